This is an optimization exercise on Yosys and OpenROAD, whose aim is small area, not a production implementation.
RTL that was checked went through simulation tests only; none was proved equivalent to the original.
The runs stand in the order in which they began. Some may have run side by side, so a run need not build on the results above it, and the first need not be the original design.
Not every run is shown, and edits may drop behaviour that the tests do not exercise.
Function not checked in runs 3, 4, 7 and 14 to 16: the RTL went through the layout flow alone.
Power figures rest on the tool's default switching activity, not on a simulated workload.

<file path="flow/config.mk">
export PLATFORM = sky130hd
export DESIGN_NAME = pcie_rx_dma_app
export DESIGN_NICKNAME = pcie_rx_dma_app
export VERILOG_FILES = /design/flow/design.v
export SDC_FILE = /design/flow/constraint.sdc
export NUM_CORES = 4
export LEC_CHECK = 0
export CAP_MARGIN = 20
export CORE_MARGIN = 2
export CORE_UTILIZATION = 40
export SLEW_MARGIN = 20
</file>
<file path="flow/constraint.sdc">
create_clock -name core_clock -period 5.0 [get_ports {trn_clk}]
set_input_delay 1.0000 -clock core_clock [delete_from_list [all_inputs] [get_ports {trn_clk}]]
set_output_delay 1.0000 -clock core_clock [all_outputs]
set_load 0.01 [all_outputs]
</file>
<file path="flow/design.v">
package pcie_app_pkg;
    localparam int BUF_AW     = 10;              
    localparam int MAX_QWORDS = 16;              
    localparam logic [7:0] BAR_MWR32 = 8'h40;    
    localparam logic [7:0] TLP_MWR64 = 8'h60;    
    localparam logic [7:0] FULL_BE   = 8'hFF;    
    typedef logic [63:0]       qword_t;          
    typedef logic [31:0]       dword_t;
    typedef logic [63:0]       host_addr_t;      
    typedef logic [BUF_AW-1:0] buf_addr_t;       
    typedef logic [4:0]        qword_cnt_t;      
    typedef logic [4:0]        reg_off_t;        
    typedef logic [15:0]       completer_id_t;   
    localparam reg_off_t REG_PAGE1_LO = 5'h00;
    localparam reg_off_t REG_PAGE1_HI = 5'h04;
    localparam reg_off_t REG_PAGE2_LO = 5'h08;
    localparam reg_off_t REG_PAGE2_HI = 5'h0C;
    localparam reg_off_t REG_INT_EN   = 5'h10;   
    typedef struct packed {
        qword_t     data;
        logic [7:0] rem_n;
        logic       sof;
        logic       eof;
        logic       src_rdy;
    } ll_beat_t;
    typedef struct packed {
        logic       valid;                       
        reg_off_t   offset;
        dword_t     data;
    } reg_wr_t;
    typedef struct packed {
        host_addr_t addr;
        logic       ready;                       
    } page_t;
    typedef struct packed {
        host_addr_t addr;                        
        qword_cnt_t qwords;
        buf_addr_t  buf_start;                   
    } tlp_req_t;
    typedef enum logic [2:0] {
        IDLE,
        SEND,
        WAIT_TLP,
        IRQ,
        IRQ_WAIT
    } ctrl_state_e;
endpackage
`timescale 1ns/100ps
module bar_write_decoder (
    input  logic                   trn_clk,
    input  logic                   rst_n,
    input  pcie_app_pkg::ll_beat_t rx_beat,
    input  logic [6:0]             bar_hit_n,
    output pcie_app_pkg::reg_wr_t  reg_wr
);
    logic     in_tlp;                            
    logic     second_beat;                       
    logic     hdr_match;                         
    logic     hdr_ok;
    logic     data_hit;
    logic     wr_valid;
    pcie_app_pkg::reg_off_t wr_off;
    pcie_app_pkg::dword_t   wr_data;
    assign hdr_ok = (rx_beat.data[63:56] == pcie_app_pkg::BAR_MWR32) &&
                    (rx_beat.data[41:32] == 10'd1) &&
                    !bar_hit_n[0];
    assign data_hit = rx_beat.src_rdy && second_beat && hdr_match &&
                      rx_beat.eof && (rx_beat.rem_n == 8'h00);
    always_ff @(posedge trn_clk) begin
        if (!rst_n) begin
            in_tlp      <= 1'b0;
            second_beat <= 1'b0;
            hdr_match   <= 1'b0;
        end else if (rx_beat.src_rdy) begin
            in_tlp      <= !rx_beat.eof;
            second_beat <= rx_beat.sof && !rx_beat.eof;
            if (rx_beat.sof) begin
                hdr_match <= hdr_ok;
            end
        end
    end
    always_ff @(posedge trn_clk) begin
        if (!rst_n) begin
            wr_valid <= 1'b0;
        end else begin
            wr_valid <= data_hit;                
        end
    end
    always_ff @(posedge trn_clk) begin
        if (data_hit) begin
            wr_off  <= rx_beat.data[36:32];      
            wr_data <= rx_beat.data[31:0];
        end
    end
    assign reg_wr.valid  = wr_valid;
    assign reg_wr.offset = wr_off;
    assign reg_wr.data   = wr_data;
endmodule
`timescale 1ns/100ps
module huge_page_regs (
    input  logic                  trn_clk,
    input  logic                  rst_n,
    input  pcie_app_pkg::reg_wr_t reg_wr,
    input  logic                  free_1,
    input  logic                  free_2,
    output pcie_app_pkg::page_t   page_1,
    output pcie_app_pkg::page_t   page_2,
    output logic                  int_en
);
    localparam logic [9:0] LO_OFF = {pcie_app_pkg::REG_PAGE2_LO, pcie_app_pkg::REG_PAGE1_LO};
    localparam logic [9:0] HI_OFF = {pcie_app_pkg::REG_PAGE2_HI, pcie_app_pkg::REG_PAGE1_HI};
    pcie_app_pkg::host_addr_t addr_q [2];
    logic [1:0] ready_q;
    logic [1:0] free;
    assign free = {free_2, free_1};
    for (genvar i = 0; i < 2; i++) begin : g_page
        logic lo_wr;
        logic hi_wr;
        assign lo_wr = reg_wr.valid && (reg_wr.offset == LO_OFF[5*i +: 5]);
        assign hi_wr = reg_wr.valid && (reg_wr.offset == HI_OFF[5*i +: 5]);
        always_ff @(posedge trn_clk) begin
            if (!rst_n) begin
                ready_q[i] <= 1'b0;
            end else if (hi_wr) begin
                ready_q[i] <= 1'b1;              
            end else if (free[i]) begin
                ready_q[i] <= 1'b0;
            end
        end
        always_ff @(posedge trn_clk) begin
            if (lo_wr) begin
                addr_q[i][31:0] <= reg_wr.data;
            end
            if (hi_wr) begin
                addr_q[i][63:32] <= reg_wr.data;
            end
        end
    end
    always_ff @(posedge trn_clk) begin
        if (!rst_n) begin
            int_en <= 1'b0;
        end else if (reg_wr.valid && (reg_wr.offset == pcie_app_pkg::REG_INT_EN)) begin
            int_en <= reg_wr.data[0];
        end
    end
    assign page_1.addr  = addr_q[0];
    assign page_1.ready = ready_q[0];
    assign page_2.addr  = addr_q[1];
    assign page_2.ready = ready_q[1];
endmodule
`timescale 1ns/100ps
module rx_dma_ctrl (
    input  logic                     trn_clk,
    input  logic                     rst_n,
    input  pcie_app_pkg::page_t      page_1,
    input  pcie_app_pkg::page_t      page_2,
    input  logic                     int_en,
    input  logic                     bus_mstr_en,
    input  logic [3:0]               tbuf_av,
    input  logic                     trigger_tlp,
    input  pcie_app_pkg::qword_cnt_t qwords_to_send,
    input  logic                     change_huge_page,
    input  logic                     tlp_done,
    input  logic                     cfg_interrupt_rdy_n,
    output logic                     free_1,
    output logic                     free_2,
    output logic                     trigger_tlp_ack,
    output logic                     change_huge_page_ack,
    output pcie_app_pkg::tlp_req_t   tlp_req,
    output logic                     tlp_start,
    output pcie_app_pkg::buf_addr_t  commited_rd_address,
    output logic                     cfg_interrupt_n
);
    pcie_app_pkg::ctrl_state_e state;
    logic        cur_sel;                        
    pcie_app_pkg::page_t       cur_page;
    logic [20:0]               page_off;                       
    logic        take_trig;
    assign cur_page  = cur_sel ? page_2 : page_1;
    assign take_trig = (state == pcie_app_pkg::IDLE) && !change_huge_page && trigger_tlp &&
                       cur_page.ready && bus_mstr_en && (tbuf_av != 4'd0);
    assign tlp_start            = (state == pcie_app_pkg::SEND);
    assign trigger_tlp_ack      = (state == pcie_app_pkg::WAIT_TLP) && tlp_done;   
    assign change_huge_page_ack = (state == pcie_app_pkg::IRQ_WAIT);
    always_ff @(posedge trn_clk) begin
        if (!rst_n) begin
            state               <= pcie_app_pkg::IDLE;
            cur_sel             <= 1'b0;
            page_off            <= '0;
            commited_rd_address <= '0;
            free_1              <= 1'b0;
            free_2              <= 1'b0;
            cfg_interrupt_n     <= 1'b1;
        end else begin
            free_1 <= 1'b0;
            free_2 <= 1'b0;
            case (state)
                pcie_app_pkg::IDLE: begin
                    if (change_huge_page) begin
                        free_1   <= !cur_sel;    
                        free_2   <= cur_sel;
                        cur_sel  <= !cur_sel;
                        page_off <= '0;
                        if (int_en) begin
                            cfg_interrupt_n <= 1'b0;
                            state           <= pcie_app_pkg::IRQ;
                        end else begin
                            state <= pcie_app_pkg::IRQ_WAIT;
                        end
                    end else if (take_trig) begin
                        state <= pcie_app_pkg::SEND;
                    end
                end
                pcie_app_pkg::SEND: state <= pcie_app_pkg::WAIT_TLP;         
                pcie_app_pkg::WAIT_TLP: begin
                    if (tlp_done) begin
                        commited_rd_address <= commited_rd_address +
                                               pcie_app_pkg::buf_addr_t'(tlp_req.qwords);
                        page_off <= page_off + 21'({tlp_req.qwords, 3'b000});
                        state    <= pcie_app_pkg::IDLE;
                    end
                end
                pcie_app_pkg::IRQ: begin
                    if (!cfg_interrupt_rdy_n) begin
                        cfg_interrupt_n <= 1'b1;     
                        state           <= pcie_app_pkg::IRQ_WAIT;
                    end
                end
                pcie_app_pkg::IRQ_WAIT: state <= pcie_app_pkg::IDLE;         
                default:  state <= pcie_app_pkg::IDLE;
            endcase
        end
    end
    always_ff @(posedge trn_clk) begin
        if (take_trig) begin
            tlp_req.addr      <= cur_page.addr + pcie_app_pkg::host_addr_t'(page_off);
            tlp_req.qwords    <= qwords_to_send;
            tlp_req.buf_start <= commited_rd_address;
        end
    end
endmodule
`timescale 1ns/100ps
module tlp_tx_builder (
    input  logic                        trn_clk,
    input  logic                        rst_n,
    input  pcie_app_pkg::tlp_req_t      tlp_req,
    input  logic                        tlp_start,
    input  pcie_app_pkg::completer_id_t completer_id,
    input  pcie_app_pkg::qword_t        rd_data,
    input  logic                        trn_tdst_rdy_n,
    output pcie_app_pkg::buf_addr_t     rd_addr,
    output pcie_app_pkg::qword_t        trn_td,
    output logic                        trn_tsof_n,
    output logic                        trn_teof_n,
    output logic                        trn_tsrc_rdy_n,
    output logic                        tlp_done
);
    pcie_app_pkg::tlp_req_t   req_q;
    logic       busy;
    logic [1:0] hdr_left;                        
    pcie_app_pkg::qword_cnt_t rd_left;                         
    pcie_app_pkg::qword_cnt_t data_left;                       
    logic       rd_pend;                         
    logic       skid_vld;
    pcie_app_pkg::qword_t     skid_q;
    logic       out_vld;
    logic       out_sof;
    logic       out_eof;
    pcie_app_pkg::qword_t     out_q;
    logic       out_free;
    logic       pay_load;
    logic       skid_nxt;
    logic       skid_load;
    logic       issue;
    pcie_app_pkg::qword_t     hdr0;
    pcie_app_pkg::qword_t     hdr1;
    pcie_app_pkg::qword_t     pay_data;
    assign hdr0 = {pcie_app_pkg::TLP_MWR64, 14'd0, 4'd0, req_q.qwords, 1'b0,
                   completer_id, 8'h00, pcie_app_pkg::FULL_BE};
    assign hdr1 = {req_q.addr[63:2], 2'b00};
    assign out_free  = !out_vld || !trn_tdst_rdy_n;
    assign pay_load  = out_free && busy && (hdr_left == 2'd0) && (skid_vld || rd_pend);
    assign pay_data  = skid_vld ? skid_q : rd_data;    
    assign skid_nxt  = pay_load ? (skid_vld && rd_pend) : (skid_vld || rd_pend);
    assign skid_load = rd_pend && (skid_vld || !pay_load);
    assign issue     = busy && (rd_left != '0) && !skid_nxt &&
                       ((hdr_left == 2'd0) || ((hdr_left == 2'd1) && out_free));
    assign tlp_done  = out_vld && out_eof && !trn_tdst_rdy_n;
    always_ff @(posedge trn_clk) begin
        if (!rst_n) begin
            busy      <= 1'b0;
            hdr_left  <= 2'd0;
            rd_left   <= '0;
            data_left <= '0;
            rd_pend   <= 1'b0;
            skid_vld  <= 1'b0;
            out_vld   <= 1'b0;
            out_sof   <= 1'b0;
            out_eof   <= 1'b0;
            rd_addr   <= '0;
        end else begin
            rd_pend  <= issue;                   
            skid_vld <= skid_nxt;
            if (issue) begin
                rd_addr <= rd_addr + 1'b1;
                rd_left <= rd_left - 1'b1;
            end
            if (tlp_start && !busy) begin
                busy      <= 1'b1;
                hdr_left  <= 2'd2;
                rd_left   <= tlp_req.qwords;
                data_left <= tlp_req.qwords;
                rd_addr   <= tlp_req.buf_start;
            end else if (tlp_done) begin
                busy <= 1'b0;
            end
            if (out_free) begin
                out_vld <= busy && ((hdr_left != 2'd0) || skid_vld || rd_pend);
                out_sof <= (hdr_left == 2'd2);
                out_eof <= (hdr_left == 2'd0) && (data_left == 5'd1);
                if (busy && (hdr_left != 2'd0)) begin
                    hdr_left <= hdr_left - 1'b1;
                end
                if (pay_load) begin
                    data_left <= data_left - 1'b1;
                end
            end
        end
    end
    always_ff @(posedge trn_clk) begin
        if (tlp_start && !busy) begin
            req_q <= tlp_req;
        end
        if (out_free) begin
            out_q <= (hdr_left == 2'd2) ? hdr0 : (hdr_left == 2'd1) ? hdr1 : pay_data;
        end
        if (skid_load) begin
            skid_q <= rd_data;
        end
    end
    assign trn_td         = out_q;
    assign trn_tsrc_rdy_n = !out_vld;
    assign trn_tsof_n     = !(out_vld && out_sof);
    assign trn_teof_n     = !(out_vld && out_eof);
endmodule
`timescale 1ns/100ps
module pcie_rx_dma_app (
    input  logic                     trn_clk,
    input  logic                     rst_n,
    input  pcie_app_pkg::qword_t     trn_rd,
    input  logic [7:0]               trn_rrem,
    input  logic                     trn_rsof_n,
    input  logic                     trn_reof_n,
    input  logic                     trn_rsrc_rdy_n,
    input  logic [6:0]               trn_rbar_hit_n,
    output logic                     trn_rdst_rdy_n,
    output pcie_app_pkg::qword_t     trn_td,
    output logic [7:0]               trn_trem_n,
    output logic                     trn_tsof_n,
    output logic                     trn_teof_n,
    output logic                     trn_tsrc_rdy_n,
    output logic                     trn_tsrc_dsc_n,
    input  logic                     trn_tdst_rdy_n,
    input  logic [3:0]               trn_tbuf_av,
    input  logic [15:0]              cfg_command,
    input  logic [7:0]               cfg_bus_number,
    input  logic [4:0]               cfg_device_number,
    input  logic [2:0]               cfg_function_number,
    output logic                     cfg_interrupt_n,
    input  logic                     cfg_interrupt_rdy_n,
    input  logic                     rx_trigger_tlp,
    output logic                     rx_trigger_tlp_ack,
    input  pcie_app_pkg::qword_cnt_t rx_qwords_to_send,
    input  logic                     rx_change_huge_page,
    output logic                     rx_change_huge_page_ack,
    output logic                     rx_huge_page_status_1,
    output logic                     rx_huge_page_status_2,
    output pcie_app_pkg::buf_addr_t  rx_commited_rd_address,
    output pcie_app_pkg::buf_addr_t  rx_rd_addr,
    input  pcie_app_pkg::qword_t     rx_rd_data
);
    pcie_app_pkg::ll_beat_t      rx_beat;
    pcie_app_pkg::reg_wr_t       reg_wr;
    pcie_app_pkg::page_t         page_1;
    pcie_app_pkg::page_t         page_2;
    logic          int_en;
    logic          free_1;
    logic          free_2;
    pcie_app_pkg::tlp_req_t      tlp_req;
    logic          tlp_start;
    logic          tlp_done;
    pcie_app_pkg::completer_id_t completer_id;
    logic          bus_mstr_en;
    assign rx_beat.data    = trn_rd;
    assign rx_beat.rem_n   = trn_rrem;
    assign rx_beat.sof     = !trn_rsof_n;
    assign rx_beat.eof     = !trn_reof_n;
    assign rx_beat.src_rdy = !trn_rsrc_rdy_n;
    assign completer_id   = {cfg_bus_number, cfg_device_number, cfg_function_number};
    assign bus_mstr_en    = cfg_command[2];      
    assign trn_rdst_rdy_n = 1'b0;                
    assign trn_tsrc_dsc_n = 1'b1;                
    assign trn_trem_n     = 8'h00;               
    assign rx_huge_page_status_1 = page_1.ready;
    assign rx_huge_page_status_2 = page_2.ready;
    bar_write_decoder bar_write_decoder_mod (
        .trn_clk(trn_clk), .rst_n(rst_n), .rx_beat(rx_beat),
        .bar_hit_n(trn_rbar_hit_n), .reg_wr(reg_wr)
    );
    huge_page_regs huge_page_regs_mod (
        .trn_clk(trn_clk), .rst_n(rst_n), .reg_wr(reg_wr),
        .free_1(free_1), .free_2(free_2),
        .page_1(page_1), .page_2(page_2), .int_en(int_en)
    );
    rx_dma_ctrl rx_dma_ctrl_mod (
        .trn_clk(trn_clk), .rst_n(rst_n),
        .page_1(page_1), .page_2(page_2), .int_en(int_en),
        .bus_mstr_en(bus_mstr_en), .tbuf_av(trn_tbuf_av),
        .trigger_tlp(rx_trigger_tlp), .qwords_to_send(rx_qwords_to_send),
        .change_huge_page(rx_change_huge_page), .tlp_done(tlp_done),
        .cfg_interrupt_rdy_n(cfg_interrupt_rdy_n),
        .free_1(free_1), .free_2(free_2),
        .trigger_tlp_ack(rx_trigger_tlp_ack),
        .change_huge_page_ack(rx_change_huge_page_ack),
        .tlp_req(tlp_req), .tlp_start(tlp_start),
        .commited_rd_address(rx_commited_rd_address),
        .cfg_interrupt_n(cfg_interrupt_n)
    );
    tlp_tx_builder tlp_tx_builder_mod (
        .trn_clk(trn_clk), .rst_n(rst_n),
        .tlp_req(tlp_req), .tlp_start(tlp_start), .completer_id(completer_id),
        .rd_data(rx_rd_data), .trn_tdst_rdy_n(trn_tdst_rdy_n),
        .rd_addr(rx_rd_addr), .trn_td(trn_td),
        .trn_tsof_n(trn_tsof_n), .trn_teof_n(trn_teof_n),
        .trn_tsrc_rdy_n(trn_tsrc_rdy_n), .tlp_done(tlp_done)
    );
endmodule
</file>
<file path="flow/run.sh">
#!/bin/bash
# synth_recipe.tcl (not shown) runs the flow's synth.tcl, then flattens the netlist and writes it again
# the make line also repeats each setting of config.mk as NAME=value (left out here)
make -C /OpenROAD-flow-scripts/flow DESIGN_CONFIG=/design/flow/config.mk WORK_HOME=/design/flow/orfs CLKGATE_MAP_FILE= SYNTH_SCRIPT=/design/flow/synth_recipe.tcl finish
</file>
==> flow_metrics.env, run 1 <==
export IMPL_fin_tns_setup_ns=0
export IMPL_vias_per_cell=5.12
export IMPL_ctsResizeCount=0
export IMPL_critPathArrivalTime_ns=4.47
export IMPL_grt_overflow=0
export IMPL_fin_crit_sh_pct=81.9
export IMPL_wl_met2_um=22400
export IMPL_p_leak_nw=8.77
export IMPL_cts_hold_buf=0
export IMPL_ys_types=75
export IMPL_cap_violations=0
export IMPL_worst_pin_slew_ns=0.969
export IMPL_worstPathMaxFanout=51
export IMPL_ys_flop_type="edfxtp_1"
export IMPL_die_x_um=234
export IMPL_irDropWorstVdd_v=0.000240
export IMPL_dr_wl_met3_um=2630
export IMPL_clkSinkCount=502
export IMPL_nets=2047
export IMPL_fin_worst_skew_ns=0.0235
export IMPL_avgSynthCellArea_um2=13.6
export IMPL_wl_per_cell_um=19.5
export IMPL_die_area_um2=54800
export IMPL_grt_pass1_vias=12600
export IMPL_worstHoldPathType="flop to flop"
export IMPL_outcome="complete, no violations"
export IMPL_num_io_pins=295
export IMPL_synth_cells=1555
export IMPL_final_util_pct=49.8
export IMPL_clk_latency_ns=0.60
export IMPL_wl_met1_um=23700
export IMPL_routed_wl_um=49800
export IMPL_post_cts_buffers=0
export IMPL_synth_common_cells="433 x edfxtp_1, 147 x nor2_1, 109 x a21oi_1"
export IMPL_cts_root_buf="clkbuf_16"
export IMPL_ant_nets=0
export IMPL_drc=0
export IMPL_yosys_area_top_type="edfxtp_1"
export IMPL_drtIter0Drc=885
export IMPL_slew_headroom_pct=35.4
export IMPL_routabilityCongestion=0.819
export IMPL_area_growth_pct=23.4
export IMPL_rsz0062_at_grt="false"
export IMPL_num_rows=84
export IMPL_clock_path_buffers=3
export IMPL_hold_violations=0
export IMPL_antenna_found_initial=4
export IMPL_dieHeight_um=234
export IMPL_final_setup_worst_slack_ns=0.903
export IMPL_syn_area_um2=21200
export IMPL_synth_edf_count=433
export IMPL_async_reset_ff_share_pct=0
export IMPL_cp_end_kind="flop"
export IMPL_required_ns=5.37
export IMPL_timing_final_crit_period_ns=4.10
export IMPL_cts_tree="built"
export IMPL_first_pass_iters=5
export IMPL_grt_pass1_wl_um=74400
export IMPL_ys_seq_area_share_pct=67.9
export IMPL_yosysMostFrequentCell="edfxtp_1"
export IMPL_setup_viol=0
export IMPL_path_class="flop to flop"
export IMPL_synth_top_area_share_pct=61.4
export IMPL_ys_warn_count=5
export IMPL_synth_seq_cells=502
export IMPL_place_ws_ns=0.939
export IMPL_cts_buffers=52
export IMPL_h_tree_depth=2
export IMPL_portBuffers=249
export IMPL_max_freq_mhz=244
export IMPL_drive_above_1_share_pct=8.50
export IMPL_dpl_hpwl_um=34800
export IMPL_initial_core_util_pct=40.4
export IMPL_ys_top_cells_by_area="edfxtp_1 61%, dfxtp_1 6.5%, mux2i_1 4.5%"
export IMPL_slew_violations=0
export IMPL_grt_max_degree=75
export IMPL_power_density_nw_per_um2=372
export IMPL_grt_usage_pct=17.8
export IMPL_cp_start_kind="flop"
export IMPL_dr_max_layer_used="met4"
export IMPL_hold_ws_ns=0.411
export IMPL_path_clk_slew_ns=0.06
export IMPL_vias=13100
export IMPL_coreArea_um2=52400
==> per-stage QoR <==
stage	power, mW	std cells	instance area (um2)
finish	9.71	2550	26100
global route	10.1	2550	26100
CTS	9.82	2547	26100
detailed placement	5.99	2450	24500
global placement	5.97	2450	24500
floorplan	5.50	1563	21200
==> placed cells by master, fill, tap and decap left out, types with 23 or more instances in the layout <==
master             n
ha_1              34
xnor2_1           48
edfxtp_1         433
nor2_1           144
nor2b_1           30
clkdlybuf4s50_1  249
mux2_2            29
nand3_1           31
xor2_1            40
mux2i_1           95
a21oi_1          109
clkbuf_16         53
dfxtp_1           67
nand2_1           99
inv_1             23
o21ai_0           52
==> metal layers <==
metal	vias up	global-route usage [%]
li1	6307	-
met1	6364	26.0
met3	63	2.81
met4	0	5.66
met5	-	0
met2	329	27.2
==> worst max-delay path, cell delays in order, from the launching register on <==
cell     delay (ns)
dfxtp_4        0.47
buf_4          0.51
mux2_2         0.45
ha_1           0.36
and4_1         0.22
a211o_1        0.37
o311a_4        0.38
o21ai_4        0.58
nor4_1         0.15
xnor2_1        0.36
==> worst paths after layout <==
path	depth (start not counted)	to	slack, ns	startpoint
worst max-delay path	9	rx_dma_ctrl_mod.tlp_req[66]	0.90	rx_dma_ctrl_mod.cur_sel
worst min-delay path	0	tlp_tx_builder_mod.req_q[42]	0.41	rx_dma_ctrl_mod.tlp_req[42]
worst max register to register	9	rx_dma_ctrl_mod.tlp_req[66]	0.90	rx_dma_ctrl_mod.cur_sel
worst min register to register	0	tlp_tx_builder_mod.req_q[42]	0.41	rx_dma_ctrl_mod.tlp_req[42]
==> where the power goes <==
| group | total (mW) | switching, mW | leakage, nW | internal (mW) |
|---|---|---|---|---|
| clock | 3.81 | 1.61 | 0.821 | 2.20 |
| combinational | 1.08 | 0.551 | 3.38 | 0.526 |
| sequential | 4.82 | 0.0951 | 4.57 | 4.73 |
==> cell families after synthesis <==
family	Yosys count	share of synthesized area (%)
AND/OR/NAND/NOR	445	10.3
AO/OA/AOI/OAI	258	7.64
other	2	0.0355
XOR/XNOR	88	3.64
buffers and inverters	97	2.06
adder cells (fa/ha/maj)	39	2.36
flip-flops	502	67.9
multiplexers	124	6.03
==> area by class of cell <==
class                   count  area [um2]
diodes                      3        7.51
clock buffers              61        1360
clock inverters            36         307
fillers                  4471       26300
inverters                  25        93.8
multi-input cells         964        6440
flip-flops and latches    502       14400
well taps                 688         861
repair buffers            271        2670
==> state kept, by name, indices dropped and copies added, names as in the netlist, 3 cells and up <==
register	cells
rx_dma_ctrl_mod.commited_rd_address	10
tlp_tx_builder_mod.rd_left	5
bar_write_decoder_mod.wr_off	5
rx_dma_ctrl_mod.tlp_req	77
bar_write_decoder_mod.wr_data	32
huge_page_regs_mod.addr_q	124
tlp_tx_builder_mod.out_q	64
tlp_tx_builder_mod.rd_addr	10
rx_dma_ctrl_mod.state	3
tlp_tx_builder_mod.data_left	5
rx_dma_ctrl_mod.page_off	18
tlp_tx_builder_mod.req_q	67
tlp_tx_builder_mod.skid_q	64
==> run 2: changes to the inputs <==
==> flow/design.v (replaced) <==
package pcie_app_pkg;
    localparam int BUF_AW = 10;                  
    typedef logic [63:0]       qword_t;          
    typedef logic [BUF_AW-1:0] buf_addr_t;       
    typedef logic [4:0]        qword_cnt_t;      
endpackage
`timescale 1ns/100ps
module pcie_rx_dma_app (
    input  logic                     trn_clk,
    input  logic                     rst_n,
    input  pcie_app_pkg::qword_t     trn_rd,
    input  logic [7:0]               trn_rrem,
    input  logic                     trn_rsof_n,
    input  logic                     trn_reof_n,
    input  logic                     trn_rsrc_rdy_n,
    input  logic [6:0]               trn_rbar_hit_n,
    output logic                     trn_rdst_rdy_n,
    output pcie_app_pkg::qword_t     trn_td,
    output logic [7:0]               trn_trem_n,
    output logic                     trn_tsof_n,
    output logic                     trn_teof_n,
    output logic                     trn_tsrc_rdy_n,
    output logic                     trn_tsrc_dsc_n,
    input  logic                     trn_tdst_rdy_n,
    input  logic [3:0]               trn_tbuf_av,
    input  logic [15:0]              cfg_command,
    input  logic [7:0]               cfg_bus_number,
    input  logic [4:0]               cfg_device_number,
    input  logic [2:0]               cfg_function_number,
    output logic                     cfg_interrupt_n,
    input  logic                     cfg_interrupt_rdy_n,
    input  logic                     rx_trigger_tlp,
    output logic                     rx_trigger_tlp_ack,
    input  pcie_app_pkg::qword_cnt_t rx_qwords_to_send,
    input  logic                     rx_change_huge_page,
    output logic                     rx_change_huge_page_ack,
    output logic                     rx_huge_page_status_1,
    output logic                     rx_huge_page_status_2,
    output pcie_app_pkg::buf_addr_t  rx_commited_rd_address,
    output pcie_app_pkg::buf_addr_t  rx_rd_addr,
    input  pcie_app_pkg::qword_t     rx_rd_data
);
    assign trn_rdst_rdy_n = 1'b0;                
    assign trn_tsrc_dsc_n = 1'b1;                
    assign trn_trem_n     = 8'h00;               
    logic armed;                                 
    logic data_hit;
    logic wr_lo1, wr_hi1, wr_lo2, wr_hi2, wr_int;
    always_ff @(posedge trn_clk) begin
        if (!rst_n) begin
            armed <= 1'b0;
        end else if (!trn_rsrc_rdy_n) begin
            armed <= !trn_rsof_n && trn_reof_n && (trn_rd[63:56] == 8'h40) &&
                     (trn_rd[41:32] == 10'd1) && !trn_rbar_hit_n[0];
        end
    end
    assign data_hit = rst_n && !trn_rsrc_rdy_n && armed && !trn_reof_n && (trn_rrem == 8'h00);
    assign wr_lo1   = data_hit && (trn_rd[36:32] == 5'h00);
    assign wr_hi1   = data_hit && (trn_rd[36:32] == 5'h04);
    assign wr_lo2   = data_hit && (trn_rd[36:32] == 5'h08);
    assign wr_hi2   = data_hit && (trn_rd[36:32] == 5'h0C);
    assign wr_int   = data_hit && (trn_rd[36:32] == 5'h10);
    logic [63:2] page1, page2;
    always_ff @(posedge trn_clk) begin
        if (wr_lo1) page1[31:2]  <= trn_rd[31:2];
        if (wr_hi1) page1[63:32] <= trn_rd[31:0];
        if (wr_lo2) page2[31:2]  <= trn_rd[31:2];
        if (wr_hi2) page2[63:32] <= trn_rd[31:0];
    end
    logic hi1_q, hi2_q;                          
    logic int_c;                                 
    logic int_en;
    logic ready1, ready2;
    logic freeing;                               
    logic cur_sel;                               
    always_ff @(posedge trn_clk) begin
        hi1_q  <= wr_hi1;
        hi2_q  <= wr_hi2;
        int_c  <= rst_n && (wr_int ? trn_rd[0] : int_c);
        int_en <= rst_n && int_c;
    end
    always_ff @(posedge trn_clk) begin
        if (!rst_n) begin
            ready1 <= 1'b0;
            ready2 <= 1'b0;
        end else begin
            if (hi1_q)                   ready1 <= 1'b1;
            else if (freeing && cur_sel) ready1 <= 1'b0;
            if (hi2_q)                    ready2 <= 1'b1;
            else if (freeing && !cur_sel) ready2 <= 1'b0;
        end
    end
    assign rx_huge_page_status_1 = ready1;
    assign rx_huge_page_status_2 = ready2;
    logic send;                                  
    logic h2;                                    
    logic h1;                                    
    logic dp;                                    
    logic irq;
    logic irqw;
    logic idle;
    logic take_chg;
    logic take_trig;
    logic out_vld;
    logic last;                                  
    logic out_free;
    logic rd_pend;
    logic skid_vld;
    logic avail;
    logic issue;
    logic tlp_done;
    pcie_app_pkg::qword_cnt_t  rd_left;
    logic [17:0]               page_off;         
    pcie_app_pkg::buf_addr_t   rd_addr;
    pcie_app_pkg::buf_addr_t   commit;
    pcie_app_pkg::qword_t      out_q;
    pcie_app_pkg::qword_t      skid_q;
    logic [63:2]               base;
    logic [63:3]               addr_sum;
    assign idle      = !(send || h2 || h1 || dp || irq || irqw);
    assign take_chg  = idle && rx_change_huge_page;
    assign take_trig = idle && !rx_change_huge_page && rx_trigger_tlp &&
                       (cur_sel ? ready2 : ready1) && cfg_command[2] && (trn_tbuf_av != 4'd0);
    assign out_free  = !out_vld || !trn_tdst_rdy_n;
    assign avail     = skid_vld || rd_pend;      
    assign issue     = (rd_left != '0) && ((h1 && out_free) || (dp && (out_free || !avail)));
    assign tlp_done  = last && !trn_tdst_rdy_n;
    always_ff @(posedge trn_clk) begin
        if (!rst_n) begin
            send     <= 1'b0;
            h2       <= 1'b0;
            h1       <= 1'b0;
            dp       <= 1'b0;
            irq      <= 1'b0;
            irqw     <= 1'b0;
            freeing  <= 1'b0;
            cur_sel  <= 1'b0;
            page_off <= '0;
            rd_addr  <= '0;
            commit   <= '0;
            rd_pend  <= 1'b0;
            skid_vld <= 1'b0;
            out_vld  <= 1'b0;
            last     <= 1'b0;
        end else begin
            send    <= take_trig;
            h2      <= send;
            h1      <= h2 || (h1 && !out_free);
            dp      <= (h1 && out_free) || (dp && !tlp_done);
            irq     <= (take_chg && int_en) || (irq && cfg_interrupt_rdy_n);
            irqw    <= (take_chg && !int_en) || (irq && !cfg_interrupt_rdy_n);
            freeing <= take_chg;
            if (take_chg) begin
                cur_sel  <= !cur_sel;
                page_off <= '0;
            end else if (issue) begin
                page_off <= page_off + 1'b1;
            end
            if (issue) rd_addr <= rd_addr + 1'b1;
            if (tlp_done) commit <= rd_addr;
            rd_pend  <= issue;
            skid_vld <= avail && !out_free;
            if (out_free) begin
                out_vld <= h2 || h1 || (dp && avail);
                last    <= dp && avail && (rd_left == '0);
            end
        end
    end
    always_ff @(posedge trn_clk) begin
        if (take_trig) begin
            rd_left <= rx_qwords_to_send;
        end else if (issue) begin
            rd_left <= rd_left - 1'b1;
        end
    end
    assign base     = cur_sel ? page2 : page1;
    assign addr_sum = base[63:3] + {43'd0, page_off};
    always_ff @(posedge trn_clk) begin
        if (rd_pend && !out_free) begin
            skid_q <= rx_rd_data;
        end else if (!(take_trig || send || h2 || h1 || skid_vld)) begin
            skid_q <= {addr_sum, base[2], 2'b00};
        end
        if (out_free) begin
            if (h2) begin
                out_q <= {8'h60, 14'd0, 4'd0, rd_left, 1'b0,
                          cfg_bus_number, cfg_device_number, cfg_function_number,
                          8'h00, 8'hFF};
            end else if (h1 || skid_vld) begin
                out_q <= skid_q;
            end else begin
                out_q <= rx_rd_data;
            end
        end
    end
    assign trn_td                  = out_q;
    assign trn_tsrc_rdy_n          = !out_vld;
    assign trn_tsof_n              = !h1;
    assign trn_teof_n              = !last;
    assign rx_trigger_tlp_ack      = tlp_done;
    assign rx_change_huge_page_ack = irqw;
    assign cfg_interrupt_n         = !irq;
    assign rx_commited_rd_address  = commit;
    assign rx_rd_addr              = rd_addr;
endmodule
==> run 2 against run 1 <==
Compared with the run above:
- via count shrank 12%
- clock-buffer cell count shrank 13
- power shrank 39%
- sequential power shrank 39%
- die area shrank 28%
- critical endpoint is now skid_q[60]
- register-to-register slack gained 0.10 ns
- area after synthesis shrank 28%
- first-iteration DRC count grew 13%
- final cell count shrank 16%
- critical path depth shrank 1
==> flow_metrics.env, run 2 <==
export IMPL_async_reset_ff_share_pct=0
export IMPL_drive_above_1_share_pct=7.58
export IMPL_irDropWorstVdd_v=0.000181
export IMPL_drtIter0Drc=996
export IMPL_syn_area_um2=15200
export IMPL_combPwrFrac_pct=8.4
export IMPL_power_density_nw_per_um2=305
export IMPL_final_common_cell="edfxtp_1"
export IMPL_yosys_area_top_type="edfxtp_1"
export IMPL_cts_root_buf="clkbuf_16"
export IMPL_seqPwrFrac_pct=49.6
export IMPL_ys_seq_area_share_pct=58.1
export IMPL_switchingPower_mw=1.29
export IMPL_critPathArrivalTime_ns=4.24
export IMPL_crit_path_max_incr_delay_ns=0.77
export IMPL_cts_hold_buf=0
export IMPL_grt_pass1_wl_um=65300
export IMPL_routabilityCongestion=0.867
export IMPL_dieHeight_um=199
export IMPL_antenna_found_initial=3
export IMPL_avgSynthCellArea_um2=11.1
export IMPL_worst_pin_slew_ns=1.03
export IMPL_timing_final_crit_period_ns=3.99
export IMPL_ys_flop_type="edfxtp_1"
export IMPL_worstHoldPathType="flop to flop"
export IMPL_max_freq_mhz=250
export IMPL_hold_violations=0
export IMPL_path_clk_slew_ns=0.06
export IMPL_first_pass_iters=5
export IMPL_multi_input_comb_area_um2=5980
export IMPL_ys_warn_count=1
export IMPL_initial_core_util_pct=40.5
export IMPL_rsz0062_at_grt="false"
export IMPL_design_area_um2=19300
export IMPL_dr_wl_met3_um=3270
export IMPL_cp_start_kind="flop"
export IMPL_slew_violations=0
export IMPL_clkSinkCount=314
export IMPL_power_share_clock_pct=41.9
export IMPL_synth_cells=1377
export IMPL_routed_wl_um=43700
export IMPL_path_class="flop to flop"
export IMPL_ys_top_cells_by_area="edfxtp_1 51%, dfxtp_1 7.5%, nand2_1 5.9%"
export IMPL_cp_end_kind="flop"
export IMPL_register_area_um2=8860
export IMPL_fin_crit_sh_pct=79.9
export IMPL_grt_max_degree=88
export IMPL_die_x_um=199
export IMPL_clock_path_buffers=3
export IMPL_synth_seq_cells=314
export IMPL_top_regs="out_q x64, skid_q x64"
export IMPL_die_area_um2=39700
export IMPL_ant_nets=0
export IMPL_synth_top_area_share_pct=50.7
export IMPL_p_leak_nw=6.90
export IMPL_setup_viol=0
export IMPL_slew_headroom_pct=31.1
export IMPL_grt_pass1_vias=10700
export IMPL_vias=11400
export IMPL_fillCellCount=3385
export IMPL_wl_per_cell_um=20.3
export IMPL_cts_buffers=35
export IMPL_cpMaxStageDelayCell="buf_4"
export IMPL_clk_latency_ns=0.53
export IMPL_fin_tns_setup_ns=0
export IMPL_portBuffers=249
export IMPL_synth_edf_count=257
export IMPL_outcome="complete, no violations"
export IMPL_area_growth_pct=26.6
export IMPL_wl_met1_um=20900
export IMPL_num_io_pins=295
export IMPL_worstPathMaxFanout=87
export IMPL_final_util_pct=51.3
export IMPL_ctsResizeCount=0
export IMPL_vias_per_cell=5.33
export IMPL_h_tree_depth=2
export IMPL_dr_max_layer_used="met4"
export IMPL_p_total_mw=5.88
export IMPL_sw_frac_of_total_pct=21.9
export IMPL_drc=0
export IMPL_cts_tree="built"
export IMPL_wl_met2_um=18800
export IMPL_synth_common_cells="257 x edfxtp_1, 238 x nand2_1, 110 x a21oi_1"
export IMPL_most_common_layout_cells="257 x edfxtp_1, 249 x clkdlybuf4s50_1, 236 x nand2_1, 110 x a21oi_1, 94 x nor2_1"
export IMPL_grt_usage_pct=21.9
export IMPL_dpl_hpwl_um=31900
export IMPL_coreArea_um2=37600
export IMPL_p_int_mw=4.59
export IMPL_ys_types=77
export IMPL_cap_violations=0
export IMPL_fin_worst_skew_ns=0.0169
export IMPL_num_rows=71
export IMPL_nets=1826
export IMPL_post_cts_buffers=0
export IMPL_path_cells="buf_4, mux2i_1, a211oi_2, nand3_2, or4_4, nor4b_4, xor2_1, o21ai_1"
export IMPL_grt_overflow=0
export IMPL_required_ns=5.25
export IMPL_dpl_cell_area_um2=18200
export IMPL_yosysMostFrequentCell="edfxtp_1"
[run 2: cell types whose count changed after synthesis, sizes merged, moves of 12 or more]
cell	previous run	this run
nor2b	30	9
nand2b	18	6
edfxtp	433	257
a21boi	16	0
mux2i	95	49
xnor2	48	31
nand3b	5	19
nor2	148	96
nand2	100	238
dfxtp	69	57
ha	36	22
o31ai	1	16
[run 2: worst paths after layout]
check	from	to	slack, ns	cells after the start
hold reg to reg	hi2_q	ready2	0.45	2
setup reg to reg	cur_sel	skid_q[60]	1.01	8
setup / recovery	cur_sel	skid_q[60]	1.01	8
hold / removal	hi2_q	ready2	0.45	2
[run 2: area by class of cell]
cell class | instances | area share, %
Sequential cell | 314 | 46.0
Multi-Input combinational cell | 973 | 31.0
Timing Repair Buffer | 264 | 13.6
Clock buffer | 48 | 4.96
Tap cell | 511 | 3.32
Clock inverter | 15 | 0.688
Inverter | 22 | 0.428
Antenna cell | 2 | 0.0260
[run 2: kinds of logic after synthesis]
group	Yosys count	share of synthesized area [%]
AND/OR/NAND/NOR	537	17.3
other	2	0.0493
adder cells (fa/ha/maj)	23	1.94
multiplexers	79	5.44
AO/OA/AOI/OAI	262	10.6
flip-flops	314	58.1
XOR/XNOR	62	3.56
buffers and inverters	98	2.97
[run 2: stage by stage]
step,hold slack [ns],std cells,setup slack [ns]
finish,0.455,2149,1.01
global route,0.474,2148,0.819
CTS,0.457,2147,1.03
detailed placement,0.438,2084,1.03
global placement,0.421,2084,1.06
floorplan,0.413,1385,0.121
[run 2: metal layers]
metal | track usage (%) | vias to the layer above
li1 | - | 5522
met1 | 33.5 | 5491
met2 | 32.2 | 389
met3 | 3.65 | 45
met4 | 5.42 | 0
met5 | 0 | -
[run 2: power groups by stage]
| stage | clock network (mW) | registers (mW) | logic (mW) |
|---|---|---|---|
| floorplan | 0 | 2.97 | 0.217 |
| global placement | 0 | 2.97 | 0.486 |
| detailed placement | 0 | 2.97 | 0.491 |
| CTS | 2.52 | 2.92 | 0.495 |
| global route | 2.63 | 2.92 | 0.533 |
| finish | 2.46 | 2.92 | 0.496 |
[run 2: worst max-delay path: cells and delay by family, from the launching register on]
| family | cells | cell delay, ns |
|---|---|---|
| simple gates | 3 | 1.02 |
| buf+inv | 1 | 0.77 |
| flops | 1 | 0.66 |
| compound gates | 2 | 0.43 |
| mux | 1 | 0.41 |
| xor+xnor | 1 | 0.28 |
==> run 3: changes to the inputs <==
--- a/flow/design.v
+++ b/flow/design.v
@@ -118,4 +118,25 @@
     logic [63:2]               base;
     logic [63:3]               addr_sum;
+    logic [17:0] page_off_inc;
+    logic [9:0]  rd_addr_inc;
+    logic [4:0]  rd_left_dec;
+    logic [18:0] po_c;
+    logic [10:0] ra_c;
+    logic [5:0]  rl_b;
+    assign po_c[0] = 1'b1;
+    assign ra_c[0] = 1'b1;
+    assign rl_b[0] = 1'b1;
+    for (genvar i = 0; i < 18; i++) begin : g_po
+        assign page_off_inc[i] = page_off[i] ^ po_c[i];
+        assign po_c[i+1]       = page_off[i] & po_c[i];
+    end
+    for (genvar i = 0; i < 10; i++) begin : g_ra
+        assign rd_addr_inc[i] = rd_addr[i] ^ ra_c[i];
+        assign ra_c[i+1]      = rd_addr[i] & ra_c[i];
+    end
+    for (genvar i = 0; i < 5; i++) begin : g_rl
+        assign rd_left_dec[i] = rd_left[i] ^ rl_b[i];
+        assign rl_b[i+1]      = !rd_left[i] & rl_b[i];
+    end
     assign idle      = !(send || h2 || h1 || dp || irq || irqw);
     assign take_chg  = idle && rx_change_huge_page;
@@ -155,7 +176,7 @@
                 page_off <= '0;
             end else if (issue) begin
-                page_off <= page_off + 1'b1;
+                page_off <= page_off_inc;
             end
-            if (issue) rd_addr <= rd_addr + 1'b1;
+            if (issue) rd_addr <= rd_addr_inc;
             if (tlp_done) commit <= rd_addr;
             rd_pend  <= issue;
@@ -171,9 +192,20 @@
             rd_left <= rx_qwords_to_send;
         end else if (issue) begin
-            rd_left <= rd_left - 1'b1;
+            rd_left <= rd_left_dec;
         end
     end
     assign base     = cur_sel ? page2 : page1;
-    assign addr_sum = base[63:3] + {43'd0, page_off};
+    logic [63:3] cy;
+    assign cy[3] = 1'b0;
+    for (genvar i = 3; i < 21; i++) begin : g_lo
+        assign addr_sum[i] = base[i] ^ page_off[i-3] ^ cy[i];
+        assign cy[i+1]     = (base[i] & page_off[i-3]) | (cy[i] & (base[i] ^ page_off[i-3]));
+    end
+    for (genvar i = 21; i < 64; i++) begin : g_hi
+        assign addr_sum[i] = base[i] ^ cy[i];
+        if (i < 63) begin : g_c
+            assign cy[i+1] = base[i] & cy[i];
+        end
+    end
     always_ff @(posedge trn_clk) begin
         if (rd_pend && !out_free) begin
==> flow/flow/run.sh (new file) <==
#!/bin/bash
# Standard synthesis and layout, with the port buffers as the smallest buffer
# cell and no dummy clock loads in CTS. Each step's full log is kept under
# orfs/logs; make's own output goes to flow_synth.log and flow_layout.log.
set -euo pipefail
bash standard.sh synth > flow_synth.log 2>&1
bash standard.sh finish \
    "BUFFER_PORTS_ARGS=-buffer_cell sky130_fd_sc_hd__buf_1" \
    "CTS_ARGS=-sink_clustering_enable -repair_clock_nets -dont_use_dummy_load" \
    > flow_layout.log 2>&1
==> flow/standard.sh (new file) <==
#!/bin/bash
# synth_recipe.tcl (not shown) runs the flow's synth.tcl, then flattens the netlist and writes it again
# the make line also repeats each setting of config.mk as NAME=value (left out here)
make -C /OpenROAD-flow-scripts/flow DESIGN_CONFIG=/design/flow/config.mk WORK_HOME=/design/flow/orfs CLKGATE_MAP_FILE= SYNTH_SCRIPT=/design/flow/synth_recipe.tcl "${@:-finish}"
removed: flow/run.sh
==> run 3 against run 2 <==
Compared with the run above:
- the layout now fails its checks (negative setup slack)
- via count shrank 27%
- highest routed layer is now met5
- routed wire length down 30%
- critical path type unchanged
- combinational power decreased by 35%
- register-to-register slack got worse by 9.9 ns
- largest cell class unchanged
==> flow_metrics.env, run 3 <==
export IMPL_outcome="finished with violations"
export IMPL_max_freq_mhz=71.8
export IMPL_synth_cells=969
export IMPL_drtIter0Drc=408
export IMPL_area_growth_pct=23.7
export IMPL_ant_nets=0
export IMPL_grt_usage_pct=16.9
export IMPL_ys_warn_count=1
export IMPL_cap_violations=0
export IMPL_cp_end_kind="flop"
export IMPL_fin_crit_sh_pct=279
export IMPL_synth_common_cells="257 x edfxtp_1, 134 x nand2_1, 119 x mux2_2"
export IMPL_cp_start_kind="flop"
export IMPL_most_common_layout_cells="257 x edfxtp_1, 249 x buf_1, 133 x nand2_1, 68 x mux2_2, 55 x dfxtp_1"
export IMPL_ys_flop_type="edfxtp_1"
export IMPL_num_io_pins=295
export IMPL_critPathArrivalTime_ns=14.17
export IMPL_grt_overflow=0
export IMPL_portBuffers=249
export IMPL_nets=1522
export IMPL_rsz0062_at_grt="true"
export IMPL_crit_top_cell="ha_4"
export IMPL_required_ns=5.25
export IMPL_cts_root_buf="clkbuf_16"
export IMPL_fin_worst_skew_ns=0.0371
export IMPL_ys_types=44
export IMPL_yosysMostFrequentCell="edfxtp_1"
export IMPL_synth_edf_count=257
export IMPL_die_area_um2=36100
export IMPL_slew_headroom_pct=30.8
export IMPL_worst_pin_slew_ns=1.04
export IMPL_cts_tree="built"
export IMPL_synth_top_area_share_pct=55.7
export IMPL_fin_tns_setup_ns=-256.30
export IMPL_final_setup_worst_slack_ns=-8.93
export IMPL_coreArea_um2=34300
export IMPL_design_area_um2=17100
export IMPL_yosys_area_top_type="edfxtp_1"
export IMPL_critical_path_buf_inv_count=2
export IMPL_initial_core_util_pct=40.4
export IMPL_grt_max_degree=82
export IMPL_cts_buffers=36
export IMPL_grt_pass1_vias=8489
export IMPL_antenna_found_initial=3
export IMPL_top_regs="out_q x64, skid_q x64"
export IMPL_p_leak_nw=6.19
export IMPL_place_ws_ns=-8.96
export IMPL_power_density_nw_per_um2=316
export IMPL_ys_seq_area_share_pct=64.0
export IMPL_slew_violations=0
export IMPL_num_rows=68
export IMPL_p_total_mw=5.42
export IMPL_dpl_cell_area_um2=16200
export IMPL_async_reset_ff_share_pct=0
export IMPL_irDropWorstVdd_v=0.000175
export IMPL_grt_pass1_wl_um=47100
export IMPL_vias_per_cell=4.93
export IMPL_routabilityCongestion=0.797
export IMPL_setup_viol=50
export IMPL_dieHeight_um=190
export IMPL_synth_seq_cells=314
export IMPL_die_x_um=190
export IMPL_cts_hold_buf=0
export IMPL_cpMaxStageDelayCell="dfxtp_4"
export IMPL_dpl_hpwl_um=20700
export IMPL_timing_final_crit_period_ns=13.93
export IMPL_clkSinkCount=314
export IMPL_first_pass_iters=4
export IMPL_avgSynthCellArea_um2=14.3
export IMPL_critPathTopFamily="adder cells"
export IMPL_ys_top_cells_by_area="edfxtp_1 56%, mux2_2 9.7%, dfxtp_1 8.2%"
export IMPL_drc=0
export IMPL_hold_violations=0
export IMPL_worstHoldPathType="flop to flop"
export IMPL_routed_wl_um=30700
export IMPL_clock_path_buffers=3
export IMPL_vias=8366
export IMPL_crit_path_max_incr_delay_ns=0.36
export IMPL_wl_per_cell_um=18.1
export IMPL_worstPathMaxFanout=4
export IMPL_final_common_cell="edfxtp_1"
export IMPL_syn_area_um2=13900
export IMPL_drive_above_1_share_pct=22.2
export IMPL_so_violations="negative setup slack"
export IMPL_h_tree_depth=2
export IMPL_path_class="flop to flop"
export IMPL_clk_latency_ns=0.51
export IMPL_path_clk_slew_ns=0.05
[run 3: cell type report]
cell class              instances  area [um2]
fillers                      2995       17100
diodes                          1        2.50
repair buffers                283        1190
inverters                      20        75.1
flip-flops and latches        314        8870
clock buffers                  36         901
well taps                     455         569
multi-input cells             587        5540
[run 3: tightest hold or removal path: cells and delay by family, from the launching register on]
family / cells / cell delay [ns]
AOI/OAI and AO/OA: 1 / 0.04
DFF: 1 / 0.30
and+or+nand+nor: 1 / 0.07
[run 3: power by group]
group	switching (mW)	leakage [nW]	internal [mW]
combinational	0.169	2.77	0.154
sequential	0.0181	2.98	2.89
clock	0.927	0.444	1.26
[run 3: logic make-up (layout without fill, tap and decap cells)]
family / Yosys count / in the layout / share of synthesized area, %
other cells: 2 / 11 / 0.0542
xor+xnor: 5 / 5 / 0.316
buf+inv: 76 / 339 / 2.45
compound gates: 83 / 83 / 3.22
mux: 174 / 174 / 13.7
fa+ha+maj: 87 / 87 / 8.78
flops: 314 / 314 / 64.0
simple gates: 228 / 228 / 7.51
[run 3: timing repair]
action,in CTS,in global routing
resized for setup,7,2
cloned,0,0
setup buffers,0,0
setup endpoints to repair,50,51
pin swaps,0,1
[run 3: final timing paths]
path / from / endpoint / slack, ns / depth (start not counted)
max: cur_sel / skid_q[63] / -8.93 / 65
min reg2reg: hi2_q / ready2 / 0.44 / 2
min: hi2_q / ready2 / 0.44 / 2
max reg2reg: cur_sel / skid_q[63] / -8.93 / 65
[run 3: metrics by stage]
stage | util [%] | hold slack [ns] | std cells
final | 50.0 | 0.442 | 1696
after global routing | 50.0 | 0.456 | 1696
after CTS | 50.0 | 0.443 | 1695
after detailed placement | 47.3 | 0.430 | 1659
after global placement | 47.3 | 0.417 | 1659
after floorplan | - | 0.413 | 977
[run 3: per-layer routing]
layer  up-vias  wire length [um]  global-route usage [%]
met5         -                27                       0
met4         4               599                    4.74
met3        43              1550                    3.30
met2       199             15000                    28.8
met1      4075             13600                    22.0
li1       4045                 -                       -
==> run 4: changes to the inputs <==
--- a/flow/design.v
+++ b/flow/design.v
@@ -117,5 +117,4 @@
     pcie_app_pkg::qword_t      skid_q;
     logic [63:2]               base;
-    logic [63:3]               addr_sum;
     logic [17:0] page_off_inc;
     logic [9:0]  rd_addr_inc;
@@ -196,14 +195,36 @@
     end
     assign base     = cur_sel ? page2 : page1;
-    logic [63:3] cy;
-    assign cy[3] = 1'b0;
-    for (genvar i = 3; i < 21; i++) begin : g_lo
-        assign addr_sum[i] = base[i] ^ page_off[i-3] ^ cy[i];
-        assign cy[i+1]     = (base[i] & page_off[i-3]) | (cy[i] & (base[i] ^ page_off[i-3]));
-    end
-    for (genvar i = 21; i < 64; i++) begin : g_hi
-        assign addr_sum[i] = base[i] ^ cy[i];
-        if (i < 63) begin : g_c
-            assign cy[i+1] = base[i] & cy[i];
+    logic [20:3] sum_lo;
+    logic [3:0]  cb;                             
+    assign cb[0] = 1'b0;
+    for (genvar k = 0; k < 3; k++) begin : g_blk
+        logic [6:0] c0, c1;
+        logic [5:0] s0, s1;
+        assign c0[0] = 1'b0;
+        assign c1[0] = 1'b1;
+        for (genvar j = 0; j < 6; j++) begin : g_bit
+            localparam int I = 3 + 6 * k + j;
+            assign s0[j]   = base[I] ^ page_off[I-3] ^ c0[j];
+            assign c0[j+1] = (base[I] & page_off[I-3]) | (c0[j] & (base[I] ^ page_off[I-3]));
+            assign s1[j]   = base[I] ^ page_off[I-3] ^ c1[j];
+            assign c1[j+1] = (base[I] & page_off[I-3]) | (c1[j] & (base[I] ^ page_off[I-3]));
+        end
+        assign sum_lo[3+6*k +: 6] = cb[k] ? s1 : s0;
+        assign cb[k+1]            = cb[k] ? c1[6] : c0[6];
+    end
+    logic        hi_cin;
+    logic [63:21] hi_inc;
+    logic [5:0]  hb_ao;                          
+    logic [5:0]  hb_cin;
+    assign hi_cin = h1 && skid_q[0];
+    for (genvar k = 0; k < 6; k++) begin : g_hb
+        localparam int W = (k == 5) ? 3 : 8;
+        logic [W:0] c;
+        assign hb_ao[k]  = &skid_q[21+8*k +: W];
+        assign hb_cin[k] = (k == 0) ? hi_cin : (hb_cin[k-1] && hb_ao[k-1]);
+        assign c[0] = hb_cin[k];
+        for (genvar j = 0; j < W; j++) begin : g_bit
+            assign hi_inc[21+8*k+j] = skid_q[21+8*k+j] ^ c[j];
+            assign c[j+1]           = skid_q[21+8*k+j] & c[j];
         end
     end
@@ -212,5 +233,5 @@
             skid_q <= rx_rd_data;
         end else if (!(take_trig || send || h2 || h1 || skid_vld)) begin
-            skid_q <= {addr_sum, base[2], 2'b00};
+            skid_q <= {base[63:21], sum_lo, base[2], 1'b0, cb[3]};
         end
         if (out_free) begin
@@ -220,5 +241,5 @@
                           8'h00, 8'hFF};
             end else if (h1 || skid_vld) begin
-                out_q <= skid_q;
+                out_q <= {hi_inc, skid_q[20:1], skid_q[0] && !h1};
             end else begin
                 out_q <= rx_rd_data;
==> run 4 against run 3 <==
Compared with the run above:
- still fails the layout checks on negative setup slack
- combinational power decreased by 12%
- non-clock buffer count decreased by 12
- final cell count increased by 5.8%
- setup slack improved by 7.6 ns
- via count increased by 6.6%
- critical endpoint is now skid_q[20]
==> flow_metrics.env, run 4 <==
export IMPL_required_ns=5.36
export IMPL_final_util_pct=47.4
export IMPL_crit_top_cell="fa_2"
export IMPL_synth_cells=1089
export IMPL_drtIter0Drc=415
export IMPL_dp_cells=1757
export IMPL_path_clk_slew_ns=0.06
export IMPL_synth_seq_cells=314
export IMPL_vias=8918
export IMPL_first_pass_iters=5
export IMPL_yosys_area_top_type="edfxtp_1"
export IMPL_grt_overflow=0
export IMPL_timing_final_crit_period_ns=6.37
export IMPL_critPathArrivalTime_ns=6.73
export IMPL_cpMaxStageDelayCell="fa_1"
export IMPL_ant_nets=0
export IMPL_clock_path_buffers=3
export IMPL_ys_top_cells_by_area="edfxtp_1 56%, dfxtp_1 8.2%, mux2i_1 6.9%"
export IMPL_nets=1616
export IMPL_slew_violations=0
export IMPL_routed_wl_um=33200
export IMPL_initial_core_util_pct=40.4
export IMPL_wl_per_cell_um=18.5
export IMPL_synth_common_cells="257 x edfxtp_1, 208 x nand2_1, 96 x mux2i_1"
export IMPL_rsz0062_at_grt="true"
export IMPL_outcome="finished with violations"
export IMPL_cts_hold_buf=0
export IMPL_most_common_layout_cells="257 x edfxtp_1, 249 x buf_1, 207 x nand2_1, 96 x mux2i_1, 68 x ha_1"
export IMPL_fin_worst_skew_ns=0.0304
export IMPL_fin_crit_sh_pct=127
export IMPL_coreArea_um2=34300
export IMPL_drive_above_1_share_pct=8.23
export IMPL_routabilityCongestion=0.834
export IMPL_post_cts_buffers=0
export IMPL_worstPathMaxFanout=3
export IMPL_drc=0
export IMPL_synth_edf_count=257
export IMPL_ys_types=44
export IMPL_cp_start_kind="flop"
export IMPL_cts_buffers=35
export IMPL_slew_headroom_pct=33.5
export IMPL_ys_warn_count=1
export IMPL_worst_pin_slew_ns=0.997
export IMPL_irDropWorstVdd_v=0.000195
export IMPL_grt_max_degree=89
export IMPL_instances_no_fill=1795
export IMPL_path_class="flop to flop"
export IMPL_avgSynthCellArea_um2=12.7
export IMPL_cap_violations=0
export IMPL_worstHoldPathType="flop to flop"
export IMPL_so_violations="negative setup slack"
export IMPL_power_density_nw_per_um2=329
export IMPL_dpl_hpwl_um=22500
export IMPL_cts_root_buf="clkbuf_16"
export IMPL_setup_viol=6
export IMPL_cts_tree="built"
export IMPL_synth_top_area_share_pct=55.7
export IMPL_final_setup_worst_slack_ns=-1.37
export IMPL_vias_per_cell=4.97
export IMPL_die_x_um=190
export IMPL_area_growth_pct=17.4
export IMPL_die_area_um2=36100
export IMPL_cp_end_kind="flop"
export IMPL_top_regs="out_q x64, skid_q x64"
export IMPL_dieHeight_um=190
export IMPL_syn_area_um2=13900
export IMPL_async_reset_ff_share_pct=0
export IMPL_yosysMostFrequentCell="edfxtp_1"
export IMPL_grt_usage_pct=18.1
export IMPL_clkSinkCount=314
export IMPL_ys_seq_area_share_pct=63.9
export IMPL_num_rows=68
export IMPL_grt_pass1_vias=8831
export IMPL_max_freq_mhz=157
export IMPL_clk_latency_ns=0.51
export IMPL_portBuffers=249
export IMPL_hold_violations=0
export IMPL_num_io_pins=295
export IMPL_p_leak_nw=5.80
export IMPL_ys_flop_type="edfxtp_1"
export IMPL_final_common_cell="edfxtp_1"
export IMPL_crit_path_max_incr_delay_ns=0.39
export IMPL_h_tree_depth=2
export IMPL_antenna_found_initial=4
export IMPL_grt_pass1_wl_um=50200
==> run 4: path summary, 6_finish.rpt <==
| kind | startpoint | to | slack, ns | depth (start not counted) |
|---|---|---|---|---|
| max | cur_sel | skid_q[20] | -1.37 | 25 |
| min | int_c | int_en | 0.44 | 1 |
| max reg2reg | cur_sel | skid_q[20] | -1.37 | 25 |
| min reg2reg | int_c | int_en | 0.44 | 1 |
==> run 4: per-layer routing <==
metal	up-vias	global-route usage, %	routed length, um
met4	0	6.05	722
met2	224	30.0	15700
met1	4284	24.5	15200
met5	-	0	0
li1	4366	-	-
met3	44	2.67	1570
==> run 4: logic make-up (layout without fill, tap and decap cells) <==
family	after synthesis	count (layout)	synth area share, %
flip-flops	314	314	63.9
AO/OA/AOI/OAI	140	140	5.36
AND/OR/NAND/NOR	333	333	10.4
other	2	13	0.0542
adder cells (fa/ha/maj)	84	84	8.40
multiplexers	110	110	8.13
XOR/XNOR	12	12	0.759
buffers and inverters	94	334	2.96
==> run 4: metrics by stage <==
stage / worst slack [ns] / hold WS [ns] / cell area [um2] / power (mW) / setup TNS (ns)
after global placement: -1.32 / 0.419 / 15400 / 3.25 / -4.71
final: -1.37 / 0.441 / 16300 / 5.34 / -5.12
after CTS: -1.40 / 0.443 / 16200 / 5.40 / -5.18
after floorplan: -1.30 / 0.413 / 14000 / 3.12 / -4.72
after global routing: -1.58 / 0.456 / 16300 / 5.54 / -6.20
after detailed placement: -1.38 / 0.432 / 15400 / 3.26 / -5.19
==> run 4: power breakdown <==
group / internal, mW / switching [mW]
sequential: 2.89 / 0.0285
combinational: 0.115 / 0.168
clock: 1.23 / 0.916
total: 4.23 / 1.11
==> run 4: what timing repair did <==
| item | in CTS | in global routing |
|---|---|---|
| cloned | 0 | 0 |
| endpoints found under the setup margin | 6 | 6 |
| resized for setup | 2 | 1 |
| pin swaps | 2 | 3 |
==> run 4: cell type report <==
cell class	instances	area, um2
inverters	28	105
clock buffers	35	876
diodes	3	7.51
flip-flops and latches	314	8870
repair buffers	271	1100
fillers	3106	18000
multi-input cells	689	4740
well taps	455	569
==> run 4: worst max-delay path: cells and delay by family, from the launching register on <==
kind	cells	cell delay, ns
AO/OA/AOI/OAI	3	0.27
flip-flops	1	0.36
multiplexers	1	0.31
adder cells (fa/ha/maj)	16	4.96
buffers and inverters	5	0.31
==> run 5: changes to the inputs <==
--- a/flow/design.v
+++ b/flow/design.v
@@ -196,31 +196,29 @@
     assign base     = cur_sel ? page2 : page1;
     logic [20:3] sum_lo;
-    logic [3:0]  cb;                             
+    logic [9:0]  ca, cb;
+    assign ca[0] = 1'b0;
     assign cb[0] = 1'b0;
-    for (genvar k = 0; k < 3; k++) begin : g_blk
-        logic [6:0] c0, c1;
-        logic [5:0] s0, s1;
-        assign c0[0] = 1'b0;
-        assign c1[0] = 1'b1;
-        for (genvar j = 0; j < 6; j++) begin : g_bit
-            localparam int I = 3 + 6 * k + j;
-            assign s0[j]   = base[I] ^ page_off[I-3] ^ c0[j];
-            assign c0[j+1] = (base[I] & page_off[I-3]) | (c0[j] & (base[I] ^ page_off[I-3]));
-            assign s1[j]   = base[I] ^ page_off[I-3] ^ c1[j];
-            assign c1[j+1] = (base[I] & page_off[I-3]) | (c1[j] & (base[I] ^ page_off[I-3]));
-        end
-        assign sum_lo[3+6*k +: 6] = cb[k] ? s1 : s0;
-        assign cb[k+1]            = cb[k] ? c1[6] : c0[6];
-    end
-    logic        hi_cin;
-    logic [63:21] hi_inc;
-    logic [5:0]  hb_ao;                          
-    logic [5:0]  hb_cin;
-    assign hi_cin = h1 && skid_q[0];
+    for (genvar j = 0; j < 9; j++) begin : g_lo
+        assign sum_lo[3+j]  = base[3+j] ^ page_off[j] ^ ca[j];
+        assign ca[j+1]      = (base[3+j] & page_off[j]) | (ca[j] & (base[3+j] ^ page_off[j]));
+        assign sum_lo[12+j] = base[12+j] ^ page_off[9+j] ^ cb[j];
+        assign cb[j+1]      = (base[12+j] & page_off[9+j]) | (cb[j] & (base[12+j] ^ page_off[9+j]));
+    end
+    logic [63:12] hi_inc;
+    logic [9:0]   mc;
+    logic         c21;
+    assign mc[0] = h1 && skid_q[0];
+    for (genvar j = 0; j < 9; j++) begin : g_mid
+        assign hi_inc[12+j] = skid_q[12+j] ^ mc[j];
+        assign mc[j+1]      = skid_q[12+j] & mc[j];
+    end
+    assign c21 = (h1 && skid_q[1]) || mc[9];
+    logic [5:0] hb_ao;                           
+    logic [5:0] hb_cin;
     for (genvar k = 0; k < 6; k++) begin : g_hb
         localparam int W = (k == 5) ? 3 : 8;
         logic [W:0] c;
         assign hb_ao[k]  = &skid_q[21+8*k +: W];
-        assign hb_cin[k] = (k == 0) ? hi_cin : (hb_cin[k-1] && hb_ao[k-1]);
+        assign hb_cin[k] = (k == 0) ? c21 : (hb_cin[k-1] && hb_ao[k-1]);
         assign c[0] = hb_cin[k];
         for (genvar j = 0; j < W; j++) begin : g_bit
@@ -233,5 +231,5 @@
             skid_q <= rx_rd_data;
         end else if (!(take_trig || send || h2 || h1 || skid_vld)) begin
-            skid_q <= {base[63:21], sum_lo, base[2], 1'b0, cb[3]};
+            skid_q <= {base[63:21], sum_lo, base[2], cb[9], ca[9]};
         end
         if (out_free) begin
@@ -241,5 +239,5 @@
                           8'h00, 8'hFF};
             end else if (h1 || skid_vld) begin
-                out_q <= {hi_inc, skid_q[20:1], skid_q[0] && !h1};
+                out_q <= {hi_inc, skid_q[11:2], skid_q[1:0] & {2{!h1}}};
             end else begin
                 out_q <= rx_rd_data;
==> flow/flow/run.sh (replaced) <==
#!/bin/bash
# Standard synthesis and layout, with the port buffers as the smallest buffer
# cell and a lighter clock tree. Each step's full log is kept under
# orfs/logs; make's own output goes to flow_synth.log and flow_layout.log.
set -euo pipefail
bash standard.sh synth > flow_synth.log 2>&1
bash standard.sh finish \
    "BUFFER_PORTS_ARGS=-buffer_cell sky130_fd_sc_hd__buf_1" \
    "CTS_ARGS=-sink_clustering_enable -repair_clock_nets -dont_use_dummy_load -buf_list sky130_fd_sc_hd__clkbuf_4" \
    > flow_layout.log 2>&1
==> run 5 against run 4 <==
Compared with the run above:
- now clean on timing, DRC and antenna
- final cell count increased by 2.5%
- flip-flop and latch count did not move
- maximum frequency up 33%
- first-iteration DRC count is 18% higher
- critical path depth fell by 1
- non-clock buffer count decreased by 8
- clock-buffer cell count increased by 48
- setup slack better by 1.6 ns
- largest cell class unchanged
- largest power group unchanged
==> flow_metrics.env, run 5 <==
export IMPL_outcome="complete, no violations"
export IMPL_ys_seq_area_share_pct=63.6
export IMPL_cp_start_kind="flop"
export IMPL_avgSynthCellArea_um2=12.8
export IMPL_vias=9201
export IMPL_ys_types=45
export IMPL_nets=1664
export IMPL_cp_end_kind="flop"
export IMPL_dpl_hpwl_um=23700
export IMPL_design_area_um2=16000
export IMPL_die_area_um2=36300
export IMPL_power_density_nw_per_um2=302
export IMPL_hold_violations=0
export IMPL_h_tree_depth=3
export IMPL_syn_area_um2=13900
export IMPL_dieHeight_um=191
export IMPL_hold_ws_ns=0.440
export IMPL_synth_comb_area_leader="simple AND/OR/NAND/NOR gates"
export IMPL_synth_area_mux_share_pct=8.18
export IMPL_final_common_cell="edfxtp_1"
export IMPL_area_growth_pct=15.1
export IMPL_required_ns=5.48
export IMPL_worstPathMaxFanout=4
export IMPL_path_cells="and2_1, ha_1, ha_1, ha_1, ha_2, ha_1, ha_1, ha_1, ha_1, ha_1, a21o_1, nor3b_1, nand2_1, buf_4, inv_1, ha_1, ha_1, ha_1, ha_1, ha_1, ha_1, ha_1, xnor2_1, a211oi_1"
export IMPL_ant_nets=0
export IMPL_cts_root_buf="clkbuf_4"
export IMPL_register_area_um2=8860
export IMPL_synthAdderAreaFrac_pct=9.04
export IMPL_clk_latency_ns=0.70
export IMPL_worst_pin_slew_ns=1.09
export IMPL_routabilityCongestion=0.784
export IMPL_final_setup_worst_slack_ns=0.228
export IMPL_place_ws_ns=0.186
export IMPL_async_reset_ff_share_pct=0
export IMPL_cts_buffers=83
export IMPL_synth_simple_area_share_pct=10.3
export IMPL_drtIter0Drc=491
export IMPL_synth_top_area_share_pct=55.4
export IMPL_grt_max_degree=88
export IMPL_grt_pass1_vias=9183
export IMPL_die_x_um=191
export IMPL_grt_usage_pct=18.7
export IMPL_worstHoldPathType="flop to flop"
export IMPL_setup_viol=0
export IMPL_top_regs="out_q x64, skid_q x64"
export IMPL_fin_worst_skew_ns=0.0512
export IMPL_p_leak_nw=5.84
export IMPL_cpMaxStageDelayCell="edfxtp_1"
export IMPL_first_pass_iters=5
export IMPL_slew_headroom_pct=26.7
export IMPL_crit_path_max_incr_delay_ns=0.38
export IMPL_synth_edf_count=257
export IMPL_wl_per_cell_um=18.4
export IMPL_dp_cells=1750
export IMPL_antenna_found_initial=10
export IMPL_multi_input_comb_area_um2=4770
export IMPL_clock_path_buffers=3
export IMPL_drive_above_1_share_pct=8.49
export IMPL_fin_crit_sh_pct=95.4
export IMPL_yosysMostFrequentCell="edfxtp_1"
export IMPL_synth_compound_area_share_pct=5.36
export IMPL_ys_top_cells_by_area="edfxtp_1 55%, dfxtp_1 8.2%, mux2i_1 6.8%"
export IMPL_slew_violations=0
export IMPL_synth_cells=1089
export IMPL_p_int_mw=3.75
export IMPL_dpl_cell_area_um2=15400
export IMPL_grt_pass1_wl_um=51100
export IMPL_seqPwrFrac_pct=60.3
export IMPL_synth_common_cells="257 x edfxtp_1, 212 x nand2_1, 95 x mux2i_1"
export IMPL_fillCellCount=3272
export IMPL_grt_overflow=0
export IMPL_crit_top_cell="ha_1"
export IMPL_coreArea_um2=34400
export IMPL_initial_core_util_pct=40.5
export IMPL_drc=0
export IMPL_rsz0062_at_grt="false"
export IMPL_sw_frac_of_total_pct=22.5
export IMPL_cap_violations=0
export IMPL_instances_no_fill=1839
export IMPL_fin_tns_setup_ns=0
export IMPL_portBuffers=249
export IMPL_timing_final_crit_period_ns=4.77
export IMPL_path_class="flop to flop"
export IMPL_power_share_clock_pct=33.9
export IMPL_synth_xor_area_share_pct=0.629
export IMPL_switchingPower_mw=1.09
export IMPL_critPathArrivalTime_ns=5.25
export IMPL_irDropWorstVdd_v=0.000110
export IMPL_most_common_layout_cells="257 x edfxtp_1, 249 x buf_1, 210 x nand2_1, 95 x mux2i_1, 83 x clkbuf_4"
export IMPL_ys_flop_type="edfxtp_1"
export IMPL_num_io_pins=295
export IMPL_num_rows=68
export IMPL_vias_per_cell=5.00
export IMPL_clkSinkCount=314
export IMPL_synth_seq_cells=314
export IMPL_routed_wl_um=33900
export IMPL_cts_tree="built"
export IMPL_ys_warn_count=1
export IMPL_path_clk_slew_ns=0.06
export IMPL_combPwrFrac_pct=5.9
export IMPL_yosys_area_top_type="edfxtp_1"
export IMPL_max_freq_mhz=210
==> run 5: changes by cell type after synthesis, sizes merged, moves of 2 or more <==
cell / change
o21ai: -3
inv: -3
nand2: +4
mux2: +2
clkbuf: -6
nor2: -2
buf: +5
ha: +6
==> run 5: final cells by class <==
| cell class | instances | share of cell area (%) |
|---|---|---|
| antenna | 6 | 0.0937 |
| clock buffer | 83 | 3.89 |
| inverter | 25 | 0.586 |
| timing repair buffer | 263 | 6.77 |
| sequential | 314 | 55.3 |
| tap | 455 | 3.55 |
| multi-input combinational | 693 | 29.8 |
==> run 5: final timing paths <==
kind	startpoint	end	slack, ns	cells past startpoint
max	skid_q[0]	out_q[44]	0.23	24
min	hi2_q	ready2	0.44	2
max reg2reg	skid_q[0]	out_q[44]	0.23	24
min reg2reg	hi2_q	ready2	0.44	2
==> run 5: power by group through the flow <==
stage,combinational [mW],sequential [mW],clock (mW)
6_report,0.284,2.92,1.64
5_1_grt,0.317,2.92,1.84
4_1_cts,0.288,2.92,1.71
3_5_place_dp,0.286,2.97,0
3_3_place_gp,0.283,2.97,0
2_1_floorplan,0.141,2.98,0
==> run 5: worst max-delay path, delay by kind of cell (launching register included) <==
kind                       cells  cell delay (ns)
buffers and inverters          2             0.22
and+or+nand+nor                3             0.43
adders and majority gates     16             3.01
AOI/OAI and AO/OA              2             0.41
DFF                            1             0.38
xor gates and xnor gates       1             0.12
==> run 5: layer usage <==
metal | up-vias | global-route usage, % | routed length (um)
met3 | 66 | 5.26 | 2150
met5 | - | 0 | 55
met4 | 8 | 7.39 | 778
met2 | 245 | 28.9 | 15400
met1 | 4402 | 24.9 | 15500
li1 | 4480 | - | -
==> run 5: per-stage QoR <==
step / power (mW) / utilization, %
floorplan: 3.12 / -
global placement: 3.25 / 44.7
detailed placement: 3.26 / 44.7
CTS: 4.92 / 46.5
global route: 5.07 / 46.6
finish: 4.84 / 46.6
==> run 5: kinds of logic (layout without fill, tap and decap cells) <==
logic type / Yosys count / in the layout
AO/OA/AOI/OAI: 139 / 139
XOR/XNOR: 10 / 10
adder cells (fa/ha/maj): 91 / 91
buffers and inverters: 90 / 371
flip-flops: 314 / 314
multiplexers: 111 / 111
other: 2 / 16
AND/OR/NAND/NOR: 332 / 332
==> run 5: repair_timing <==
action                                  CTS  global route
endpoints found under the setup margin    0             1
setup buffers                             0             0
gates resized for setup                   0             1
hold buffers                              0             0
==> run 6: changes to the inputs <==
--- a/flow/flow/run.sh
+++ b/flow/flow/run.sh
@@ -7,4 +7,4 @@
 bash standard.sh finish \
     "BUFFER_PORTS_ARGS=-buffer_cell sky130_fd_sc_hd__buf_1" \
-    "CTS_ARGS=-sink_clustering_enable -repair_clock_nets -dont_use_dummy_load -buf_list sky130_fd_sc_hd__clkbuf_4" \
+    "CTS_ARGS=-sink_clustering_enable -repair_clock_nets -dont_use_dummy_load -buf_list sky130_fd_sc_hd__clkbuf_2" \
     > flow_layout.log 2>&1
==> run 6 against run 5 <==
Compared with the run above:
- via count shrank 0.77%
- register-to-register slack lost 0.04 ns
- setup slack lost 0.045 ns
- clock skew grew 0.083 ns
- clock power shrank about 20%
- critical path type unchanged
- critical endpoint unchanged
==> flow_metrics.env, run 6 <==
export IMPL_ys_flop_type="edfxtp_1"
export IMPL_cts_tree="built"
export IMPL_fillCellCount=3271
export IMPL_post_cts_buffers=0
export IMPL_area_growth_pct=13.5
export IMPL_routabilityCongestion=0.784
export IMPL_worst_pin_slew_ns=1.10
export IMPL_clkSinkCount=314
export IMPL_cts_hold_buf=0
export IMPL_fin_crit_sh_pct=96.3
export IMPL_yosysMostFrequentCell="edfxtp_1"
export IMPL_place_ws_ns=0.186
export IMPL_drtIter0Drc=524
export IMPL_fin_tns_setup_ns=0
export IMPL_cts_root_buf="clkbuf_2"
export IMPL_num_rows=68
export IMPL_ys_warn_count=1
export IMPL_timing_final_crit_period_ns=4.82
export IMPL_grt_pass1_vias=9165
export IMPL_dpl_hpwl_um=23700
export IMPL_coreArea_um2=34400
export IMPL_cp_end_kind="flop"
export IMPL_avgSynthCellArea_um2=12.8
export IMPL_nets=1662
export IMPL_clock_path_buffers=3
export IMPL_vias=9130
export IMPL_drc=0
export IMPL_slew_headroom_pct=25.9
export IMPL_cp_start_kind="flop"
export IMPL_grt_overflow=0
export IMPL_path_clk_slew_ns=0.08
export IMPL_routed_wl_um=33900
export IMPL_outcome="complete, no violations"
export IMPL_critPathArrivalTime_ns=5.48
export IMPL_dpl_cell_area_um2=15400
export IMPL_required_ns=5.67
export IMPL_ys_types=45
export IMPL_grt_max_degree=88
export IMPL_grt_pass1_wl_um=51200
export IMPL_first_pass_iters=4
export IMPL_multi_input_comb_area_um2=4770
export IMPL_cap_violations=0
export IMPL_clk_latency_ns=0.88
export IMPL_h_tree_depth=3
export IMPL_final_common_cell="edfxtp_1"
export IMPL_drive_above_1_share_pct=8.28
export IMPL_vias_per_cell=4.97
export IMPL_antenna_found_initial=10
export IMPL_die_area_um2=36300
export IMPL_irDropWorstVdd_v=0.000115
export IMPL_synth_cells=1089
export IMPL_fin_worst_skew_ns=0.134
export IMPL_worstPathMaxFanout=4
export IMPL_max_freq_mhz=208
export IMPL_die_x_um=191
export IMPL_p_leak_nw=5.80
export IMPL_final_setup_worst_slack_ns=0.183
export IMPL_ys_top_cells_by_area="edfxtp_1 55%, dfxtp_1 8.2%, mux2i_1 6.8%"
export IMPL_most_common_layout_cells="257 x edfxtp_1, 249 x buf_1, 210 x nand2_1, 95 x mux2i_1, 81 x clkbuf_2"
export IMPL_design_area_um2=15800
export IMPL_syn_area_um2=13900
export IMPL_synth_top_area_share_pct=55.4
export IMPL_p_total_mw=4.50
export IMPL_power_density_nw_per_um2=285
export IMPL_synth_seq_cells=314
export IMPL_num_io_pins=295
export IMPL_final_util_pct=46.0
export IMPL_ys_seq_area_share_pct=63.6
export IMPL_ctsResizeCount=0
export IMPL_async_reset_ff_share_pct=0
export IMPL_worstHoldPathType="input pin to flop"
export IMPL_top_regs="out_q x64, skid_q x64"
export IMPL_register_area_um2=8860
export IMPL_slew_violations=0
export IMPL_ant_nets=0
export IMPL_rsz0062_at_grt="false"
export IMPL_portBuffers=249
export IMPL_synth_edf_count=257
export IMPL_grt_usage_pct=18.8
export IMPL_wl_per_cell_um=18.5
export IMPL_reg2reg_depth=24
export IMPL_cts_buffers=81
export IMPL_synth_common_cells="257 x edfxtp_1, 212 x nand2_1, 95 x mux2i_1"
export IMPL_setup_viol=0
export IMPL_hold_violations=0
export IMPL_path_class="flop to flop"
export IMPL_yosys_area_top_type="edfxtp_1"
export IMPL_dieHeight_um=191
export IMPL_initial_core_util_pct=40.5
export IMPL_min_path_cells=1
[run 6: cell counts after synthesis]
Identical to the previous run, type by type.
[run 6: layout make-up]
type | instances | share of cell area (%)
Antenna cell | 6 | 0.0950
Clock buffer | 81 | 2.57
Inverter | 25 | 0.594
Multi-Input combinational cell | 693 | 30.2
Sequential cell | 314 | 56.1
Tap cell | 455 | 3.60
Timing Repair Buffer | 263 | 6.87
[run 6: report_power, final]
| part | switching [mW] | internal (mW) | total [mW] |
|---|---|---|---|
| clock network | 0.891 | 0.420 | 1.31 |
| registers | 0.0295 | 2.88 | 2.91 |
| logic | 0.169 | 0.114 | 0.284 |
| total | 1.09 | 3.42 | 4.50 |
[run 6: worst paths after layout]
check | startpoint | to | slack, ns
hold / removal | trn_rd[1] | page2[33] | 0.38
setup reg to reg | skid_q[0] | out_q[44] | 0.18
setup / recovery | skid_q[0] | out_q[44] | 0.18
hold reg to reg | hi2_q | ready2 | 0.45
[run 6: kinds of logic (layout without fill, tap and decap cells)]
group                    Yosys count  count (layout)  share of synthesized area, %
AO/OA/AOI/OAI                    139             139                          5.36
XOR/XNOR                          10              10                         0.629
adder cells (fa/ha/maj)           91              91                          9.04
buffers and inverters             90             369                          2.79
flip-flops                       314             314                          63.6
multiplexers                     111             111                          8.18
other                              2              16                        0.0539
AND/OR/NAND/NOR                  332             332                          10.3
[run 6: per-stage QoR]
stage,hold slack [ns],std cells
global route,0.286,1835
detailed placement,0.426,1750
finish,0.375,1837
CTS,0.253,1831
global placement,0.418,1749
floorplan,0.413,1097
[run 6: metal layers]
layer  vias up  wire [um]  track usage, %
li1       4472          -               -
met1      4357      15700            25.2
met2       235      15200            28.8
met3        58       2230            5.41
met4         8        725            7.01
met5         -         55               0
[run 6: critical path: stages, from the launching register on]
cell      delay (ns)
edfxtp_1        0.39
and2_1          0.20
ha_1            0.20
ha_1            0.19
ha_1            0.18
ha_1            0.23
ha_1            0.20
ha_1            0.18
ha_1            0.18
ha_1            0.18
ha_1            0.18
a21o_1          0.20
nor3b_1         0.17
nand2_1         0.06
buf_4           0.17
inv_1           0.06
ha_1            0.18
ha_1            0.18
ha_1            0.19
ha_1            0.20
ha_1            0.20
ha_1            0.18
ha_1            0.19
xnor2_1         0.12
a211oi_1        0.26
==> run 7: changes to the inputs <==
--- a/flow/design.v
+++ b/flow/design.v
@@ -227,21 +227,24 @@
         end
     end
-    always_ff @(posedge trn_clk) begin
-        if (rd_pend && !out_free) begin
-            skid_q <= rx_rd_data;
-        end else if (!(take_trig || send || h2 || h1 || skid_vld)) begin
-            skid_q <= {base[63:21], sum_lo, base[2], cb[9], ca[9]};
-        end
-        if (out_free) begin
-            if (h2) begin
-                out_q <= {8'h60, 14'd0, 4'd0, rd_left, 1'b0,
-                          cfg_bus_number, cfg_device_number, cfg_function_number,
-                          8'h00, 8'hFF};
-            end else if (h1 || skid_vld) begin
-                out_q <= {hi_inc, skid_q[11:2], skid_q[1:0] & {2{!h1}}};
-            end else begin
-                out_q <= rx_rd_data;
-            end
-        end
+    logic        s_rd, s_trk, s_p1, s_p2, o_h0, o_sk, o_rd;
+    logic [63:0] skid_d, out_d, hdr0;
+    assign s_rd  = rd_pend && !out_free;
+    assign s_trk = !(take_trig || send || h2 || h1 || skid_vld);
+    assign s_p1  = !s_rd && !cur_sel;
+    assign s_p2  = !s_rd && cur_sel;
+    assign skid_d[63:21] = (rx_rd_data[63:21] & {43{s_rd}}) | (page1[63:21] & {43{s_p1}}) |
+                           (page2[63:21] & {43{s_p2}});
+    assign skid_d[20:0]  = s_rd ? rx_rd_data[20:0] : {sum_lo, base[2], cb[9], ca[9]};
+    assign hdr0  = {8'h60, 14'd0, 4'd0, rd_left, 1'b0,
+                    cfg_bus_number, cfg_device_number, cfg_function_number, 8'h00, 8'hFF};
+    assign o_h0  = h2;
+    assign o_sk  = !h2 && (h1 || skid_vld);
+    assign o_rd  = !h2 && !(h1 || skid_vld);
+    assign out_d = (hdr0 & {64{o_h0}}) |
+                   ({hi_inc, skid_q[11:2], skid_q[1:0] & {2{!h1}}} & {64{o_sk}}) |
+                   (rx_rd_data & {64{o_rd}});
+    always_ff @(posedge trn_clk) begin
+        if (s_rd || s_trk) skid_q <= skid_d;
+        if (out_free)      out_q  <= out_d;
     end
     assign trn_td                  = out_q;
--- a/flow/config.mk
+++ b/flow/config.mk
@@ -8,4 +8,4 @@
 export CAP_MARGIN = 20
 export CORE_MARGIN = 2
-export CORE_UTILIZATION = 40
+export CORE_UTILIZATION = 65
 export SLEW_MARGIN = 20
==> run 7 against run 6 <==
Compared with the run above:
- still clean on timing, DRC and antenna
- via count shrank 2.8%
- final cell count shrank 14%
- area after synthesis shrank 0.93%
- non-clock buffer count grew 2
- flip-flop and latch count is the same
- maximum frequency grew 1.4%
==> flow_metrics.env, run 7 <==
export IMPL_first_pass_iters=5
export IMPL_fin_tns_setup_ns=0
export IMPL_initial_core_util_pct=65.8
export IMPL_dp_cells=1498
export IMPL_portBuffers=249
export IMPL_ant_nets=0
export IMPL_path_cells="and2_1, ha_1, ha_1, ha_1, ha_1, ha_1, ha_1, ha_1, ha_1, ha_1, a21o_1, nor3b_2, nand2_1, nor2_1, ha_1, ha_1, ha_1, ha_1, ha_1, ha_1, ha_1, a22o_1"
export IMPL_slew_headroom_pct=33.8
export IMPL_path_clk_slew_ns=0.10
export IMPL_post_cts_buffers=0
export IMPL_instances_no_fill=1578
export IMPL_dr_max_layer_used="met4"
export IMPL_fillCellCount=1468
export IMPL_max_freq_mhz=210
export IMPL_setup_viol=0
export IMPL_clock_path_buffers=3
export IMPL_yosys_area_top_type="edfxtp_1"
export IMPL_antenna_found_initial=2
export IMPL_die_x_um=150
export IMPL_cp_start_kind="flop"
export IMPL_wl_met1_um=12600
export IMPL_place_ws_ns=0.184
export IMPL_min_delay_start="trn_rd[1]"
export IMPL_irDropWorstVdd_v=0.000209
export IMPL_routed_wl_um=30400
export IMPL_cts_tree="built"
export IMPL_dr_wl_met3_um=2050
export IMPL_fin_crit_sh_pct=95.1
export IMPL_path_class="flop to flop"
export IMPL_synth_seq_cells=314
export IMPL_cp_end_kind="flop"
export IMPL_hold_violations=0
export IMPL_worstPathMaxFanout=4
export IMPL_grt_max_degree=102
export IMPL_timing_rr_start="skid_q[0]"
export IMPL_fin_worst_skew_ns=0.0820
export IMPL_grt_pass1_wl_um=45600
export IMPL_drtIter0Drc=496
export IMPL_worstSetupStartpoint="skid_q[0]"
export IMPL_critical_path_buf_inv_count=0
export IMPL_p_leak_nw=6.00
export IMPL_drc=0
export IMPL_synth_common_cells="257 x edfxtp_1, 138 x nand2_1, 97 x mux2i_1"
export IMPL_outcome="complete, no violations"
export IMPL_cts_buffers=78
export IMPL_final_common_cell="edfxtp_1"
export IMPL_most_common_layout_cells="257 x edfxtp_1, 249 x buf_1, 138 x nand2_1, 97 x mux2i_1, 78 x clkbuf_2"
export IMPL_cpMaxStageDelayCell="edfxtp_1"
export IMPL_ys_types=52
export IMPL_final_setup_worst_slack_ns=0.247
export IMPL_vias=8873
export IMPL_grt_pass1_vias=8817
export IMPL_dpl_hpwl_um=20600
export IMPL_worstHoldPathType="input pin to flop"
export IMPL_synth_edf_count=257
export IMPL_wl_per_cell_um=19.2
export IMPL_async_reset_ff_share_pct=0
export IMPL_nets=1587
export IMPL_grt_overflow=0
export IMPL_cts_hold_buf=0
export IMPL_power_density_nw_per_um2=289
export IMPL_coreArea_um2=21000
export IMPL_clkSinkCount=314
export IMPL_cts_root_buf="clkbuf_2"
export IMPL_avgSynthCellArea_um2=13.7
export IMPL_slew_violations=0
export IMPL_ys_flop_type="edfxtp_1"
export IMPL_critPathArrivalTime_ns=5.32
export IMPL_yosysMostFrequentCell="edfxtp_1"
export IMPL_synth_top_area_share_pct=56.0
export IMPL_ys_warn_count=1
export IMPL_vias_per_cell=5.62
export IMPL_area_growth_pct=11.5
export IMPL_num_rows=53
export IMPL_critPathTopFamily="adder cells"
export IMPL_num_io_pins=295
export IMPL_ys_top_cells_by_area="edfxtp_1 56%, dfxtp_1 8.3%, mux2i_1 7.0%"
export IMPL_routabilityCongestion=0.839
export IMPL_dieHeight_um=150
export IMPL_crit_path_max_incr_delay_ns=0.39
export IMPL_wl_met2_um=15100
export IMPL_ys_seq_area_share_pct=64.2
export IMPL_worst_pin_slew_ns=0.993
export IMPL_rsz0062_at_grt="false"
export IMPL_crit_top_cell="ha_1"
export IMPL_timing_final_crit_period_ns=4.75
export IMPL_clk_latency_ns=0.83
export IMPL_drive_above_1_share_pct=10.2
export IMPL_synth_cells=1007
export IMPL_required_ns=5.57
export IMPL_top_regs="out_q x64, skid_q x64"
export IMPL_h_tree_depth=3
export IMPL_ctsResizeCount=0
export IMPL_die_area_um2=22400
export IMPL_syn_area_um2=13800
export IMPL_grt_usage_pct=27.2
export IMPL_cap_violations=0
==> run 7: cell types whose count changed in the layout (fill, tap and decap cells not counted), moves of 29 or more <==
| cell | change |
|---|---|
| nand2_1 | -72 |
| o21ai_0 | +67 |
| o21ai_1 | -63 |
| a21oi_1 | -31 |
| a22o_1 | +29 |
==> run 7: final timing paths <==
| check | to | slack (ns) | cells after the start |
|---|---|---|---|
| max | out_q[59] | 0.25 | 22 |
| min | page2[33] | 0.37 | 1 |
| max reg2reg | out_q[59] | 0.25 | 22 |
| min reg2reg | ready1 | 0.44 | 2 |
==> run 7: power by group <==
part / switching (mW) / internal (mW) / total [mW]
Combinational: 0.158 / 0.118 / 0.276
Clock: 0.850 / 0.405 / 1.26
Sequential: 0.0313 / 2.88 / 2.91
==> run 7: metrics by stage <==
| step | util (%) | instance area, um2 | hold slack, ns | power, mW |
|---|---|---|---|---|
| CTS | 73.4 | 15400 | 0.293 | 4.49 |
| global route | 73.4 | 15400 | 0.308 | 4.64 |
| finish | 73.4 | 15400 | 0.368 | 4.44 |
| detailed placement | 71.5 | 15000 | 0.431 | 3.25 |
| floorplan | - | 13800 | 0.413 | 3.12 |
| global placement | 71.5 | 15000 | 0.418 | 3.24 |
==> run 7: layer usage <==
layer / global-route usage [%] / vias to the layer above
met5: 0 / -
met4: 9.72 / 0
met3: 5.43 / 37
met2: 45.6 / 304
met1: 35.9 / 4262
li1: - / 4270
==> run 7: kinds of logic (layout without fill, tap and decap cells) <==
group / after synthesis / in the layout / synth area share [%]
muxes: 113 / 113 / 8.40
and+or+nand+nor: 247 / 247 / 8.14
xor gates and xnor gates: 12 / 12 / 0.762
adders and majority gates: 91 / 91 / 9.13
AOI/OAI and AO/OA: 144 / 144 / 6.49
other: 2 / 12 / 0.0544
buffers and inverters: 84 / 370 / 2.81
DFF: 314 / 314 / 64.2
==> run 7: area by class of cell <==
class | instances | area (um2) | share of cell area [%]
diodes | 2 | 5.00 | 0.0325
clock buffers | 78 | 390 | 2.54
inverters | 27 | 101 | 0.659
multi-input cells | 617 | 4630 | 30.1
flip-flops and latches | 314 | 8860 | 57.6
well taps | 275 | 344 | 2.24
repair buffers | 265 | 1050 | 6.86
==> run 8: changes to the inputs <==
--- a/flow/design.v
+++ b/flow/design.v
@@ -117,19 +117,23 @@
     pcie_app_pkg::qword_t      skid_q;
     logic [63:2]               base;
-    logic [17:0] page_off_inc;
-    logic [9:0]  rd_addr_inc;
+    logic [17:0] page_off_nxt;
+    logic [9:0]  rd_addr_nxt;
     logic [4:0]  rd_left_dec;
     logic [18:0] po_c;
     logic [10:0] ra_c;
     logic [5:0]  rl_b;
-    assign po_c[0] = 1'b1;
-    assign ra_c[0] = 1'b1;
-    assign rl_b[0] = 1'b1;
+    assign po_c[0] = issue;
+    assign ra_c[0] = issue;
+    assign rl_b[0] = issue;
     for (genvar i = 0; i < 18; i++) begin : g_po
-        assign page_off_inc[i] = page_off[i] ^ po_c[i];
-        assign po_c[i+1]       = page_off[i] & po_c[i];
+        assign page_off_nxt[i] = page_off[i] ^ po_c[i];
+        if (i == 8) begin : g_skip                   
+            assign po_c[i+1] = issue && (&page_off[8:0]);
+        end else begin : g_rip
+            assign po_c[i+1] = page_off[i] & po_c[i];
+        end
     end
     for (genvar i = 0; i < 10; i++) begin : g_ra
-        assign rd_addr_inc[i] = rd_addr[i] ^ ra_c[i];
+        assign rd_addr_nxt[i] = rd_addr[i] ^ ra_c[i];
         assign ra_c[i+1]      = rd_addr[i] & ra_c[i];
     end
@@ -173,9 +177,7 @@
             if (take_chg) begin
                 cur_sel  <= !cur_sel;
-                page_off <= '0;
-            end else if (issue) begin
-                page_off <= page_off_inc;
             end
-            if (issue) rd_addr <= rd_addr_inc;
+            page_off <= take_chg ? '0 : page_off_nxt;
+            rd_addr  <= rd_addr_nxt;
             if (tlp_done) commit <= rd_addr;
             rd_pend  <= issue;
@@ -190,5 +192,5 @@
         if (take_trig) begin
             rd_left <= rx_qwords_to_send;
-        end else if (issue) begin
+        end else begin
             rd_left <= rd_left_dec;
         end
--- a/flow/flow/run.sh
+++ b/flow/flow/run.sh
@@ -7,4 +7,4 @@
 bash standard.sh finish \
     "BUFFER_PORTS_ARGS=-buffer_cell sky130_fd_sc_hd__buf_1" \
-    "CTS_ARGS=-sink_clustering_enable -repair_clock_nets -dont_use_dummy_load -buf_list sky130_fd_sc_hd__clkbuf_2" \
+    "CTS_ARGS=-sink_clustering_enable -repair_clock_nets -dont_use_dummy_load -buf_list sky130_fd_sc_hd__clkbuf_4 -sink_clustering_size 10 -sink_clustering_max_diameter 40" \
     > flow_layout.log 2>&1
--- a/flow/config.mk
+++ b/flow/config.mk
@@ -8,4 +8,4 @@
 export CAP_MARGIN = 20
 export CORE_MARGIN = 2
-export CORE_UTILIZATION = 65
+export CORE_UTILIZATION = 80
 export SLEW_MARGIN = 20
==> run 8 against run 7 <==
Compared with the run above:
- via count increased by 4.8%
- still clean on timing, DRC and antenna
- critical path depth unchanged
- setup slack worse by 0.0069 ns
- register-to-register slack barely moved
- die area is 20% lower
- sequential power about the same
- flip-flop and latch count unchanged
- cell area shrank 2.6%
- first-iteration DRC count rose by 110%
- area after synthesis shrank 1.9%
- combinational power increased by 9.1%
==> flow_metrics.env, run 8 <==
export IMPL_async_reset_ff_share_pct=0
export IMPL_cp_end_kind="flop"
export IMPL_yosysMostFrequentCell="edfxtp_1"
export IMPL_grt_pass1_wl_um=48800
export IMPL_grt_max_degree=103
export IMPL_drive_above_1_share_pct=6.94
export IMPL_grt_usage_pct=36.6
export IMPL_clk_latency_ns=0.65
export IMPL_cap_violations=0
export IMPL_switchingPower_mw=0.969
export IMPL_fin_crit_sh_pct=95.2
export IMPL_yosys_area_top_type="edfxtp_1"
export IMPL_grt_pass1_vias=9320
export IMPL_path_class="flop to flop"
export IMPL_wl_per_cell_um=22.3
export IMPL_timing_final_crit_period_ns=4.76
export IMPL_routabilityCongestion=0.891
export IMPL_ys_top_cells_by_area="edfxtp_1 56%, dfxtp_1 9.2%, ha_1 7.1%"
export IMPL_ys_seq_area_share_pct=65.1
export IMPL_die_area_um2=18000
export IMPL_crit_top_cell="ha_1"
export IMPL_area_growth_pct=10.7
export IMPL_combPwrFrac_pct=7.0
export IMPL_hold_violations=0
export IMPL_num_rows=47
export IMPL_num_io_pins=295
export IMPL_worst_pin_slew_ns=0.993
export IMPL_irDropWorstVdd_v=0.000259
export IMPL_seqPwrFrac_pct=67.4
export IMPL_die_x_um=134
export IMPL_vias_per_cell=6.35
export IMPL_portBuffers=249
export IMPL_cts_buffers=38
export IMPL_most_common_layout_cells="252 x edfxtp_1, 249 x buf_1, 135 x nand2_1, 77 x ha_1, 74 x mux2i_1"
export IMPL_cts_root_buf="clkbuf_4"
export IMPL_drc=0
export IMPL_fin_tns_setup_ns=0
export IMPL_routed_wl_um=32600
export IMPL_final_setup_worst_slack_ns=0.241
export IMPL_nets=1528
export IMPL_rsz0062_at_grt="false"
export IMPL_fillCellCount=703
export IMPL_final_common_cell="edfxtp_1"
export IMPL_setup_viol=0
export IMPL_antenna_found_initial=3
export IMPL_grt_overflow=0
export IMPL_vias=9299
export IMPL_synth_cells=985
export IMPL_power_share_clock_pct=25.7
export IMPL_ys_types=49
export IMPL_synth_edf_count=252
export IMPL_clock_path_buffers=3
export IMPL_drtIter0Drc=1035
export IMPL_cts_tree="built"
export IMPL_cp_start_kind="flop"
export IMPL_power_density_nw_per_um2=288
export IMPL_critPathTopFamily="adder cells"
export IMPL_ys_flop_type="edfxtp_1"
export IMPL_crit_path_max_incr_delay_ns=0.40
export IMPL_coreArea_um2=16600
export IMPL_sw_frac_of_total_pct=22.4
export IMPL_path_clk_slew_ns=0.11
export IMPL_synth_common_cells="252 x edfxtp_1, 137 x nand2_1, 77 x ha_1"
export IMPL_worstHoldPathType="flop to flop"
export IMPL_slew_headroom_pct=33.8
export IMPL_outcome="complete, no violations"
export IMPL_clkSinkCount=314
export IMPL_critical_path_buf_inv_count=1
export IMPL_place_ws_ns=0.151
export IMPL_rrSetupSlack_ns=0.24
export IMPL_top_regs="out_q x64, skid_q x64"
export IMPL_dieHeight_um=134
export IMPL_p_leak_nw=5.74
export IMPL_p_int_mw=3.35
export IMPL_initial_core_util_pct=81.6
export IMPL_max_freq_mhz=210
export IMPL_ant_nets=0
export IMPL_avgSynthCellArea_um2=13.7
export IMPL_ys_warn_count=1
export IMPL_critPathArrivalTime_ns=5.18
export IMPL_cts_hold_buf=0
export IMPL_fin_worst_skew_ns=0.0406
export IMPL_synth_seq_cells=314
export IMPL_cpMaxStageDelayCell="edfxtp_1"
export IMPL_syn_area_um2=13500
export IMPL_first_pass_iters=6
export IMPL_worstPathMaxFanout=4
export IMPL_slew_violations=0
export IMPL_synth_top_area_share_pct=55.9
export IMPL_path_cells="and2_1, ha_1, ha_1, ha_1, ha_1, ha_1, ha_1, ha_1, ha_1, ha_1, a21o_1, nor3b_2, nand2_2, inv_1, ha_1, ha_1, ha_1, ha_1, ha_1, ha_1, ha_1, a22o_1"
export IMPL_required_ns=5.42
export IMPL_dpl_hpwl_um=22500
export IMPL_h_tree_depth=2
==> run 8: cell families after synthesis <==
group           share of synthesized area (%)
flops                                    65.1
simple gates                             8.67
compound gates                           6.51
fa+ha+maj                                9.48
mux                                      6.75
buf+inv                                  2.75
xor+xnor                                0.712
other cells                            0.0555
==> run 8: final cells by class <==
class | count | area (um2) | share of cell area [%]
Tap cell | 220 | 275 | 1.84
Sequential cell | 314 | 8810 | 58.8
Antenna cell | 4 | 10.0 | 0.0668
Timing Repair Buffer | 265 | 1050 | 7.04
Multi-Input combinational cell | 595 | 4440 | 29.6
Inverter | 28 | 105 | 0.702
Clock buffer | 38 | 285 | 1.90
==> run 8: metrics by stage <==
step,total power [mW],instance area (um2),hold slack (ns),std cells,utilization [%]
6_report,4.32,15000,0.457,1464,90.3
2_1_floorplan,3.12,13600,0.413,993,-
3_3_place_gp,3.24,14700,0.415,1422,88.5
5_1_grt,4.44,15000,0.482,1461,90.3
3_5_place_dp,3.26,14700,0.447,1422,88.5
4_1_cts,4.32,15000,0.460,1460,90.3
==> run 8: timing repair <==
action / CTS / global route
setup buffers: 0 / 0
endpoints found under the setup margin: 0 / 4
resized for setup: 0 / 1
==> run 8: final timing paths <==
kind | from | cells past startpoint | end
worst min register to register | commit[5] | 2 | commit[5]
worst min-delay path | commit[5] | 2 | commit[5]
worst max-delay path | skid_q[0] | 22 | out_q[43]
worst max register to register | skid_q[0] | 22 | out_q[43]
==> run 8: per-layer routing <==
| layer | part of all wire (%) | track usage, % | vias to the layer above |
|---|---|---|---|
| li1 | - | - | 4115 |
| met1 | 35 | 44.3 | 4469 |
| met2 | 52 | 64.3 | 605 |
| met3 | 9.1 | 7.71 | 110 |
| met4 | 4.3 | 15.7 | 0 |
| met5 | 0 | 0 | - |
==> run 8: power groups by stage <==
stage | Combinational (mW) | Clock (mW) | Sequential (mW)
6_report | 0.301 | 1.11 | 2.91
3_3_place_gp | 0.273 | 0 | 2.96
4_1_cts | 0.296 | 1.11 | 2.91
3_5_place_dp | 0.292 | 0 | 2.97
5_1_grt | 0.323 | 1.20 | 2.91
2_1_floorplan | 0.145 | 0 | 2.97
==> run 8: worst min-delay path: stages, from the launching register on <==
cell	delay, ns
dfxtp_1	0.32
nand2_1	0.05
a21oi_1	0.05
==> run 9: changes to the inputs <==
--- a/flow/config.mk
+++ b/flow/config.mk
@@ -8,4 +8,4 @@
 export CAP_MARGIN = 20
 export CORE_MARGIN = 2
-export CORE_UTILIZATION = 80
+export CORE_UTILIZATION = 65
 export SLEW_MARGIN = 20
==> run 9 against run 8 <==
Compared with the run above:
- highest routed layer unchanged
- critical endpoint is now skid_q[20]
- flip-flop and latch count unchanged
- routed wire length decreased by 11%
- critical path type unchanged
- utilization decreased by 16 points
- synthesized cell count unchanged
- final cell count increased by 3.7%
- still clean
- cell area increased by 0.67%
- non-clock buffer count increased by 2
- sequential power about the same
- sequential share of layout area decreased by 0.39 points
- critical path depth decreased by 8
- hold slack got worse by 0.0090 ns
==> flow_metrics.env, run 9 <==
export IMPL_drive_above_1_share_pct=7.30
export IMPL_worstHoldPathType="flop to flop"
export IMPL_power_density_nw_per_um2=288
export IMPL_post_cts_buffers=0
export IMPL_fin_worst_skew_ns=0.0819
export IMPL_path_clk_slew_ns=0.10
export IMPL_coreArea_um2=20400
export IMPL_vias=8639
export IMPL_synth_cells=985
export IMPL_ant_nets=0
export IMPL_slew_violations=0
export IMPL_cts_hold_buf=0
export IMPL_yosysMostFrequentCell="edfxtp_1"
export IMPL_h_tree_depth=2
export IMPL_async_reset_ff_share_pct=0
export IMPL_synth_top_area_share_pct=55.9
export IMPL_slew_headroom_pct=36.8
export IMPL_first_pass_iters=5
export IMPL_most_common_layout_cells="252 x edfxtp_1, 249 x buf_1, 136 x nand2_1, 77 x ha_1, 74 x mux2i_1"
export IMPL_cts_buffers=42
export IMPL_critical_path_buf_inv_count=3
export IMPL_clock_path_buffers=3
export IMPL_cap_violations=0
export IMPL_rsz0062_at_grt="false"
export IMPL_routabilityCongestion=0.852
export IMPL_grt_overflow=0
export IMPL_final_util_pct=74.1
export IMPL_p_leak_nw=5.77
export IMPL_avgSynthCellArea_um2=13.7
export IMPL_worstPathMaxFanout=13
export IMPL_initial_core_util_pct=66.5
export IMPL_yosys_area_top_type="edfxtp_1"
export IMPL_area_growth_pct=11.4
export IMPL_portBuffers=249
export IMPL_cts_root_buf="clkbuf_4"
export IMPL_synth_seq_cells=314
export IMPL_ys_top_cells_by_area="edfxtp_1 56%, dfxtp_1 9.2%, ha_1 7.1%"
export IMPL_ys_types=49
export IMPL_timing_final_crit_period_ns=4.76
export IMPL_fin_tns_setup_ns=0
export IMPL_cpMaxStageDelayCell="dfxtp_4"
export IMPL_hold_violations=0
export IMPL_crit_top_cell="fa_1"
export IMPL_design_area_um2=15100
export IMPL_grt_pass1_vias=8545
export IMPL_required_ns=5.45
export IMPL_ys_flop_type="edfxtp_1"
export IMPL_dieHeight_um=148
export IMPL_irDropWorstVdd_v=0.000209
export IMPL_clkSinkCount=314
export IMPL_dpl_cell_area_um2=14800
export IMPL_wl_per_cell_um=19.0
export IMPL_worst_pin_slew_ns=0.948
export IMPL_ys_warn_count=1
export IMPL_path_class="flop to flop"
export IMPL_fin_crit_sh_pct=95.2
export IMPL_clk_latency_ns=0.67
export IMPL_cts_tree="built"
export IMPL_setup_viol=0
export IMPL_vias_per_cell=5.69
export IMPL_ys_seq_area_share_pct=65.1
export IMPL_syn_area_um2=13500
export IMPL_die_area_um2=22000
export IMPL_critPathTopFamily="adder cells"
export IMPL_num_rows=52
export IMPL_outcome="complete, no violations"
export IMPL_top_regs="out_q x64, skid_q x64"
export IMPL_grt_pass1_wl_um=44400
export IMPL_max_freq_mhz=210
export IMPL_dpl_hpwl_um=20600
export IMPL_synth_common_cells="252 x edfxtp_1, 137 x nand2_1, 77 x ha_1"
export IMPL_antenna_found_initial=2
export IMPL_path_cells="mux2_2, ha_1, inv_1, fa_1, inv_1, fa_1, fa_1, fa_1, fa_1, fa_1, fa_1, inv_1, fa_1, a21oi_1"
export IMPL_drc=0
export IMPL_num_io_pins=295
export IMPL_grt_max_degree=103
export IMPL_cp_start_kind="flop"
export IMPL_die_x_um=148
export IMPL_routed_wl_um=28900
export IMPL_crit_path_max_incr_delay_ns=0.46
export IMPL_final_common_cell="edfxtp_1"
export IMPL_ctsResizeCount=0
export IMPL_synth_edf_count=252
export IMPL_nets=1534
export IMPL_critPathArrivalTime_ns=5.21
export IMPL_drtIter0Drc=513
export IMPL_cp_end_kind="flop"
export IMPL_grt_usage_pct=26.4
-- run 9: cell types whose count changed in the layout (fill, tap and decap cells not counted), sizes merged --
cell	delta
buf	+2
diode	-2
clkbuf	+4
-- run 9: cell families after synthesis --
logic type,after synthesis,share of synthesized area (%)
other,2,0.0555
multiplexers,89,6.75
XOR/XNOR,11,0.712
AO/OA/AOI/OAI,142,6.51
adder cells (fa/ha/maj),93,9.48
buffers and inverters,84,2.75
flip-flops,314,65.1
AND/OR/NAND/NOR,250,8.67
-- run 9: routing by layer --
metal	global-route usage [%]	routed length (um)
met1	33.9	11700
met2	46.3	14500
met3	4.57	1910
met4	8.71	727
met5	0	0
-- run 9: final timing paths --
| check | from | endpoint | slack, ns | cells past startpoint |
|---|---|---|---|---|
| max | cur_sel | skid_q[20] | 0.24 | 14 |
| min | int_c | int_en | 0.45 | 1 |
| max reg2reg | cur_sel | skid_q[20] | 0.24 | 14 |
| min reg2reg | int_c | int_en | 0.45 | 1 |
-- run 9: where the power goes --
| group | switching, mW | internal (mW) | total, mW |
|---|---|---|---|
| Sequential | 0.0325 | 2.88 | 2.91 |
| Combinational | 0.162 | 0.119 | 0.281 |
| Clock | 0.770 | 0.388 | 1.16 |
-- run 9: worst register-to-register path, stage by stage (launching register included) --
cell     delay (ns)
dfxtp_4        0.46
mux2_2         0.37
ha_1           0.19
inv_1          0.08
fa_1           0.18
inv_1          0.05
fa_1           0.42
fa_1           0.44
fa_1           0.44
fa_1           0.43
fa_1           0.43
fa_1           0.40
inv_1          0.08
fa_1           0.43
a21oi_1        0.15
-- run 9: area by class of cell --
type,count,area (um2)
multi-input cells,595,4440
repair buffers,267,1070
well taps,270,338
inverters,28,105
flip-flops and latches,314,8810
fillers,1434,5280
diodes,2,5.00
clock buffers,42,315
-- run 9: per-stage QoR --
step / power, mW / hold WS (ns) / worst slack, ns / instances
CTS: 4.38 / 0.454 / 0.208 / 1516
finish: 4.35 / 0.448 / 0.238 / 1518
global placement: 3.24 / 0.416 / 0.288 / 1474
global route: 4.51 / 0.485 / 0.0110 / 1518
floorplan: 3.12 / 0.413 / 0.0340 / 993
detailed placement: 3.25 / 0.444 / 0.199 / 1474
==> run 10: changes to the inputs <==
--- a/flow/config.mk
+++ b/flow/config.mk
@@ -8,4 +8,6 @@
 export CAP_MARGIN = 20
 export CORE_MARGIN = 2
-export CORE_UTILIZATION = 65
+export CORE_UTILIZATION = 80
+export GPL_ROUTABILITY_DRIVEN = 0
+export GPL_TIMING_DRIVEN = 0
 export SLEW_MARGIN = 20
==> run 10 against run 9 <==
Compared with the run above:
- final cell count grew 0.20%
- sequential share of layout area shrank 0.90 points
- synthesized cell count is the same
- die area shrank 18%
==> flow_metrics.env, run 10 <==
export IMPL_outcome="complete, no violations"
export IMPL_initial_core_util_pct=81.6
export IMPL_grt_overflow=0
export IMPL_clk_latency_ns=0.69
export IMPL_h_tree_depth=2
export IMPL_max_freq_mhz=203
export IMPL_hold_violations=0
export IMPL_routed_wl_um=36300
export IMPL_num_rows=47
export IMPL_dpl_cell_area_um2=15000
export IMPL_slew_violations=0
export IMPL_clock_path_buffers=3
export IMPL_portBuffers=249
export IMPL_ant_nets=0
export IMPL_cpMaxStageDelayCell="fa_1"
export IMPL_synth_cells=985
export IMPL_required_ns=5.52
export IMPL_synth_seq_cells=314
export IMPL_critPathArrivalTime_ns=5.45
export IMPL_most_common_layout_cells="252 x edfxtp_1, 251 x buf_1, 135 x nand2_1, 76 x ha_1, 74 x mux2i_1"
export IMPL_instances_no_fill=1521
export IMPL_first_pass_iters=7
export IMPL_path_cells="buf_6, mux2_2, ha_1, inv_1, fa_1, inv_1, fa_1, fa_1, fa_1, fa_2, fa_1, fa_1, inv_1, fa_1, a21oi_2"
export IMPL_die_x_um=134
export IMPL_cts_root_buf="clkbuf_4"
export IMPL_fin_worst_skew_ns=0.0748
export IMPL_dieHeight_um=134
export IMPL_cts_tree="built"
export IMPL_cp_end_kind="flop"
export IMPL_coreArea_um2=16600
export IMPL_cp_start_kind="flop"
export IMPL_drc=0
export IMPL_antenna_found_initial=3
export IMPL_path_clk_slew_ns=0.10
export IMPL_synth_top_area_share_pct=55.9
export IMPL_yosysMostFrequentCell="edfxtp_1"
export IMPL_fin_crit_sh_pct=98.6
export IMPL_path_class="flop to flop"
export IMPL_worstHoldEndpoint="commit[9]"
export IMPL_ys_warn_count=1
export IMPL_design_area_um2=15300
export IMPL_min_path_cells=2
export IMPL_regToRegEndpoint="skid_q[11]"
export IMPL_grt_pass1_vias=9878
export IMPL_ys_types=49
export IMPL_power_density_nw_per_um2=285
export IMPL_irDropWorstVdd_v=0.000249
export IMPL_ys_flop_type="edfxtp_1"
export IMPL_fillCellCount=589
export IMPL_die_area_um2=18000
export IMPL_grt_usage_pct=40.5
export IMPL_place_ws_ns=-0.211
export IMPL_grt_max_degree=45
export IMPL_critPathTopFamily="adder cells"
export IMPL_worstPathMaxFanout=10
export IMPL_top_regs="out_q x64, skid_q x64"
export IMPL_timing_rr_start="cur_sel"
export IMPL_area_growth_pct=13.2
export IMPL_final_setup_worst_slack_ns=0.0720
export IMPL_avgSynthCellArea_um2=13.7
export IMPL_reg2reg_depth=15
export IMPL_async_reset_ff_share_pct=0
export IMPL_crit_top_cell="fa_1"
export IMPL_dpl_hpwl_um=25900
export IMPL_vias_per_cell=6.57
export IMPL_p_total_mw=4.37
export IMPL_wl_per_cell_um=23.9
export IMPL_crit_path_max_incr_delay_ns=0.46
export IMPL_setup_viol=0
export IMPL_slew_headroom_pct=41.8
export IMPL_drtIter0Drc=1124
export IMPL_syn_area_um2=13500
export IMPL_dp_cells=1479
export IMPL_synth_common_cells="252 x edfxtp_1, 137 x nand2_1, 77 x ha_1"
export IMPL_vias=9989
export IMPL_min_delay_start="commit[9]"
export IMPL_timing_final_crit_period_ns=4.93
export IMPL_num_io_pins=295
export IMPL_nets=1585
export IMPL_ys_top_cells_by_area="edfxtp_1 56%, dfxtp_1 9.2%, ha_1 7.1%"
export IMPL_grt_pass1_wl_um=53900
export IMPL_yosys_area_top_type="edfxtp_1"
export IMPL_cap_violations=0
export IMPL_p_leak_nw=5.94
export IMPL_rrSetupSlack_ns=0.07
export IMPL_worstHoldPathType="flop to flop"
export IMPL_critical_path_buf_inv_count=4
export IMPL_drive_above_1_share_pct=8.94
export IMPL_ys_seq_area_share_pct=65.1
export IMPL_synth_edf_count=252
export IMPL_cts_hold_buf=0
export IMPL_cts_buffers=38
export IMPL_clkSinkCount=314
export IMPL_worst_pin_slew_ns=0.868
export IMPL_final_common_cell="edfxtp_1"
-- run 10: changes by cell type in the layout (fill, tap and decap cells not counted), sizes merged --
cell    previous run  this run
clkbuf            42        67
diode              2         4
buf              267       293
-- run 10: per-layer routing --
layer | global-route usage, % | wire (um) | up-vias | share of wire, %
li1 | - | - | 4222 | -
met1 | 47.9 | 12000 | 4694 | 33
met2 | 70.1 | 18200 | 872 | 50
met3 | 9.86 | 3980 | 201 | 11
met4 | 20.2 | 2130 | 0 | 5.9
met5 | 0 | 0 | - | 0
-- run 10: kinds of logic (layout without fill, tap and decap cells) --
| family | after synthesis | in the layout | synth area share [%] |
|---|---|---|---|
| mux | 89 | 89 | 6.75 |
| xor+xnor | 11 | 11 | 0.712 |
| other cells | 2 | 14 | 0.0555 |
| buf+inv | 84 | 388 | 2.75 |
| fa+ha+maj | 93 | 93 | 9.48 |
| flops | 314 | 314 | 65.1 |
| compound gates | 142 | 142 | 6.51 |
| simple gates | 250 | 250 | 8.67 |
-- run 10: timing repair --
item                       CTS  global route
gates resized for setup      7            10
pin swaps                    0             1
setup buffers                0             1
setup endpoints to repair    6             8
-- run 10: worst max path at each step --
| stage | start | end | slack (ns) | cells past startpoint |
|---|---|---|---|---|
| final | cur_sel | skid_q[11] | 0.07 | 15 |
| after global routing | cur_sel | skid_q[20] | -0.02 | 15 |
| after CTS | cur_sel | skid_q[20] | -0.007 | 15 |
| after detailed placement | cur_sel | skid_q[20] | -0.21 | 15 |
| after global placement | trn_tbuf_av[1] | skid_q[60] | -1.35 | 4 |
| after floorplan | trn_tbuf_av[1] | skid_q[0] | 0.03 | 3 |
-- run 10: area by class of cell --
class / instances / area (um2) / area share (%)
Sequential cell: 314 / 8810 / 57.5
Buffer: 55 / 277 / 1.80
Timing Repair Buffer: 267 / 1100 / 7.19
Tap cell: 220 / 275 / 1.80
Antenna cell: 4 / 10.0 / 0.0653
Inverter: 28 / 105 / 0.686
Multi-Input combinational cell: 595 / 4450 / 29.1
Clock buffer: 38 / 285 / 1.86
-- run 10: through the flow --
stage	utilization, %	TNS [ns]	hold slack [ns]
6_report	92.4	0	0.465
5_1_grt	92.3	-0.0303	0.482
4_1_cts	92.2	-0.00695	0.460
3_5_place_dp	90.3	-0.395	0.434
3_3_place_gp	89.1	-235.99	0.419
2_1_floorplan	-	0	0.413
-- run 10: where the power goes --
group          total, mW  switching [mW]  internal, mW  leakage (nW)
Combinational      0.322           0.191         0.131          2.79
Sequential          2.91          0.0326          2.88          2.97
Clock               1.14           0.788         0.352         0.175
-- run 10: worst register-to-register path: stages (launching register included) --
cell	delay, ns
dfxtp_2	0.39
buf_6	0.19
mux2_2	0.36
ha_1	0.18
inv_1	0.07
fa_1	0.16
inv_1	0.05
fa_1	0.42
fa_1	0.46
fa_1	0.44
fa_2	0.40
fa_1	0.45
fa_1	0.41
inv_1	0.13
fa_1	0.46
a21oi_2	0.20
==> run 11: changes to the inputs <==
--- a/flow/flow/run.sh
+++ b/flow/flow/run.sh
@@ -7,4 +7,4 @@
 bash standard.sh finish \
     "BUFFER_PORTS_ARGS=-buffer_cell sky130_fd_sc_hd__buf_1" \
-    "CTS_ARGS=-sink_clustering_enable -repair_clock_nets -dont_use_dummy_load -buf_list sky130_fd_sc_hd__clkbuf_4 -sink_clustering_size 10 -sink_clustering_max_diameter 40" \
+    "CTS_ARGS=-sink_clustering_enable -repair_clock_nets -dont_use_dummy_load -buf_list sky130_fd_sc_hd__clkbuf_4 -sink_clustering_size 12 -sink_clustering_max_diameter 35" \
     > flow_layout.log 2>&1
--- a/flow/config.mk
+++ b/flow/config.mk
@@ -9,5 +9,3 @@
 export CORE_MARGIN = 2
 export CORE_UTILIZATION = 80
-export GPL_ROUTABILITY_DRIVEN = 0
-export GPL_TIMING_DRIVEN = 0
 export SLEW_MARGIN = 20
==> run 11 against run 10 <==
Compared with the run above:
- clock skew fell by 0.026 ns
- power fell by 1.1%
- global-route usage fell by 4.5 points
- hold slack got worse by 0.0080 ns
- sequential share of layout area rose by 1.3 points
- register-to-register slack improved by 0.18 ns
- routed wire length fell by 12%
- synthesized cell count did not move
- first-iteration DRC count fell by 22%
- sequential power barely moved
- combinational power fell by 6.8%
- clock power barely moved
- largest power group unchanged
==> flow_metrics.env, run 11 <==
export IMPL_sw_frac_of_total_pct=22.3
export IMPL_nets=1529
export IMPL_routabilityCongestion=0.891
export IMPL_worstHoldPathType="flop to flop"
export IMPL_grt_overflow=0
export IMPL_clkSinkCount=314
export IMPL_required_ns=5.40
export IMPL_hold_violations=0
export IMPL_irDropWorstVdd_v=0.000278
export IMPL_avgSynthCellArea_um2=13.7
export IMPL_place_ws_ns=0.151
export IMPL_ys_types=49
export IMPL_worstSetupStartpoint="skid_q[0]"
export IMPL_grt_pass1_wl_um=48200
export IMPL_grt_usage_pct=36.0
export IMPL_critPathArrivalTime_ns=5.15
export IMPL_fin_tns_setup_ns=0
export IMPL_ys_seq_area_share_pct=65.1
export IMPL_regToRegEndpoint="out_q[59]"
export IMPL_clock_path_buffers=3
export IMPL_wl_per_cell_um=21.9
export IMPL_die_x_um=134
export IMPL_fin_crit_sh_pct=95.0
export IMPL_grt_max_degree=103
export IMPL_clk_latency_ns=0.65
export IMPL_most_common_layout_cells="252 x edfxtp_1, 249 x buf_1, 135 x nand2_1, 77 x ha_1, 74 x mux2i_1"
export IMPL_post_cts_buffers=0
export IMPL_p_int_mw=3.36
export IMPL_ant_nets=0
export IMPL_path_clk_slew_ns=0.10
export IMPL_cts_buffers=39
export IMPL_fin_worst_skew_ns=0.0487
export IMPL_design_area_um2=15000
export IMPL_h_tree_depth=2
export IMPL_cts_tree="built"
export IMPL_async_reset_ff_share_pct=0
export IMPL_grt_pass1_vias=9270
export IMPL_switchingPower_mw=0.962
export IMPL_syn_area_um2=13500
export IMPL_setup_viol=0
export IMPL_top_regs="out_q x64, skid_q x64"
export IMPL_path_cells="and2_1, ha_1, ha_1, ha_1, ha_1, ha_1, ha_1, ha_1, ha_1, ha_1, a21o_1, nor3b_2, nand2_2, nor2_1, ha_1, ha_1, ha_1, ha_1, ha_1, ha_1, ha_1, a22o_1"
export IMPL_combPwrFrac_pct=6.9
export IMPL_synth_top_area_share_pct=55.9
export IMPL_worstHoldEndpoint="commit[5]"
export IMPL_timing_final_crit_period_ns=4.75
export IMPL_ys_top_cells_by_area="edfxtp_1 56%, dfxtp_1 9.2%, ha_1 7.1%"
export IMPL_synth_cells=985
export IMPL_dp_cells=1422
export IMPL_vias=9241
export IMPL_cap_violations=0
export IMPL_antenna_found_initial=3
export IMPL_min_path_cells=2
export IMPL_num_rows=47
export IMPL_synth_edf_count=252
export IMPL_rrSetupSlack_ns=0.25
export IMPL_reg2reg_depth=22
export IMPL_yosys_area_top_type="edfxtp_1"
export IMPL_min_delay_start="commit[5]"
export IMPL_power_share_clock_pct=25.7
export IMPL_ys_warn_count=1
export IMPL_worst_pin_slew_ns=0.994
export IMPL_max_freq_mhz=210
export IMPL_seqPwrFrac_pct=67.3
export IMPL_slew_headroom_pct=33.7
export IMPL_instances_no_fill=1464
export IMPL_worstPathMaxFanout=4
export IMPL_final_setup_worst_slack_ns=0.249
export IMPL_portBuffers=249
export IMPL_drc=0
export IMPL_outcome="complete, no violations"
export IMPL_first_pass_iters=6
export IMPL_ys_flop_type="edfxtp_1"
export IMPL_timing_rr_start="skid_q[0]"
export IMPL_die_area_um2=18000
export IMPL_power_density_nw_per_um2=288
export IMPL_yosysMostFrequentCell="edfxtp_1"
export IMPL_cpMaxStageDelayCell="edfxtp_1"
export IMPL_num_io_pins=295
export IMPL_vias_per_cell=6.31
export IMPL_dpl_hpwl_um=22500
export IMPL_initial_core_util_pct=81.6
export IMPL_cts_root_buf="clkbuf_4"
export IMPL_cp_end_kind="flop"
export IMPL_crit_path_max_incr_delay_ns=0.40
export IMPL_p_leak_nw=5.74
export IMPL_crit_top_cell="ha_1"
export IMPL_synth_common_cells="252 x edfxtp_1, 137 x nand2_1, 77 x ha_1"
export IMPL_dpl_cell_area_um2=14700
export IMPL_routed_wl_um=32000
export IMPL_drive_above_1_share_pct=7.01
export IMPL_cp_start_kind="flop"
export IMPL_synth_seq_cells=314
export IMPL_final_common_cell="edfxtp_1"
export IMPL_coreArea_um2=16600
export IMPL_drtIter0Drc=879
export IMPL_area_growth_pct=10.7
export IMPL_rsz0062_at_grt="false"
export IMPL_path_class="flop to flop"
export IMPL_dieHeight_um=134
export IMPL_slew_violations=0
## run 11: cell counts after synthesis
Identical to the previous run, type by type.
## run 11: final cells by class
class | count | area (um2)
diodes | 3 | 7.51
clock buffers | 39 | 293
fillers | 697 | 1600
inverters | 28 | 105
multi-input cells | 595 | 4440
flip-flops and latches | 314 | 8810
well taps | 220 | 275
repair buffers | 265 | 1050
## run 11: metrics by stage
stage / hold WS (ns) / utilization (%) / total power, mW
after floorplan: 0.413 / - / 3.12
after global placement: 0.415 / 88.5 / 3.24
after detailed placement: 0.447 / 88.5 / 3.26
after CTS: 0.460 / 90.3 / 4.32
after global routing: 0.482 / 90.4 / 4.45
final: 0.457 / 90.4 / 4.32
## run 11: power by group through the flow
stage	registers, mW	clock network [mW]	logic [mW]
after floorplan	2.97	0	0.145
after global placement	2.96	0	0.273
after detailed placement	2.97	0	0.292
after CTS	2.91	1.12	0.295
after global routing	2.92	1.22	0.322
final	2.91	1.11	0.300
## run 11: worst max-delay path by stage
stage / endpoint / slack, ns / cells past startpoint
after global placement: out_q[43] / 0.34 / 22
after floorplan: skid_q[0] / 0.03 / 3
after CTS: out_q[59] / 0.12 / 22
after detailed placement: out_q[44] / 0.15 / 23
final: out_q[59] / 0.25 / 22
after global routing: out_q[59] / 0.05 / 22
## run 11: cells by family after synthesis
group | share of synthesized area [%]
and+or+nand+nor | 8.67
xor gates and xnor gates | 0.712
adders and majority gates | 9.48
muxes | 6.75
DFF | 65.1
buffers and inverters | 2.75
other | 0.0555
AOI/OAI and AO/OA | 6.51
## run 11: worst max-delay path, delay by kind of cell, from the launching register on
kind                       cells  cell delay (ns)
DFF                            1             0.40
adders and majority gates     16             3.11
and+or+nand+nor                4             0.60
AOI/OAI and AO/OA              2             0.39
## run 11: repair_timing
action | 4_1_cts | 5_1_grt
endpoints found under the setup margin | 0 | 6
hold buffers | 0 | 0
gates resized for setup | 0 | 1
## run 11: per-layer routing
layer / vias to the layer above / track usage [%] / part of all wire (%)
met3: 99 / 6.88 / 9.5
met1: 4403 / 44.0 / 35
li1: 4110 / - / -
met4: 0 / 14.7 / 4.1
met5: - / 0 / 0
met2: 629 / 63.9 / 51
==> run 12: changes to the inputs <==
--- a/flow/design.v
+++ b/flow/design.v
@@ -62,9 +62,16 @@
     assign wr_int   = data_hit && (trn_rd[36:32] == 5'h10);
     logic [63:2] page1, page2;
-    always_ff @(posedge trn_clk) begin
-        if (wr_lo1) page1[31:2]  <= trn_rd[31:2];
-        if (wr_hi1) page1[63:32] <= trn_rd[31:0];
-        if (wr_lo2) page2[31:2]  <= trn_rd[31:2];
-        if (wr_hi2) page2[63:32] <= trn_rd[31:0];
+    logic [63:2] page1_d, page2_d;
+    for (genvar i = 2; i < 64; i++) begin : g_page
+        localparam int J = (i < 32) ? i : i - 32;
+        logic w1, w2;
+        assign w1 = (i < 32) ? wr_lo1 : wr_hi1;
+        assign w2 = (i < 32) ? wr_lo2 : wr_hi2;
+        sel2 u_p1 (.a(trn_rd[J]), .sa(w1), .b(page1[i]), .sb(!w1), .y(page1_d[i]));
+        sel2 u_p2 (.a(trn_rd[J]), .sa(w2), .b(page2[i]), .sb(!w2), .y(page2_d[i]));
+    end
+    always_ff @(posedge trn_clk) begin
+        page1 <= page1_d;
+        page2 <= page2_d;
     end
     logic hi1_q, hi2_q;                          
@@ -162,5 +169,4 @@
             page_off <= '0;
             rd_addr  <= '0;
-            commit   <= '0;
             rd_pend  <= 1'b0;
             skid_vld <= 1'b0;
@@ -180,5 +186,4 @@
             page_off <= take_chg ? '0 : page_off_nxt;
             rd_addr  <= rd_addr_nxt;
-            if (tlp_done) commit <= rd_addr;
             rd_pend  <= issue;
             skid_vld <= avail && !out_free;
@@ -189,12 +194,22 @@
         end
     end
-    always_ff @(posedge trn_clk) begin
-        if (take_trig) begin
-            rd_left <= rx_qwords_to_send;
-        end else begin
-            rd_left <= rd_left_dec;
-        end
-    end
-    assign base     = cur_sel ? page2 : page1;
+    logic [9:0] commit_d;
+    logic [4:0] rd_left_d;
+    for (genvar i = 0; i < 10; i++) begin : g_commit
+        sel2 u_sel (.a(rd_addr[i]), .sa(rst_n && tlp_done), .b(commit[i]), .sb(rst_n && !tlp_done),
+                    .y(commit_d[i]));
+    end
+    for (genvar i = 0; i < 5; i++) begin : g_rd_left
+        sel2 u_sel (.a(rx_qwords_to_send[i]), .sa(take_trig), .b(rd_left_dec[i]), .sb(!take_trig),
+                    .y(rd_left_d[i]));
+    end
+    always_ff @(posedge trn_clk) begin
+        commit  <= commit_d;
+        rd_left <= rd_left_d;
+    end
+    for (genvar i = 2; i < 21; i++) begin : g_base
+        sel2 u_sel (.a(page1[i]), .sa(!cur_sel), .b(page2[i]), .sb(cur_sel), .y(base[i]));
+    end
+    assign base[63:21] = cur_sel ? page2[63:21] : page1[63:21];
     logic [20:3] sum_lo;
     logic [9:0]  ca, cb;
@@ -229,24 +244,54 @@
         end
     end
-    logic        s_rd, s_trk, s_p1, s_p2, o_h0, o_sk, o_rd;
-    logic [63:0] skid_d, out_d, hdr0;
-    assign s_rd  = rd_pend && !out_free;
-    assign s_trk = !(take_trig || send || h2 || h1 || skid_vld);
-    assign s_p1  = !s_rd && !cur_sel;
-    assign s_p2  = !s_rd && cur_sel;
-    assign skid_d[63:21] = (rx_rd_data[63:21] & {43{s_rd}}) | (page1[63:21] & {43{s_p1}}) |
-                           (page2[63:21] & {43{s_p2}});
-    assign skid_d[20:0]  = s_rd ? rx_rd_data[20:0] : {sum_lo, base[2], cb[9], ca[9]};
-    assign hdr0  = {8'h60, 14'd0, 4'd0, rd_left, 1'b0,
-                    cfg_bus_number, cfg_device_number, cfg_function_number, 8'h00, 8'hFF};
-    assign o_h0  = h2;
-    assign o_sk  = !h2 && (h1 || skid_vld);
-    assign o_rd  = !h2 && !(h1 || skid_vld);
-    assign out_d = (hdr0 & {64{o_h0}}) |
-                   ({hi_inc, skid_q[11:2], skid_q[1:0] & {2{!h1}}} & {64{o_sk}}) |
-                   (rx_rd_data & {64{o_rd}});
-    always_ff @(posedge trn_clk) begin
-        if (s_rd || s_trk) skid_q <= skid_d;
-        if (out_free)      out_q  <= out_d;
+    localparam logic [63:0] HDR0_ONES = 64'h6000_0000_0000_00FF;    
+    logic        s_rd, s_trk, s_t, s_p1, s_p2, s_hold;
+    logic        o_h0, o_sk, o_rd, o_hold;
+    logic [63:0] skid_d, out_d, hdr0, out_sk;
+    assign s_rd   = rd_pend && !out_free;
+    assign s_trk  = !(take_trig || send || h2 || h1 || skid_vld);
+    assign s_t    = s_trk && !s_rd;
+    assign s_p1   = s_t && !cur_sel;
+    assign s_p2   = s_t && cur_sel;
+    assign s_hold = !(s_rd || s_trk);
+    logic [20:0] trk_lo;
+    assign trk_lo = {sum_lo, base[2], cb[9], ca[9]};
+    for (genvar i = 0; i < 64; i++) begin : g_skid
+        if (i < 21) begin : g_lo
+            sel3 u_sel (.a(rx_rd_data[i]), .sa(s_rd), .b(trk_lo[i]), .sb(s_t), .c(skid_q[i]), .sc(s_hold),
+                        .y(skid_d[i]));
+        end else begin : g_hi
+            logic yn;
+            sel3n u_sel (.a(rx_rd_data[i]), .sa(s_rd), .b(page1[i]), .sb(s_p1), .c(page2[i]), .sc(s_p2),
+                         .yn(yn));
+            or_and u_or (.an(yn), .b(skid_q[i]), .sb(s_hold), .y(skid_d[i]));
+        end
+    end
+    assign hdr0   = {8'h60, 14'd0, 4'd0, rd_left, 1'b0,
+                     cfg_bus_number, cfg_device_number, cfg_function_number, 8'h00, 8'hFF};
+    assign out_sk = {hi_inc, skid_q[11:2], skid_q[1:0] & {2{!h1}}};
+    assign o_h0   = out_free && h2;
+    assign o_sk   = out_free && !h2 && (h1 || skid_vld);
+    assign o_rd   = out_free && !h2 && !(h1 || skid_vld);
+    assign o_hold = !out_free;
+    for (genvar i = 0; i < 64; i++) begin : g_out
+        if ((i >= 16 && i < 32) || (i >= 33 && i < 38)) begin : g_var       
+            logic yn;
+            sel3n u_sel (.a(hdr0[i]), .sa(o_h0), .b(out_sk[i]), .sb(o_sk), .c(rx_rd_data[i]), .sc(o_rd),
+                         .yn(yn));
+            or_and u_or (.an(yn), .b(out_q[i]), .sb(o_hold), .y(out_d[i]));
+        end else begin : g_const
+            logic yn;
+            sel3n u_sel (.a(out_sk[i]), .sa(o_sk), .b(rx_rd_data[i]), .sb(o_rd), .c(out_q[i]), .sc(o_hold),
+                         .yn(yn));
+            if (HDR0_ONES[i]) begin : g_one
+                assign out_d[i] = o_h0 || !yn;
+            end else begin : g_zero
+                assign out_d[i] = !yn;
+            end
+        end
+    end
+    always_ff @(posedge trn_clk) begin
+        skid_q <= skid_d;
+        out_q  <= out_d;
     end
     assign trn_td                  = out_q;
@@ -260,2 +305,26 @@
     assign rx_rd_addr              = rd_addr;
 endmodule
+module sel3 (
+    input  logic a, sa, b, sb, c, sc,
+    output logic y
+);
+    assign y = (a & sa) | (b & sb) | (c & sc);
+endmodule
+module sel2 (
+    input  logic a, sa, b, sb,
+    output logic y
+);
+    assign y = (a & sa) | (b & sb);
+endmodule
+module sel3n (
+    input  logic a, sa, b, sb, c, sc,
+    output logic yn
+);
+    assign yn = !((a & sa) | (b & sb) | (c & sc));
+endmodule
+module or_and (
+    input  logic an, b, sb,
+    output logic y
+);
+    assign y = !an | (b & sb);
+endmodule
--- a/flow/flow/run.sh
+++ b/flow/flow/run.sh
@@ -7,4 +7,4 @@
 bash standard.sh finish \
     "BUFFER_PORTS_ARGS=-buffer_cell sky130_fd_sc_hd__buf_1" \
-    "CTS_ARGS=-sink_clustering_enable -repair_clock_nets -dont_use_dummy_load -buf_list sky130_fd_sc_hd__clkbuf_4 -sink_clustering_size 12 -sink_clustering_max_diameter 35" \
+    "CTS_ARGS=-sink_clustering_enable -repair_clock_nets -dont_use_dummy_load -buf_list sky130_fd_sc_hd__clkbuf_4 -sink_clustering_size 10 -sink_clustering_max_diameter 40" \
     > flow_layout.log 2>&1
--- a/flow/config.mk
+++ b/flow/config.mk
@@ -10,2 +10,3 @@
 export CORE_UTILIZATION = 80
 export SLEW_MARGIN = 20
+export SYNTH_HIERARCHICAL = 1
==> run 12 against run 11 <==
Compared with the run above:
- final cell count grew 4.1%
- non-clock buffer count grew 7
- critical path depth grew 2
- critical endpoint is now out_q[52]
- largest power group unchanged
==> flow_metrics.env, run 12 <==
export IMPL_outcome="complete, no violations"
export IMPL_instances_no_fill=1524
export IMPL_dpl_hpwl_um=24800
export IMPL_ys_flop_type="dfxtp_1"
export IMPL_reg2reg_depth=24
export IMPL_clock_path_buffers=3
export IMPL_synth_common_cells="314 x dfxtp_1, 158 x a22o_1, 128 x a222oi_1"
export IMPL_ys_types=45
export IMPL_drc=0
export IMPL_grt_max_degree=68
export IMPL_fin_crit_sh_pct=98.0
export IMPL_routabilityCongestion=0.868
export IMPL_top_regs="out_q x64, skid_q x64"
export IMPL_wl_per_cell_um=25.1
export IMPL_hold_violations=0
export IMPL_drive_above_1_share_pct=5.92
export IMPL_regToRegEndpoint="out_q[52]"
export IMPL_yosys_area_top_type="dfxtp_1"
export IMPL_yosysMostFrequentCell="dfxtp_1"
export IMPL_crit_end="out_q[52]"
export IMPL_grt_usage_pct=45.2
export IMPL_async_reset_ff_share_pct=0
export IMPL_setup_viol=0
export IMPL_vias=11300
export IMPL_clk_latency_ns=0.67
export IMPL_power_share_clock_pct=29.0
export IMPL_worst_pin_slew_ns=1.10
export IMPL_num_rows=45
export IMPL_cts_hold_buf=0
export IMPL_place_ws_ns=0.121
export IMPL_critPathArrivalTime_ns=5.45
export IMPL_seqPwrFrac_pct=64.6
export IMPL_grt_pass1_wl_um=58200
export IMPL_most_common_layout_cells="314 x dfxtp_1, 249 x buf_1, 158 x a22o_1, 128 x a222oi_1, 95 x inv_1"
export IMPL_p_leak_nw=6.85
export IMPL_combPwrFrac_pct=6.3
export IMPL_path_clk_slew_ns=0.11
export IMPL_routed_wl_um=38200
export IMPL_die_area_um2=16400
export IMPL_ys_warn_count=7
export IMPL_ys_seq_area_share_pct=51.0
export IMPL_timing_rr_start="skid_q[0]"
export IMPL_dp_cells=1480
export IMPL_num_io_pins=295
export IMPL_slew_headroom_pct=26.4
export IMPL_cts_root_buf="clkbuf_4"
export IMPL_path_class="flop to flop"
export IMPL_first_pass_iters=12
export IMPL_worstHoldPathType="flop to flop"
export IMPL_vias_per_cell=7.40
export IMPL_required_ns=5.55
export IMPL_h_tree_depth=2
export IMPL_synth_top_area_share_pct=51.0
export IMPL_grt_pass1_vias=11100
export IMPL_cts_buffers=39
export IMPL_final_setup_worst_slack_ns=0.101
export IMPL_synth_seq_cells=314
export IMPL_drtIter0Drc=2111
export IMPL_initial_core_util_pct=81.3
export IMPL_cts_tree="built"
export IMPL_worstSetupStartpoint="skid_q[0]"
export IMPL_cp_start_kind="flop"
export IMPL_ant_nets=0
export IMPL_irDropWorstVdd_v=0.000246
export IMPL_portBuffers=249
export IMPL_max_freq_mhz=204
export IMPL_synth_edf_count=0
export IMPL_die_x_um=128
export IMPL_final_common_cell="dfxtp_1"
export IMPL_switchingPower_mw=0.976
export IMPL_grt_overflow=0
export IMPL_synth_cells=1033
export IMPL_cp_end_kind="flop"
export IMPL_fin_worst_skew_ns=0.0554
export IMPL_sw_frac_of_total_pct=24.7
export IMPL_avgSynthCellArea_um2=11.9
export IMPL_cap_violations=0
export IMPL_clkSinkCount=314
export IMPL_dieHeight_um=128
export IMPL_final_util_pct=92.1
export IMPL_antenna_found_initial=1
export IMPL_nets=1622
export IMPL_p_int_mw=2.98
export IMPL_ys_top_cells_by_area="dfxtp_1 51%, a22o_1 11%, a222oi_1 10%"
export IMPL_worstPathMaxFanout=4
export IMPL_power_density_nw_per_um2=284
export IMPL_area_growth_pct=13.3
export IMPL_timing_final_crit_period_ns=4.90
export IMPL_slew_violations=0
export IMPL_rrSetupSlack_ns=0.10
export IMPL_coreArea_um2=15100
export IMPL_syn_area_um2=12300
-- run 12: per-layer routing --
| layer | share of wire (%) | global-route usage [%] | wire [um] |
|---|---|---|---|
| met3 | 12 | 9.64 | 4520 |
| met5 | 0 | 0 | 0 |
| met1 | 34 | 54.6 | 13200 |
| met4 | 5.1 | 24.3 | 1960 |
| met2 | 49 | 76.0 | 18600 |
-- run 12: how the worst min path moves through the flow --
stage,from,to,slack (ns),cells after the start
CTS,hi1_q,ready1,0.46,2
global route,out_q[23],out_q[23],0.49,1
global placement,hi2_q,ready2,0.42,2
detailed placement,hi2_q,ready2,0.44,2
floorplan,hi1_q,ready1,0.41,2
finish,out_q[23],out_q[23],0.47,1
-- run 12: repair_timing --
action / 4_1_cts / 5_1_grt
setup buffers: 0 / 1
setup endpoints to repair: 0 / 5
gates resized for setup: 0 / 2
-- run 12: stage by stage --
step / hold slack [ns] / cell area (um2) / setup TNS, ns / power (mW)
floorplan: 0.413 / 12300 / 0 / 2.71
global placement: 0.421 / 13600 / 0 / 2.84
detailed placement: 0.436 / 13600 / 0 / 2.85
CTS: 0.463 / 13900 / 0 / 3.93
global route: 0.487 / 13900 / -0.00743 / 4.06
finish: 0.469 / 13900 / 0 / 3.95
-- run 12: modules after synthesis (local to each module, per instance) --
module / cell area (um2) / copies in the design / flip-flops and latches / cells inside
sel3: 13.8 / 21 / 0 / 2
sel3n: 10.0 / 107 / 0 / 1
or_and: 10.0 / 64 / 0 / 1
sel2: 8.76 / 158 / 0 / 1
pcie_rx_dma_app: 8930 / 1 / 314 / 662
-- run 12: power groups by stage --
stage	clock network (mW)	logic, mW	registers (mW)
final	1.15	0.251	2.56
after global routing	1.24	0.262	2.56
after CTS	1.13	0.241	2.55
after detailed placement	0	0.237	2.61
after global placement	0	0.226	2.61
after floorplan	0	0.0879	2.63
-- run 12: layout make-up --
cell class	count	area, um2
Sequential cell	314	6290
Multi-Input combinational cell	612	5630
Fill cell	594	1200
Timing Repair Buffer	272	1130
Inverter	97	364
Clock buffer	39	293
Tap cell	188	235
Antenna cell	2	5.00
-- run 12: cells by family after synthesis --
| logic type | count (synthesis) | share of synthesized area (%) |
|---|---|---|
| flops | 314 | 51.0 |
| other cells | 2 | 0.0610 |
| fa+ha+maj | 93 | 10.4 |
| mux | 1 | 0.0813 |
| simple gates | 132 | 6.15 |
| xor+xnor | 11 | 0.782 |
| buf+inv | 115 | 3.81 |
| compound gates | 365 | 27.6 |
-- run 12: worst max-delay path, stage by stage, from the launching register on --
cell and delay, ns:
dfxtp_1 0.34, and2_1 0.16, ha_1 0.19, ha_1 0.19
ha_1 0.18, ha_1 0.21, ha_1 0.20, ha_2 0.18
ha_1 0.19, ha_1 0.19, ha_1 0.17, a21o_1 0.17
nor3b_1 0.17, nand2_2 0.18, nor2_1 0.08, ha_1 0.21
ha_1 0.21, ha_1 0.19, ha_1 0.19, ha_1 0.18
ha_1 0.19, ha_1 0.19, xor2_1 0.16, a222oi_1 0.37
inv_1 0.07
==> run 13: changes to the inputs <==
--- a/flow/config.mk
+++ b/flow/config.mk
@@ -8,5 +8,5 @@
 export CAP_MARGIN = 20
 export CORE_MARGIN = 2
-export CORE_UTILIZATION = 80
+export CORE_UTILIZATION = 65
 export SLEW_MARGIN = 20
 export SYNTH_HIERARCHICAL = 1
==> run 13 against run 12 <==
Compared with the run above:
- flip-flop and latch count is the same
- maximum frequency is 3.6% higher
- largest power group unchanged
- critical path depth unchanged
- hold slack got worse by 0.011 ns
- final cell count rose by 3.1%
- highest routed layer unchanged
- via count shrank 9.5%
- critical endpoint is now out_q[44]
- first-iteration DRC count fell by 36%
==> flow_metrics.env, run 13 <==
export IMPL_outcome="complete, no violations"
export IMPL_syn_area_um2=12300
export IMPL_antenna_found_initial=1
export IMPL_hold_violations=0
export IMPL_grt_pass1_vias=9760
export IMPL_synth_edf_count=0
export IMPL_slew_headroom_pct=25.0
export IMPL_synth_seq_cells=314
export IMPL_required_ns=5.53
export IMPL_fillCellCount=1374
export IMPL_instances_no_fill=1571
export IMPL_vias_per_cell=6.49
export IMPL_p_leak_nw=6.84
export IMPL_routed_wl_um=33200
export IMPL_crit_path_max_incr_delay_ns=0.33
export IMPL_ant_nets=0
export IMPL_rsz0062_at_grt="false"
export IMPL_max_freq_mhz=212
export IMPL_ys_top_cells_by_area="dfxtp_1 51%, a22o_1 11%, a222oi_1 10%"
export IMPL_coreArea_um2=18600
export IMPL_cts_root_buf="clkbuf_4"
export IMPL_cap_violations=0
export IMPL_cpMaxStageDelayCell="dfxtp_1"
export IMPL_worstHoldPathType="flop to flop"
export IMPL_grt_overflow=0
export IMPL_synth_common_cells="314 x dfxtp_1, 158 x a22o_1, 128 x a222oi_1"
export IMPL_cts_hold_buf=0
export IMPL_power_density_nw_per_um2=283
export IMPL_reg2reg_depth=24
export IMPL_fin_crit_sh_pct=94.5
export IMPL_vias=10200
export IMPL_setup_viol=0
export IMPL_dpl_hpwl_um=21600
export IMPL_drc=0
export IMPL_crit_top_cell="ha_1"
export IMPL_wl_per_cell_um=21.1
export IMPL_hold_ws_ns=0.458
export IMPL_avgSynthCellArea_um2=11.9
export IMPL_worst_pin_slew_ns=1.12
export IMPL_h_tree_depth=2
export IMPL_cp_start_kind="flop"
export IMPL_area_growth_pct=13.5
export IMPL_irDropWorstVdd_v=0.000201
export IMPL_timing_final_crit_period_ns=4.73
export IMPL_drive_above_1_share_pct=5.85
export IMPL_die_area_um2=20100
export IMPL_clkSinkCount=314
export IMPL_grt_usage_pct=32.2
export IMPL_drtIter0Drc=1355
export IMPL_critPathArrivalTime_ns=5.26
export IMPL_yosys_area_top_type="dfxtp_1"
export IMPL_rrSetupSlack_ns=0.27
export IMPL_dp_cells=1528
export IMPL_worstPathMaxFanout=4
export IMPL_place_ws_ns=0.164
export IMPL_final_common_cell="dfxtp_1"
export IMPL_num_io_pins=295
export IMPL_portBuffers=249
export IMPL_most_common_layout_cells="314 x dfxtp_1, 249 x buf_1, 158 x a22o_1, 128 x a222oi_1, 95 x inv_1"
export IMPL_min_path_cells=1
export IMPL_cp_end_kind="flop"
export IMPL_slew_violations=0
export IMPL_fin_worst_skew_ns=0.0459
export IMPL_clk_latency_ns=0.67
export IMPL_ys_flop_type="dfxtp_1"
export IMPL_synth_top_area_share_pct=51.0
export IMPL_dieHeight_um=142
export IMPL_die_x_um=142
export IMPL_register_area_um2=6290
export IMPL_multi_input_comb_area_um2=5630
export IMPL_ys_warn_count=7
export IMPL_path_cells="and2_1, ha_1, ha_1, ha_1, ha_1, ha_1, ha_1, ha_1, ha_1, ha_1, a21o_1, nor3b_1, nand2_2, inv_1, ha_1, ha_1, ha_1, ha_1, ha_1, ha_1, ha_1, xor2_1, a222oi_1, inv_1"
export IMPL_yosysMostFrequentCell="dfxtp_1"
export IMPL_first_pass_iters=12
export IMPL_grt_pass1_wl_um=51300
export IMPL_clock_path_buffers=3
export IMPL_grt_max_degree=68
export IMPL_ys_seq_area_share_pct=51.0
export IMPL_nets=1622
export IMPL_p_total_mw=3.95
export IMPL_cts_buffers=40
export IMPL_synth_cells=1033
export IMPL_routabilityCongestion=0.794
export IMPL_cts_tree="built"
export IMPL_final_setup_worst_slack_ns=0.274
export IMPL_path_clk_slew_ns=0.10
export IMPL_fin_tns_setup_ns=0
export IMPL_top_regs="out_q x64, skid_q x64"
export IMPL_num_rows=50
export IMPL_async_reset_ff_share_pct=0
export IMPL_path_class="flop to flop"
export IMPL_initial_core_util_pct=66.1
export IMPL_ys_types=45
[run 13: routing by layer]
layer	track usage, %	vias to the layer above	part of all wire (%)
li1	-	4699	-
met1	42.8	4970	42
met2	53.8	476	47
met3	5.50	57	8.4
met4	10.3	0	2.4
met5	0	-	0
[run 13: worst paths after layout]
check / from / to
setup / recovery: skid_q[0] / out_q[44]
hold reg to reg: int_c / int_en
hold / removal: int_c / int_en
setup reg to reg: skid_q[0] / out_q[44]
[run 13: kinds of logic after synthesis]
kind of cell             Yosys count  synth area share (%)
multiplexers                       1                0.0813
AO/OA/AOI/OAI                    365                  27.6
flip-flops                       314                  51.0
other                              2                0.0610
buffers and inverters            115                  3.81
AND/OR/NAND/NOR                  132                  6.15
XOR/XNOR                          11                 0.782
adder cells (fa/ha/maj)           93                  10.4
[run 13: repair_timing]
item | 4_1_cts | 5_1_grt
setup buffers | 0 | 0
endpoints found under the setup margin | 0 | 4
gates resized for setup | 0 | 1
[run 13: cell type report]
| class | count | share of cell area (%) |
|---|---|---|
| flip-flops and latches | 314 | 45.0 |
| multi-input cells | 612 | 40.3 |
| repair buffers | 271 | 7.87 |
| inverters | 97 | 2.60 |
| clock buffers | 40 | 2.15 |
| well taps | 234 | 2.09 |
| diodes | 3 | 0.0537 |
[run 13: worst max-delay path: cells and delay by family (launching register included)]
family,cells,cell delay (ns)
adders and majority gates,16,3.00
and+or+nand+nor,3,0.50
AOI/OAI and AO/OA,2,0.50
DFF,1,0.33
xor gates and xnor gates,1,0.16
buffers and inverters,2,0.13
[run 13: per-stage QoR]
| stage | area (um2) | utilization (%) |
|---|---|---|
| final | 14000 | 75.0 |
| after global routing | 14000 | 74.9 |
| after CTS | 14000 | 74.9 |
| after detailed placement | 13700 | 73.3 |
| after global placement | 13700 | 73.3 |
| after floorplan | 12300 | - |
[run 13: modules after synthesis (local to each module, per instance)]
module | flops+latches | area, um2 | times used | cells
sel3 | 0 | 13.8 | 21 | 2
or_and | 0 | 10.0 | 64 | 1
sel2 | 0 | 8.76 | 158 | 1
pcie_rx_dma_app | 314 | 8930 | 1 | 662
sel3n | 0 | 10.0 | 107 | 1
[run 13: power breakdown]
| group | internal, mW | switching [mW] |
|---|---|---|
| sequential | 2.53 | 0.0202 |
| combinational | 0.0853 | 0.157 |
| clock | 0.370 | 0.784 |
| total | 2.99 | 0.961 |
==> run 14: changes to the inputs <==
--- a/flow/design.v
+++ b/flow/design.v
@@ -123,5 +123,5 @@
     pcie_app_pkg::qword_t      out_q;
     pcie_app_pkg::qword_t      skid_q;
-    logic [63:2]               base;
+    logic [20:2]               base;             
     logic [17:0] page_off_nxt;
     logic [9:0]  rd_addr_nxt;
@@ -211,5 +211,4 @@
         sel2 u_sel (.a(page1[i]), .sa(!cur_sel), .b(page2[i]), .sb(cur_sel), .y(base[i]));
     end
-    assign base[63:21] = cur_sel ? page2[63:21] : page1[63:21];
     logic [20:3] sum_lo;
     logic [9:0]  ca, cb;
--- a/flow/flow/run.sh
+++ b/flow/flow/run.sh
@@ -7,4 +7,4 @@
 bash standard.sh finish \
     "BUFFER_PORTS_ARGS=-buffer_cell sky130_fd_sc_hd__buf_1" \
-    "CTS_ARGS=-sink_clustering_enable -repair_clock_nets -dont_use_dummy_load -buf_list sky130_fd_sc_hd__clkbuf_4 -sink_clustering_size 10 -sink_clustering_max_diameter 40" \
+    "CTS_ARGS=-sink_clustering_enable -repair_clock_nets -dont_use_dummy_load -buf_list sky130_fd_sc_hd__clkbuf_4 -sink_clustering_size 12 -sink_clustering_max_diameter 30" \
     > flow_layout.log 2>&1
==> run 14 against run 13 <==
Compared with the run above:
- final cell count rose by 0.51%
- critical endpoint is now out_q[60]
- clock-buffer cell count is 10 higher
- largest power group unchanged
- synthesized cell count unchanged
- routed wire length decreased by 1.5%
==> flow_metrics.env, run 14 <==
export IMPL_final_common_cell="dfxtp_1"
export IMPL_hold_violations=0
export IMPL_min_path_cells=2
export IMPL_nets=1631
export IMPL_grt_usage_pct=32.1
export IMPL_irDropWorstVdd_v=0.000215
export IMPL_cts_root_buf="clkbuf_4"
export IMPL_regToRegEndpoint="out_q[60]"
export IMPL_wl_per_cell_um=20.7
export IMPL_first_pass_iters=11
export IMPL_clk_latency_ns=0.70
export IMPL_grt_max_degree=68
export IMPL_ys_flop_type="dfxtp_1"
export IMPL_dpl_cell_area_um2=13700
export IMPL_combPwrFrac_pct=5.9
export IMPL_max_freq_mhz=212
export IMPL_cap_violations=0
export IMPL_yosys_area_top_type="dfxtp_1"
export IMPL_wl_met2_um=15600
export IMPL_clock_path_buffers=3
export IMPL_h_tree_depth=2
export IMPL_ys_seq_area_share_pct=51.0
export IMPL_drive_above_1_share_pct=6.48
export IMPL_clkSinkCount=314
export IMPL_fin_worst_skew_ns=0.0900
export IMPL_dr_wl_met3_um=2830
export IMPL_yosysMostFrequentCell="dfxtp_1"
export IMPL_rrSetupSlack_ns=0.29
export IMPL_ys_warn_count=7
export IMPL_sw_frac_of_total_pct=23.9
export IMPL_seqPwrFrac_pct=63.2
export IMPL_slew_headroom_pct=38.3
export IMPL_ant_nets=0
export IMPL_dieHeight_um=142
export IMPL_slew_violations=0
export IMPL_die_x_um=142
export IMPL_drc=0
export IMPL_path_clk_slew_ns=0.10
export IMPL_dpl_hpwl_um=21600
export IMPL_min_delay_start="armed"
export IMPL_portBuffers=249
export IMPL_coreArea_um2=18600
export IMPL_outcome="complete, no violations"
export IMPL_num_io_pins=295
export IMPL_timing_final_crit_period_ns=4.71
export IMPL_area_growth_pct=14.2
export IMPL_ys_types=45
export IMPL_required_ns=5.52
export IMPL_cts_hold_buf=0
export IMPL_grt_overflow=0
export IMPL_top_regs="out_q x64, skid_q x64"
export IMPL_cts_buffers=50
export IMPL_p_leak_nw=6.89
export IMPL_routabilityCongestion=0.816
export IMPL_fin_crit_sh_pct=94.3
export IMPL_syn_area_um2=12300
export IMPL_worstPathMaxFanout=4
export IMPL_switchingPower_mw=0.965
export IMPL_cts_tree="built"
export IMPL_fin_tns_setup_ns=0
export IMPL_drtIter0Drc=1297
export IMPL_cp_start_kind="flop"
export IMPL_vias_per_cell=6.47
export IMPL_synth_cells=1033
export IMPL_timing_rr_start="skid_q[0]"
export IMPL_synth_seq_cells=314
export IMPL_path_class="flop to flop"
export IMPL_routed_wl_um=32700
export IMPL_grt_pass1_vias=9673
export IMPL_synth_edf_count=0
export IMPL_die_area_um2=20100
export IMPL_synth_common_cells="314 x dfxtp_1, 158 x a22o_1, 128 x a222oi_1"
export IMPL_wl_met1_um=13600
export IMPL_initial_core_util_pct=66.1
export IMPL_dr_max_layer_used="met4"
export IMPL_worstHoldPathType="flop to flop"
export IMPL_worst_pin_slew_ns=0.926
export IMPL_synth_top_area_share_pct=51.0
export IMPL_most_common_layout_cells="314 x dfxtp_1, 249 x buf_1, 158 x a22o_1, 128 x a222oi_1, 96 x inv_1"
export IMPL_design_area_um2=14100
export IMPL_avgSynthCellArea_um2=11.9
export IMPL_rsz0062_at_grt="false"
export IMPL_antenna_found_initial=1
export IMPL_cp_end_kind="flop"
export IMPL_ys_top_cells_by_area="dfxtp_1 51%, a22o_1 11%, a222oi_1 10%"
export IMPL_p_int_mw=3.08
export IMPL_grt_pass1_wl_um=51100
export IMPL_async_reset_ff_share_pct=0
export IMPL_reg2reg_depth=24
export IMPL_worstHoldEndpoint="armed"
export IMPL_setup_viol=0
export IMPL_power_share_clock_pct=30.9
export IMPL_power_density_nw_per_um2=287
export IMPL_critPathArrivalTime_ns=5.24
export IMPL_vias=10200
export IMPL_num_rows=50
[run 14: cell counts after synthesis]
Identical to the previous run, type by type.
[run 14: per-module statistics from Yosys, one instance, submodules excluded]
module	copies in the design	cells	flops+latches	cell area [um2]
sel3	21	2	0	13.8
sel3n	107	1	0	10.0
pcie_rx_dma_app	1	662	314	8930
sel2	158	1	0	8.76
or_and	64	1	0	10.0
[run 14: layout make-up]
type	count	area (um2)
Sequential cell	314	6290
Multi-Input combinational cell	612	5630
Fill cell	1383	4580
Timing Repair Buffer	270	1110
Clock buffer	50	375
Inverter	97	364
Tap cell	234	293
Antenna cell	2	5.00
[run 14: how the worst max path moves through the flow]
| stage | slack (ns) | endpoint | startpoint |
|---|---|---|---|
| 6_report | 0.29 | out_q[60] | skid_q[0] |
| 5_1_grt | 0.08 | out_q[52] | skid_q[0] |
| 4_1_cts | 0.16 | out_q[60] | skid_q[0] |
| 3_5_place_dp | 0.18 | out_q[60] | skid_q[0] |
| 3_3_place_gp | 0.29 | out_q[44] | skid_q[0] |
| 2_1_floorplan | 0.01 | out_q[16] | trn_tdst_rdy_n |
[run 14: power groups by stage]
stage	logic (mW)	registers (mW)	clock network (mW)
detailed placement	0.236	2.61	0
CTS	0.237	2.55	1.28
global route	0.260	2.56	1.38
finish	0.239	2.55	1.25
floorplan	0.0879	2.63	0
global placement	0.233	2.61	0
[run 14: what timing repair did]
action / in CTS / in global routing
endpoints found under the hold margin: 0 / 0
resized for setup: 0 / 1
setup buffers: 0 / 0
endpoints found under the setup margin: 0 / 2
[run 14: critical path, stage by stage, from the launching register on]
cell	delay (ns)
dfxtp_1	0.32
and2_1	0.16
ha_1	0.18
ha_1	0.18
ha_1	0.21
ha_1	0.20
ha_1	0.18
ha_1	0.19
ha_1	0.18
ha_1	0.18
ha_1	0.17
a21o_1	0.17
nor3b_1	0.18
nand2_2	0.15
nor2_1	0.07
ha_1	0.18
ha_1	0.18
ha_1	0.18
ha_1	0.19
ha_1	0.18
ha_1	0.19
ha_1	0.19
xor2_1	0.16
a222oi_1	0.35
inv_1	0.07
[run 14: cells by family after synthesis]
kind of cell / after synthesis / share of synthesized area (%)
muxes: 1 / 0.0813
other: 2 / 0.0610
and+or+nand+nor: 132 / 6.15
buffers and inverters: 115 / 3.81
xor gates and xnor gates: 11 / 0.782
AOI/OAI and AO/OA: 365 / 27.6
DFF: 314 / 51.0
adders and majority gates: 93 / 10.4
[run 14: layer usage]
layer / GRT usage (%) / vias up
met5: 0 / -
met4: 9.95 / 0
met1: 42.8 / 4951
met2: 53.4 / 490
met3: 5.87 / 43
li1: - / 4730
[run 14: stage by stage]
step                      total power, mW  utilization [%]  hold WS (ns)  std cells  setup WS, ns
after floorplan                      2.71                -         0.413       1041        0.0125
after global placement               2.84             73.3         0.437       1526         0.287
after detailed placement             2.85             73.3         0.443       1526         0.176
after CTS                            4.07             75.3         0.448       1576         0.156
after global routing                 4.20             75.4         0.472       1578        0.0817
final                                4.04             75.4         0.448       1579         0.285
==> run 15: changes to the inputs <==
--- a/flow/flow/run.sh
+++ b/flow/flow/run.sh
@@ -7,4 +7,4 @@
 bash standard.sh finish \
     "BUFFER_PORTS_ARGS=-buffer_cell sky130_fd_sc_hd__buf_1" \
-    "CTS_ARGS=-sink_clustering_enable -repair_clock_nets -dont_use_dummy_load -buf_list sky130_fd_sc_hd__clkbuf_4 -sink_clustering_size 12 -sink_clustering_max_diameter 30" \
+    "CTS_ARGS=-sink_clustering_enable -repair_clock_nets -dont_use_dummy_load -buf_list sky130_fd_sc_hd__clkbuf_8 -sink_clustering_size 18 -sink_clustering_max_diameter 35" \
     > flow_layout.log 2>&1
==> run 15 against run 14 <==
Compared with the run above:
- largest power group unchanged
- non-clock buffer count unchanged
- area after synthesis unchanged
- via count about the same
- synthesized cell count unchanged
- register-to-register slack got worse by 0.07 ns
- setup slack got worse by 0.073 ns
- clock skew decreased by 0.044 ns
- hold slack got worse by 0.00065 ns
- highest routed layer unchanged
- still clean
- flip-flop and latch count unchanged
- first-iteration DRC count increased by 4.7%
- power increased by 9.5%
- clock-buffer cell count decreased by 6
==> flow_metrics.env, run 15 <==
export IMPL_ys_flop_type="dfxtp_1"
export IMPL_slew_headroom_pct=37.1
export IMPL_min_delay_start="armed"
export IMPL_power_density_nw_per_um2=310
export IMPL_p_total_mw=4.42
export IMPL_initial_core_util_pct=66.1
export IMPL_top_regs="out_q x64, skid_q x64"
export IMPL_first_pass_iters=11
export IMPL_slew_violations=0
export IMPL_cts_buffers=44
export IMPL_synth_common_cells="314 x dfxtp_1, 158 x a22o_1, 128 x a222oi_1"
export IMPL_path_class="flop to flop"
export IMPL_register_area_um2=6290
export IMPL_ys_warn_count=7
export IMPL_routed_wl_um=33300
export IMPL_clk_latency_ns=0.56
export IMPL_place_ws_ns=0.176
export IMPL_timing_final_crit_period_ns=4.79
export IMPL_fillCellCount=1343
export IMPL_h_tree_depth=2
export IMPL_ys_seq_area_share_pct=51.0
export IMPL_setup_viol=0
export IMPL_worstSetupStartpoint="skid_q[0]"
export IMPL_ys_types=45
export IMPL_num_io_pins=295
export IMPL_ant_nets=0
export IMPL_synth_seq_cells=314
export IMPL_fin_worst_skew_ns=0.0462
export IMPL_post_cts_buffers=0
export IMPL_routabilityCongestion=0.816
export IMPL_vias=10200
export IMPL_die_area_um2=20100
export IMPL_n_antenna_cell=0
export IMPL_drtIter0Drc=1358
export IMPL_avgSynthCellArea_um2=11.9
export IMPL_most_common_layout_cells="314 x dfxtp_1, 249 x buf_1, 158 x a22o_1, 128 x a222oi_1, 96 x inv_1"
export IMPL_dpl_hpwl_um=21600
export IMPL_fin_tns_setup_ns=0
export IMPL_grt_pass1_vias=9679
export IMPL_portBuffers=249
export IMPL_p_leak_nw=6.98
export IMPL_synth_edf_count=0
export IMPL_wl_per_cell_um=21.2
export IMPL_rrSetupSlack_ns=0.21
export IMPL_max_freq_mhz=209
export IMPL_cts_tree="built"
export IMPL_critPathArrivalTime_ns=5.21
export IMPL_ctsResizeCount=0
export IMPL_num_rows=50
export IMPL_synth_top_area_share_pct=51.0
export IMPL_drive_above_1_share_pct=5.98
export IMPL_vias_per_cell=6.51
export IMPL_final_setup_worst_slack_ns=0.212
export IMPL_nets=1625
export IMPL_async_reset_ff_share_pct=0
export IMPL_timing_rr_start="skid_q[0]"
export IMPL_fin_crit_sh_pct=95.8
export IMPL_irDropWorstVdd_v=0.000291
export IMPL_drc=0
export IMPL_required_ns=5.42
export IMPL_clkSinkCount=314
export IMPL_worst_pin_slew_ns=0.943
export IMPL_cts_hold_buf=0
export IMPL_coreArea_um2=18600
export IMPL_multi_input_comb_area_um2=5620
export IMPL_synth_cells=1033
export IMPL_cap_violations=0
export IMPL_outcome="complete, no violations"
export IMPL_dp_cells=1526
export IMPL_grt_overflow=0
export IMPL_grt_max_degree=68
export IMPL_grt_pass1_wl_um=51900
export IMPL_yosys_area_top_type="dfxtp_1"
export IMPL_ys_top_cells_by_area="dfxtp_1 51%, a22o_1 11%, a222oi_1 10%"
export IMPL_cp_end_kind="flop"
export IMPL_yosysMostFrequentCell="dfxtp_1"
export IMPL_path_clk_slew_ns=0.06
export IMPL_hold_violations=0
export IMPL_hold_ws_ns=0.447
export IMPL_worstPathMaxFanout=4
export IMPL_instances_no_fill=1571
export IMPL_dieHeight_um=142
export IMPL_syn_area_um2=12300
export IMPL_antenna_found_initial=0
export IMPL_worstHoldPathType="flop to flop"
export IMPL_clock_path_buffers=3
export IMPL_rsz0062_at_grt="false"
export IMPL_final_common_cell="dfxtp_1"
export IMPL_die_x_um=142
export IMPL_cts_root_buf="clkbuf_8"
export IMPL_grt_usage_pct=32.7
export IMPL_cp_start_kind="flop"
export IMPL_area_growth_pct=16.0
## run 15: cell counts after synthesis
Identical to the previous run, type by type.
## run 15: kinds of logic after synthesis
family,share of synthesized area (%)
xor gates and xnor gates,0.782
other,0.0610
muxes,0.0813
adders and majority gates,10.4
DFF,51.0
and+or+nand+nor,6.15
AOI/OAI and AO/OA,27.6
buffers and inverters,3.81
## run 15: worst paths after layout
kind	end	cells past startpoint
setup / recovery	out_q[60]	24
hold / removal	armed	2
setup reg to reg	out_q[60]	24
hold reg to reg	armed	2
## run 15: area by class of cell
cell class | instances | area share (%)
Tap cell | 234 | 2.05
Inverter | 97 | 2.55
Clock buffer | 44 | 4.24
Timing Repair Buffer | 270 | 7.79
Sequential cell | 314 | 44.0
Multi-Input combinational cell | 612 | 39.4
## run 15: power breakdown
group	internal, mW	leakage (nW)	total (mW)	switching [mW]
logic	0.0841	4.11	0.243	0.159
clock network	0.777	0.316	1.62	0.848
registers	2.54	2.55	2.56	0.0196
total	3.40	6.98	4.42	1.03
## run 15: Yosys stat by module (local to each module, per instance)
| module | cells inside | times used | flops+latches |
|---|---|---|---|
| sel2 | 1 | 158 | 0 |
| sel3 | 2 | 21 | 0 |
| sel3n | 1 | 107 | 0 |
| pcie_rx_dma_app | 662 | 1 | 314 |
| or_and | 1 | 64 | 0 |
## run 15: per-stage QoR
stage	util, %	area (um2)
6_report	76.6	14300
5_1_grt	76.6	14300
4_1_cts	76.5	14300
3_5_place_dp	73.3	13700
3_3_place_gp	73.3	13700
2_1_floorplan	-	12300
## run 15: critical path, cell delays in order (launching register included)
cell and delay (ns):
dfxtp_1 0.32, and2_1 0.16, ha_1 0.18, ha_1 0.18, ha_1 0.21, ha_1 0.19, ha_1 0.18, ha_1 0.19
ha_1 0.18, ha_1 0.18, ha_1 0.17, a21o_1 0.17, nor3b_1 0.16, nand2_1 0.23, nor2_1 0.09, ha_1 0.19
ha_1 0.18, ha_1 0.18, ha_1 0.19, ha_1 0.18, ha_1 0.19, ha_1 0.19, xor2_1 0.16, a222oi_1 0.35
inv_1 0.07
## run 15: routing by layer
layer	vias to the layer above	global-route usage (%)	wire length [um]
li1	4702	-	-
met1	5006	43.5	14000
met2	466	54.4	15900
met3	50	5.03	2560
met4	0	12.2	803
met5	-	0	0
==> run 16: changes to the inputs <==
--- a/flow/flow/run.sh
+++ b/flow/flow/run.sh
@@ -7,4 +7,4 @@
 bash standard.sh finish \
     "BUFFER_PORTS_ARGS=-buffer_cell sky130_fd_sc_hd__buf_1" \
-    "CTS_ARGS=-sink_clustering_enable -repair_clock_nets -dont_use_dummy_load -buf_list sky130_fd_sc_hd__clkbuf_8 -sink_clustering_size 18 -sink_clustering_max_diameter 35" \
+    "CTS_ARGS=-sink_clustering_enable -repair_clock_nets -dont_use_dummy_load -buf_list sky130_fd_sc_hd__clkbuf_4 -sink_clustering_size 10 -sink_clustering_max_diameter 40" \
     > flow_layout.log 2>&1
--- a/flow/config.mk
+++ b/flow/config.mk
@@ -8,5 +8,5 @@
 export CAP_MARGIN = 20
 export CORE_MARGIN = 2
-export CORE_UTILIZATION = 65
+export CORE_UTILIZATION = 50
 export SLEW_MARGIN = 20
 export SYNTH_HIERARCHICAL = 1
==> run 16 against run 15 <==
Compared with the run above:
- first-iteration DRC count down 19%
- area after synthesis unchanged
- synthesized cell count unchanged
- combinational power about the same
- via count down 2.0%
- utilization down 18 points
- clock-buffer cell count unchanged
- highest routed layer is now met5
==> flow_metrics.env, run 16 <==
export IMPL_ys_warn_count=7
export IMPL_p_int_mw=3.02
export IMPL_seqPwrFrac_pct=63.7
export IMPL_vias_per_cell=6.02
export IMPL_min_delay_start="int_c"
export IMPL_routabilityCongestion=0.774
export IMPL_yosysMostFrequentCell="dfxtp_1"
export IMPL_ys_top_cells_by_area="dfxtp_1 51%, a22o_1 11%, a222oi_1 10%"
export IMPL_required_ns=5.54
export IMPL_h_tree_depth=2
export IMPL_path_class="flop to flop"
export IMPL_top_regs="out_q x64, skid_q x64"
export IMPL_hold_violations=0
export IMPL_worstHoldPathType="flop to flop"
export IMPL_final_setup_worst_slack_ns=0.240
export IMPL_die_area_um2=25900
export IMPL_slew_headroom_pct=30.0
export IMPL_sw_frac_of_total_pct=24.6
export IMPL_wl_per_cell_um=21.4
export IMPL_dieHeight_um=161
export IMPL_slew_violations=0
export IMPL_die_x_um=161
export IMPL_drc=0
export IMPL_most_common_layout_cells="314 x dfxtp_1, 249 x buf_1, 158 x a22o_1, 128 x a222oi_1, 96 x inv_1"
export IMPL_rsz0062_at_grt="false"
export IMPL_place_ws_ns=0.110
export IMPL_synth_cells=1033
export IMPL_clk_latency_ns=0.69
export IMPL_drive_above_1_share_pct=6.27
export IMPL_ys_types=45
export IMPL_clock_path_buffers=3
export IMPL_ys_flop_type="dfxtp_1"
export IMPL_synth_edf_count=0
export IMPL_synth_top_area_share_pct=51.0
export IMPL_max_freq_mhz=210
export IMPL_power_share_clock_pct=30.3
export IMPL_grt_max_degree=68
export IMPL_ant_nets=0
export IMPL_fillCellCount=2155
export IMPL_timing_rr_start="skid_q[0]"
export IMPL_async_reset_ff_share_pct=0
export IMPL_grt_pass1_vias=9995
export IMPL_worstPathMaxFanout=4
export IMPL_area_growth_pct=14.8
export IMPL_fin_crit_sh_pct=95.2
export IMPL_grt_pass1_wl_um=56100
export IMPL_portBuffers=249
export IMPL_num_rows=57
export IMPL_reg2reg_depth=24
export IMPL_outcome="complete, no violations"
export IMPL_combPwrFrac_pct=6.0
export IMPL_switchingPower_mw=0.986
export IMPL_grt_usage_pct=27.4
export IMPL_fin_worst_skew_ns=0.0937
export IMPL_cts_hold_buf=0
export IMPL_num_io_pins=295
export IMPL_hold_ws_ns=0.426
export IMPL_syn_area_um2=12300
export IMPL_drtIter0Drc=1095
export IMPL_regToRegEndpoint="out_q[44]"
export IMPL_antenna_found_initial=2
export IMPL_ys_seq_area_share_pct=51.0
export IMPL_grt_overflow=0
export IMPL_final_common_cell="dfxtp_1"
export IMPL_worstHoldEndpoint="int_en"
export IMPL_synth_common_cells="314 x dfxtp_1, 158 x a22o_1, 128 x a222oi_1"
export IMPL_yosys_area_top_type="dfxtp_1"
export IMPL_irDropWorstVdd_v=0.000166
export IMPL_initial_core_util_pct=50.8
export IMPL_setup_viol=0
export IMPL_min_path_cells=1
export IMPL_coreArea_um2=24200
export IMPL_critPathArrivalTime_ns=5.30
export IMPL_cp_end_kind="flop"
export IMPL_first_pass_iters=10
export IMPL_cap_violations=0
export IMPL_p_leak_nw=6.88
export IMPL_vias=10000
export IMPL_cp_start_kind="flop"
export IMPL_path_clk_slew_ns=0.10
export IMPL_final_util_pct=58.3
export IMPL_timing_final_crit_period_ns=4.76
export IMPL_cts_tree="built"
export IMPL_rrSetupSlack_ns=0.24
export IMPL_cts_root_buf="clkbuf_4"
export IMPL_routed_wl_um=35600
export IMPL_clkSinkCount=314
export IMPL_dpl_hpwl_um=23200
export IMPL_fin_tns_setup_ns=0
export IMPL_power_density_nw_per_um2=283
export IMPL_synth_seq_cells=314
export IMPL_nets=1627
export IMPL_cts_buffers=44
export IMPL_worst_pin_slew_ns=1.05
export IMPL_avgSynthCellArea_um2=11.9
[run 16: cell counts after synthesis]
No cell type changed its count.
[run 16: logic make-up after synthesis]
kind of cell	after synthesis	share of synthesized area, %
AOI/OAI and AO/OA	365	27.6
buffers and inverters	115	3.81
muxes	1	0.0813
other	2	0.0610
and+or+nand+nor	132	6.15
xor gates and xnor gates	11	0.782
adders and majority gates	93	10.4
DFF	314	51.0
[run 16: per-layer routing]
metal | global-route usage [%] | up-vias | share of wire [%]
li1 | - | 4730 | -
met1 | 37.6 | 4871 | 45
met2 | 45.7 | 354 | 47
met3 | 4.29 | 58 | 6.1
met4 | 6.13 | 2 | 1.8
met5 | 0 | - | 0.037
[run 16: area by class of cell]
cell class | count | area (um2) | share of cell area (%)
well taps | 324 | 405 | 2.87
multi-input cells | 612 | 5630 | 39.8
repair buffers | 272 | 1120 | 7.92
clock buffers | 44 | 330 | 2.34
diodes | 2 | 5.00 | 0.0354
flip-flops and latches | 314 | 6290 | 44.5
inverters | 97 | 364 | 2.57
[run 16: how the worst max path moves through the flow]
| stage | endpoint | depth (start not counted) | from |
|---|---|---|---|
| after floorplan | out_q[16] | 5 | trn_tdst_rdy_n |
| after global placement | out_q[44] | 24 | skid_q[0] |
| after detailed placement | out_q[44] | 24 | skid_q[0] |
| after CTS | out_q[44] | 24 | skid_q[0] |
| after global routing | out_q[44] | 24 | skid_q[0] |
| final | out_q[44] | 24 | skid_q[0] |
[run 16: timing repair]
item,4_1_cts,5_1_grt
endpoints found under the setup margin,0,4
gates resized for setup,0,1
setup buffers,0,0
[run 16: power by group through the flow]
stage                     Sequential [mW]  Clock (mW)  Combinational (mW)
after floorplan                      2.63           0              0.0879
after global placement               2.61           0               0.238
after detailed placement             2.61           0               0.239
after CTS                            2.55        1.25               0.240
after global routing                 2.56        1.36               0.262
final                                2.55        1.21               0.240
[run 16: metrics by stage]
stage | total power, mW | area [um2] | cells
global route | 4.18 | 14100 | 1664
floorplan | 2.71 | 12300 | 1041
global placement | 2.85 | 13800 | 1619
CTS | 4.05 | 14100 | 1663
detailed placement | 2.85 | 13800 | 1619
finish | 4.01 | 14100 | 1665
[run 16: Yosys stat by module (local to each module, per instance)]
module / times used / cells
sel3: 21 / 2
pcie_rx_dma_app: 1 / 662
sel3n: 107 / 1
or_and: 64 / 1
sel2: 158 / 1
[run 16: critical path: stages (launching register included)]
cell	delay (ns)
dfxtp_1	0.33
and2_1	0.16
ha_1	0.19
ha_1	0.19
ha_1	0.19
ha_1	0.18
ha_1	0.19
ha_1	0.19
ha_1	0.19
ha_1	0.18
ha_1	0.18
a21o_1	0.18
nor3b_1	0.19
nand2_2	0.18
inv_1	0.07
ha_1	0.20
ha_1	0.19
ha_1	0.18
ha_1	0.18
ha_1	0.18
ha_1	0.19
ha_1	0.19
xor2_1	0.15
a222oi_1	0.34
inv_1	0.08

[what the ideal ports hide]
Ports are ideal in the flow. The routed layouts listed here were re-timed in OpenROAD.
Step 1 assumes that a clkbuf_16 drives the clock port and a buf_2 every other input.
Step 2 also shifts input and output timing later by t, the mid clock arrival at the registers, as if the neighbouring blocks saw the same clock.
a / b / c = ideal / step 1 / step 2; a / b = the first two.
run | t (ns) | setup slack, ns | worst data-port slew with drivers (ns)
run 1 | 0.641 | 0.903 / 0.903 / 0.903 | 0.09
run 2 | 0.573 | 1.006 / 0.978 / 0.978 | 0.10
run 3 | 0.544 | -8.927 / -8.927 / -8.927 | 0.08
run 4 | 0.546 | -1.371 / -1.371 / -1.371 | 0.09
run 5 | 0.718 | 0.228 / 0.228 / 0.228 | 0.12
run 6 | 0.852 | 0.183 / 0.183 / 0.183 | 0.11
run 7 | 0.831 | 0.247 / 0.247 / 0.247 | 0.09
run 8 | 0.667 | 0.241 / 0.241 / 0.241 | 0.08
run 9 | 0.671 | 0.238 / 0.238 / 0.238 | 0.08
run 10 | 0.694 | 0.072 / 0.072 / 0.072 | 0.08
run 11 | 0.664 | 0.249 / 0.249 / 0.249 | 0.08
run 12 | 0.683 | 0.101 / 0.101 / 0.101 | 0.08
run 13 | 0.680 | 0.274 / 0.274 / 0.274 | 0.07
run 14 | 0.692 | 0.285 / 0.285 / 0.285 | 0.07
run 15 | 0.584 | 0.212 / 0.212 / 0.212 | 0.07
run 16 | 0.681 | 0.240 / 0.240 / 0.240 | 0.08
The setup slack of run 2, which loses most, moves by -0.028 ns with the drivers and by -0.028 ns with both steps.
